Source: an optimization exercise on an open RTL-to-GDS flow (aim: small area, a short achievable clock period and few clock cycles per item). Production flows keep margins and buffers that such runs may drop.
RTL that was checked went through simulation tests only; none was proved equivalent to the original.
Order is by start time. A run may have started before the one above it ended, and the first run may already hold edits.
The series may have gaps, and a smaller design here may also do less where the tests do not look.
No functional check of the RTL was part of runs 2 to 5, 7 and 8.
No activity file was given, so power comes from the tool's default toggle rates.

<file path="flow/design.v">
`timescale 1ns / 1ps
`default_nettype none
package ppdr_pkg;
    localparam int VEL_W      = 16;
    localparam int DT_W       = 20;
    localparam int POS_W      = 48;
    localparam int HEAD_W     = 32;
    localparam int SUM_W      = POS_W + 1;
    localparam int CORD_W     = 34;
    localparam int TRIG_W     = 26;
    localparam int ROUND_SH   = 6;
    localparam int MUL_A_W    = 18;
    localparam int MUL_B_W    = 26;
    localparam int MUL_P_W    = MUL_A_W + MUL_B_W;
    localparam int MAG_W      = 2 * MUL_A_W;
    localparam int ACC_W      = 62;
    localparam int POS_FRAC   = 24;
    localparam int DVD_W      = 34;
    localparam int RCP_SH     = 2;
    localparam int RCP_FRAC   = 34;
    localparam int DIV_Q_W    = 22;
    localparam int ANG_FRAC   = 28;
    localparam int ATAN_IDX_W = 5;
    localparam int CORDIC_STEPS_DEF = 24;
    localparam logic signed [CORD_W-1:0] CORDIC_GAIN  = 34'sd652032874;
    localparam logic signed [CORD_W-1:0] QUARTER_TURN = 34'sd1073741824;
    localparam logic signed [CORD_W-1:0] HALF_TURN    = 34'sd2147483648;
    localparam logic [ACC_W-1:0] POS_HALF  = ACC_W'(64'd31250 << POS_FRAC);
    localparam logic [MUL_A_W-1:0] DIV_D   = 18'd15625;
    localparam logic [MUL_B_W-1:0] DIV_RCP = 26'd1099511;
    localparam logic [MUL_B_W-1:0] ANG_SCALE = 26'd44798134;
    localparam logic [ACC_W-1:0] ANG_HALF  = ACC_W'(64'd1 << (ANG_FRAC - 1));
    localparam logic signed [SUM_W-1:0] POS_MAX_EXT = {2'b00, {(POS_W - 1){1'b1}}};
    localparam logic signed [SUM_W-1:0] POS_MIN_EXT = {2'b11, {(POS_W - 1){1'b0}}};
    localparam logic [3:0] S_IDLE = 4'd0;
    localparam logic [3:0] S_MUL_T = 4'd1;
    localparam logic [3:0] S_MUL_P = 4'd2;
    localparam logic [3:0] S_TRIG = 4'd3;
    localparam logic [3:0] S_MUL_LO = 4'd4;
    localparam logic [3:0] S_MUL_HI = 4'd5;
    localparam logic [3:0] S_DIV_INIT = 4'd6;
    localparam logic [3:0] S_RCP_LO = 4'd7;
    localparam logic [3:0] S_RCP_HI = 4'd8;
    localparam logic [3:0] S_RCP_FIX = 4'd9;
    localparam logic [3:0] S_POS_UPD = 4'd10;
    localparam logic [3:0] S_HEAD_UPD = 4'd11;
    localparam logic [3:0] S_OUT = 4'd12;
    localparam logic [1:0] OP_X = 2'd0;
    localparam logic [1:0] OP_Y = 2'd1;
    localparam logic [1:0] OP_H = 2'd2;
endpackage
`default_nettype wire
`timescale 1ns / 1ps
`default_nettype none
import ppdr_pkg::*;
module ppdr_cordic
#(
    parameter int CORDIC_STEPS = CORDIC_STEPS_DEF
) (
    input  logic              i_clk,
    input  logic              i_rst_n,
    input  logic              i_start,
    input  logic [HEAD_W-1:0] i_angle,
    output logic              o_done,
    output logic [TRIG_W-1:0] o_cos_mag,
    output logic              o_cos_neg,
    output logic [TRIG_W-1:0] o_sin_mag,
    output logic              o_sin_neg
);
    localparam int CW = $clog2(CORDIC_STEPS);
    localparam logic [CW-1:0] LAST = CW'(CORDIC_STEPS - 1);
    logic                     r_busy;
    logic                     r_done;
    logic                     r_flip;
    logic [CW-1:0]            r_cnt;
    logic signed [CORD_W-1:0] r_x;
    logic signed [CORD_W-1:0] r_y;
    logic signed [CORD_W-1:0] r_z;
    logic signed [CORD_W-1:0] w_a;
    logic signed [CORD_W-1:0] w_z0;
    logic                     w_flip0;
    logic signed [CORD_W-1:0] w_xs;
    logic signed [CORD_W-1:0] w_ys;
    logic signed [CORD_W-1:0] w_at;
    logic [HEAD_W-1:0]        w_atu;
    logic [CORD_W-1:0]        w_xm;
    logic [CORD_W-1:0]        w_ym;
    always_comb begin
        w_a = {{(CORD_W - HEAD_W){i_angle[HEAD_W-1]}}, i_angle};
        w_flip0 = 1'b0;
        w_z0 = w_a;
        if (w_a > QUARTER_TURN) begin
            w_z0 = w_a - HALF_TURN;
            w_flip0 = 1'b1;
        end else if (w_a < -QUARTER_TURN) begin
            w_z0 = w_a + HALF_TURN;
            w_flip0 = 1'b1;
        end
    end
    assign w_xs = r_x >>> r_cnt;
    assign w_ys = r_y >>> r_cnt;
    always_comb begin
        case (ATAN_IDX_W'(r_cnt))
            5'd0:     w_atu = 32'd536870912;
            5'd1:     w_atu = 32'd316933406;
            5'd2:     w_atu = 32'd167458907;
            5'd3:     w_atu = 32'd85004756;
            5'd4:     w_atu = 32'd42667331;
            5'd5:     w_atu = 32'd21354465;
            5'd6:     w_atu = 32'd10679838;
            5'd7:     w_atu = 32'd5340245;
            5'd8:     w_atu = 32'd2670163;
            5'd9:     w_atu = 32'd1335087;
            5'd10:    w_atu = 32'd667544;
            5'd11:    w_atu = 32'd333772;
            5'd12:    w_atu = 32'd166886;
            5'd13:    w_atu = 32'd83443;
            5'd14:    w_atu = 32'd41722;
            5'd15:    w_atu = 32'd20861;
            5'd16:    w_atu = 32'd10430;
            5'd17:    w_atu = 32'd5215;
            5'd18:    w_atu = 32'd2608;
            5'd19:    w_atu = 32'd1304;
            5'd20:    w_atu = 32'd652;
            5'd21:    w_atu = 32'd326;
            5'd22:    w_atu = 32'd163;
            5'd23:    w_atu = 32'd81;
            5'd24:    w_atu = 32'd41;
            5'd25:    w_atu = 32'd20;
            5'd26:    w_atu = 32'd10;
            5'd27:    w_atu = 32'd5;
            5'd28:    w_atu = 32'd3;
            5'd29:    w_atu = 32'd1;
            5'd30:    w_atu = 32'd1;
            default: w_atu = '0;
        endcase
    end
    assign w_at = signed'(CORD_W'(w_atu));
    always_ff @(posedge i_clk) begin
        if (!i_rst_n) begin
            r_busy <= 1'b0;
            r_done <= 1'b0;
            r_cnt  <= '0;
        end else if (i_start) begin
            r_busy <= 1'b1;
            r_done <= 1'b0;
            r_cnt  <= '0;
        end else if (r_busy) begin
            r_cnt <= r_cnt + 1'b1;
            if (r_cnt == LAST) begin
                r_busy <= 1'b0;
                r_done <= 1'b1;
            end
        end
    end
    always_ff @(posedge i_clk) begin
        if (i_start) begin
            r_x    <= CORDIC_GAIN;
            r_y    <= '0;
            r_z    <= w_z0;
            r_flip <= w_flip0;
        end else if (r_busy) begin
            if (!r_z[CORD_W-1]) begin
                r_x <= r_x - w_ys;
                r_y <= r_y + w_xs;
                r_z <= r_z - w_at;
            end else begin
                r_x <= r_x + w_ys;
                r_y <= r_y - w_xs;
                r_z <= r_z + w_at;
            end
        end
    end
    assign w_xm = r_x[CORD_W-1] ? CORD_W'(-r_x) : CORD_W'(r_x);
    assign w_ym = r_y[CORD_W-1] ? CORD_W'(-r_y) : CORD_W'(r_y);
    assign o_done    = r_done;
    assign o_cos_mag = TRIG_W'((w_xm + CORD_W'(32)) >> ROUND_SH);
    assign o_cos_neg = r_x[CORD_W-1] ^ r_flip;
    assign o_sin_mag = TRIG_W'((w_ym + CORD_W'(32)) >> ROUND_SH);
    assign o_sin_neg = r_y[CORD_W-1] ^ r_flip;
endmodule
`default_nettype wire
`timescale 1ns / 1ps
`default_nettype none
import ppdr_pkg::*;
module planar_pose_dead_reckoning_top
#(
    parameter int CORDIC_STEPS = CORDIC_STEPS_DEF
) (
    input  logic                    i_clk,
    input  logic                    i_rst_n,
    input  logic                    i_valid,
    output logic                    o_ready,
    input  logic signed [VEL_W-1:0] i_linear_velocity,
    input  logic signed [VEL_W-1:0] i_angular_velocity,
    input  logic [DT_W-1:0]         i_step_time,
    output logic                    o_valid,
    input  logic                    i_ready,
    output logic signed [POS_W-1:0] o_pos_x,
    output logic signed [POS_W-1:0] o_pos_y,
    output logic [HEAD_W-1:0]       o_heading,
    output logic signed [VEL_W-1:0] o_speed_echo,
    output logic signed [VEL_W-1:0] o_turn_rate_echo,
    output logic                    o_saturated
);
    logic [3:0] r_state;
    logic [3:0] n_state;
    logic [1:0] r_op;
    logic signed [VEL_W-1:0] r_v;
    logic signed [VEL_W-1:0] r_w;
    logic [DT_W-1:0]         r_dt;
    logic [MAG_W-1:0]        r_tmag;
    logic [MAG_W-1:0]        r_pmag;
    logic [TRIG_W-1:0]       r_cmag;
    logic [TRIG_W-1:0]       r_smag;
    logic                    r_cneg;
    logic                    r_sneg;
    logic [ACC_W-1:0]        r_acc;
    logic [DVD_W-1:0]        r_rem;
    logic [DIV_Q_W-1:0]      r_quo;
    logic signed [POS_W-1:0] r_pos_x;
    logic signed [POS_W-1:0] r_pos_y;
    logic [HEAD_W-1:0]       r_head;
    logic                    r_sat;
    logic                    r_ovalid;
    logic signed [POS_W-1:0] r_out_x;
    logic signed [POS_W-1:0] r_out_y;
    logic [HEAD_W-1:0]       r_out_head;
    logic signed [VEL_W-1:0] r_out_v;
    logic signed [VEL_W-1:0] r_out_w;
    logic                    r_out_sat;
    logic                    w_accept;
    logic                    w_load_out;
    logic                    w_trig_done;
    logic [TRIG_W-1:0]       w_trig_cos_mag;
    logic                    w_trig_cos_neg;
    logic [TRIG_W-1:0]       w_trig_sin_mag;
    logic                    w_trig_sin_neg;
    logic [VEL_W-1:0]        w_vmag;
    logic [VEL_W-1:0]        w_wmag;
    logic [MUL_A_W-1:0]      w_ma;
    logic [MUL_B_W-1:0]      w_mb;
    logic [MUL_P_W-1:0]      w_prod;
    logic [ACC_W-1:0]        w_acc_rnd;
    logic [DIV_Q_W-1:0]      w_q0;
    logic [DVD_W-1:0]        w_rcp_rem;
    logic                    w_fix;
    logic                    w_neg;
    logic signed [SUM_W-1:0] w_q;
    logic signed [SUM_W-1:0] w_delta;
    logic signed [POS_W-1:0] w_pos_cur;
    logic signed [SUM_W-1:0] w_sum;
    logic signed [POS_W-1:0] n_pos;
    logic                    w_clip;
    logic [ACC_W-1:0]        w_h_rnd;
    logic [HEAD_W-1:0]       w_dm;
    logic [HEAD_W-1:0]       n_head;
    ppdr_cordic #(
        .CORDIC_STEPS(CORDIC_STEPS)
    ) u_cordic (
        .i_clk   (i_clk),
        .i_rst_n (i_rst_n),
        .i_start (w_accept),
        .i_angle (r_head),
        .o_done    (w_trig_done),
        .o_cos_mag (w_trig_cos_mag),
        .o_cos_neg (w_trig_cos_neg),
        .o_sin_mag (w_trig_sin_mag),
        .o_sin_neg (w_trig_sin_neg)
    );
    assign o_ready  = (r_state == S_IDLE);
    assign w_accept = i_valid && o_ready;
    always_comb begin
        n_state    = r_state;
        w_load_out = 1'b0;
        case (r_state)
            S_IDLE: begin
                if (i_valid) begin
                    n_state = S_MUL_T;
                end
            end
            S_MUL_T:    n_state = S_MUL_P;
            S_MUL_P:    n_state = S_TRIG;
            S_TRIG: begin
                if (w_trig_done) begin
                    n_state = S_MUL_LO;
                end
            end
            S_MUL_LO:   n_state = S_MUL_HI;
            S_MUL_HI:   n_state = (r_op == OP_H) ? S_HEAD_UPD : S_DIV_INIT;
            S_DIV_INIT: n_state = S_RCP_LO;
            S_RCP_LO:   n_state = S_RCP_HI;
            S_RCP_HI:   n_state = S_RCP_FIX;
            S_RCP_FIX:  n_state = S_POS_UPD;
            S_POS_UPD:  n_state = S_MUL_LO;
            S_HEAD_UPD: n_state = S_OUT;
            S_OUT: begin
                if (!r_ovalid || i_ready) begin
                    w_load_out = 1'b1;
                    n_state    = S_IDLE;
                end
            end
            default:    n_state = S_IDLE;
        endcase
    end
    assign w_vmag = r_v[VEL_W-1] ? VEL_W'(-r_v) : VEL_W'(r_v);
    assign w_wmag = r_w[VEL_W-1] ? VEL_W'(-r_w) : VEL_W'(r_w);
    always_comb begin
        case (r_state)
            S_MUL_T: w_ma = MUL_A_W'(w_vmag);
            S_MUL_P: w_ma = MUL_A_W'(w_wmag);
            S_MUL_LO: w_ma = (r_op == OP_H) ? r_pmag[MUL_A_W-1:0] : r_tmag[MUL_A_W-1:0];
            S_MUL_HI: w_ma = (r_op == OP_H) ? r_pmag[MAG_W-1:MUL_A_W]
                                            : r_tmag[MAG_W-1:MUL_A_W];
            S_RCP_LO: w_ma = r_rem[MUL_A_W-1:0];
            S_RCP_HI: w_ma = MUL_A_W'(r_rem[DVD_W-1:MUL_A_W]);
            S_RCP_FIX: w_ma = DIV_D;
            default: w_ma = '0;
        endcase
        case (r_state)
            S_MUL_T, S_MUL_P: w_mb = MUL_B_W'(r_dt);
            S_MUL_LO, S_MUL_HI: begin
                case (r_op)
                    OP_X:    w_mb = r_cmag;
                    OP_Y:    w_mb = r_smag;
                    default: w_mb = ANG_SCALE;
                endcase
            end
            S_RCP_LO, S_RCP_HI: w_mb = DIV_RCP;
            S_RCP_FIX: w_mb = MUL_B_W'(w_q0);
            default: w_mb = '0;
        endcase
    end
    assign w_prod    = MUL_P_W'(w_ma) * MUL_P_W'(w_mb);
    assign w_acc_rnd = r_acc + POS_HALF;
    assign w_q0      = r_acc[RCP_FRAC +: DIV_Q_W];
    assign w_rcp_rem = r_rem - DVD_W'(w_prod);
    assign w_fix     = (w_rcp_rem >= DVD_W'(DIV_D));
    assign w_neg     = r_v[VEL_W-1] ^ ((r_op == OP_X) ? r_cneg : r_sneg);
    assign w_q       = signed'(SUM_W'(r_quo));
    assign w_delta   = w_neg ? -w_q : w_q;
    assign w_pos_cur = (r_op == OP_X) ? r_pos_x : r_pos_y;
    assign w_sum     = signed'({w_pos_cur[POS_W-1], w_pos_cur}) + w_delta;
    always_comb begin
        w_clip = 1'b0;
        n_pos  = w_sum[POS_W-1:0];
        if (w_sum > POS_MAX_EXT) begin
            w_clip = 1'b1;
            n_pos  = POS_MAX_EXT[POS_W-1:0];
        end else if (w_sum < POS_MIN_EXT) begin
            w_clip = 1'b1;
            n_pos  = POS_MIN_EXT[POS_W-1:0];
        end
    end
    assign w_h_rnd = r_acc + ANG_HALF;
    assign w_dm    = w_h_rnd[ANG_FRAC +: HEAD_W];
    assign n_head  = r_w[VEL_W-1] ? (r_head - w_dm) : (r_head + w_dm);
    always_ff @(posedge i_clk) begin
        if (!i_rst_n) begin
            r_state  <= S_IDLE;
            r_op     <= OP_X;
            r_pos_x  <= '0;
            r_pos_y  <= '0;
            r_head   <= '0;
            r_sat    <= 1'b0;
            r_ovalid <= 1'b0;
        end else begin
            r_state <= n_state;
            if (w_accept) begin
                r_sat <= 1'b0;
            end
            if (r_state == S_TRIG && w_trig_done) begin
                r_op <= OP_X;
            end
            if (r_state == S_POS_UPD) begin
                if (r_op == OP_X) begin
                    r_pos_x <= n_pos;
                    r_op    <= OP_Y;
                end else begin
                    r_pos_y <= n_pos;
                    r_op    <= OP_H;
                end
                if (w_clip) begin
                    r_sat <= 1'b1;
                end
            end
            if (r_state == S_HEAD_UPD) begin
                r_head <= n_head;
            end
            if (w_load_out) begin
                r_ovalid <= 1'b1;
            end else if (i_ready) begin
                r_ovalid <= 1'b0;
            end
        end
    end
    always_ff @(posedge i_clk) begin
        if (w_accept) begin
            r_v  <= i_linear_velocity;
            r_w  <= i_angular_velocity;
            r_dt <= i_step_time;
        end
        case (r_state)
            S_MUL_T: r_tmag <= MAG_W'(w_prod);
            S_MUL_P: r_pmag <= MAG_W'(w_prod);
            S_TRIG: begin
                if (w_trig_done) begin
                    r_cmag <= w_trig_cos_mag;
                    r_cneg <= w_trig_cos_neg;
                    r_smag <= w_trig_sin_mag;
                    r_sneg <= w_trig_sin_neg;
                end
            end
            S_MUL_LO, S_RCP_LO: r_acc <= ACC_W'(w_prod);
            S_MUL_HI, S_RCP_HI: r_acc <= r_acc + (ACC_W'(w_prod) << MUL_A_W);
            S_DIV_INIT: r_rem <= DVD_W'(w_acc_rnd >> (POS_FRAC + RCP_SH));
            S_RCP_FIX:  r_quo <= w_q0 + DIV_Q_W'(w_fix);
            default: ;
        endcase
        if (w_load_out) begin
            r_out_x    <= r_pos_x;
            r_out_y    <= r_pos_y;
            r_out_head <= r_head;
            r_out_v    <= r_v;
            r_out_w    <= r_w;
            r_out_sat  <= r_sat;
        end
    end
    assign o_valid          = r_ovalid;
    assign o_pos_x          = r_out_x;
    assign o_pos_y          = r_out_y;
    assign o_heading        = r_out_head;
    assign o_speed_echo     = r_out_v;
    assign o_turn_rate_echo = r_out_w;
    assign o_saturated      = r_out_sat;
endmodule
`default_nettype wire
</file>
<file path="flow/run.sh">
#!/bin/bash
# synth_recipe.tcl (not shown) runs the flow's synth.tcl, then flattens the netlist and writes it again
# the make line also repeats each setting of config.mk as NAME=value (left out here)
make -C /OpenROAD-flow-scripts/flow DESIGN_CONFIG=/design/flow/config.mk WORK_HOME=/design/flow/orfs CLKGATE_MAP_FILE= SYNTH_SCRIPT=/design/flow/synth_recipe.tcl finish
</file>
<file path="flow/config.mk">
export PLATFORM = sky130hd
export DESIGN_NAME = planar_pose_dead_reckoning_top
export DESIGN_NICKNAME = planar_pose_dead_reckoning_top
export VERILOG_FILES = /design/flow/design.v
export SDC_FILE = /design/flow/constraint.sdc
export NUM_CORES = 4
export LEC_CHECK = 0
export CAP_MARGIN = 20
export CORE_MARGIN = 2
export CORE_UTILIZATION = 40
export SLEW_MARGIN = 20
</file>
<file path="flow/constraint.sdc">
create_clock -name core_clock -period 12.5 [get_ports {i_clk}]
set_input_delay 2.5000 -clock core_clock [delete_from_list [all_inputs] [get_ports {i_clk}]]
set_output_delay 2.5000 -clock core_clock [all_outputs]
set_load 0.01 [all_outputs]
</file>
==> flow_summary.toml, run 1 <==
[synth]
synth_seq_cells = 713
synthDistinctLibCells = 97
syn-cell-area_um2 = 66200
async_flop_share = 0
yosys-top-cells-count = "nand2_1 (819), nor2_1 (683), inv_1 (598), edfxtp_1 (472), a21oi_1 (458)"
synthMuxAreaShare = 0.0677
synth_most_common_cell = "nand2_1"
synthTopCellsByArea = "edfxtp_1 (21%), fa_1 (12%), ha_1 (7.4%), dfxtp_1 (7.3%), nand2_1 (4.6%)"
syn_area_per_cell_um2 = 9.09
yosys.area_share.xor_xnor = 0.0766
synthSimpleGateAreaFrac = 0.153
seq_area_frac_synth = 0.287
synthCells = 7279
synth_nets = 8116
yosysTopAreaCell = "edfxtp_1"
synth_top_area_share = 0.214
synthAdderAreaFrac = 0.193
synth_warnings = 2
synth_edf_count = 472
ys.flop_type = "edfxtp_1"
synth_compound_area_frac = 0.161
synth_comb_area_leader = "adder cells"

[outcome]
status = "finished clean"

[global_routing]
gr-total-overflow = 0
busiest_layer = "met2"
grt_pass1_wl_mm = 340
met1_usage = 0.358
grt_start_max_net_pins = 88
grt_use_total = 0.262
antenna_found_initial = 7
grt_pass1_vias = 54300
met2_usage = 0.422
use_met3 = 0.0379

[die]
initial_core_util = 0.402
ios = 219
rows = 149
dieWidth_um = 411
core_area_um2 = 165000
die_area_um2 = 169000
die_h_um = 411

[detailed_routing]
routed_via_density = 5.82
ant_nets = 0
wl_mm = 226
drc = 0
dr.pass1.iters = 8
avgRoutedWirePerCell_um = 23.4
vias = 56200
drtIter0Drc = 5306

[timing]
fin_skew_ps = 68.8
fin_crit_ps = 11900
drv_slew = 0
setup_slack_ps = 596
slew-limit-headroom = 0.301
finalHoldViolCount = 0
whs_ps = 449
setup_viol = 0
timing.fmax_ghz = 0.0840
worstMarginPinSlew_ps = 1040
post-route-period-util = 0.952
finalSetupTns_ps = 0

[hold_path]
hp-class = "reg2reg"
holdPathEnd = "r_out_x[41]"
hold_path.startpoint = "r_pos_x[41]"
holdPathStages = 0

[place]
place_congestion = 0.999
place_worst_setup_slack_ps = 265
dpl_cell_area_um2 = 71000
portBuffers = 218
place_hpwl_mm = 175

[clock_tree]
clock-sinks = 713
clockBufferDepth = 3
numCtsBuffers = 82
cts_tree = "done"
hold_buffers = 0
clkLatencyLatePin_ps = 740
clkSlewWorstSetupHoldPaths_ps = 60
htree_levels = 3
root_buffer = "clkbuf_16"

[run]
cap_violations = 0

[setup_path]
crit_path_start_kind = "register"
worstSetupPathDepth = 48
r2r-end = "r_quo[14]"
cp_slowest_cell = "fa_1"
end_kind = "register"
worst_ep_required_time_ps = 12930
cp_top_family = "adder cells"
rr_startpoint = "r_w[3]"
crit_arrival_ps = 12330
crit_type = "reg2reg"
cp_max_fo = 11
reg2regPathDepth = 48
path_buf_inv = 6
max_stage_delay_ps = 560
r2r_slack_ps = 600

[layout]
utilization = 0.450
num_antenna_cells = 0
drive_above_1_share = 0.0781
final_nets = 8232
final_cell_area_um2 = 74100
syn2layout_area_growth_pct = 11.9

[power_and_ir_drop]
p_per_area_nw_per_um2 = 229
p_leak_nw = 30.4
peakVddDrop_mv = 0.188
kinds of logic after synthesis:
group,count (synthesis)
buffers and inverters,1002
AO/OA/AOI/OAI,1645
XOR/XNOR,579
flip-flops,713
adder cells (fa/ha/maj),786
AND/OR/NAND/NOR,2243
multiplexers,311
final cells by class:
| class | count | area (um^2) |
|---|---|---|
| Inverter | 604 | 2270 |
| Fill cell | 15900 | 90500 |
| Tap cell | 2189 | 2740 |
| Sequential cell | 713 | 19000 |
| Clock buffer | 107 | 2350 |
| Multi-Input combinational cell | 5564 | 43300 |
| Timing Repair Buffer | 430 | 3780 |
| Clock inverter | 46 | 592 |
repair_timing:
item / 4_1_cts / 5_1_grt
endpoints found under the setup margin: 0 / 23
endpoints found under the hold margin: 0 / 0
setup buffers: 0 / 1
gates resized for setup: 0 / 20
placed cells by master (no fill, tap or decap), types with 42 or more instances in the layout:
cell type        count
nand4_1             62
mux2i_1            137
a21o_1             138
ha_1               389
nand3_1            122
or3_1               48
a211oi_1            63
nand2_1            817
nor2_1             677
nand2b_1            86
clkdlybuf4s50_1    218
clkbuf_16           87
a21oi_1            458
nor2b_1             59
edfxtp_1           472
o21ai_0            346
o21a_1              69
and3_1              51
xor2_1             245
xnor2_1            332
a22o_1              94
o21bai_1            42
fa_1               391
nor4_1              44
nor3_1             109
inv_1              597
mux2_2              81
buf_4              210
mux4_2              66
a31oi_1             64
dfxtp_1            232
and2_1              55
layer usage:
layer | vias to the layer above | share of wire | wire, um
li1 | 25900 | - | -
met1 | 27600 | 0.43 | 97700
met2 | 2223 | 0.46 | 104000
met3 | 459 | 0.069 | 15500
met4 | 2 | 0.041 | 9250
met5 | - | 0.000044 | 10
worst reg2reg max path, delay by kind of cell, from the launching register on:
kind	cells	cell delay, ps
and+or+nand+nor	10	2210
buffers and inverters	6	610
adders and majority gates	10	3950
xor gates and xnor gates	3	810
AOI/OAI and AO/OA	18	3460
DFF	1	440
muxes	1	160
worst max path at each step:
stage	startpoint	slack (ps)	endpoint
floorplan	r_w[4]	1350	r_quo[20]
global placement	r_v[8]	470	r_quo[14]
detailed placement	r_v[8]	270	r_quo[14]
CTS	r_v[8]	210	r_quo[14]
global route	r_w[4]	-50	r_quo[14]
finish	r_w[3]	600	r_quo[14]
where the power goes:
part	leakage (nW)	internal (W)	switching (W)
clock	1.44	0.00155	0.00109
combinational	22.6	0.00432	0.00658
sequential	6.37	0.00300	0.000454
total	30.4	0.00887	0.00813
per-stage QoR:
stage / total power (W) / std cells
after floorplan: 0.0109 / 7279
after global placement: 0.0141 / 9499
after detailed placement: 0.0142 / 9499
after CTS: 0.0169 / 9652
after global routing: 0.0182 / 9653
final: 0.0170 / 9653
registers in the layout, indices dropped and copies added (netlist names), 34 cells and up:
register and flops:
r_tmag 36, r_out_x 48, r_pos_x 48, r_out_y 48
r_rem 34, r_pmag 36, u_cordic.r_x 34, r_acc 42
u_cordic.r_y 34, u_cordic.r_z 34, r_pos_y 48
Testbench counts, summed over its fixed seeds: cycles 105,608, items 2,400.
==> run 2, diff against run 1 <==
==> flow/design.v (replaced) <==
`timescale 1ns / 1ps
`default_nettype none
package ppdr_pkg;
    localparam int VEL_W  = 16;
    localparam int DT_W   = 20;
    localparam int POS_W  = 48;
    localparam int HEAD_W = 32;
    localparam int CORD_W = 32;
    localparam int TRIG_W = 25;
    localparam int T_W    = 36;
    localparam int ACC_W  = 40;
    localparam logic signed [CORD_W-1:0] CORDIC_GAIN = 32'sd652032874;
    localparam logic signed [CORD_W-1:0] ATAN0 = 32'sd536870912;
    localparam logic signed [CORD_W-1:0] ATAN1 = 32'sd316933406;
    localparam logic [ACC_W-1:0] POS_HALF = ACC_W'(64'd31250 << 24);
    localparam logic [13:0]      DIV_D    = 14'd15625;
    localparam logic [27:0]      ANG_SCALE = 28'd44798134;
    localparam logic [ACC_W-1:0] ANG_HALF  = ACC_W'(64'd1 << 27);
endpackage
`default_nettype wire
`timescale 1ns / 1ps
`default_nettype none
import ppdr_pkg::*;
module ppdr_cordic (
    input  logic              i_clk,
    input  logic              i_load,
    input  logic [HEAD_W-1:0] i_angle,
    input  logic              i_step,
    input  logic [4:0]        i_idx,
    output logic [TRIG_W-1:0] o_cos_mag,
    output logic              o_cos_neg,
    output logic [TRIG_W-1:0] o_sin_mag,
    output logic              o_sin_neg
);
    logic                     r_flip;
    logic signed [CORD_W-1:0] r_x;
    logic signed [CORD_W-1:0] r_y;
    logic signed [CORD_W-1:0] r_z;
    logic                     w_flip0;
    logic signed [CORD_W-1:0] w_z0;
    logic                     w_s0;
    logic                     w_s1;
    logic signed [CORD_W-1:0] w_x2;
    logic signed [CORD_W-1:0] w_y2;
    logic signed [CORD_W-1:0] w_z2;
    always_comb begin
        w_flip0 = (i_angle[31] ^ i_angle[30]) && (i_angle != 32'h4000_0000);
        w_z0    = signed'({i_angle[31] ^ w_flip0, i_angle[30:0]});
        w_s0    = !w_z0[CORD_W-1];
        w_s1    = w_s0 ? (w_z0 >= ATAN0) : (w_z0 >= -ATAN0);
        case ({w_s0, w_s1})
            2'b11: begin
                w_x2 = 32'sd326016437;  w_y2 = 32'sd978049311;
                w_z2 = w_z0 - (ATAN0 + ATAN1);
            end
            2'b10: begin
                w_x2 = 32'sd978049311;  w_y2 = 32'sd326016437;
                w_z2 = w_z0 - (ATAN0 - ATAN1);
            end
            2'b01: begin
                w_x2 = 32'sd978049311;  w_y2 = -32'sd326016437;
                w_z2 = w_z0 + (ATAN0 - ATAN1);
            end
            default: begin
                w_x2 = 32'sd326016437;  w_y2 = -32'sd978049311;
                w_z2 = w_z0 + (ATAN0 + ATAN1);
            end
        endcase
    end
    logic [31:0]              w_at;
    logic signed [CORD_W-1:0] w_xs;
    logic signed [CORD_W-1:0] w_ys;
    logic signed [CORD_W-1:0] w_xn;
    logic signed [CORD_W-1:0] w_yn;
    logic signed [CORD_W-1:0] w_zn;
    always_comb begin
        case (i_idx)
            5'd2:       w_at = 32'd167458907;
            5'd3:       w_at = 32'd85004756;
            5'd4:       w_at = 32'd42667331;
            5'd5:       w_at = 32'd21354465;
            5'd6:       w_at = 32'd10679838;
            5'd7:       w_at = 32'd5340245;
            5'd8:       w_at = 32'd2670163;
            5'd9:       w_at = 32'd1335087;
            5'd10:      w_at = 32'd667544;
            5'd11:      w_at = 32'd333772;
            5'd12:      w_at = 32'd166886;
            5'd13:      w_at = 32'd83443;
            5'd14:      w_at = 32'd41722;
            5'd15:      w_at = 32'd20861;
            5'd16:      w_at = 32'd10430;
            5'd17:      w_at = 32'd5215;
            5'd18:      w_at = 32'd2608;
            5'd19:      w_at = 32'd1304;
            5'd20:      w_at = 32'd652;
            5'd21:      w_at = 32'd326;
            5'd22:      w_at = 32'd163;
            5'd23:      w_at = 32'd81;
            default: w_at = 32'd0;
        endcase
    end
    assign w_xs = r_x >>> i_idx;
    assign w_ys = r_y >>> i_idx;
    always_comb begin
        if (!r_z[CORD_W-1]) begin
            w_xn = r_x - w_ys;
            w_yn = r_y + w_xs;
            w_zn = r_z - signed'(w_at);
        end else begin
            w_xn = r_x + w_ys;
            w_yn = r_y - w_xs;
            w_zn = r_z + signed'(w_at);
        end
    end
    always_ff @(posedge i_clk) begin
        if (i_load) begin
            r_x    <= w_x2;
            r_y    <= w_y2;
            r_z    <= w_z2;
            r_flip <= w_flip0;
        end else if (i_step) begin
            r_x <= w_xn;
            r_y <= w_yn;
            r_z <= w_zn;
        end
    end
    logic [CORD_W-1:0] w_xm;
    logic [CORD_W-1:0] w_ym;
    assign w_xm = (r_x[CORD_W-1] ? ~r_x : r_x) + (r_x[CORD_W-1] ? CORD_W'(33) : CORD_W'(32));
    assign w_ym = (r_y[CORD_W-1] ? ~r_y : r_y) + (r_y[CORD_W-1] ? CORD_W'(33) : CORD_W'(32));
    assign o_cos_mag = TRIG_W'(w_xm >> 6);
    assign o_cos_neg = r_x[CORD_W-1] ^ r_flip;
    assign o_sin_mag = TRIG_W'(w_ym >> 6);
    assign o_sin_neg = r_y[CORD_W-1] ^ r_flip;
endmodule
`default_nettype wire
`timescale 1ns / 1ps
`default_nettype none
import ppdr_pkg::*;
module planar_pose_dead_reckoning_top (
    input  logic                    i_clk,
    input  logic                    i_rst_n,
    input  logic                    i_valid,
    output logic                    o_ready,
    input  logic signed [VEL_W-1:0] i_linear_velocity,
    input  logic signed [VEL_W-1:0] i_angular_velocity,
    input  logic [DT_W-1:0]         i_step_time,
    output logic                    o_valid,
    input  logic                    i_ready,
    output logic signed [POS_W-1:0] o_pos_x,
    output logic signed [POS_W-1:0] o_pos_y,
    output logic [HEAD_W-1:0]       o_heading,
    output logic signed [VEL_W-1:0] o_speed_echo,
    output logic signed [VEL_W-1:0] o_turn_rate_echo,
    output logic                    o_saturated
);
    localparam logic [4:0] LAST   = 5'd22;
    localparam logic [4:0] B_LAST = 5'd20;
    logic                    a_valid;
    logic [4:0]              a_cnt;
    logic signed [VEL_W-1:0] r_v;
    logic signed [VEL_W-1:0] r_w;
    logic [DT_W-1:0]         r_dt;
    logic [T_W-1:0]          r_p;
    logic [ACC_W-1:0]        r_hacc;
    logic                    b_valid;
    logic [4:0]              b_cnt;
    logic [T_W-1:0]          r_t;
    logic [TRIG_W-1:0]       r_cm;
    logic [TRIG_W-1:0]       r_sm;
    logic                    r_xneg;
    logic                    r_yneg;
    logic [ACC_W-1:0]        r_ax;
    logic [ACC_W-1:0]        r_ay;
    logic signed [VEL_W-1:0] r_ev;
    logic signed [VEL_W-1:0] r_ew;
    logic                    r_sat;
    logic signed [POS_W-1:0] r_pos_x;
    logic signed [POS_W-1:0] r_pos_y;
    logic [HEAD_W-1:0]       r_head;
    logic                    r_oready;
    logic                    r_ovalid;
    logic                    w_xfer;
    logic                    n_a_valid;
    logic [4:0]              n_a_cnt;
    logic                    n_b_valid;
    logic [4:0]              n_b_cnt;
    logic [TRIG_W-1:0]       w_cos_mag;
    logic                    w_cos_neg;
    logic [TRIG_W-1:0]       w_sin_mag;
    logic                    w_sin_neg;
    assign w_xfer    = r_oready && a_valid;
    assign n_a_valid = r_oready ? i_valid : a_valid;
    assign n_a_cnt   = r_oready ? 5'd0 : ((a_cnt == LAST) ? LAST : a_cnt + 5'd1);
    assign n_b_valid = w_xfer || (b_valid && !(r_ovalid && i_ready));
    assign n_b_cnt   = w_xfer ? 5'd0 : ((b_cnt == B_LAST) ? B_LAST : b_cnt + 5'd1);
    ppdr_cordic u_cordic (
        .i_clk     (i_clk),
        .i_load    (r_oready),
        .i_angle   (a_valid ? r_hacc[HEAD_W-1:0] : r_head),
        .i_step    (a_cnt < 5'd22),
        .i_idx     (a_cnt + 5'd2),
        .o_cos_mag (w_cos_mag),
        .o_cos_neg (w_cos_neg),
        .o_sin_mag (w_sin_mag),
        .o_sin_neg (w_sin_neg)
    );
    logic [VEL_W-1:0] w_vmag;
    logic [VEL_W-1:0] w_wmag;
    logic [2:0]       w_dig;
    logic [T_W-1:0]   w_hb;
    logic [T_W-1:0]   w_horner;
    logic [1:0]       w_kdig;
    logic [ACC_W-1:0] w_hsum;
    logic [HEAD_W-1:0] w_head_new;
    assign w_vmag = r_v[VEL_W-1] ? VEL_W'(-r_v) : VEL_W'(r_v);
    assign w_wmag = r_w[VEL_W-1] ? VEL_W'(-r_w) : VEL_W'(r_w);
    always_comb begin
        case (a_cnt)
            5'd0:    w_dig = {2'b00, w_wmag[15]};
            5'd1:    w_dig = w_wmag[14:12];
            5'd2:    w_dig = w_wmag[11:9];
            5'd3:    w_dig = w_wmag[8:6];
            5'd4:    w_dig = w_wmag[5:3];
            5'd5:    w_dig = w_wmag[2:0];
            5'd13:   w_dig = {2'b00, w_vmag[15]};
            5'd14:   w_dig = w_vmag[14:12];
            5'd15:   w_dig = w_vmag[11:9];
            5'd16:   w_dig = w_vmag[8:6];
            5'd17:   w_dig = w_vmag[5:3];
            default: w_dig = w_vmag[2:0];
        endcase
        case (a_cnt)
            5'd0, 5'd13: w_hb = '0;
            5'd1, 5'd2, 5'd3, 5'd4, 5'd5: w_hb = r_p << 3;
            default: w_hb = r_t << 3;
        endcase
    end
    assign w_horner = w_hb + (T_W'(r_dt) * T_W'(w_dig));
    assign w_kdig = ANG_SCALE[{a_cnt - 5'd6, 1'b0} +: 2];
    assign w_hsum = r_hacc + (ACC_W'(r_p) * ACC_W'(w_kdig));
    assign w_head_new = r_w[VEL_W-1] ? (r_head - r_hacc[HEAD_W-1:0])
                                     : (r_head + r_hacc[HEAD_W-1:0]);
    logic [ACC_W-1:0] w_ax_mul;
    logic [ACC_W-1:0] w_ay_mul;
    logic [33:0]      w_ax_div;
    logic [33:0]      w_ay_div;
    assign w_ax_mul = (r_ax + (ACC_W'(r_t) * ACC_W'(r_cm[1:0]))) >> 2;
    assign w_ay_mul = (r_ay + (ACC_W'(r_t) * ACC_W'(r_sm[1:0]))) >> 2;
    function automatic logic [33:0] div4(input logic [33:0] a);
        logic [13:0] rem;
        logic [19:0] dq;
        logic [14:0] r;
        rem = a[33:20];
        dq  = a[19:0];
        for (int i = 0; i < 4; i++) begin
            r  = {rem, dq[19]};
            dq = {dq[18:0], 1'b0};
            if (r >= {1'b0, DIV_D}) begin
                rem   = 14'(r - {1'b0, DIV_D});
                dq[0] = 1'b1;
            end else begin
                rem = r[13:0];
            end
        end
        div4 = {rem, dq};
    endfunction
    assign w_ax_div = div4(r_ax[33:0]);
    assign w_ay_div = div4(r_ay[33:0]);
    logic                    w_sel_y;
    logic signed [POS_W-1:0] w_pos;
    logic [19:0]             w_q;
    logic                    w_neg;
    logic signed [POS_W:0]   w_d;
    logic signed [POS_W:0]   w_s;
    logic                    w_clip;
    logic [POS_W-1:0]        w_npos;
    assign w_sel_y = b_cnt[0];
    assign w_pos   = w_sel_y ? r_pos_y : r_pos_x;
    assign w_q     = w_sel_y ? r_ay[19:0] : r_ax[19:0];
    assign w_neg   = w_sel_y ? r_yneg : r_xneg;
    assign w_d     = w_neg ? -signed'((POS_W+1)'(w_q)) : signed'((POS_W+1)'(w_q));
    assign w_s     = signed'({w_pos[POS_W-1], w_pos}) + w_d;
    assign w_clip  = (w_s[POS_W] != w_s[POS_W-1]);
    assign w_npos  = w_clip ? {w_s[POS_W], {(POS_W-1){!w_s[POS_W]}}} : w_s[POS_W-1:0];
    always_ff @(posedge i_clk) begin
        if (!i_rst_n) begin
            a_valid  <= 1'b0;
            b_valid  <= 1'b0;
            a_cnt    <= LAST;
            b_cnt    <= B_LAST;
            r_oready <= 1'b1;
            r_ovalid <= 1'b0;
            r_pos_x  <= '0;
            r_pos_y  <= '0;
            r_head   <= '0;
        end else begin
            a_valid  <= n_a_valid;
            a_cnt    <= n_a_cnt;
            b_valid  <= n_b_valid;
            b_cnt    <= n_b_cnt;
            r_oready <= !n_a_valid || (n_a_cnt == LAST && !n_b_valid);
            r_ovalid <= n_b_valid && (n_b_cnt == B_LAST);
            if (w_xfer) begin
                r_head <= r_hacc[HEAD_W-1:0];
            end
            if (b_valid && b_cnt == 5'd18) begin
                r_pos_x <= w_npos;
            end
            if (b_valid && b_cnt == 5'd19) begin
                r_pos_y <= w_npos;
            end
        end
    end
    always_ff @(posedge i_clk) begin
        if (r_oready) begin
            r_v    <= i_linear_velocity;
            r_w    <= i_angular_velocity;
            r_dt   <= i_step_time;
            r_hacc <= ANG_HALF;
        end else begin
            if (a_cnt <= 5'd5) begin
                r_p <= w_horner;
            end
            if (a_cnt >= 5'd13 && a_cnt <= 5'd18) begin
                r_t <= w_horner;
            end
            if (a_cnt >= 5'd6 && a_cnt <= 5'd19) begin
                r_hacc <= w_hsum >> 2;
            end
            if (a_cnt == 5'd20) begin
                r_hacc[HEAD_W-1:0] <= w_head_new;
            end
        end
        if (w_xfer) begin
            r_cm   <= w_cos_mag;
            r_sm   <= w_sin_mag;
            r_xneg <= r_v[VEL_W-1] ^ w_cos_neg;
            r_yneg <= r_v[VEL_W-1] ^ w_sin_neg;
            r_ax   <= POS_HALF;
            r_ay   <= POS_HALF;
            r_ev   <= r_v;
            r_ew   <= r_w;
        end else begin
            if (b_cnt <= 5'd12) begin
                r_ax <= w_ax_mul;
                r_ay <= w_ay_mul;
                r_cm <= r_cm >> 2;
                r_sm <= r_sm >> 2;
            end else if (b_cnt <= 5'd17) begin
                r_ax[33:0] <= w_ax_div;
                r_ay[33:0] <= w_ay_div;
            end
            if (b_cnt == 5'd18) begin
                r_sat <= w_clip;
            end else if (b_cnt == 5'd19) begin
                r_sat <= r_sat | w_clip;
            end
        end
    end
    assign o_ready          = r_oready;
    assign o_valid          = r_ovalid;
    assign o_pos_x          = r_pos_x;
    assign o_pos_y          = r_pos_y;
    assign o_heading        = r_head;
    assign o_speed_echo     = r_ev;
    assign o_turn_rate_echo = r_ew;
    assign o_saturated      = r_sat;
endmodule
`default_nettype wire
--- a/flow/config.mk
+++ b/flow/config.mk
@@ -7,5 +7,7 @@
 export LEC_CHECK = 0
 export CAP_MARGIN = 20
 export CORE_MARGIN = 2
-export CORE_UTILIZATION = 40
+export CORE_UTILIZATION = 55
+export SETUP_SLACK_MARGIN = 5
 export SLEW_MARGIN = 20
+export TNS_END_PERCENT = 100
==> flow_summary.toml, run 2 <==
[setup_path]
cp_max_fo = 6
cp_slowest_cell = "or4_4"
end_kind = "register"
crit_type = "reg2reg"
crit_path_start_kind = "register"
max_stage_delay_ps = 550
worst_ep_required_time_ps = 12890
crit_arrival_ps = 7450

[die]
initial_core_util = 0.553
ios = 219
die_h_um = 315
rows = 114
die_area_um2 = 99300
dieWidth_um = 315
core_area_um2 = 96300

[power_and_ir_drop]
internal-power_w = 0.00736
p_leak_nw = 24.4
peakVddDrop_mv = 0.224
seq_power_share = 0.199
clock_power_share = 0.146
switching_share = 0.486
p_per_area_nw_per_um2 = 239
p_sw_w = 0.00696
p_comb_frac = 0.654

[timing]
rsz0062_at_grt = "no"
post-route-period-util = 0.565
fin_skew_ps = 29.3
fin_crit_ps = 7060
worstMarginPinSlew_ps = 1130
timing.fmax_ghz = 0.142
whs_ps = 447
slew-limit-headroom = 0.243
finalSetupTns_ps = 0
finalHoldViolCount = 0
drv_slew = 0
setup_slack_ps = 5440
setup_viol = 0

[layout]
layout_commonest_cell = "nand2_1"
drive_above_1_share = 0.0883
utilization = 0.622
n_fill_cell = 8624
final_cell_mix = "nand2_1 (856), nor2_1 (483), a21oi_1 (433)"
final_nets = 7074
syn2layout_area_growth_pct = 12.5
num_antenna_cells = 0
largest_registers = "r_pos_x: 48 flops, r_pos_y: 48 flops, r_t: 36 flops"
stdcell_count = 7892

[detailed_routing]
avgRoutedWirePerCell_um = 20.6
vias = 48600
ant_nets = 0
routed_via_density = 6.15
wl_mm = 163
dr.pass1.iters = 6
drtIter0Drc = 4351
drc = 0

[synth]
synth_warnings = 4
yosys.area_share.xor_xnor = 0.0917
ys.flop_type = "edfxtp_1"
synth_nets = 7021
synthCells = 6510
yosys-top-cells-count = "nand2_1 (861), nor2_1 (485), a21oi_1 (444), o21ai_0 (409), inv_1 (388)"
synthSimpleGateAreaFrac = 0.183
synth_comb_area_leader = "compound AO/OA/AOI/OAI gates"
synth_compound_area_frac = 0.222
async_flop_share = 0
synthAdderAreaFrac = 0.125
synth_seq_cells = 554
synthMuxAreaShare = 0.0595
syn-cell-area_um2 = 53200
yosysTopAreaCell = "edfxtp_1"
syn_area_per_cell_um2 = 8.18
synthDistinctLibCells = 114
synth_top_area_share = 0.171
synth_edf_count = 303
synthTopCellsByArea = "edfxtp_1 (17%), dfxtp_1 (9.4%), ha_1 (8.0%), nand2_1 (6.1%), xnor2_1 (5.8%)"
seq_area_frac_synth = 0.265
synth_most_common_cell = "nand2_1"

[global_routing]
met1_usage = 0.421
grt_pass1_vias = 45400
antenna_found_initial = 0
gr-total-overflow = 0
use_met3 = 0.0383
grt_use_total = 0.319
busiest_layer = "met2"
grt_start_max_net_pins = 88
met2_usage = 0.534
grt_pass1_wl_mm = 255

[clock_tree]
numCtsBuffers = 69
htree_levels = 3
clock-sinks = 554
clkSlewWorstSetupHoldPaths_ps = 60
cts_tree = "done"
clockBufferDepth = 3
hold_buffers = 0
clkLatencyLatePin_ps = 660
root_buffer = "clkbuf_16"

[hold_path]
hp-class = "reg2reg"

[place]
place_hpwl_mm = 119
place_congestion = 0.949
portBuffers = 218
place_worst_setup_slack_ps = 3880
dp.cells = 7707

[outcome]
status = "finished clean"

[run]
cap_violations = 0
==> run 2: cell families after synthesis <==
| family | count (synthesis) |
|---|---|
| simple gates | 2130 |
| fa+ha+maj | 463 |
| xor+xnor | 554 |
| mux | 250 |
| compound gates | 1809 |
| flops | 554 |
| buf+inv | 750 |
==> run 2: worst max-delay path: cells and delay by family (launching register included) <==
kind | cells | cell delay (ps)
fa+ha+maj | 4 | 1460
compound gates | 17 | 2750
buf+inv | 2 | 140
xor+xnor | 2 | 330
simple gates | 6 | 1680
flops | 1 | 430
==> run 2: area by class of cell <==
class	count	area, um^2	share of cell area
Multi-Input combinational cell	5209	37000	0.618
Tap cell	1276	1600	0.0267
Inverter	392	1490	0.0249
Clock buffer	96	1980	0.0330
Clock inverter	28	343	0.00573
Sequential cell	554	14200	0.236
Timing Repair Buffer	337	3300	0.0552
==> run 2: routing by layer <==
metal	wire length [um]	vias up	share of wire
li1	-	23500	-
met1	70500	23200	0.43
met2	77000	1515	0.47
met3	8630	304	0.053
met4	6680	0	0.041
met5	0	-	0
==> run 2: what timing repair did <==
action                     CTS  global route
setup buffers               24            33
pin swaps                    5            28
resized for setup           50           102
setup endpoints to repair  171           165
gates cloned                 4             0
==> run 2: path summary, 6_finish.rpt <==
check	slack, ps	cells after the start	endpoint	from
max	5440	31	r_p[31]	r_w[8]
max reg2reg	5440	31	r_p[31]	r_w[8]
min	450	0	r_ew[15]	r_w[15]
min reg2reg	450	0	r_ew[15]	r_w[15]
==> run 2: through the flow <==
stage	instance area [um^2]	power, W
after floorplan	53400	0.00975
after global placement	56300	0.0117
after detailed placement	56300	0.0117
after CTS	59200	0.0140
after global routing	59900	0.0154
final	59900	0.0143
==> run 2: power groups by stage <==
stage	logic (W)	clock network, W	registers (W)
CTS	0.00902	0.00214	0.00283
floorplan	0.00720	0	0.00255
finish	0.00937	0.00210	0.00286
global placement	0.00880	0	0.00288
detailed placement	0.00887	0	0.00288
global route	0.0103	0.00219	0.00289
==> run 3, diff against run 2 <==
--- a/flow/config.mk
+++ b/flow/config.mk
@@ -7,7 +7,5 @@
 export LEC_CHECK = 0
 export CAP_MARGIN = 20
 export CORE_MARGIN = 2
-export CORE_UTILIZATION = 55
-export SETUP_SLACK_MARGIN = 5
+export CORE_UTILIZATION = 40
 export SLEW_MARGIN = 20
-export TNS_END_PERCENT = 100
==> flow_summary.toml, run 3 <==
[clock_tree]
clockBufferDepth = 3
clkLatencyLatePin_ps = 690
hold_buffers = 0
root_buffer = "clkbuf_16"
cts_tree = "done"
post_cts_buffers = 0
numCtsBuffers = 72
clock-sinks = 554
htree_levels = 3
clkSlewWorstSetupHoldPaths_ps = 60
cts.repair.resized = 0

[layout]
largest_registers = "r_pos_x: 48 flops, r_pos_y: 48 flops, r_t: 36 flops"
utilization = 0.450
final_cell_mix = "nand2_1 (857), nor2_1 (484), a21oi_1 (440)"
layout_commonest_cell = "nand2_1"
drive_above_1_share = 0.0678
multi_input_area_um2 = 36400
n_fill_cell = 13100
seqCellArea_um2 = 14100
final_nets = 7017
syn2layout_area_growth_pct = 11.5

[timing]
worstMarginPinSlew_ps = 1130
fin_skew_ps = 42.2
setup_slack_ps = 2850
finalSetupTns_ps = 0
rsz0062_at_grt = "no"
post-route-period-util = 0.772
setup_viol = 0
slew-limit-headroom = 0.241
timing.fmax_ghz = 0.104
drv_slew = 0
fin_crit_ps = 9650
finalHoldViolCount = 0
whs_ps = 454

[die]
ios = 219
die_area_um2 = 136000
die_h_um = 369
initial_core_util = 0.404
core_area_um2 = 132000
dieWidth_um = 369
rows = 133

[synth]
synth_nets = 7021
synthDistinctLibCells = 114
synth_edf_count = 303
synthTopCellsByArea = "edfxtp_1 (17%), dfxtp_1 (9.4%), ha_1 (8.0%), nand2_1 (6.1%), xnor2_1 (5.8%)"
seq_area_frac_synth = 0.265
ys.flop_type = "edfxtp_1"
syn-cell-area_um2 = 53200
synth_seq_cells = 554
async_flop_share = 0
synth_top_area_share = 0.171
syn_area_per_cell_um2 = 8.18
yosysTopAreaCell = "edfxtp_1"
synth_most_common_cell = "nand2_1"
synthCells = 6510
synth_warnings = 4
yosys-top-cells-count = "nand2_1 (861), nor2_1 (485), a21oi_1 (444), o21ai_0 (409), inv_1 (388)"

[setup_path]
rr_startpoint = "a_cnt[0]"
reg2regPathDepth = 33
cp_slowest_cell = "a2111oi_2"
cp_top_family = "compound AO/OA/AOI/OAI gates"
end_kind = "register"
path_common_cell = "o21ai_0"
r2r-end = "r_p[31]"
max_stage_delay_ps = 840
cp_max_fo = 20
path_buf_inv = 3
worst_ep_required_time_ps = 12890
r2r_slack_ps = 2850
crit_arrival_ps = 10050
crit_path_start_kind = "register"
crit_type = "reg2reg"

[power_and_ir_drop]
seq_power_share = 0.203
peakVddDrop_mv = 0.193
p_comb_frac = 0.639
p_leak_nw = 23.9
p_sw_w = 0.00689
switching_share = 0.489
internal-power_w = 0.00721
clock_power_share = 0.157
p_per_area_nw_per_um2 = 238

[detailed_routing]
met1Wirelength_mm = 77.9
wl_met2_mm = 76.1
dr.pass1.iters = 6
wl_mm = 169
top_layer = "met5"
met3_wirelength_mm = 10.8
drtIter0Drc = 4225
ant_nets = 0
vias = 48600
drc = 0
avgRoutedWirePerCell_um = 20.4
routed_via_density = 5.84

[hold_path]
hp-class = "reg2reg"
holdPathStages = 2
holdPathEnd = "r_ax[34]"
hold_path.startpoint = "r_ax[34]"

[place]
portBuffers = 218
place_hpwl_mm = 127
place_worst_setup_slack_ps = 2860
place_congestion = 0.944

[outcome]
status = "finished clean"

[global_routing]
grt_pass1_wl_mm = 265
antenna_found_initial = 14
grt_pass1_vias = 46100
grt_start_max_net_pins = 89
grt_use_total = 0.242
gr-total-overflow = 0

[run]
cap_violations = 0
-- run 3: cell counts after synthesis --
No cell type changed its count.
-- run 3: layer usage --
| metal | GRT usage | vias to the layer above |
|---|---|---|
| met1 | 0.339 | 23300 |
| met4 | 0.0648 | 18 |
| met2 | 0.388 | 1519 |
| li1 | - | 23400 |
| met3 | 0.0372 | 286 |
| met5 | 0 | - |
-- run 3: power by group through the flow --
stage               logic, W  clock network (W)  registers, W
finish               0.00901            0.00222       0.00287
global route          0.0100            0.00233       0.00290
CTS                  0.00891            0.00226       0.00285
detailed placement   0.00885                  0       0.00289
global placement     0.00877                  0       0.00288
floorplan            0.00717                  0       0.00255
-- run 3: through the flow --
stage | total power (W) | instances | instance area [um^2]
after detailed placement | 0.0117 | 8187 | 56800
final | 0.0141 | 8321 | 59300
after CTS | 0.0140 | 8319 | 59300
after global placement | 0.0116 | 8187 | 56800
after floorplan | 0.00972 | 6510 | 53200
after global routing | 0.0152 | 8319 | 59300
-- run 3: cells by family (layout without fill, tap and decap cells) --
kind of cell | Yosys count | after routing | synth area share
buffers and inverters | 750 | 804 | 0.0543
and+or+nand+nor | 2130 | 2130 | 0.183
DFF | 554 | 554 | 0.265
xor gates and xnor gates | 554 | 554 | 0.0917
muxes | 250 | 250 | 0.0595
AOI/OAI and AO/OA | 1809 | 1809 | 0.222
other | 0 | 2 | 0
adders and majority gates | 463 | 463 | 0.125
-- run 3: area by class of cell --
type,count,area share
multi-input combinational,5206,0.613
sequential,554,0.238
timing repair buffer,280,0.0446
tap,1755,0.0370
clock buffer,87,0.0320
inverter,392,0.0248
clock inverter,45,0.00981
antenna,2,0.0000844
-- run 3: worst max-delay path by stage --
| stage | from | endpoint | slack, ps | depth (start not counted) |
|---|---|---|---|---|
| floorplan | a_cnt[1] | r_p[31] | 2580 | 40 |
| global placement | a_cnt[0] | r_p[31] | 3010 | 33 |
| detailed placement | a_cnt[0] | r_p[31] | 2860 | 33 |
| CTS | a_cnt[0] | r_p[31] | 2820 | 33 |
| global route | a_cnt[0] | r_p[31] | 1910 | 35 |
| finish | a_cnt[0] | r_p[31] | 2850 | 33 |
-- run 3: worst reg2reg max path, delay by kind of cell, from the launching register on --
family / cells / cell delay (ps)
AO/OA/AOI/OAI: 18 / 4560
XOR/XNOR: 1 / 150
adder cells (fa/ha/maj): 5 / 2170
buffers and inverters: 3 / 590
flip-flops: 1 / 580
AND/OR/NAND/NOR: 6 / 1330
==> run 4, diff against run 3 <==
==> flow/design.v (replaced) <==
`timescale 1ns / 1ps
`default_nettype none
package ppdr_pkg;
    localparam int VEL_W  = 16;
    localparam int DT_W   = 20;
    localparam int POS_W  = 48;
    localparam int HEAD_W = 32;
    localparam int CORD_W = 32;
    localparam int TRIG_W = 25;
    localparam int T_W    = 36;
    localparam int ACC_W  = 41;
    localparam logic [ACC_W-1:0] POS_HALF2 = ACC_W'(64'd31250 << 25);
    localparam logic [13:0]      DIV_D     = 14'd15625;
    localparam logic [29:0]      ANG_SCALE4 = 30'd179192536;
    localparam logic [ACC_W-1:0] ANG_HALF4  = ACC_W'(64'd1 << 29);
endpackage
`default_nettype wire
`timescale 1ns / 1ps
`default_nettype none
import ppdr_pkg::*;
module ppdr_cordic (
    input  logic              i_clk,
    input  logic [HEAD_W-1:0] i_fangle,
    output logic [3:0]        o_flags,
    input  logic              i_load,
    input  logic [HEAD_W-1:0] i_angle,
    input  logic [3:0]        i_flags,
    input  logic              i_step,
    output logic [TRIG_W-1:0] o_cos_mag,
    output logic              o_cos_neg,
    output logic [TRIG_W-1:0] o_sin_mag,
    output logic              o_sin_neg
);
    localparam logic signed [CORD_W-1:0] A0 = 32'sd536870912;
    localparam logic signed [CORD_W-1:0] A1 = 32'sd316933406;
    logic                     w_fflip;
    logic signed [CORD_W-1:0] w_fz;
    logic                     w_s0;
    logic                     w_s1;
    logic                     w_s2;
    logic signed [CORD_W-1:0] w_th1;
    logic signed [CORD_W-1:0] w_th2;
    always_comb begin
        w_fflip = (i_fangle[31] ^ i_fangle[30]) && (i_fangle != 32'h4000_0000);
        w_fz    = signed'({i_fangle[31] ^ w_fflip, i_fangle[30:0]});
        w_s0    = !w_fz[CORD_W-1];
        w_th1   = w_s0 ? A0 : -A0;
        w_s1    = (w_fz >= w_th1);
        w_th2   = w_th1 + (w_s1 ? A1 : -A1);
        w_s2    = (w_fz >= w_th2);
    end
    assign o_flags = {w_fflip, w_s0, w_s1, w_s2};
    logic                     r_flip;
    logic [4:0]               r_i;
    logic signed [CORD_W-1:0] r_x;
    logic signed [CORD_W-1:0] r_y;
    logic signed [CORD_W-1:0] r_z;
    logic signed [CORD_W-1:0] w_z0;
    logic signed [CORD_W-1:0] w_x3;
    logic signed [CORD_W-1:0] w_y3;
    logic signed [CORD_W-1:0] w_zc;
    assign w_z0 = signed'({i_angle[31] ^ i_flags[3], i_angle[30:0]});
    always_comb begin
        case (i_flags[2:0])
            3'b111: begin w_x3 = 32'sd81504110;   w_y3 = 32'sd1059553420;  w_zc = 32'sd1021263225;  end
            3'b110: begin w_x3 = 32'sd570528764;  w_y3 = 32'sd896545202;   w_zc = 32'sd686345411;   end
            3'b101: begin w_x3 = 32'sd896545202;  w_y3 = 32'sd570528764;   w_zc = 32'sd387396413;   end
            3'b100: begin w_x3 = 32'sd1059553420; w_y3 = 32'sd81504110;    w_zc = 32'sd52478599;    end
            3'b011: begin w_x3 = 32'sd1059553421; w_y3 = -32'sd81504110;   w_zc = -32'sd52478599;   end
            3'b010: begin w_x3 = 32'sd896545201;  w_y3 = -32'sd570528764;  w_zc = -32'sd387396413;  end
            3'b001: begin w_x3 = 32'sd570528765;  w_y3 = -32'sd896545202;  w_zc = -32'sd686345411;  end
            default: begin w_x3 = 32'sd81504109;  w_y3 = -32'sd1059553420; w_zc = -32'sd1021263225; end
        endcase
    end
    logic [31:0]              w_at;
    logic signed [CORD_W-1:0] w_xs;
    logic signed [CORD_W-1:0] w_ys;
    logic signed [CORD_W-1:0] w_xn;
    logic signed [CORD_W-1:0] w_yn;
    logic signed [CORD_W-1:0] w_zn;
    always_comb begin
        case (r_i)
            5'd3:       w_at = 32'd85004756;
            5'd4:       w_at = 32'd42667331;
            5'd5:       w_at = 32'd21354465;
            5'd6:       w_at = 32'd10679838;
            5'd7:       w_at = 32'd5340245;
            5'd8:       w_at = 32'd2670163;
            5'd9:       w_at = 32'd1335087;
            5'd10:      w_at = 32'd667544;
            5'd11:      w_at = 32'd333772;
            5'd12:      w_at = 32'd166886;
            5'd13:      w_at = 32'd83443;
            5'd14:      w_at = 32'd41722;
            5'd15:      w_at = 32'd20861;
            5'd16:      w_at = 32'd10430;
            5'd17:      w_at = 32'd5215;
            5'd18:      w_at = 32'd2608;
            5'd19:      w_at = 32'd1304;
            5'd20:      w_at = 32'd652;
            5'd21:      w_at = 32'd326;
            5'd22:      w_at = 32'd163;
            5'd23:      w_at = 32'd81;
            default: w_at = 32'd0;
        endcase
    end
    assign w_xs = r_x >>> r_i;
    assign w_ys = r_y >>> r_i;
    always_comb begin
        if (!r_z[CORD_W-1]) begin
            w_xn = r_x - w_ys;
            w_yn = r_y + w_xs;
            w_zn = r_z - signed'(w_at);
        end else begin
            w_xn = r_x + w_ys;
            w_yn = r_y - w_xs;
            w_zn = r_z + signed'(w_at);
        end
    end
    always_ff @(posedge i_clk) begin
        if (i_load) begin
            r_x    <= w_x3;
            r_y    <= w_y3;
            r_z    <= w_z0 - w_zc;
            r_i    <= 5'd3;
            r_flip <= i_flags[3];
        end else if (i_step) begin
            r_x <= w_xn;
            r_y <= w_yn;
            r_z <= w_zn;
            r_i <= r_i + 5'd1;
        end
    end
    logic [CORD_W-1:0] w_xm;
    logic [CORD_W-1:0] w_ym;
    assign w_xm = (r_x[CORD_W-1] ? ~r_x : r_x) + (r_x[CORD_W-1] ? CORD_W'(33) : CORD_W'(32));
    assign w_ym = (r_y[CORD_W-1] ? ~r_y : r_y) + (r_y[CORD_W-1] ? CORD_W'(33) : CORD_W'(32));
    assign o_cos_mag = TRIG_W'(w_xm >> 6);
    assign o_cos_neg = r_x[CORD_W-1] ^ r_flip;
    assign o_sin_mag = TRIG_W'(w_ym >> 6);
    assign o_sin_neg = r_y[CORD_W-1] ^ r_flip;
endmodule
`default_nettype wire
`timescale 1ns / 1ps
`default_nettype none
import ppdr_pkg::*;
module planar_pose_dead_reckoning_top (
    input  logic                    i_clk,
    input  logic                    i_rst_n,
    input  logic                    i_valid,
    output logic                    o_ready,
    input  logic signed [VEL_W-1:0] i_linear_velocity,
    input  logic signed [VEL_W-1:0] i_angular_velocity,
    input  logic [DT_W-1:0]         i_step_time,
    output logic                    o_valid,
    input  logic                    i_ready,
    output logic signed [POS_W-1:0] o_pos_x,
    output logic signed [POS_W-1:0] o_pos_y,
    output logic [HEAD_W-1:0]       o_heading,
    output logic signed [VEL_W-1:0] o_speed_echo,
    output logic signed [VEL_W-1:0] o_turn_rate_echo,
    output logic                    o_saturated
);
    localparam logic [4:0] LAST   = 5'd21;
    localparam logic [4:0] B_LAST = 5'd18;
    localparam logic [3:0] FLAGS0 = 4'b0100;
    logic                    a_valid;
    logic [4:0]              a_cnt;
    logic signed [VEL_W-1:0] r_v;
    logic signed [VEL_W-1:0] r_w;
    logic [DT_W-1:0]         r_dt;
    logic [2:0]              r_dig;
    logic                    r_h_first;
    logic                    r_h_p;
    logic                    r_h_t;
    logic [T_W-1:0]          r_p;
    logic [2:0]              r_kdig;
    logic                    r_k_en;
    logic [ACC_W-1:0]        r_hacc;
    logic [3:0]              r_hflags;
    logic                    b_valid;
    logic [4:0]              b_cnt;
    logic [T_W-1:0]          r_t;
    logic [TRIG_W:0]         r_cm;
    logic [TRIG_W:0]         r_sm;
    logic                    r_xneg;
    logic                    r_yneg;
    logic [ACC_W-1:0]        r_ax;
    logic [ACC_W-1:0]        r_ay;
    logic signed [VEL_W-1:0] r_ev;
    logic signed [VEL_W-1:0] r_ew;
    logic                    r_sat;
    logic signed [POS_W-1:0] r_pos_x;
    logic signed [POS_W-1:0] r_pos_y;
    logic [HEAD_W-1:0]       r_head;
    logic [3:0]              r_head_flags;
    logic                    r_oready;
    logic                    r_ovalid;
    logic                    w_xfer;
    logic                    n_a_valid;
    logic [4:0]              n_a_cnt;
    logic                    n_b_valid;
    logic [4:0]              n_b_cnt;
    logic [3:0]              w_flags;
    logic [TRIG_W-1:0]       w_cos_mag;
    logic                    w_cos_neg;
    logic [TRIG_W-1:0]       w_sin_mag;
    logic                    w_sin_neg;
    assign w_xfer    = r_oready && a_valid;
    assign n_a_valid = r_oready ? i_valid : a_valid;
    assign n_a_cnt   = r_oready ? 5'd0 : ((a_cnt == LAST) ? LAST : a_cnt + 5'd1);
    assign n_b_valid = w_xfer || (b_valid && !(r_ovalid && i_ready));
    assign n_b_cnt   = w_xfer ? 5'd0 : ((b_cnt == B_LAST) ? B_LAST : b_cnt + 5'd1);
    ppdr_cordic u_cordic (
        .i_clk     (i_clk),
        .i_fangle  (r_hacc[HEAD_W-1:0]),
        .o_flags   (w_flags),
        .i_load    (r_oready),
        .i_angle   (a_valid ? r_hacc[HEAD_W-1:0] : r_head),
        .i_flags   (a_valid ? r_hflags : r_head_flags),
        .i_step    (a_cnt != LAST),
        .o_cos_mag (w_cos_mag),
        .o_cos_neg (w_cos_neg),
        .o_sin_mag (w_sin_mag),
        .o_sin_neg (w_sin_neg)
    );
    logic [VEL_W-1:0]  w_vmag;
    logic [VEL_W-1:0]  w_wmag;
    logic [2:0]        n_dig;
    logic [T_W-1:0]    w_hb;
    logic [T_W-1:0]    w_horner;
    logic [ACC_W-1:0]  w_hsum;
    logic [HEAD_W-1:0] w_head_new;
    assign w_vmag = r_v[VEL_W-1] ? VEL_W'(-r_v) : VEL_W'(r_v);
    assign w_wmag = r_w[VEL_W-1] ? VEL_W'(-r_w) : VEL_W'(r_w);
    always_comb begin
        case (n_a_cnt)
            5'd1:    n_dig = {2'b00, w_wmag[15]};
            5'd2:    n_dig = w_wmag[14:12];
            5'd3:    n_dig = w_wmag[11:9];
            5'd4:    n_dig = w_wmag[8:6];
            5'd5:    n_dig = w_wmag[5:3];
            5'd6:    n_dig = w_wmag[2:0];
            5'd9:    n_dig = {2'b00, w_vmag[15]};
            5'd10:   n_dig = w_vmag[14:12];
            5'd11:   n_dig = w_vmag[11:9];
            5'd12:   n_dig = w_vmag[8:6];
            5'd13:   n_dig = w_vmag[5:3];
            default: n_dig = w_vmag[2:0];
        endcase
    end
    assign w_hb     = r_h_first ? '0 : ((r_h_t ? r_t : r_p) << 3);
    assign w_horner = w_hb + (T_W'(r_dt) * T_W'(r_dig));
    assign w_hsum = r_hacc + (ACC_W'(r_p) * ACC_W'(r_kdig));
    assign w_head_new = r_w[VEL_W-1] ? (r_head - r_hacc[HEAD_W-1:0])
                                     : (r_head + r_hacc[HEAD_W-1:0]);
    logic [ACC_W-1:0] w_ax_mul;
    logic [ACC_W-1:0] w_ay_mul;
    logic [34:0]      w_ax_div;
    logic [34:0]      w_ay_div;
    assign w_ax_mul = (r_ax + (ACC_W'(r_t) * ACC_W'(r_cm[2:0]))) >> 3;
    assign w_ay_mul = (r_ay + (ACC_W'(r_t) * ACC_W'(r_sm[2:0]))) >> 3;
    function automatic logic [34:0] div3(input logic [34:0] a);
        logic [13:0] rem;
        logic [20:0] dq;
        logic [14:0] r;
        rem = a[34:21];
        dq  = a[20:0];
        for (int i = 0; i < 3; i++) begin
            r  = {rem, dq[20]};
            dq = {dq[19:0], 1'b0};
            if (r >= {1'b0, DIV_D}) begin
                rem   = 14'(r - {1'b0, DIV_D});
                dq[0] = 1'b1;
            end else begin
                rem = r[13:0];
            end
        end
        div3 = {rem, dq};
    endfunction
    assign w_ax_div = div3(r_ax[34:0]);
    assign w_ay_div = div3(r_ay[34:0]);
    logic                    w_sel_y;
    logic signed [POS_W-1:0] w_pos;
    logic [20:0]             w_q;
    logic                    w_neg;
    logic signed [POS_W:0]   w_d;
    logic signed [POS_W:0]   w_s;
    logic                    w_clip;
    logic [POS_W-1:0]        w_npos;
    assign w_sel_y = b_cnt[0];
    assign w_pos   = w_sel_y ? r_pos_y : r_pos_x;
    assign w_q     = w_sel_y ? r_ay[20:0] : r_ax[20:0];
    assign w_neg   = w_sel_y ? r_yneg : r_xneg;
    assign w_d     = w_neg ? -signed'((POS_W+1)'(w_q)) : signed'((POS_W+1)'(w_q));
    assign w_s     = signed'({w_pos[POS_W-1], w_pos}) + w_d;
    assign w_clip  = (w_s[POS_W] != w_s[POS_W-1]);
    assign w_npos  = w_clip ? {w_s[POS_W], {(POS_W-1){!w_s[POS_W]}}} : w_s[POS_W-1:0];
    always_ff @(posedge i_clk) begin
        if (!i_rst_n) begin
            a_valid      <= 1'b0;
            b_valid      <= 1'b0;
            a_cnt        <= LAST;
            b_cnt        <= B_LAST;
            r_oready     <= 1'b1;
            r_ovalid     <= 1'b0;
            r_pos_x      <= '0;
            r_pos_y      <= '0;
            r_head       <= '0;
            r_head_flags <= FLAGS0;
        end else begin
            a_valid  <= n_a_valid;
            a_cnt    <= n_a_cnt;
            b_valid  <= n_b_valid;
            b_cnt    <= n_b_cnt;
            r_oready <= !n_a_valid || (n_a_cnt == LAST && !n_b_valid);
            r_ovalid <= n_b_valid && (n_b_cnt == B_LAST);
            if (w_xfer) begin
                r_head       <= r_hacc[HEAD_W-1:0];
                r_head_flags <= r_hflags;
            end
            if (b_valid && b_cnt == 5'd16) begin
                r_pos_x <= w_npos;
            end
            if (b_valid && b_cnt == 5'd17) begin
                r_pos_y <= w_npos;
            end
        end
    end
    always_ff @(posedge i_clk) begin
        r_dig     <= n_dig;
        r_h_first <= (n_a_cnt == 5'd1) || (n_a_cnt == 5'd9);
        r_h_p     <= (n_a_cnt >= 5'd1) && (n_a_cnt <= 5'd6);
        r_h_t     <= (n_a_cnt >= 5'd9) && (n_a_cnt <= 5'd14);
        r_k_en    <= (n_a_cnt >= 5'd7) && (n_a_cnt <= 5'd16);
        r_kdig    <= ANG_SCALE4[3 * (n_a_cnt - 5'd7) +: 3];
        if (r_oready) begin
            r_v    <= i_linear_velocity;
            r_w    <= i_angular_velocity;
            r_dt   <= i_step_time;
            r_hacc <= ANG_HALF4;
        end else begin
            if (r_h_p) begin
                r_p <= w_horner;
            end
            if (r_k_en) begin
                r_hacc <= w_hsum >> 3;
            end
            if (a_cnt == 5'd17) begin
                r_hacc[HEAD_W-1:0] <= w_head_new;
            end
        end
        if (r_h_t) begin
            r_t <= w_horner;
        end
        r_hflags <= w_flags;
        if (w_xfer) begin
            r_cm   <= {w_cos_mag, 1'b0};
            r_sm   <= {w_sin_mag, 1'b0};
            r_xneg <= r_v[VEL_W-1] ^ w_cos_neg;
            r_yneg <= r_v[VEL_W-1] ^ w_sin_neg;
            r_ax   <= POS_HALF2;
            r_ay   <= POS_HALF2;
            r_ev   <= r_v;
            r_ew   <= r_w;
        end else begin
            if (b_cnt <= 5'd8) begin
                r_ax <= w_ax_mul;
                r_ay <= w_ay_mul;
                r_cm <= r_cm >> 3;
                r_sm <= r_sm >> 3;
            end else if (b_cnt <= 5'd15) begin
                r_ax[34:0] <= w_ax_div;
                r_ay[34:0] <= w_ay_div;
            end
            if (b_cnt == 5'd16) begin
                r_sat <= w_clip;
            end else if (b_cnt == 5'd17) begin
                r_sat <= r_sat | w_clip;
            end
        end
    end
    assign o_ready          = r_oready;
    assign o_valid          = r_ovalid;
    assign o_pos_x          = r_pos_x;
    assign o_pos_y          = r_pos_y;
    assign o_heading        = r_head;
    assign o_speed_echo     = r_ev;
    assign o_turn_rate_echo = r_ew;
    assign o_saturated      = r_sat;
endmodule
`default_nettype wire
==> flow/flow/run.sh (new file) <==
#!/bin/bash
# The standard layout, with the timing repair aiming 8.5 ns below the clock period
set -euo pipefail
bash standard.sh SETUP_SLACK_MARGIN=8.5 finish > make_finish.log 2>&1
==> flow/standard.sh (new file) <==
#!/bin/bash
# synth_recipe.tcl (not shown) runs the flow's synth.tcl, then flattens the netlist and writes it again
# the make line also repeats each setting of config.mk as NAME=value (left out here)
make -C /OpenROAD-flow-scripts/flow DESIGN_CONFIG=/design/flow/config.mk WORK_HOME=/design/flow/orfs CLKGATE_MAP_FILE= SYNTH_SCRIPT=/design/flow/synth_recipe.tcl "${@:-finish}"
--- a/flow/config.mk
+++ b/flow/config.mk
@@ -7,5 +7,6 @@
 export LEC_CHECK = 0
 export CAP_MARGIN = 20
 export CORE_MARGIN = 2
-export CORE_UTILIZATION = 40
+export CORE_UTILIZATION = 55
 export SLEW_MARGIN = 20
+export TNS_END_PERCENT = 100
removed: flow/run.sh
==> flow_summary.toml, run 4 <==
[outcome]
status = "finished clean"

[synth]
ys.flop_type = "edfxtp_1"
seq_area_frac_synth = 0.267
syn-cell-area_um2 = 56500
synthTopCellsByArea = "edfxtp_1 (16%), dfxtp_1 (11%), ha_1 (8.4%), fa_1 (6.7%), nand2_1 (5.3%)"
yosysTopAreaCell = "edfxtp_1"
synth_nets = 7262
synth_warnings = 4
syn_area_per_cell_um2 = 8.50
yosys-top-cells-count = "nand2_1 (801), a21oi_1 (526), nor2_1 (509), o21ai_0 (438), ha_1 (377)"
synthDistinctLibCells = 106
synth_seq_cells = 603
synth_top_area_share = 0.161
synth_most_common_cell = "nand2_1"
synth_edf_count = 303
synthCells = 6641
async_flop_share = 0

[die]
die_h_um = 324
initial_core_util = 0.555
dieWidth_um = 324
rows = 117
core_area_um2 = 102000
ios = 219
die_area_um2 = 105000

[place]
portBuffers = 218
place_worst_setup_slack_ps = 5210
place_hpwl_mm = 130
place_congestion = 0.968

[timing]
worstMarginPinSlew_ps = 1210
slew-limit-headroom = 0.183
finalSetupTns_ps = 0
setup_slack_ps = 6340
fin_crit_ps = 6160
timing.fmax_ghz = 0.162
finalHoldViolCount = 0
rsz0062_at_grt = "yes"
setup_viol = 0
post-route-period-util = 0.493
fin_skew_ps = 35.3
drv_slew = 0
whs_ps = 462

[clock_tree]
root_buffer = "clkbuf_16"
numCtsBuffers = 76
htree_levels = 3
clockBufferDepth = 3
cts_tree = "done"
clock-sinks = 603
clkSlewWorstSetupHoldPaths_ps = 60
clkLatencyLatePin_ps = 680

[global_routing]
antenna_found_initial = 3
grt_pass1_wl_mm = 296
grt_start_max_net_pins = 87
grt_pass1_vias = 50800
grt_use_total = 0.351
gr-total-overflow = 0

[run]
cap_violations = 0

[setup_path]
reg2regPathDepth = 25
r2r_slack_ps = 6340
max_stage_delay_ps = 530
cp_top_family = "compound AO/OA/AOI/OAI gates"
end_kind = "register"
crit_path_end = "u_cordic.r_x[25]"
path_buf_inv = 4
crit_arrival_ps = 6540
r2r-end = "u_cordic.r_x[25]"
crit_start = "u_cordic.r_i[0]"
worstSetupPathDepth = 25
cp_max_fo = 7
crit_path_start_kind = "register"
cp_slowest_cell = "mux4_2"
worst_ep_required_time_ps = 12880
rr_startpoint = "u_cordic.r_i[0]"
crit_type = "reg2reg"

[layout]
final_cell_mix = "nand2_1 (761), nor2_1 (474), a21oi_1 (419)"
final_nets = 7757
syn2layout_area_growth_pct = 26.8
drive_above_1_share = 0.235
layout_commonest_cell = "nand2_1"
largest_registers = "r_pos_x: 48 flops, r_pos_y: 48 flops, r_t: 36 flops"
n_fill_cell = 8058

[detailed_routing]
wl_mm = 196
vias = 54400
drtIter0Drc = 5286
ant_nets = 0
routed_via_density = 6.35
dr.pass1.iters = 5
avgRoutedWirePerCell_um = 22.9
drc = 0

[power_and_ir_drop]
p_leak_nw = 29.8
peakVddDrop_mv = 0.307
p_per_area_nw_per_um2 = 254

[hold_path]
hold_path.startpoint = "r_pos_x[36]"
hp-class = "reg2reg"
-- run 4: cell count changes in the layout (fill, tap and decap cells not counted), sizes merged, moves of 42 or more --
cell,delta
buf,+484
clkdlybuf4s50,-163
dlygate4sd2,+163
a21oi,+80
fa,+72
inv,-63
nand2,-58
o22ai,-50
dfxtp,+49
nand3,+47
nor3,-42
-- run 4: worst register-to-register path, cell delays in order, from the launching register on --
cell	delay, ps
dfxtp_4	450
buf_4	160
buf_12	110
buf_16	140
mux4_2	530
mux4_2	510
and2_4	190
a31oi_4	220
ha_4	170
and3_4	200
a21oi_2	60
xor2_1	190
ha_2	230
or3_4	350
or4b_4	520
a31oi_4	220
a211oi_2	110
o31a_1	280
nand2b_1	180
a31o_4	270
a41oi_4	230
buf_6	150
nand2b_1	60
a21oi_2	130
xor2_1	140
o211ai_1	90
-- run 4: layer usage --
metal  vias up  share of wire  GRT usage
li1      25000              -          -
met1     26600           0.41      0.468
met2      2362           0.46      0.563
met3       545          0.074     0.0502
met4         0          0.056      0.169
met5         -              0          0
-- run 4: final cells by class --
type                    instances  area (um^2)  area share
diodes                          2         5.00   0.0000699
flip-flops and latches        603        15300       0.213
clock buffers                  95         2150      0.0300
multi-input cells            5343        43100       0.602
repair buffers                776         7600       0.106
clock inverters                47          494     0.00690
well taps                    1368         1710      0.0239
inverters                     336         1310      0.0183
-- run 4: cell families (layout without fill, tap and decap cells) --
logic type	after synthesis	count (layout)	share of synthesized area
AOI/OAI and AO/OA	1767	1768	0.198
xor gates and xnor gates	535	535	0.0830
adders and majority gates	576	576	0.152
buffers and inverters	697	1254	0.0471
DFF	603	603	0.267
muxes	322	322	0.0778
other	0	2	0
and+or+nand+nor	2141	2142	0.175
-- run 4: repair_timing --
action                     4_1_cts  5_1_grt
cloned                          27        3
resized for setup              685      410
setup buffers                  303      162
hold buffers                     0        0
setup endpoints to repair      586      300
pin swaps                      271      292
-- run 4: metrics by stage --
| step | util | instances | area, um^2 | total power (W) |
|---|---|---|---|---|
| after detailed placement | 0.597 | 7929 | 60700 | 0.0129 |
| after global routing | 0.704 | 8570 | 71600 | 0.0193 |
| final | 0.704 | 8570 | 71600 | 0.0182 |
| after floorplan | - | 6641 | 58100 | 0.0107 |
| after global placement | 0.597 | 7929 | 60700 | 0.0128 |
| after CTS | 0.674 | 8401 | 68500 | 0.0168 |
-- run 4: how the worst min path moves through the flow --
stage                 endpoint  cells after the start
5_1_grt        r_head_flags[3]                      2
3_3_place_gp   r_head_flags[3]                      2
3_5_place_dp           r_sm[0]                      2
6_report           r_pos_x[36]                      2
2_1_floorplan         r_ew[15]                      0
4_1_cts        r_head_flags[3]                      2
-- run 4: where the power goes --
group,internal [W],leakage [nW],switching (W)
Sequential,0.00256,5.46,0.000714
Combinational,0.00570,23.0,0.00690
Clock,0.00136,1.28,0.000987
Total,0.00962,29.8,0.00861
==> run 5, diff against run 4 <==
==> flow/run.sh (new file) <==
#!/bin/bash
# synth_recipe.tcl (not shown) runs the flow's synth.tcl, then flattens the netlist and writes it again
# the make line also repeats each setting of config.mk as NAME=value (left out here)
make -C /OpenROAD-flow-scripts/flow DESIGN_CONFIG=/design/flow/config.mk WORK_HOME=/design/flow/orfs CLKGATE_MAP_FILE= SYNTH_SCRIPT=/design/flow/synth_recipe.tcl finish
--- a/flow/config.mk
+++ b/flow/config.mk
@@ -8,5 +8,6 @@
 export CAP_MARGIN = 20
 export CORE_MARGIN = 2
 export CORE_UTILIZATION = 55
+export SETUP_SLACK_MARGIN = 5
 export SLEW_MARGIN = 20
 export TNS_END_PERCENT = 100
removed: flow/flow/run.sh
removed: flow/standard.sh
==> flow_summary.toml, run 5 <==
[outcome]
status = "finished clean"

[timing]
post-route-period-util = 0.565
drv_slew = 0
rsz0062_at_grt = "no"
setup_viol = 0
worstMarginPinSlew_ps = 1170
fin_crit_ps = 7060
finalHoldViolCount = 0
finalSetupTns_ps = 0
timing.fmax_ghz = 0.142
fin_skew_ps = 30.9
slew-limit-headroom = 0.213

[clock_tree]
htree_levels = 3
clock-sinks = 603
clkLatencyLatePin_ps = 650
clkSlewWorstSetupHoldPaths_ps = 60
clockBufferDepth = 3
numCtsBuffers = 73
root_buffer = "clkbuf_16"
cts_tree = "done"

[synth]
yosys-top-cells-count = "nand2_1 (801), a21oi_1 (526), nor2_1 (509), o21ai_0 (438), ha_1 (377)"
synth_edf_count = 303
yosysTopAreaCell = "edfxtp_1"
synth_seq_cells = 603
async_flop_share = 0
synth_top_area_share = 0.161
synthCells = 6641
synth_most_common_cell = "nand2_1"
synthTopCellsByArea = "edfxtp_1 (16%), dfxtp_1 (11%), ha_1 (8.4%), fa_1 (6.7%), nand2_1 (5.3%)"
synthDistinctLibCells = 106
ys.flop_type = "edfxtp_1"
syn-cell-area_um2 = 56500
synth_warnings = 4
seq_area_frac_synth = 0.267
synth_nets = 7262
syn_area_per_cell_um2 = 8.50

[detailed_routing]
avgRoutedWirePerCell_um = 21.8
routed_via_density = 6.23
wl_mm = 176
ant_nets = 0
vias = 50300
drtIter0Drc = 4185
drc = 0
dr.pass1.iters = 5

[place]
portBuffers = 218
place_congestion = 0.959
place_hpwl_mm = 131

[global_routing]
grt_use_total = 0.324
gr-total-overflow = 0
antenna_found_initial = 0
grt_start_max_net_pins = 68
grt_pass1_wl_mm = 274
grt_pass1_vias = 47600

[layout]
syn2layout_area_growth_pct = 10.0
largest_registers = "r_pos_x: 48 flops, r_pos_y: 48 flops, r_t: 36 flops"
utilization = 0.611
layout_commonest_cell = "nand2_1"
final_nets = 7265
drive_above_1_share = 0.0722
final_cell_mix = "nand2_1 (796), a21oi_1 (525), nor2_1 (506)"
num_antenna_cells = 0

[die]
initial_core_util = 0.555
die_h_um = 324
rows = 117
core_area_um2 = 102000
dieWidth_um = 324
ios = 219
die_area_um2 = 105000

[run]
cap_violations = 0

[setup_path]
crit_arrival_ps = 7410
end_kind = "register"
crit_type = "reg2reg"
worst_ep_required_time_ps = 12850
cp_max_fo = 28
max_stage_delay_ps = 690
cp_slowest_cell = "or4b_2"
crit_path_start_kind = "register"
crit_chain = "buf_16 > mux2_2 > mux2_2 > mux4_2 > and2_1 > a31oi_1 > ha_1 > and3_1 > a21oi_1 > xor2_1 > ha_1 > or3_1 > or4b_2 > a31oi_2 > a211oi_1 > o31a_1 > nand2b_1 > a31o_2 > a41oi_2 > a2111oi_0 > o31ai_1 > xnor2_1 > nor2_1"

[power_and_ir_drop]
peakVddDrop_mv = 0.219
p_leak_nw = 25.3
p_per_area_nw_per_um2 = 237

[hold_path]
hp-class = "reg2reg"
## run 5: cell count changes in the layout (fill, tap and decap cells not counted), moves of 85 or more
cell / delta
a21oi_1: +106
o21ai_0: +158
buf_4: -334
a21oi_2: -87
o21ai_1: -85
clkdlybuf4s50_1: +163
buf_6: -86
dlygate4sd2_1: -163
## run 5: worst paths after layout
kind,startpoint,endpoint,slack (ps),cells past startpoint
worst min register to register,r_head_flags[3],r_head_flags[3],460,2
worst max register to register,u_cordic.r_i[0],u_cordic.r_x[31],5440,23
worst min-delay path,r_head_flags[3],r_head_flags[3],460,2
worst max-delay path,u_cordic.r_i[0],u_cordic.r_x[31],5440,23
## run 5: logic make-up after synthesis
kind of cell	count (synthesis)	synth area share
and+or+nand+nor	2141	0.175
muxes	322	0.0778
buffers and inverters	697	0.0471
xor gates and xnor gates	535	0.0830
AOI/OAI and AO/OA	1767	0.198
DFF	603	0.267
adders and majority gates	576	0.152
## run 5: per-stage QoR
step | worst slack, ps | instance area (um^2) | std cells | total power, W | hold slack [ps]
floorplan | 5480 | 56500 | 6641 | 0.0101 | 424
global placement | 3820 | 59600 | 7933 | 0.0122 | 440
finish | 5440 | 62100 | 8067 | 0.0147 | 456
CTS | 5020 | 62000 | 8065 | 0.0146 | 456
global route | 4990 | 62100 | 8067 | 0.0158 | 492
detailed placement | 4020 | 59600 | 7934 | 0.0123 | 448
## run 5: final cells by class
class / instances / area, um^2
inverters: 336 / 1270
flip-flops and latches: 603 / 15100
multi-input cells: 5341 / 38900
clock inverters: 35 / 363
well taps: 1368 / 1710
clock buffers: 95 / 2030
fillers: 9174 / 39600
repair buffers: 289 / 2790
## run 5: timing repair
item / 4_1_cts / 5_1_grt
setup buffers: 1 / 1
gates cloned: 0 / 1
endpoints found under the setup margin: 100 / 105
gates resized for setup: 7 / 13
hold buffers: 0 / 0
## run 5: power by group
part	switching, W	internal, W	leakage, nW	total [W]
sequential	0.000761	0.00254	5.43	0.00330
combinational	0.00536	0.00388	18.7	0.00923
clock	0.000912	0.00126	1.17	0.00217
## run 5: metal layers
metal  global-route usage  vias to the layer above  part of all wire
met5                    0                        -                 0
met4                0.135                        0             0.045
met3               0.0387                      345             0.058
met2                0.533                     1646              0.47
met1                0.433                    24300              0.43
li1                     -                    23900                 -
## run 5: critical path: cells and delay by family, from the launching register on
family / cells / cell delay, ps
adders and majority gates: 2 / 470
buffers and inverters: 1 / 260
AOI/OAI and AO/OA: 9 / 2350
and+or+nand+nor: 6 / 1650
DFF: 1 / 530
muxes: 3 / 1130
xor gates and xnor gates: 2 / 330
==> run 6, diff against run 5 <==
--- a/flow/design.v
+++ b/flow/design.v
@@ -21,55 +21,76 @@
 module ppdr_cordic (
     input  logic              i_clk,
     input  logic [HEAD_W-1:0] i_fangle,
-    output logic [3:0]        o_flags,
+    output logic [4:0]        o_flags,
     input  logic              i_load,
     input  logic [HEAD_W-1:0] i_angle,
-    input  logic [3:0]        i_flags,
+    input  logic [4:0]        i_flags,
     input  logic              i_step,
     output logic [TRIG_W-1:0] o_cos_mag,
     output logic              o_cos_neg,
     output logic [TRIG_W-1:0] o_sin_mag,
     output logic              o_sin_neg
 );
-    localparam logic signed [CORD_W-1:0] A0 = 32'sd536870912;
-    localparam logic signed [CORD_W-1:0] A1 = 32'sd316933406;
     logic                     w_fflip;
     logic signed [CORD_W-1:0] w_fz;
+    logic [1:0]               w_c1;
+    logic [3:0]               w_c2;
+    logic [7:0]               w_c3;
     logic                     w_s0;
     logic                     w_s1;
     logic                     w_s2;
-    logic signed [CORD_W-1:0] w_th1;
-    logic signed [CORD_W-1:0] w_th2;
+    logic                     w_s3;
     always_comb begin
         w_fflip = (i_fangle[31] ^ i_fangle[30]) && (i_fangle != 32'h4000_0000);
         w_fz    = signed'({i_fangle[31] ^ w_fflip, i_fangle[30:0]});
-        w_s0    = !w_fz[CORD_W-1];
-        w_th1   = w_s0 ? A0 : -A0;
-        w_s1    = (w_fz >= w_th1);
-        w_th2   = w_th1 + (w_s1 ? A1 : -A1);
-        w_s2    = (w_fz >= w_th2);
+        w_c1[1] = (w_fz >= 32'sd536870912);
+        w_c1[0] = (w_fz >= -32'sd536870912);
+        w_c2[0] = (w_fz >= -32'sd853804318);
+        w_c2[1] = (w_fz >= -32'sd219937506);
+        w_c2[2] = (w_fz >= 32'sd219937506);
+        w_c2[3] = (w_fz >= 32'sd853804318);
+        w_c3[0] = (w_fz >= -32'sd1021263225);
+        w_c3[1] = (w_fz >= -32'sd686345411);
+        w_c3[2] = (w_fz >= -32'sd387396413);
+        w_c3[3] = (w_fz >= -32'sd52478599);
+        w_c3[4] = (w_fz >= 32'sd52478599);
+        w_c3[5] = (w_fz >= 32'sd387396413);
+        w_c3[6] = (w_fz >= 32'sd686345411);
+        w_c3[7] = (w_fz >= 32'sd1021263225);
+        w_s0 = !w_fz[CORD_W-1];
+        w_s1 = w_c1[w_s0];
+        w_s2 = w_c2[{w_s0, w_s1}];
+        w_s3 = w_c3[{w_s0, w_s1, w_s2}];
     end
-    assign o_flags = {w_fflip, w_s0, w_s1, w_s2};
+    assign o_flags = {w_fflip, w_s0, w_s1, w_s2, w_s3};
     logic                     r_flip;
-    logic [4:0]               r_i;
+    logic [4:0]               r_j;
     logic signed [CORD_W-1:0] r_x;
     logic signed [CORD_W-1:0] r_y;
     logic signed [CORD_W-1:0] r_z;
     logic signed [CORD_W-1:0] w_z0;
-    logic signed [CORD_W-1:0] w_x3;
-    logic signed [CORD_W-1:0] w_y3;
+    logic signed [CORD_W-1:0] w_x4;
+    logic signed [CORD_W-1:0] w_y4;
     logic signed [CORD_W-1:0] w_zc;
-    assign w_z0 = signed'({i_angle[31] ^ i_flags[3], i_angle[30:0]});
+    assign w_z0 = signed'({i_angle[31] ^ i_flags[4], i_angle[30:0]});
     always_comb begin
-        case (i_flags[2:0])
-            3'b111: begin w_x3 = 32'sd81504110;   w_y3 = 32'sd1059553420;  w_zc = 32'sd1021263225;  end
-            3'b110: begin w_x3 = 32'sd570528764;  w_y3 = 32'sd896545202;   w_zc = 32'sd686345411;   end
-            3'b101: begin w_x3 = 32'sd896545202;  w_y3 = 32'sd570528764;   w_zc = 32'sd387396413;   end
-            3'b100: begin w_x3 = 32'sd1059553420; w_y3 = 32'sd81504110;    w_zc = 32'sd52478599;    end
-            3'b011: begin w_x3 = 32'sd1059553421; w_y3 = -32'sd81504110;   w_zc = -32'sd52478599;   end
-            3'b010: begin w_x3 = 32'sd896545201;  w_y3 = -32'sd570528764;  w_zc = -32'sd387396413;  end
-            3'b001: begin w_x3 = 32'sd570528765;  w_y3 = -32'sd896545202;  w_zc = -32'sd686345411;  end
-            default: begin w_x3 = 32'sd81504109;  w_y3 = -32'sd1059553420; w_zc = -32'sd1021263225; end
+        case (i_flags[3:0])
+            4'b1111: begin w_x4 = -32'sd50940067; w_y4 = 32'sd1069741433; w_zc = 32'sd1106267981; end
+            4'b1110: begin w_x4 = 32'sd213948287; w_y4 = 32'sd1049365407; w_zc = 32'sd936258469; end
+            4'b1101: begin w_x4 = 32'sd458460614; w_y4 = 32'sd967861297; w_zc = 32'sd771350167; end
+            4'b1100: begin w_x4 = 32'sd682596914; w_y4 = 32'sd825229107; w_zc = 32'sd601340655; end
+            4'b1011: begin w_x4 = 32'sd825229107; w_y4 = 32'sd682596914; w_zc = 32'sd472401169; end
+            4'b1010: begin w_x4 = 32'sd967861297; w_y4 = 32'sd458460614; w_zc = 32'sd302391657; end
+            4'b1001: begin w_x4 = 32'sd1049365407; w_y4 = 32'sd213948287; w_zc = 32'sd137483355; end
+            4'b1000: begin w_x4 = 32'sd1069741433; w_y4 = -32'sd50940067; w_zc = -32'sd32526157; end
+            4'b0111: begin w_x4 = 32'sd1069741435; w_y4 = 32'sd50940067; w_zc = 32'sd32526157; end
+            4'b0110: begin w_x4 = 32'sd1049365407; w_y4 = -32'sd213948287; w_zc = -32'sd137483355; end
+            4'b0101: begin w_x4 = 32'sd967861297; w_y4 = -32'sd458460614; w_zc = -32'sd302391657; end
+            4'b0100: begin w_x4 = 32'sd825229105; w_y4 = -32'sd682596914; w_zc = -32'sd472401169; end
+            4'b0011: begin w_x4 = 32'sd682596916; w_y4 = -32'sd825229107; w_zc = -32'sd601340655; end
+            4'b0010: begin w_x4 = 32'sd458460614; w_y4 = -32'sd967861297; w_zc = -32'sd771350167; end
+            4'b0001: begin w_x4 = 32'sd213948287; w_y4 = -32'sd1049365407; w_zc = -32'sd936258469; end
+            4'b0000: begin w_x4 = -32'sd50940069; w_y4 = -32'sd1069741433; w_zc = -32'sd1106267981; end
         endcase
     end
     logic [31:0]              w_at;
@@ -79,56 +100,49 @@
     logic signed [CORD_W-1:0] w_yn;
     logic signed [CORD_W-1:0] w_zn;
     always_comb begin
-        case (r_i)
-            5'd3:       w_at = 32'd85004756;
-            5'd4:       w_at = 32'd42667331;
-            5'd5:       w_at = 32'd21354465;
-            5'd6:       w_at = 32'd10679838;
-            5'd7:       w_at = 32'd5340245;
-            5'd8:       w_at = 32'd2670163;
-            5'd9:       w_at = 32'd1335087;
-            5'd10:      w_at = 32'd667544;
-            5'd11:      w_at = 32'd333772;
-            5'd12:      w_at = 32'd166886;
-            5'd13:      w_at = 32'd83443;
-            5'd14:      w_at = 32'd41722;
-            5'd15:      w_at = 32'd20861;
-            5'd16:      w_at = 32'd10430;
-            5'd17:      w_at = 32'd5215;
-            5'd18:      w_at = 32'd2608;
-            5'd19:      w_at = 32'd1304;
-            5'd20:      w_at = 32'd652;
-            5'd21:      w_at = 32'd326;
-            5'd22:      w_at = 32'd163;
-            5'd23:      w_at = 32'd81;
+        case (r_j)
+            5'd0:       w_at = 32'd42667331;
+            5'd1:       w_at = 32'd21354465;
+            5'd2:       w_at = 32'd10679838;
+            5'd3:       w_at = 32'd5340245;
+            5'd4:       w_at = 32'd2670163;
+            5'd5:       w_at = 32'd1335087;
+            5'd6:       w_at = 32'd667544;
+            5'd7:       w_at = 32'd333772;
+            5'd8:       w_at = 32'd166886;
+            5'd9:       w_at = 32'd83443;
+            5'd10:      w_at = 32'd41722;
+            5'd11:      w_at = 32'd20861;
+            5'd12:      w_at = 32'd10430;
+            5'd13:      w_at = 32'd5215;
+            5'd14:      w_at = 32'd2608;
+            5'd15:      w_at = 32'd1304;
+            5'd16:      w_at = 32'd652;
+            5'd17:      w_at = 32'd326;
+            5'd18:      w_at = 32'd163;
+            5'd19:      w_at = 32'd81;
             default: w_at = 32'd0;
         endcase
     end
-    assign w_xs = r_x >>> r_i;
-    assign w_ys = r_y >>> r_i;
-    always_comb begin
-        if (!r_z[CORD_W-1]) begin
-            w_xn = r_x - w_ys;
-            w_yn = r_y + w_xs;
-            w_zn = r_z - signed'(w_at);
-        end else begin
-            w_xn = r_x + w_ys;
-            w_yn = r_y - w_xs;
-            w_zn = r_z + signed'(w_at);
-        end
-    end
+    assign w_xs = (r_x >>> 4) >>> r_j;
+    assign w_ys = (r_y >>> 4) >>> r_j;
+    logic w_dir;
+    assign w_dir = !r_z[CORD_W-1];
+    ppdr_add32 u_addx (.i_a(r_x), .i_b(w_dir ? ~w_ys : w_ys), .i_c(w_dir), .o_s(w_xn));
+    ppdr_add32 u_addy (.i_a(r_y), .i_b(w_dir ? w_xs : ~w_xs), .i_c(!w_dir), .o_s(w_yn));
+    ppdr_add32 u_addz (.i_a(r_z), .i_b(w_dir ? ~w_at : w_at), .i_c(w_dir), .o_s(w_zn));
     always_ff @(posedge i_clk) begin
         if (i_load) begin
-            r_x    <= w_x3;
-            r_y    <= w_y3;
+            r_x    <= w_x4;
+            r_y    <= w_y4;
             r_z    <= w_z0 - w_zc;
-            r_i    <= 5'd3;
-            r_flip <= i_flags[3];
+            r_j    <= 5'd0;
+            r_flip <= i_flags[4];
         end else if (i_step) begin
             r_x <= w_xn;
             r_y <= w_yn;
             r_z <= w_zn;
-            r_i <= r_i + 5'd1;
+            r_j <= r_j + 5'd1;
         end
     end
     logic [CORD_W-1:0] w_xm;
@@ -140,10 +154,56 @@
     assign o_sin_mag = TRIG_W'(w_ym >> 6);
     assign o_sin_neg = r_y[CORD_W-1] ^ r_flip;
 endmodule
+module ppdr_add32 (
+    input  logic [31:0] i_a,
+    input  logic [31:0] i_b,
+    input  logic        i_c,
+    output logic [31:0] o_s
+);
+    logic [31:0] w_g;
+    logic [31:0] w_p;
+    logic [31:0] w_gg [0:5];
+    logic [31:0] w_pp [0:5];
+    assign w_g = i_a & i_b;
+    assign w_p = i_a ^ i_b;
+    assign w_gg[0] = {w_g[31:1], w_g[0] | (w_p[0] & i_c)};
+    assign w_pp[0] = w_p;
+    for (genvar l = 0; l < 5; l++) begin : g_lvl
+        for (genvar i = 0; i < 32; i++) begin : g_bit
+            if (i >= (1 << l)) begin : g_op
+                assign w_gg[l+1][i] = w_gg[l][i] | (w_pp[l][i] & w_gg[l][i-(1<<l)]);
+                assign w_pp[l+1][i] = w_pp[l][i] & w_pp[l][i-(1<<l)];
+            end else begin : g_pass
+                assign w_gg[l+1][i] = w_gg[l][i];
+                assign w_pp[l+1][i] = w_pp[l][i];
+            end
+        end
+    end
+    assign o_s = w_p ^ {w_gg[5][30:0], i_c};
+endmodule
 `default_nettype wire
 `timescale 1ns / 1ps
 `default_nettype none
 import ppdr_pkg::*;
+module ppdr_div3 (
+    input  logic [34:0] i_a,
+    output logic [34:0] o_y
+);
+    logic [13:0] w_rem [0:3];
+    logic [20:0] w_dq  [0:3];
+    logic [14:0] w_r   [0:2];
+    logic [2:0]  w_ge;
+    assign w_rem[0] = i_a[34:21];
+    assign w_dq[0]  = i_a[20:0];
+    for (genvar i = 0; i < 3; i++) begin : g_step
+        assign w_r[i]      = {w_rem[i], w_dq[i][20]};
+        assign w_ge[i]     = (w_r[i] >= {1'b0, DIV_D});
+        assign w_rem[i+1]  = w_ge[i] ? 14'(w_r[i] - {1'b0, DIV_D}) : w_r[i][13:0];
+        assign w_dq[i+1]   = {w_dq[i][19:0], w_ge[i]};
+    end
+    assign o_y = {w_rem[3], w_dq[3]};
+endmodule
+import ppdr_pkg::*;
 module planar_pose_dead_reckoning_top (
     input  logic                    i_clk,
     input  logic                    i_rst_n,
@@ -161,9 +221,9 @@
     output logic signed [VEL_W-1:0] o_turn_rate_echo,
     output logic                    o_saturated
 );
-    localparam logic [4:0] LAST   = 5'd21;
+    localparam logic [4:0] LAST   = 5'd20;
     localparam logic [4:0] B_LAST = 5'd18;
-    localparam logic [3:0] FLAGS0 = 4'b0100;
+    localparam logic [4:0] FLAGS0 = 5'b01000;
     logic                    a_valid;
     logic [4:0]              a_cnt;
     logic signed [VEL_W-1:0] r_v;
@@ -177,7 +237,7 @@
     logic [2:0]              r_kdig;
     logic                    r_k_en;
     logic [ACC_W-1:0]        r_hacc;
-    logic [3:0]              r_hflags;
+    logic [4:0]              r_hflags;
     logic                    b_valid;
     logic [4:0]              b_cnt;
     logic [T_W-1:0]          r_t;
@@ -193,7 +253,7 @@
     logic signed [POS_W-1:0] r_pos_x;
     logic signed [POS_W-1:0] r_pos_y;
     logic [HEAD_W-1:0]       r_head;
-    logic [3:0]              r_head_flags;
+    logic [4:0]              r_head_flags;
     logic                    r_oready;
     logic                    r_ovalid;
     logic                    w_xfer;
@@ -201,7 +261,7 @@
     logic [4:0]              n_a_cnt;
     logic                    n_b_valid;
     logic [4:0]              n_b_cnt;
-    logic [3:0]              w_flags;
+    logic [4:0]              w_flags;
     logic [TRIG_W-1:0]       w_cos_mag;
     logic                    w_cos_neg;
     logic [TRIG_W-1:0]       w_sin_mag;
@@ -213,7 +273,7 @@
     assign n_b_cnt   = w_xfer ? 5'd0 : ((b_cnt == B_LAST) ? B_LAST : b_cnt + 5'd1);
     ppdr_cordic u_cordic (
         .i_clk     (i_clk),
-        .i_fangle  (r_hacc[HEAD_W-1:0]),
+        .i_fangle  (w_head_new),
         .o_flags   (w_flags),
         .i_load    (r_oready),
         .i_angle   (a_valid ? r_hacc[HEAD_W-1:0] : r_head),
@@ -229,7 +289,6 @@
     logic [2:0]        n_dig;
     logic [T_W-1:0]    w_hb;
     logic [T_W-1:0]    w_horner;
-    logic [ACC_W-1:0]  w_hsum;
     logic [HEAD_W-1:0] w_head_new;
     assign w_vmag = r_v[VEL_W-1] ? VEL_W'(-r_v) : VEL_W'(r_v);
     assign w_wmag = r_w[VEL_W-1] ? VEL_W'(-r_w) : VEL_W'(r_w);
@@ -251,35 +310,38 @@
     end
     assign w_hb     = r_h_first ? '0 : ((r_h_t ? r_t : r_p) << 3);
     assign w_horner = w_hb + (T_W'(r_dt) * T_W'(r_dig));
-    assign w_hsum = r_hacc + (ACC_W'(r_p) * ACC_W'(r_kdig));
+    logic [2:0] n_kdig;
+    always_comb begin
+        case (n_a_cnt)
+            5'd9:      n_kdig = 3'd0;
+            5'd10:     n_kdig = 3'd3;
+            5'd11:     n_kdig = 3'd3;
+            5'd12:     n_kdig = 3'd1;
+            5'd13:     n_kdig = 3'd4;
+            5'd14:     n_kdig = 3'd4;
+            5'd15:     n_kdig = 3'd3;
+            5'd16:     n_kdig = 3'd5;
+            5'd17:     n_kdig = 3'd2;
+            5'd18:     n_kdig = 3'd1;
+            default: n_kdig = 3'd0;
+        endcase
+    end
     assign w_head_new = r_w[VEL_W-1] ? (r_head - r_hacc[HEAD_W-1:0])
                                      : (r_head + r_hacc[HEAD_W-1:0]);
+    logic [ACC_W-1:0] w_xm_acc;
+    logic [T_W-1:0]   w_xm_a;
+    logic [2:0]       w_xm_d;
     logic [ACC_W-1:0] w_ax_mul;
     logic [ACC_W-1:0] w_ay_mul;
     logic [34:0]      w_ax_div;
     logic [34:0]      w_ay_div;
-    assign w_ax_mul = (r_ax + (ACC_W'(r_t) * ACC_W'(r_cm[2:0]))) >> 3;
+    assign w_xm_acc = r_k_en ? r_hacc : r_ax;
+    assign w_xm_a   = r_k_en ? r_p : r_t;
+    assign w_xm_d   = r_k_en ? r_kdig : r_cm[2:0];
+    assign w_ax_mul = (w_xm_acc + (ACC_W'(w_xm_a) * ACC_W'(w_xm_d))) >> 3;
     assign w_ay_mul = (r_ay + (ACC_W'(r_t) * ACC_W'(r_sm[2:0]))) >> 3;
-    function automatic logic [34:0] div3(input logic [34:0] a);
-        logic [13:0] rem;
-        logic [20:0] dq;
-        logic [14:0] r;
-        rem = a[34:21];
-        dq  = a[20:0];
-        for (int i = 0; i < 3; i++) begin
-            r  = {rem, dq[20]};
-            dq = {dq[19:0], 1'b0};
-            if (r >= {1'b0, DIV_D}) begin
-                rem   = 14'(r - {1'b0, DIV_D});
-                dq[0] = 1'b1;
-            end else begin
-                rem = r[13:0];
-            end
-        end
-        div3 = {rem, dq};
-    endfunction
-    assign w_ax_div = div3(r_ax[34:0]);
-    assign w_ay_div = div3(r_ay[34:0]);
+    ppdr_div3 u_divx (.i_a(r_ax[34:0]), .o_y(w_ax_div));
+    ppdr_div3 u_divy (.i_a(r_ay[34:0]), .o_y(w_ay_div));
     logic                    w_sel_y;
     logic signed [POS_W-1:0] w_pos;
     logic [20:0]             w_q;
@@ -332,8 +394,8 @@
         r_h_first <= (n_a_cnt == 5'd1) || (n_a_cnt == 5'd9);
         r_h_p     <= (n_a_cnt >= 5'd1) && (n_a_cnt <= 5'd6);
         r_h_t     <= (n_a_cnt >= 5'd9) && (n_a_cnt <= 5'd14);
-        r_k_en    <= (n_a_cnt >= 5'd7) && (n_a_cnt <= 5'd16);
-        r_kdig    <= ANG_SCALE4[3 * (n_a_cnt - 5'd7) +: 3];
+        r_k_en    <= (n_a_cnt >= 5'd9) && (n_a_cnt <= 5'd18);
+        r_kdig    <= n_kdig;
         if (r_oready) begin
             r_v    <= i_linear_velocity;
             r_w    <= i_angular_velocity;
@@ -344,16 +406,16 @@
                 r_p <= w_horner;
             end
             if (r_k_en) begin
-                r_hacc <= w_hsum >> 3;
+                r_hacc <= w_ax_mul;
             end
-            if (a_cnt == 5'd17) begin
+            if (a_cnt == 5'd19) begin
                 r_hacc[HEAD_W-1:0] <= w_head_new;
+                r_hflags           <= w_flags;
             end
         end
         if (r_h_t) begin
             r_t <= w_horner;
         end
-        r_hflags <= w_flags;
         if (w_xfer) begin
             r_cm   <= {w_cos_mag, 1'b0};
             r_sm   <= {w_sin_mag, 1'b0};
@@ -364,11 +426,11 @@
             r_ev   <= r_v;
             r_ew   <= r_w;
         end else begin
+            r_cm <= r_cm >> 3;
+            r_sm <= r_sm >> 3;
             if (b_cnt <= 5'd8) begin
                 r_ax <= w_ax_mul;
                 r_ay <= w_ay_mul;
-                r_cm <= r_cm >> 3;
-                r_sm <= r_sm >> 3;
             end else if (b_cnt <= 5'd15) begin
                 r_ax[34:0] <= w_ax_div;
                 r_ay[34:0] <= w_ay_div;
==> flow_summary.toml, run 6 <==
[run]
cap_violations = 0

[synth]
synth_top_area_share = 0.140
synth_edf_count = 261
synth_nets = 7329
yosysTopAreaCell = "edfxtp_1"
synthDistinctLibCells = 110
synth_warnings = 9
syn-cell-area_um2 = 55900
synth_most_common_cell = "nand2_1"
async_flop_share = 0
synth_seq_cells = 616
seq_area_frac_synth = 0.267
ys.flop_type = "dfxtp_1"
synthTopCellsByArea = "edfxtp_1 (14%), dfxtp_1 (13%), ha_1 (7.9%), fa_1 (6.6%), nand2_1 (6.1%)"
yosys-top-cells-count = "nand2_1 (915), nor2_1 (527), a21oi_1 (500), o21ai_0 (484), xnor2_1 (377)"
synthCells = 6737
syn_area_per_cell_um2 = 8.30

[detailed_routing]
ant_nets = 0
drc = 0
drtIter0Drc = 5404
vias = 50500
avgRoutedWirePerCell_um = 21.8
dr.pass1.iters = 6
routed_via_density = 6.20
wl_mm = 177

[clock_tree]
htree_levels = 3
root_buffer = "clkbuf_16"
clkLatencyLatePin_ps = 670
cts_tree = "done"
clkSlewWorstSetupHoldPaths_ps = 60
hold_buffers = 0
numCtsBuffers = 76
clockBufferDepth = 3
clock-sinks = 616

[setup_path]
end_kind = "register"
max_stage_delay_ps = 680
r2r-end = "r_hflags[0]"
crit_type = "reg2reg"
worst_ep_required_time_ps = 12910
reg2regPathDepth = 26
crit_arrival_ps = 7590
cp_max_fo = 8
rr_startpoint = "r_hacc[8]"
r2r_slack_ps = 5330
crit_path_start_kind = "register"
cp_slowest_cell = "a211oi_1"

[timing]
worstMarginPinSlew_ps = 1060
finalHoldViolCount = 0
fin_crit_ps = 7170
timing.fmax_ghz = 0.139
rsz0062_at_grt = "yes"
drv_slew = 0
setup_viol = 0
post-route-period-util = 0.574
slew-limit-headroom = 0.293
fin_skew_ps = 22.0
finalSetupTns_ps = 0

[layout]
final_cell_mix = "nand2_1 (913), nor2_1 (522), a21oi_1 (497)"
stdcell_count = 8147
layout_commonest_cell = "nand2_1"
n_fill_cell = 9072
final_nets = 7320
syn2layout_area_growth_pct = 10.3
drive_above_1_share = 0.0757
utilization = 0.614
largest_registers = "r_pos_x: 48 flops, r_pos_y: 48 flops, r_hacc: 38 flops"

[global_routing]
gr-total-overflow = 0
grt_use_total = 0.333
grt_pass1_wl_mm = 274
grt_pass1_vias = 47000
antenna_found_initial = 7
grt_start_max_net_pins = 170

[outcome]
status = "finished clean"

[die]
rows = 116
core_area_um2 = 100000
die_h_um = 323
ios = 219
die_area_um2 = 104000
dieWidth_um = 323
initial_core_util = 0.557

[place]
place_hpwl_mm = 133
dp.cells = 8001
portBuffers = 218
place_congestion = 0.967

[power_and_ir_drop]
p_leak_nw = 25.2
peakVddDrop_mv = 0.168
p_per_area_nw_per_um2 = 280

[hold_path]
hold_path.startpoint = "r_cm[14]"
holdPathStages = 2
holdPathEnd = "r_cm[11]"
hp-class = "reg2reg"
[run 6: worst max-delay path: cells and delay by family (launching register included)]
family          cells  cell delay (ps)
fa+ha+maj           2              690
simple gates       12             3490
buf+inv             1              120
compound gates     10             2080
flops               1              390
xor+xnor            1              150
[run 6: logic make-up (layout without fill, tap and decap cells)]
logic type               after synthesis  in the layout  share of synthesized area
XOR/XNOR                             536            536                     0.0839
flip-flops                           616            616                      0.267
adder cells (fa/ha/maj)              536            536                      0.145
other                                  0              2                          0
multiplexers                         348            348                     0.0756
AO/OA/AOI/OAI                       1802           1802                      0.203
buffers and inverters                729            779                     0.0495
AND/OR/NAND/NOR                     2170           2171                      0.177
[run 6: final cells by class]
class	count	area, um^2	area share
multi-input cells	5393	38500	0.624
flip-flops and latches	616	15000	0.243
repair buffers	284	2700	0.0437
clock buffers	107	2240	0.0362
well taps	1357	1700	0.0275
inverters	357	1340	0.0218
clock inverters	31	250	0.00406
diodes	2	5.00	0.0000811
[run 6: how the worst max path moves through the flow]
stage / slack [ps] / endpoint / start / depth (start not counted)
after global placement: 4520 / r_hflags[0] / r_hacc[8] / 27
after global routing: 4890 / r_hflags[0] / r_hacc[8] / 26
after detailed placement: 4320 / r_hflags[0] / r_hacc[8] / 27
after floorplan: 5520 / r_pos_x[37] / b_cnt[0] / 29
after CTS: 4930 / r_hflags[0] / r_hacc[8] / 27
final: 5330 / r_hflags[0] / r_hacc[8] / 26
[run 6: timing repair]
item	in CTS	in global routing
resized for setup	10	27
cloned	0	1
setup endpoints to repair	98	98
pin swaps	2	3
setup buffers	2	3
[run 6: power by group]
part	leakage [nW]	switching [W]	internal [W]
Sequential	5.46	0.000679	0.00262
Combinational	18.5	0.00699	0.00471
Clock	1.22	0.000952	0.00129
[run 6: per-layer routing]
layer	global-route usage	vias to the layer above	share of wire
li1	-	24000	-
met1	0.485	24300	0.45
met2	0.515	2018	0.44
met3	0.0436	268	0.080
met4	0.0937	2	0.028
met5	0	-	0.000073
[run 6: metrics by stage]
| step | setup slack [ps] | power, W | hold slack [ps] | instance area (um^2) |
|---|---|---|---|---|
| finish | 5330 | 0.0172 | 425 | 61700 |
| detailed placement | 4320 | 0.0146 | 417 | 59000 |
| CTS | 4930 | 0.0170 | 415 | 61500 |
| global route | 4890 | 0.0186 | 447 | 61700 |
| global placement | 4520 | 0.0146 | 406 | 59000 |
| floorplan | 5520 | 0.0118 | 401 | 55900 |
Testbench counts for the RTL of run 6, summed over its fixed seeds: cycles 50,560, items 2,400.
==> run 7, diff against run 6 <==
--- a/flow/design.v
+++ b/flow/design.v
@@ -7,7 +7,7 @@
     localparam int HEAD_W = 32;
     localparam int CORD_W = 32;
     localparam int TRIG_W = 25;
-    localparam int T_W    = 36;
+    localparam int T_W    = 35;
     localparam int ACC_W  = 41;
     localparam logic [ACC_W-1:0] POS_HALF2 = ACC_W'(64'd31250 << 25);
     localparam logic [13:0]      DIV_D     = 14'd15625;
@@ -124,12 +124,16 @@
             default: w_at = 32'd0;
         endcase
     end
-    assign w_xs = (r_x >>> 4) >>> r_j;
-    assign w_ys = (r_y >>> 4) >>> r_j;
-    logic w_dir;
+    logic                     w_dir;
+    logic signed [CORD_W-1:0] w_xi;
+    logic signed [CORD_W-1:0] w_yi;
     assign w_dir = !r_z[CORD_W-1];
-    ppdr_add32 u_addx (.i_a(r_x), .i_b(w_dir ? ~w_ys : w_ys), .i_c(w_dir), .o_s(w_xn));
-    ppdr_add32 u_addy (.i_a(r_y), .i_b(w_dir ? w_xs : ~w_xs), .i_c(!w_dir), .o_s(w_yn));
+    assign w_xi  = w_dir ? r_x : ~r_x;
+    assign w_yi  = w_dir ? ~r_y : r_y;
+    assign w_xs  = (w_xi >>> 4) >>> r_j;
+    assign w_ys  = (w_yi >>> 4) >>> r_j;
+    ppdr_add32 u_addx (.i_a(r_x), .i_b(w_ys), .i_c(w_dir), .o_s(w_xn));
+    ppdr_add32 u_addy (.i_a(r_y), .i_b(w_xs), .i_c(!w_dir), .o_s(w_yn));
     ppdr_add32 u_addz (.i_a(r_z), .i_b(w_dir ? ~w_at : w_at), .i_c(w_dir), .o_s(w_zn));
     always_ff @(posedge i_clk) begin
         if (i_load) begin
--- a/flow/config.mk
+++ b/flow/config.mk
@@ -7,7 +7,7 @@
 export LEC_CHECK = 0
 export CAP_MARGIN = 20
 export CORE_MARGIN = 2
-export CORE_UTILIZATION = 55
+export CORE_UTILIZATION = 65
 export SETUP_SLACK_MARGIN = 5
 export SLEW_MARGIN = 20
-export TNS_END_PERCENT = 100
+export TNS_END_PERCENT = 5
==> flow_summary.toml, run 7 <==
[timing]
setup_slack_ps = 5490
fin_crit_ps = 7010
setup_viol = 0
finalSetupTns_ps = 0
finalHoldViolCount = 0
timing.fmax_ghz = 0.143
drv_slew = 0
fin_skew_ps = 27.7
worstMarginPinSlew_ps = 1210
rsz0062_at_grt = "yes"
slew-limit-headroom = 0.197
post-route-period-util = 0.561

[global_routing]
gr-total-overflow = 0
grt_use_total = 0.378
grt_start_max_net_pins = 87
antenna_found_initial = 6
grt_pass1_vias = 47100
grt_pass1_wl_mm = 262

[synth]
synth_most_common_cell = "nand2_1"
synth_edf_count = 259
yosysTopAreaCell = "edfxtp_1"
synth_warnings = 9
async_flop_share = 0
yosys-top-cells-count = "nand2_1 (884), nor2_1 (555), a21oi_1 (517), o21ai_0 (446), xnor2_1 (371)"
synth_nets = 7219
ys.flop_type = "dfxtp_1"
synth_seq_cells = 614
syn_area_per_cell_um2 = 8.31
syn-cell-area_um2 = 55200
synth_top_area_share = 0.141
synthDistinctLibCells = 108
seq_area_frac_synth = 0.270
synthTopCellsByArea = "edfxtp_1 (14%), dfxtp_1 (13%), ha_1 (7.8%), fa_1 (6.6%), nand2_1 (6.0%)"
synthCells = 6635

[die]
ios = 219
initial_core_util = 0.658
die_area_um2 = 87200
dieWidth_um = 295
rows = 106
die_h_um = 295
core_area_um2 = 83800

[clock_tree]
cts_tree = "done"
numCtsBuffers = 72
clockBufferDepth = 3
hold_buffers = 0
clock-sinks = 614
clkLatencyLatePin_ps = 650
htree_levels = 3
root_buffer = "clkbuf_16"
clkSlewWorstSetupHoldPaths_ps = 60

[layout]
syn2layout_area_growth_pct = 9.55
largest_registers = "r_pos_x: 48 flops, r_pos_y: 48 flops, r_hacc: 38 flops"
final_cell_mix = "nand2_1 (883), nor2_1 (550), a21oi_1 (515)"
final_nets = 7223
drive_above_1_share = 0.0673
final_cell_area_um2 = 60400
layout_commonest_cell = "nand2_1"
stdcell_count = 7836

[power_and_ir_drop]
p_per_area_nw_per_um2 = 276
seq_power_share = 0.197
p_comb_frac = 0.670
internal-power_w = 0.00834
p_sw_w = 0.00835
clock_power_share = 0.134
peakVddDrop_mv = 0.180
p_leak_nw = 24.8
switching_share = 0.500
total_power_w = 0.0167

[detailed_routing]
avgRoutedWirePerCell_um = 21.6
drtIter0Drc = 5603
dr.pass1.iters = 6
drc = 0
vias = 50400
routed_via_density = 6.43
wl_mm = 169
ant_nets = 0

[place]
dp.cells = 7698
place_worst_setup_slack_ps = 5140
portBuffers = 218
place_hpwl_mm = 126
place_congestion = 0.977
dpl_cell_area_um2 = 58000

[setup_path]
end_kind = "register"
cp_top_family = "compound AO/OA/AOI/OAI gates"
cp_max_fo = 35
max_stage_delay_ps = 730
worst_ep_required_time_ps = 13030
crit_path_start_kind = "register"
path_common_cell = "a21o_1"
crit_type = "reg2reg"
cp_slowest_cell = "mux2_2"
crit_chain = "mux2_2 > nand2_1 > fa_1 > inv_1 > fa_1 > ha_1 > a21o_1 > a2111oi_0 > a211oi_1 > a31oi_1 > or4b_2 > a21oi_1 > o31a_1 > o21a_1 > o21a_1 > o22a_1 > a21o_1 > a21o_1 > a21oi_1 > nor3_1 > a211o_1"
path_buf_inv = 1
crit_arrival_ps = 7540

[hold_path]
hp-class = "reg2reg"

[outcome]
status = "finished clean"

[run]
cap_violations = 0
==> run 7: routing by layer <==
metal,track usage,up-vias,part of all wire
li1,-,23600,-
met1,0.519,24000,0.42
met2,0.594,2402,0.45
met3,0.0662,419,0.092
met4,0.147,6,0.043
met5,0,-,0.00022
==> run 7: path summary, 6_finish.rpt <==
check                           slack, ps  cells past startpoint        to  startpoint
worst max-delay path                 5490                     21  r_ax[37]      r_k_en
worst min-delay path                  420                      2  r_sm[18]    r_sm[21]
worst max register to register       5490                     21  r_ax[37]      r_k_en
worst min register to register        420                      2  r_sm[18]    r_sm[21]
==> run 7: through the flow <==
step | util | hold WS [ps]
6_report | 0.721 | 422
3_5_place_dp | 0.691 | 412
4_1_cts | 0.721 | 428
2_1_floorplan | - | 401
3_3_place_gp | 0.691 | 413
5_1_grt | 0.721 | 437
==> run 7: power by group through the flow <==
stage | combinational, W | clock [W] | sequential [W]
5_1_grt | 0.0123 | 0.00231 | 0.00332
3_5_place_dp | 0.0108 | 0 | 0.00329
4_1_cts | 0.0109 | 0.00224 | 0.00326
2_1_floorplan | 0.00855 | 0 | 0.00291
6_report | 0.0112 | 0.00223 | 0.00328
3_3_place_gp | 0.0106 | 0 | 0.00328
==> run 7: cells by family (layout without fill, tap and decap cells) <==
kind of cell | count (synthesis) | after routing | synth area share
AND/OR/NAND/NOR | 2129 | 2129 | 0.173
AO/OA/AOI/OAI | 1774 | 1774 | 0.203
other | 0 | 4 | 0
buffers and inverters | 709 | 772 | 0.0494
XOR/XNOR | 531 | 531 | 0.0846
flip-flops | 614 | 614 | 0.270
multiplexers | 349 | 349 | 0.0748
adder cells (fa/ha/maj) | 529 | 529 | 0.145
==> run 7: repair_timing <==
| action | 4_1_cts | 5_1_grt |
|---|---|---|
| setup buffers | 0 | 1 |
| endpoints found under the hold margin | 0 | 0 |
| gates resized for setup | 0 | 2 |
| endpoints found under the setup margin | 0 | 95 |
==> run 7: final cells by class <==
class / count / area, um^2
diodes: 4 / 10.0
clock inverters: 34 / 430
flip-flops and latches: 614 / 14900
repair buffers: 277 / 2650
fillers: 6677 / 23400
inverters: 362 / 1360
clock buffers: 99 / 2020
multi-input cells: 5312 / 37600
well taps: 1134 / 1420
==> run 7: worst register-to-register path: cells and delay by family (launching register included) <==
| kind | cells | cell delay [ps] |
|---|---|---|
| compound gates | 13 | 3480 |
| fa+ha+maj | 3 | 1410 |
| mux | 1 | 730 |
| flops | 1 | 660 |
| simple gates | 3 | 570 |
| buf+inv | 1 | 50 |
==> run 8, diff against run 7 <==
==> flow/flow/run.sh (new file) <==
#!/bin/bash
# The standard layout, with the timing repair aiming 7 ns below the clock period
set -euo pipefail
bash standard.sh SETUP_SLACK_MARGIN=7 finish > make_finish.log 2>&1
==> flow/standard.sh (new file) <==
#!/bin/bash
# synth_recipe.tcl (not shown) runs the flow's synth.tcl, then flattens the netlist and writes it again
# the make line also repeats each setting of config.mk as NAME=value (left out here)
make -C /OpenROAD-flow-scripts/flow DESIGN_CONFIG=/design/flow/config.mk WORK_HOME=/design/flow/orfs CLKGATE_MAP_FILE= SYNTH_SCRIPT=/design/flow/synth_recipe.tcl "${@:-finish}"
--- a/flow/config.mk
+++ b/flow/config.mk
@@ -8,6 +8,5 @@
 export CAP_MARGIN = 20
 export CORE_MARGIN = 2
 export CORE_UTILIZATION = 65
-export SETUP_SLACK_MARGIN = 5
 export SLEW_MARGIN = 20
 export TNS_END_PERCENT = 5
removed: flow/run.sh
==> flow_summary.toml, run 8 <==
[outcome]
status = "finished clean"

[global_routing]
grt_pass1_vias = 47700
gr-total-overflow = 0
grt_start_max_net_pins = 92
grt_pass1_wl_mm = 265
antenna_found_initial = 2
grt_use_total = 0.382

[die]
die_area_um2 = 87200
die_h_um = 295
dieWidth_um = 295
initial_core_util = 0.658
rows = 106
ios = 219
core_area_um2 = 83800

[timing]
rsz0062_at_grt = "yes"
post-route-period-util = 0.480
finalSetupTns_ps = 0
timing.fmax_ghz = 0.167
setup_viol = 0
slew-limit-headroom = 0.260
fin_crit_ps = 6000
worstMarginPinSlew_ps = 1100
setup_slack_ps = 6500
drv_slew = 0
fin_skew_ps = 42.3
finalHoldViolCount = 0

[synth]
syn_area_per_cell_um2 = 8.31
syn-cell-area_um2 = 55200
yosysTopAreaCell = "edfxtp_1"
synth_seq_cells = 614
ys.flop_type = "dfxtp_1"
synth_warnings = 9
synthDistinctLibCells = 108
synth_edf_count = 259
seq_area_frac_synth = 0.270
yosys-top-cells-count = "nand2_1 (884), nor2_1 (555), a21oi_1 (517), o21ai_0 (446), xnor2_1 (371)"
async_flop_share = 0
synthCells = 6635
synth_most_common_cell = "nand2_1"
synth_top_area_share = 0.141
synth_nets = 7219
synthTopCellsByArea = "edfxtp_1 (14%), dfxtp_1 (13%), ha_1 (7.8%), fa_1 (6.6%), nand2_1 (6.0%)"

[setup_path]
crit_arrival_ps = 6520
worstSetupPathDepth = 19
crit_chain = "inv_1 > ha_1 > and4b_1 > a21oi_1 > a31oi_4 > xnor2_1 > ha_1 > nand3_1 > o31a_1 > a21oi_4 > xnor2_1 > ha_1 > and4_1 > o311a_1 > a311oi_4 > nor2_1 > xnor2_1 > a21oi_1 > a22o_1"
rr_startpoint = "u_divx.i_a[21]"
cp_top_family = "compound AO/OA/AOI/OAI gates"
worst_ep_required_time_ps = 13020
end_kind = "register"
crit_type = "reg2reg"
max_stage_delay_ps = 670
crit_path_start_kind = "register"
path_buf_inv = 1
reg2regPathDepth = 19
cp_max_fo = 19
cp_slowest_cell = "a311oi_4"
crit_start = "u_divx.i_a[21]"

[place]
place_worst_setup_slack_ps = 5270
dp.cells = 7692
place_congestion = 1.01
place_hpwl_mm = 126
portBuffers = 218
dpl_cell_area_um2 = 57900

[detailed_routing]
ant_nets = 0
avgRoutedWirePerCell_um = 21.9
drc = 0
drtIter0Drc = 5638
dr.pass1.iters = 8
routed_via_density = 6.50
vias = 51900
wl_mm = 175

[hold_path]
hold_path.startpoint = "r_sm[12]"
holdPathStages = 2
hp-class = "reg2reg"

[layout]
multi_input_area_um2 = 38800
stdcell_count = 7994
final_cell_area_um2 = 63200
largest_registers = "r_pos_x: 48 flops, r_pos_y: 48 flops, r_hacc: 38 flops"
drive_above_1_share = 0.117
n_fill_cell = 6322
final_cell_mix = "nand2_1 (877), nor2_1 (543), a21oi_1 (491)"
syn2layout_area_growth_pct = 14.6
utilization = 0.754
seqCellArea_um2 = 15000
num_antenna_cells = 0
final_nets = 7383
layout_commonest_cell = "nand2_1"

[power_and_ir_drop]
peakVddDrop_mv = 0.201
p_leak_nw = 26.0
p_per_area_nw_per_um2 = 277

[clock_tree]
clock-sinks = 614
root_buffer = "clkbuf_16"
hold_buffers = 0
clockBufferDepth = 3
clkSlewWorstSetupHoldPaths_ps = 60
clkLatencyLatePin_ps = 660
numCtsBuffers = 73
cts_tree = "done"
htree_levels = 3

[run]
cap_violations = 0
==> run 8: cell counts after synthesis <==
Identical to the previous run, type by type.
==> run 8: final cells by class <==
cell class | count | share of cell area
clock buffer | 92 | 0.0318
sequential | 614 | 0.237
inverter | 362 | 0.0218
multi-input combinational | 5315 | 0.613
clock inverter | 44 | 0.00691
timing repair buffer | 433 | 0.0671
tap | 1134 | 0.0224
==> run 8: per-stage QoR <==
stage,hold slack (ps),total power (W)
global route,446,0.0187
finish,429,0.0175
CTS,423,0.0167
floorplan,401,0.0115
detailed placement,420,0.0140
global placement,416,0.0138
==> run 8: path summary, 6_finish.rpt <==
| kind | endpoint | slack (ps) |
|---|---|---|
| setup / recovery | u_divx.i_a[25] | 6500 |
| hold / removal | r_sm[9] | 430 |
| setup reg to reg | u_divx.i_a[25] | 6500 |
| hold reg to reg | r_sm[9] | 430 |
==> run 8: per-layer routing <==
metal  up-vias  global-route usage  wire (um)
li1      24000                   -          -
met1     24800               0.523      71400
met2      2735               0.601      78000
met3       481              0.0649      17600
met4         0               0.156       7950
met5         -                   0          0
==> run 8: cell families (layout without fill, tap and decap cells) <==
logic type,count (synthesis),after routing,synth area share
simple gates,2129,2129,0.173
compound gates,1774,1774,0.203
buf+inv,709,931,0.0494
flops,614,614,0.270
xor+xnor,531,531,0.0846
fa+ha+maj,529,529,0.145
mux,349,352,0.0748
==> run 8: tightest hold or removal path, stage by stage, from the launching register on <==
cell	delay [ps]
dfxtp_1	300
nand2_1	40
o21ai_0	70
==> run 8: power breakdown <==
group,internal [W],switching (W)
Sequential,0.00261,0.000687
Clock,0.00126,0.000953
Combinational,0.00493,0.00707
Total,0.00880,0.00871
==> run 8: what timing repair did <==
action	in CTS	in global routing
resized for setup	160	159
gates cloned	8	4
setup buffers	56	96
setup endpoints to repair	256	221
pin swaps	40	72
==> run 9, diff against run 8 <==
--- a/flow/design.v
+++ b/flow/design.v
@@ -11,8 +11,7 @@
     localparam int ACC_W  = 41;
     localparam logic [ACC_W-1:0] POS_HALF2 = ACC_W'(64'd31250 << 25);
     localparam logic [13:0]      DIV_D     = 14'd15625;
-    localparam logic [29:0]      ANG_SCALE4 = 30'd179192536;
-    localparam logic [ACC_W-1:0] ANG_HALF4  = ACC_W'(64'd1 << 29);
+    localparam logic [ACC_W-1:0] ANG_HALF = ACC_W'(64'd1 << 27);
 endpackage
 `default_nettype wire
 `timescale 1ns / 1ps
@@ -277,7 +276,7 @@
     assign n_b_cnt   = w_xfer ? 5'd0 : ((b_cnt == B_LAST) ? B_LAST : b_cnt + 5'd1);
     ppdr_cordic u_cordic (
         .i_clk     (i_clk),
-        .i_fangle  (w_head_new),
+        .i_fangle  (r_hacc[HEAD_W-1:0]),
         .o_flags   (w_flags),
         .i_load    (r_oready),
         .i_angle   (a_valid ? r_hacc[HEAD_W-1:0] : r_head),
@@ -317,21 +316,20 @@
     logic [2:0] n_kdig;
     always_comb begin
         case (n_a_cnt)
-            5'd9:      n_kdig = 3'd0;
-            5'd10:     n_kdig = 3'd3;
-            5'd11:     n_kdig = 3'd3;
-            5'd12:     n_kdig = 3'd1;
-            5'd13:     n_kdig = 3'd4;
-            5'd14:     n_kdig = 3'd4;
-            5'd15:     n_kdig = 3'd3;
+            5'd9:      n_kdig = 3'd6;
+            5'd10:     n_kdig = 3'd6;
+            5'd11:     n_kdig = 3'd2;
+            5'd12:     n_kdig = 3'd0;
+            5'd13:     n_kdig = 3'd1;
+            5'd14:     n_kdig = 3'd7;
+            5'd15:     n_kdig = 3'd2;
             5'd16:     n_kdig = 3'd5;
             5'd17:     n_kdig = 3'd2;
-            5'd18:     n_kdig = 3'd1;
             default: n_kdig = 3'd0;
         endcase
     end
-    assign w_head_new = r_w[VEL_W-1] ? (r_head - r_hacc[HEAD_W-1:0])
-                                     : (r_head + r_hacc[HEAD_W-1:0]);
+    assign w_head_new = r_w[VEL_W-1] ? (r_head - r_hacc[HEAD_W:1])
+                                     : (r_head + r_hacc[HEAD_W:1]);
     logic [ACC_W-1:0] w_xm_acc;
     logic [T_W-1:0]   w_xm_a;
     logic [2:0]       w_xm_d;
@@ -398,13 +396,13 @@
         r_h_first <= (n_a_cnt == 5'd1) || (n_a_cnt == 5'd9);
         r_h_p     <= (n_a_cnt >= 5'd1) && (n_a_cnt <= 5'd6);
         r_h_t     <= (n_a_cnt >= 5'd9) && (n_a_cnt <= 5'd14);
-        r_k_en    <= (n_a_cnt >= 5'd9) && (n_a_cnt <= 5'd18);
+        r_k_en    <= (n_a_cnt >= 5'd9) && (n_a_cnt <= 5'd17);
         r_kdig    <= n_kdig;
         if (r_oready) begin
             r_v    <= i_linear_velocity;
             r_w    <= i_angular_velocity;
             r_dt   <= i_step_time;
-            r_hacc <= ANG_HALF4;
+            r_hacc <= ANG_HALF;
         end else begin
             if (r_h_p) begin
                 r_p <= w_horner;
@@ -412,9 +410,11 @@
             if (r_k_en) begin
                 r_hacc <= w_ax_mul;
             end
-            if (a_cnt == 5'd19) begin
+            if (a_cnt == 5'd18) begin
                 r_hacc[HEAD_W-1:0] <= w_head_new;
-                r_hflags           <= w_flags;
+            end
+            if (a_cnt == 5'd19) begin
+                r_hflags <= w_flags;
             end
         end
         if (r_h_t) begin
==> flow/flow/run.sh (replaced) <==
#!/bin/bash
# The standard layout, with the timing repair aiming 8 ns below the clock period
set -euo pipefail
bash standard.sh SETUP_SLACK_MARGIN=8 finish > make_finish.log 2>&1
==> flow_summary.toml, run 9 <==
[place]
place_congestion = 1.04
place_hpwl_mm = 136
portBuffers = 218
place_worst_setup_slack_ps = 5150

[layout]
syn2layout_area_growth_pct = 16.0
final_cell_mix = "nand2_1 (886), nor2_1 (503), a21oi_1 (446)"
n_fill_cell = 5996
largest_registers = "r_pos_x: 48 flops, r_pos_y: 48 flops"
layout_commonest_cell = "nand2_1"
final_nets = 7350
drive_above_1_share = 0.127

[timing]
slew-limit-headroom = 0.204
setup_viol = 0
post-route-period-util = 0.451
timing.fmax_ghz = 0.177
setup_slack_ps = 6860
fin_skew_ps = 42.1
finalHoldViolCount = 0
worstMarginPinSlew_ps = 1180
drv_slew = 0
finalSetupTns_ps = 0
rsz0062_at_grt = "yes"
fin_crit_ps = 5640

[global_routing]
use_met3 = 0.106
antenna_found_initial = 12
grt_use_total = 0.439
met2_usage = 0.690
grt_pass1_vias = 50400
gr-total-overflow = 0
busiest_layer = "met2"
grt_pass1_wl_mm = 296
met1_usage = 0.542
grt_start_max_net_pins = 80

[clock_tree]
clock-sinks = 614
root_buffer = "clkbuf_16"
htree_levels = 3
clkSlewWorstSetupHoldPaths_ps = 60
clockBufferDepth = 3
clkLatencyLatePin_ps = 670
cts_tree = "done"
numCtsBuffers = 73
hold_buffers = 0

[die]
die_area_um2 = 87000
initial_core_util = 0.657
die_h_um = 295
rows = 106
ios = 219
dieWidth_um = 295
core_area_um2 = 83700

[power_and_ir_drop]
p_leak_nw = 26.2
p_per_area_nw_per_um2 = 263
peakVddDrop_mv = 0.183

[detailed_routing]
ant_nets = 0
drtIter0Drc = 6475
routed_via_density = 6.67
wl_mm = 196
dr.pass1.iters = 9
avgRoutedWirePerCell_um = 24.6
drc = 0
vias = 53100

[synth]
syn_area_per_cell_um2 = 8.37
ys.flop_type = "dfxtp_1"
async_flop_share = 0
synth_seq_cells = 614
synthDistinctLibCells = 110
synth_nets = 7164
yosysTopAreaCell = "edfxtp_1"
synth_edf_count = 259
synth_most_common_cell = "nand2_1"
synthTopCellsByArea = "edfxtp_1 (14%), dfxtp_1 (13%), ha_1 (8.0%), fa_1 (6.6%), nand2_1 (6.1%)"
synthCells = 6575
seq_area_frac_synth = 0.271
synth_warnings = 9
yosys-top-cells-count = "nand2_1 (891), nor2_1 (512), o21ai_0 (488), a21oi_1 (467), xnor2_1 (365)"
syn-cell-area_um2 = 55000
synth_top_area_share = 0.141

[setup_path]
cp_max_fo = 5
crit_arrival_ps = 6210
crit_path_start_kind = "register"
crit_type = "reg2reg"
end_kind = "register"
worst_ep_required_time_ps = 13070

[hold_path]
hp-class = "reg2reg"

[run]
cap_violations = 0

[outcome]
status = "finished clean"
[run 9: worst paths after layout]
kind / depth (start not counted) / slack (ps) / to / from
setup / recovery: 24 / 6860 / r_pos_y[11] / b_cnt[0]
hold / removal: 2 / 420 / r_sm[20] / r_sm[23]
setup reg to reg: 24 / 6860 / r_pos_y[11] / b_cnt[0]
hold reg to reg: 2 / 420 / r_sm[20] / r_sm[23]
[run 9: power breakdown]
part / internal [W] / total (W) / switching, W
clock network: 0.00124 / 0.00218 / 0.000945
logic: 0.00473 / 0.0112 / 0.00652
registers: 0.00260 / 0.00332 / 0.000722
total: 0.00857 / 0.0168 / 0.00819
[run 9: critical path, stage by stage (launching register included)]
cell and delay (ps):
dfxtp_4 430, buf_6 130, mux2i_2 220, ha_2 260
o221ai_4 130, nor3_2 200, nor3b_4 290, o221ai_2 180
o21ai_4 280, buf_12 150, o21ai_1 150, ha_1 410
nand3_1 170, o32a_1 440, o31a_1 350, a21oi_2 190
o22ai_2 110, o21ai_2 170, xor2_2 310, or2_4 260
buf_12 140, buf_12 110, buf_8 100, nand3_4 150
o21ai_1 200
[run 9: kinds of logic after synthesis]
kind of cell | count (synthesis) | share of synthesized area
adders and majority gates | 534 | 0.146
buffers and inverters | 700 | 0.0487
xor gates and xnor gates | 548 | 0.0874
muxes | 364 | 0.0777
DFF | 614 | 0.271
and+or+nand+nor | 2088 | 0.171
AOI/OAI and AO/OA | 1727 | 0.198
[run 9: layout make-up]
type                            count  area, um^2  share of cell area
Antenna cell                        7        17.5            0.000275
Clock buffer                      111        2180              0.0342
Clock inverter                     25         224             0.00351
Inverter                          332        1280              0.0201
Multi-Input combinational cell   5280       39000               0.612
Sequential cell                   614       14900               0.234
Tap cell                         1134        1420              0.0222
Timing Repair Buffer              458        4690              0.0734
Timing Repair inverter              2        12.5            0.000196
[run 9: repair_timing]
action	4_1_cts	5_1_grt
endpoints found under the setup margin	325	291
pin swaps	73	42
setup buffers	142	33
gates cloned	29	2
endpoints found under the hold margin	0	0
gates resized for setup	276	70
[run 9: layer usage]
layer | routed length [um] | vias to the layer above
met4 | 14800 | 14
met3 | 22500 | 844
met2 | 86700 | 3364
li1 | - | 23800
met1 | 72100 | 25100
met5 | 91 | -
[run 9: stage by stage]
step / hold slack (ps) / instances / util / area [um^2] / power [W]
6_report: 420 / 7963 / 0.762 / 63800 / 0.0168
5_1_grt: 443 / 7958 / 0.762 / 63800 / 0.0178
4_1_cts: 419 / 7921 / 0.756 / 63200 / 0.0161
3_5_place_dp: 415 / 7614 / 0.691 / 57800 / 0.0131
3_3_place_gp: 407 / 7613 / 0.690 / 57800 / 0.0128
2_1_floorplan: 392 / 6575 / - / 55300 / 0.0107
Testbench counts for the RTL of run 9, summed over its fixed seeds: cycles 50,560, items 2,400.
==> run 10, diff against run 9 <==
==> flow/flow/run.sh (replaced) <==
#!/bin/bash
# The standard layout (standard.sh, unchanged synthesis and steps), with
# the timing repair aiming 7 ns below the clock period instead of at it; the
# clock period and constraints are the design's. make's full output goes to
# make_finish.log here, and each ORFS step's log to orfs/logs/.
set -euo pipefail
bash standard.sh SETUP_SLACK_MARGIN=7 finish > make_finish.log 2>&1
==> flow_summary.toml, run 10 <==
[outcome]
status = "finished clean"

[clock_tree]
root_buffer = "clkbuf_16"
clkSlewWorstSetupHoldPaths_ps = 60
hold_buffers = 0
clock-sinks = 614
cts_tree = "done"
clkLatencyLatePin_ps = 660
htree_levels = 3
numCtsBuffers = 73
clockBufferDepth = 3

[setup_path]
cp_max_fo = 4
end_kind = "register"
worst_ep_required_time_ps = 12900
crit_path_start_kind = "register"
crit_arrival_ps = 6010
crit_type = "reg2reg"

[die]
initial_core_util = 0.657
dieWidth_um = 295
ios = 219
core_area_um2 = 83700
die_area_um2 = 87000
die_h_um = 295
rows = 106

[synth]
synthTopCellsByArea = "edfxtp_1 (14%), dfxtp_1 (13%), ha_1 (8.0%), fa_1 (6.6%), nand2_1 (6.1%)"
yosys-top-cells-count = "nand2_1 (891), nor2_1 (512), o21ai_0 (488), a21oi_1 (467), xnor2_1 (365)"
synth_seq_cells = 614
synthDistinctLibCells = 110
synth_most_common_cell = "nand2_1"
synthCells = 6575
async_flop_share = 0
synth_top_area_share = 0.141
seq_area_frac_synth = 0.271
syn_area_per_cell_um2 = 8.37
synth_nets = 7164
yosys.area_share.xor_xnor = 0.0874
synth_compound_area_frac = 0.198
syn-cell-area_um2 = 55000
yosysTopAreaCell = "edfxtp_1"
synthSimpleGateAreaFrac = 0.171
ys.flop_type = "dfxtp_1"
synthAdderAreaFrac = 0.146
synthMuxAreaShare = 0.0777
synth_edf_count = 259
synth_warnings = 9
synth_comb_area_leader = "compound AO/OA/AOI/OAI gates"

[global_routing]
gr-total-overflow = 0
grt_start_max_net_pins = 83
antenna_found_initial = 13
use_met3 = 0.0937
busiest_layer = "met2"
grt_pass1_wl_mm = 286
grt_use_total = 0.423
met2_usage = 0.654
met1_usage = 0.544
grt_pass1_vias = 49200

[layout]
multi_input_area_um2 = 38800
largest_registers = "r_pos_x: 48 flops, r_pos_y: 48 flops"
final_cell_mix = "nand2_1 (885), nor2_1 (506), a21oi_1 (453)"
syn2layout_area_growth_pct = 14.7
drive_above_1_share = 0.115
final_nets = 7300
utilization = 0.754
layout_commonest_cell = "nand2_1"
n_fill_cell = 6182
seqCellArea_um2 = 14900
final_cell_area_um2 = 63100

[timing]
worstMarginPinSlew_ps = 1180
slew-limit-headroom = 0.210
fin_crit_ps = 5610
finalSetupTns_ps = 0
finalHoldViolCount = 0
timing.fmax_ghz = 0.178
setup_slack_ps = 6890
rsz0062_at_grt = "yes"
post-route-period-util = 0.449
setup_viol = 0
drv_slew = 0
fin_skew_ps = 26.4

[detailed_routing]
wl_mm = 190
routed_via_density = 6.61
drtIter0Drc = 5943
avgRoutedWirePerCell_um = 24.0
drc = 0
dr.pass1.iters = 8
vias = 52300
ant_nets = 0

[place]
dpl_cell_area_um2 = 57800
portBuffers = 218
place_hpwl_mm = 134
place_congestion = 0.988
place_worst_setup_slack_ps = 5000

[power_and_ir_drop]
peakVddDrop_mv = 0.179
p_per_area_nw_per_um2 = 262
p_leak_nw = 25.8

[run]
cap_violations = 0

[hold_path]
hp-class = "reg2reg"
-- run 10: report_power, final --
part / internal (W) / switching (W) / total [W] / leakage [nW]
registers: 0.00260 / 0.000673 / 0.00327 / 5.44
clock network: 0.00124 / 0.000949 / 0.00219 / 1.18
logic: 0.00461 / 0.00644 / 0.0111 / 19.2
-- run 10: worst paths after layout --
kind / from / to / slack, ps / cells past startpoint
setup / recovery: r_dt[3] / r_p[30] / 6890 / 19
hold / removal: r_cm[4] / r_cm[1] / 430 / 2
setup reg to reg: r_dt[3] / r_p[30] / 6890 / 19
hold reg to reg: r_cm[4] / r_cm[1] / 430 / 2
-- run 10: final cells by class --
cell class,instances,share of cell area
Antenna cell,12,0.000476
Clock buffer,94,0.0322
Clock inverter,42,0.00617
Inverter,332,0.0204
Multi-Input combinational cell,5278,0.615
Sequential cell,614,0.237
Tap cell,1134,0.0225
Timing Repair Buffer,409,0.0662
Timing Repair inverter,3,0.000278
-- run 10: timing repair --
action | 4_1_cts | 5_1_grt
gates resized for setup | 167 | 111
setup buffers | 71 | 47
setup endpoints to repair | 241 | 191
pin swaps | 23 | 39
gates cloned | 28 | 5
-- run 10: worst max-delay path: stages (launching register included) --
cell,delay [ps]
edfxtp_1,460
nand2_1,110
fa_1,520
inv_1,60
fa_1,500
ha_1,310
a21o_1,190
a21oi_1,240
o21ai_0,130
a21oi_1,250
o21ai_0,110
a21oi_1,240
nor2b_1,80
o21ai_0,390
o41a_1,300
a211o_1,200
and3_1,520
nor3_1,150
xnor2_1,150
a211oi_1,420
-- run 10: cells by family after synthesis --
logic type	count (synthesis)
and+or+nand+nor	2088
AOI/OAI and AO/OA	1727
buffers and inverters	700
DFF	614
xor gates and xnor gates	548
adders and majority gates	534
muxes	364
-- run 10: metrics by stage --
step                std cells  hold slack, ps  total power [W]
floorplan                6575             392           0.0107
global placement         7618             407           0.0128
detailed placement       7619             405           0.0130
CTS                      7854             427           0.0158
global route             7909             445           0.0176
finish                   7918             425           0.0165
-- run 10: metal layers --
metal	routed length, um	vias to the layer above
met5	86	-
met1	72500	25000
met4	12500	12
met3	21500	667
met2	83300	2996
li1	-	23700
==> run 11, diff against run 10 <==
==> flow/flow/run.sh (replaced) <==
#!/bin/bash
# The standard layout (standard.sh, unchanged synthesis and steps), with
# the timing repair aiming 8 ns below the clock period instead of at it; the
# clock period and constraints are the design's. make's full output goes to
# make_finish.log here, and each ORFS step's log to orfs/logs/.
set -euo pipefail
bash standard.sh SETUP_SLACK_MARGIN=8 finish > make_finish.log 2>&1
==> flow_summary.toml, run 11 <==
[setup_path]
path_buf_inv = 5
path_common_cell = "buf_12"
cp_slowest_cell = "o32a_1"
cp_max_fo = 5
max_stage_delay_ps = 440
crit_arrival_ps = 6210
cp_top_family = "compound AO/OA/AOI/OAI gates"
crit_type = "reg2reg"
end_kind = "register"
worst_ep_required_time_ps = 13070
crit_chain = "buf_6 > mux2i_2 > ha_2 > o221ai_4 > nor3_2 > nor3b_4 > o221ai_2 > o21ai_4 > buf_12 > o21ai_1 > ha_1 > nand3_1 > o32a_1 > o31a_1 > a21oi_2 > o22ai_2 > o21ai_2 > xor2_2 > or2_4 > buf_12 > buf_12 > buf_8 > nand3_4 > o21ai_1"
crit_path_start_kind = "register"

[timing]
timing.fmax_ghz = 0.177
setup_slack_ps = 6860
fin_crit_ps = 5640
finalHoldViolCount = 0
rsz0062_at_grt = "yes"
finalSetupTns_ps = 0
worstMarginPinSlew_ps = 1180
post-route-period-util = 0.451
fin_skew_ps = 42.1
slew-limit-headroom = 0.204
setup_viol = 0
drv_slew = 0

[synth]
synthCells = 6575
synth_edf_count = 259
yosysTopAreaCell = "edfxtp_1"
syn-cell-area_um2 = 55000
synth_seq_cells = 614
synth_most_common_cell = "nand2_1"
seq_area_frac_synth = 0.271
synth_top_area_share = 0.141
synth_warnings = 9
synth_nets = 7164
synthTopCellsByArea = "edfxtp_1 (14%), dfxtp_1 (13%), ha_1 (8.0%), fa_1 (6.6%), nand2_1 (6.1%)"
ys.flop_type = "dfxtp_1"
yosys-top-cells-count = "nand2_1 (891), nor2_1 (512), o21ai_0 (488), a21oi_1 (467), xnor2_1 (365)"
synthDistinctLibCells = 110
async_flop_share = 0
syn_area_per_cell_um2 = 8.37

[clock_tree]
cts_tree = "done"
clkSlewWorstSetupHoldPaths_ps = 60
htree_levels = 3
clockBufferDepth = 3
clkLatencyLatePin_ps = 670
hold_buffers = 0
numCtsBuffers = 73
clock-sinks = 614
root_buffer = "clkbuf_16"

[power_and_ir_drop]
p_sw_w = 0.00819
clock_power_share = 0.130
total_power_w = 0.0168
internal-power_w = 0.00857
seq_power_share = 0.198
p_per_area_nw_per_um2 = 263
switching_share = 0.489
p_comb_frac = 0.671
peakVddDrop_mv = 0.183
p_leak_nw = 26.2

[die]
core_area_um2 = 83700
die_area_um2 = 87000
ios = 219
dieWidth_um = 295
die_h_um = 295
rows = 106
initial_core_util = 0.657

[global_routing]
grt_start_max_net_pins = 80
grt_pass1_wl_mm = 296
gr-total-overflow = 0
antenna_found_initial = 12
grt_pass1_vias = 50400
grt_use_total = 0.439

[place]
place_worst_setup_slack_ps = 5150
place_congestion = 1.04
portBuffers = 218
place_hpwl_mm = 136

[layout]
drive_above_1_share = 0.127
final_nets = 7350
utilization = 0.762
n_fill_cell = 5996
layout_commonest_cell = "nand2_1"
syn2layout_area_growth_pct = 16.0
final_cell_mix = "nand2_1 (886), nor2_1 (503), a21oi_1 (446)"
largest_registers = "r_pos_x: 48 flops, r_pos_y: 48 flops"

[detailed_routing]
vias = 53100
routed_via_density = 6.67
dr.pass1.iters = 9
drc = 0
ant_nets = 0
wl_mm = 196
avgRoutedWirePerCell_um = 24.6
drtIter0Drc = 6475

[hold_path]
hp-class = "reg2reg"

[outcome]
status = "finished clean"

[run]
cap_violations = 0
## run 11: final cells by class
cell class | count | area (um^2) | area share
Antenna cell | 7 | 17.5 | 0.000275
Clock buffer | 111 | 2180 | 0.0342
Clock inverter | 25 | 224 | 0.00351
Inverter | 332 | 1280 | 0.0201
Multi-Input combinational cell | 5280 | 39000 | 0.612
Sequential cell | 614 | 14900 | 0.234
Tap cell | 1134 | 1420 | 0.0222
Timing Repair Buffer | 458 | 4690 | 0.0734
Timing Repair inverter | 2 | 12.5 | 0.000196
## run 11: metrics by stage
| stage | instances | hold WS (ps) | cell area [um^2] |
|---|---|---|---|
| finish | 7963 | 420 | 63800 |
| detailed placement | 7614 | 415 | 57800 |
| CTS | 7921 | 419 | 63200 |
| global route | 7958 | 443 | 63800 |
| floorplan | 6575 | 392 | 55300 |
| global placement | 7613 | 407 | 57800 |
## run 11: final timing paths
check | slack (ps) | cells after the start | to | startpoint
worst min-delay path | 420 | 2 | r_sm[20] | r_sm[23]
worst max register to register | 6860 | 24 | r_pos_y[11] | b_cnt[0]
worst min register to register | 420 | 2 | r_sm[20] | r_sm[23]
worst max-delay path | 6860 | 24 | r_pos_y[11] | b_cnt[0]
## run 11: cell families (layout without fill, tap and decap cells)
group / after synthesis / count (layout) / synth area share
buffers and inverters: 700 / 928 / 0.0487
AOI/OAI and AO/OA: 1727 / 1727 / 0.198
adders and majority gates: 534 / 534 / 0.146
DFF: 614 / 614 / 0.271
muxes: 364 / 367 / 0.0777
and+or+nand+nor: 2088 / 2104 / 0.171
xor gates and xnor gates: 548 / 548 / 0.0874
other: 0 / 7 / 0
## run 11: worst reg2reg max path: stages (launching register included)
cell      delay [ps]
dfxtp_4          430
buf_6            130
mux2i_2          220
ha_2             260
o221ai_4         130
nor3_2           200
nor3b_4          290
o221ai_2         180
o21ai_4          280
buf_12           150
o21ai_1          150
ha_1             410
nand3_1          170
o32a_1           440
o31a_1           350
a21oi_2          190
o22ai_2          110
o21ai_2          170
xor2_2           310
or2_4            260
buf_12           140
buf_12           110
buf_8            100
nand3_4          150
o21ai_1          210
## run 11: metal layers
| metal | global-route usage | wire length [um] |
|---|---|---|
| met2 | 0.690 | 86700 |
| met1 | 0.542 | 72100 |
| met4 | 0.279 | 14800 |
| met3 | 0.106 | 22500 |
| met5 | 0 | 91 |
## run 11: power groups by stage
stage               Sequential [W]  Combinational, W  Clock [W]
finish                     0.00332            0.0112    0.00218
global route               0.00334            0.0122    0.00226
CTS                        0.00325            0.0107    0.00218
detailed placement         0.00334           0.00971          0
global placement           0.00333           0.00949          0
floorplan                  0.00291           0.00784          0
## run 11: repair_timing
item	in CTS	in global routing
pin swaps	73	42
cloned	29	2
setup endpoints to repair	325	291
setup buffers	142	33
resized for setup	276	70
==> run 12, diff against run 11 <==
==> flow/flow/run.sh (replaced) <==
#!/bin/bash
# The standard layout (standard.sh, unchanged synthesis and steps), with
# the timing repair aiming 9 ns below the clock period instead of at it; the
# clock period and constraints are the design's. make's full output goes to
# make_finish.log here, and each ORFS step's log to orfs/logs/.
set -euo pipefail
bash standard.sh SETUP_SLACK_MARGIN=9 finish > make_finish.log 2>&1
==> flow_summary.toml, run 12 <==
[synth]
async_flop_share = 0
synth_warnings = 9
synthSimpleGateAreaFrac = 0.171
synthMuxAreaShare = 0.0777
yosys-top-cells-count = "nand2_1 (891), nor2_1 (512), o21ai_0 (488), a21oi_1 (467), xnor2_1 (365)"
yosysTopAreaCell = "edfxtp_1"
synth_seq_cells = 614
synthTopCellsByArea = "edfxtp_1 (14%), dfxtp_1 (13%), ha_1 (8.0%), fa_1 (6.6%), nand2_1 (6.1%)"
synth_most_common_cell = "nand2_1"
synth_compound_area_frac = 0.198
ys.flop_type = "dfxtp_1"
synthCells = 6575
synth_top_area_share = 0.141
yosys.area_share.xor_xnor = 0.0874
synth_edf_count = 259
synth_nets = 7164
seq_area_frac_synth = 0.271
synthAdderAreaFrac = 0.146
synth_comb_area_leader = "compound AO/OA/AOI/OAI gates"
synthDistinctLibCells = 110
syn-cell-area_um2 = 55000
syn_area_per_cell_um2 = 8.37

[global_routing]
grt_pass1_vias = 50300
grt_start_max_net_pins = 88
antenna_found_initial = 17
grt_use_total = 0.433
gr-total-overflow = 0
grt_pass1_wl_mm = 292

[run]
cap_violations = 0

[power_and_ir_drop]
p_per_area_nw_per_um2 = 269
peakVddDrop_mv = 0.212
total_power_w = 0.0177
p_leak_nw = 27.0

[layout]
layout_commonest_cell = "nand2_1"
utilization = 0.786
stdcell_count = 8052
final_nets = 7440
final_cell_mix = "nand2_1 (869), nor2_1 (498), a21oi_1 (434)"
largest_registers = "r_pos_x: 48 flops, r_pos_y: 48 flops"
drive_above_1_share = 0.155
syn2layout_area_growth_pct = 19.6

[clock_tree]
clockBufferDepth = 3
clkLatencyLatePin_ps = 660
hold_buffers = 0
clkSlewWorstSetupHoldPaths_ps = 60
root_buffer = "clkbuf_16"
cts_tree = "done"
clock-sinks = 614
numCtsBuffers = 73
htree_levels = 3

[timing]
worstMarginPinSlew_ps = 1310
rsz0062_at_grt = "yes"
fin_skew_ps = 33.3
timing.fmax_ghz = 0.173
drv_slew = 0
finalSetupTns_ps = 0
setup_viol = 0
post-route-period-util = 0.461
fin_crit_ps = 5770
slew-limit-headroom = 0.116
finalHoldViolCount = 0

[setup_path]
crit_arrival_ps = 6140
path_buf_inv = 3
crit_path_start_kind = "register"
cp_max_fo = 10
cp_slowest_cell = "mux4_2"
max_stage_delay_ps = 510
end_kind = "register"
cp_top_family = "compound AO/OA/AOI/OAI gates"
worst_ep_required_time_ps = 12870
crit_type = "reg2reg"
path_common_cell = "a21o_1"

[detailed_routing]
avgRoutedWirePerCell_um = 24.6
ant_nets = 0
wl_mm = 198
drc = 0
drtIter0Drc = 6394
dr.pass1.iters = 7
routed_via_density = 6.67
vias = 53700

[outcome]
status = "finished clean"

[place]
dp.cells = 7620
place_congestion = 0.993
portBuffers = 218
place_hpwl_mm = 135

[die]
ios = 219
dieWidth_um = 295
die_area_um2 = 87000
core_area_um2 = 83700
initial_core_util = 0.657
rows = 106
die_h_um = 295

[hold_path]
hp-class = "reg2reg"
[run 12: changes by cell type in the layout (fill, tap and decap cells not counted), sizes merged, moves of 2 or more]
cell    change
bufinv      +6
and2        -2
clkbuf      -2
diode       +2
buf        +85
[run 12: logic make-up (layout without fill, tap and decap cells)]
| kind of cell | Yosys count | after routing |
|---|---|---|
| flip-flops | 614 | 614 |
| adder cells (fa/ha/maj) | 534 | 534 |
| other | 0 | 9 |
| AO/OA/AOI/OAI | 1727 | 1728 |
| AND/OR/NAND/NOR | 2088 | 2102 |
| buffers and inverters | 700 | 1016 |
| multiplexers | 364 | 367 |
| XOR/XNOR | 548 | 548 |
[run 12: worst register-to-register path, stage by stage (launching register included)]
cell,delay (ps)
dfxtp_4,460
buf_12,150
buf_16,140
mux4_2,510
xnor2_1,230
nand2_1,130
nand2_1,150
nor2_1,70
a21oi_2,160
mux2i_2,110
ha_1,310
a21o_1,150
a21o_1,200
a2111oi_4,400
o21ai_1,120
a21o_1,210
o311ai_4,290
a21oi_4,130
o311ai_4,290
a21oi_2,140
o41ai_4,400
buf_4,190
o211ai_1,100
a21oi_1,210
xnor2_1,150
mux2i_1,90
[run 12: per-stage QoR]
step | instance area (um^2) | setup WS [ps] | hold WS [ps]
6_report | 65800 | 6730 | 415
3_5_place_dp | 57800 | 4920 | 413
2_1_floorplan | 55300 | 6810 | 392
3_3_place_gp | 57800 | 5080 | 402
4_1_cts | 63300 | 7110 | 408
5_1_grt | 65800 | 6650 | 440
[run 12: final timing paths]
kind	start	end	slack [ps]	depth (start not counted)
max reg2reg	u_cordic.r_j[0]	u_cordic.r_y[31]	6730	25
min reg2reg	r_sm[25]	r_sm[22]	410	2
max	u_cordic.r_j[0]	u_cordic.r_y[31]	6730	25
min	r_sm[25]	r_sm[22]	410	2
[run 12: where the power goes]
part / internal, W / switching, W / total, W / leakage [nW]
Clock: 0.00138 / 0.000951 / 0.00234 / 1.27
Sequential: 0.00260 / 0.000715 / 0.00332 / 5.45
Combinational: 0.00514 / 0.00693 / 0.0121 / 20.2
[run 12: metal layers]
metal  vias up  global-route usage  part of all wire  wire length, um
met3       814               0.107              0.12            24200
met4        12               0.259             0.074            14600
met1     25400               0.554              0.37            73400
li1      24000                   -                 -                -
met5         -                   0           0.00041               81
met2      3489               0.662              0.43            86100
[run 12: final cells by class]
type / instances / area, um^2
Fill cell: 5575 / 17900
Clock buffer: 102 / 2200
Sequential cell: 614 / 15000
Tap cell: 1134 / 1420
Inverter: 332 / 1290
Multi-Input combinational cell: 5279 / 40000
Clock inverter: 31 / 399
Timing Repair Buffer: 549 / 5550
Timing Repair inverter: 2 / 10.0
Antenna cell: 9 / 22.5
[run 12: what timing repair did]
action                                  4_1_cts  5_1_grt
endpoints found under the setup margin      552      590
pin swaps                                    74      155
setup buffers                               121      126
cloned                                       34        8
resized for setup                           283      277
==> run 13, diff against run 12 <==
==> flow/flow/run.sh (replaced) <==
#!/bin/bash
# The standard layout (standard.sh, unchanged synthesis and steps), with
# the timing repair aiming 7 ns below the clock period instead of at it; the
# clock period and constraints are the design's. make's full output goes to
# make_finish.log here, and each ORFS step's log to orfs/logs/.
set -euo pipefail
bash standard.sh SETUP_SLACK_MARGIN=7 finish > make_finish.log 2>&1
--- a/flow/config.mk
+++ b/flow/config.mk
@@ -7,6 +7,6 @@
 export LEC_CHECK = 0
 export CAP_MARGIN = 20
 export CORE_MARGIN = 2
-export CORE_UTILIZATION = 65
+export CORE_UTILIZATION = 72
 export SLEW_MARGIN = 20
 export TNS_END_PERCENT = 5
==> flow_summary.toml, run 13 <==
[timing]
setup_viol = 0
fin_skew_ps = 32.7
rsz0062_at_grt = "yes"
finalHoldViolCount = 0
finalSetupTns_ps = 0
timing.fmax_ghz = 0.174
slew-limit-headroom = 0.0545
whs_ps = 431
worstMarginPinSlew_ps = 1400
drv_slew = 0
post-route-period-util = 0.459
fin_crit_ps = 5740

[layout]
layout_commonest_cell = "nand2_1"
largest_registers = "r_pos_x: 48 flops, r_pos_y: 48 flops"
final_cell_mix = "nand2_1 (884), nor2_1 (506), a21oi_1 (451)"
syn2layout_area_growth_pct = 14.4
drive_above_1_share = 0.115
final_nets = 7288
utilization = 0.830

[synth]
synth_seq_cells = 614
yosys-top-cells-count = "nand2_1 (891), nor2_1 (512), o21ai_0 (488), a21oi_1 (467), xnor2_1 (365)"
synth_edf_count = 259
synth_top_area_share = 0.141
synth_warnings = 9
yosysTopAreaCell = "edfxtp_1"
synth_most_common_cell = "nand2_1"
synthDistinctLibCells = 110
ys.flop_type = "dfxtp_1"
syn_area_per_cell_um2 = 8.37
syn-cell-area_um2 = 55000
async_flop_share = 0
synth_nets = 7164
seq_area_frac_synth = 0.271
synthCells = 6575
synthTopCellsByArea = "edfxtp_1 (14%), dfxtp_1 (13%), ha_1 (8.0%), fa_1 (6.6%), nand2_1 (6.1%)"

[global_routing]
gr-total-overflow = 0
antenna_found_initial = 12
grt_use_total = 0.468
grt_start_max_net_pins = 166
grt_pass1_wl_mm = 288
grt_pass1_vias = 51100

[clock_tree]
clkLatencyLatePin_ps = 650
cts_tree = "done"
clockBufferDepth = 3
root_buffer = "clkbuf_16"
clkSlewWorstSetupHoldPaths_ps = 70
clock-sinks = 614
htree_levels = 3
numCtsBuffers = 71
hold_buffers = 0

[place]
portBuffers = 218
place_hpwl_mm = 133
place_congestion = 1.01

[detailed_routing]
ant_nets = 0
drc = 0
wl_mm = 196
dr.pass1.iters = 11
drtIter0Drc = 7653
routed_via_density = 7.03
avgRoutedWirePerCell_um = 25.3
vias = 54400

[setup_path]
crit_arrival_ps = 6290
end_kind = "register"
crit_path_start_kind = "register"
worst_ep_required_time_ps = 13050
cp_max_fo = 18
crit_type = "reg2reg"

[die]
die_h_um = 280
die_area_um2 = 78600
initial_core_util = 0.725
dieWidth_um = 280
core_area_um2 = 75800
ios = 219
rows = 101

[outcome]
status = "finished clean"

[power_and_ir_drop]
p_per_area_nw_per_um2 = 267
p_leak_nw = 25.8
peakVddDrop_mv = 0.183

[run]
cap_violations = 0

[hold_path]
hp-class = "reg2reg"
-- run 13: cell counts after synthesis --
No cell type changed its count.
-- run 13: per-stage QoR --
step / instance area (um^2) / instances / total power (W) / setup WS [ps]
2_1_floorplan: 55300 / 6575 / 0.0107 / 6810
5_1_grt: 62900 / 7736 / 0.0177 / 6620
3_3_place_gp: 57600 / 7458 / 0.0128 / 5550
6_report: 62900 / 7747 / 0.0168 / 6760
4_1_cts: 61500 / 7661 / 0.0158 / 6840
3_5_place_dp: 57600 / 7459 / 0.0131 / 5380
-- run 13: critical path: stages (launching register included) --
cell       delay [ps]
dfxtp_4           430
buf_12            180
nand2_1            90
fa_1              560
inv_1              60
fa_1              610
ha_4              250
a21oi_1           140
nor2b_1            60
a311o_1           350
o311a_4           370
a41oi_4           290
o21ai_4           160
o2111ai_4         290
a21oi_2           140
o311a_1           410
o31a_1            300
or4b_1            490
o21ai_0           100
o21ai_0           130
a31oi_1           210
-- run 13: final cells by class --
type	count	area, um^2
diodes	12	30.0
repair inverters	3	15.0
fillers	4595	12900
clock inverters	37	422
repair buffers	398	4130
flip-flops and latches	614	14900
clock buffers	94	2050
inverters	332	1290
well taps	978	1220
multi-input cells	5279	38800
-- run 13: report_power, final --
part           internal, W  switching, W  total, W
logic              0.00460       0.00663    0.0112
clock network      0.00130      0.000946   0.00224
registers          0.00260      0.000725   0.00332
total              0.00849       0.00830    0.0168
-- run 13: kinds of logic after synthesis --
logic type	share of synthesized area
XOR/XNOR	0.0874
adder cells (fa/ha/maj)	0.146
AND/OR/NAND/NOR	0.171
AO/OA/AOI/OAI	0.198
multiplexers	0.0777
flip-flops	0.271
buffers and inverters	0.0487
-- run 13: final timing paths --
| kind | slack [ps] | cells past startpoint | end | startpoint |
|---|---|---|---|---|
| worst max-delay path | 6760 | 20 | u_divy.i_a[32] | r_sm[2] |
| worst min-delay path | 430 | 2 | r_sm[18] | r_sm[21] |
| worst max register to register | 6760 | 20 | u_divy.i_a[32] | r_sm[2] |
| worst min register to register | 430 | 2 | r_sm[18] | r_sm[21] |
-- run 13: per-layer routing --
layer  up-vias  track usage  share of wire
li1      23700            -              -
met1     25400        0.573           0.35
met2      4254        0.725           0.43
met3      1060        0.119           0.13
met4         6        0.324          0.086
met5         -            0        0.00066
-- run 13: what timing repair did --
| action | in CTS | in global routing |
|---|---|---|
| setup buffers | 48 | 61 |
| endpoints found under the setup margin | 233 | 189 |
| gates cloned | 23 | 13 |
| resized for setup | 158 | 147 |
| pin swaps | 21 | 57 |
==> run 14, diff against run 13 <==
==> flow/flow/run.sh (replaced) <==
#!/bin/bash
# The standard layout (standard.sh, unchanged synthesis and steps), with
# the timing repair aiming 7.5 ns below the clock period instead of at it; the
# clock period and constraints are the design's. make's full output goes to
# make_finish.log here, and each ORFS step's log to orfs/logs/.
set -euo pipefail
bash standard.sh SETUP_SLACK_MARGIN=7.5 finish > make_finish.log 2>&1
--- a/flow/config.mk
+++ b/flow/config.mk
@@ -7,6 +7,6 @@
 export LEC_CHECK = 0
 export CAP_MARGIN = 20
 export CORE_MARGIN = 2
-export CORE_UTILIZATION = 72
+export CORE_UTILIZATION = 65
 export SLEW_MARGIN = 20
 export TNS_END_PERCENT = 5
==> flow_summary.toml, run 14 <==
[place]
place_hpwl_mm = 135
dpl_cell_area_um2 = 57800
portBuffers = 218
place_congestion = 0.973
dp.cells = 7616

[clock_tree]
numCtsBuffers = 72
clkSlewWorstSetupHoldPaths_ps = 70
htree_levels = 3
clkLatencyLatePin_ps = 670
cts_tree = "done"
root_buffer = "clkbuf_16"
clockBufferDepth = 3
clock-sinks = 614

[timing]
worstMarginPinSlew_ps = 1330
rsz0062_at_grt = "yes"
finalSetupTns_ps = 0
slew-limit-headroom = 0.101
finalHoldViolCount = 0
drv_slew = 0
setup_viol = 0
fin_skew_ps = 32.4
post-route-period-util = 0.445
timing.fmax_ghz = 0.180
fin_crit_ps = 5560

[detailed_routing]
vias = 52800
routed_via_density = 6.62
ant_nets = 0
avgRoutedWirePerCell_um = 24.2
drtIter0Drc = 5899
drc = 0
wl_mm = 194
dr.pass1.iters = 8

[layout]
drive_above_1_share = 0.135
stdcell_count = 7981
largest_registers = "r_pos_x: 48 flops, r_pos_y: 48 flops"
final_cell_area_um2 = 64200
n_fill_cell = 6049
syn2layout_area_growth_pct = 16.8
multi_input_area_um2 = 39400
final_nets = 7364
utilization = 0.768
seqCellArea_um2 = 14900
final_cell_mix = "nand2_1 (876), nor2_1 (498), a21oi_1 (449)"
layout_commonest_cell = "nand2_1"

[setup_path]
end_kind = "register"
worst_ep_required_time_ps = 12870
crit_path_start_kind = "register"
crit_type = "reg2reg"
cp_max_fo = 14
crit_arrival_ps = 5920

[synth]
seq_area_frac_synth = 0.271
syn_area_per_cell_um2 = 8.37
synth_nets = 7164
yosysTopAreaCell = "edfxtp_1"
synthDistinctLibCells = 110
syn-cell-area_um2 = 55000
ys.flop_type = "dfxtp_1"
synth_top_area_share = 0.141
yosys-top-cells-count = "nand2_1 (891), nor2_1 (512), o21ai_0 (488), a21oi_1 (467), xnor2_1 (365)"
synthTopCellsByArea = "edfxtp_1 (14%), dfxtp_1 (13%), ha_1 (8.0%), fa_1 (6.6%), nand2_1 (6.1%)"
async_flop_share = 0
synthCells = 6575
synth_edf_count = 259
synth_seq_cells = 614
synth_most_common_cell = "nand2_1"
synth_warnings = 9

[power_and_ir_drop]
p_sw_w = 0.00826
p_comb_frac = 0.676
internal-power_w = 0.00872
p_per_area_nw_per_um2 = 264
peakVddDrop_mv = 0.225
p_leak_nw = 26.3
switching_share = 0.486
seq_power_share = 0.194
clock_power_share = 0.130

[global_routing]
grt_use_total = 0.431
grt_pass1_wl_mm = 290
gr-total-overflow = 0
grt_start_max_net_pins = 188
grt_pass1_vias = 49600
antenna_found_initial = 13

[die]
initial_core_util = 0.657
rows = 106
die_area_um2 = 87000
core_area_um2 = 83700
die_h_um = 295
dieWidth_um = 295
ios = 219

[outcome]
status = "finished clean"

[hold_path]
hp-class = "reg2reg"

[run]
cap_violations = 0
## run 14: cell count changes in the layout (fill, tap and decap cells not counted), sizes merged, moves of 2 or more
cell | previous run | this run
buf | 167 | 250
clkbuf | 103 | 111
clkinv | 26 | 20
clkinvlp | 12 | 6
bufbuf | 4 | 8
bufinv | 6 | 4
inv | 328 | 326
nand3 | 133 | 131
## run 14: per-stage QoR
stage               hold WS [ps]  setup slack (ps)  total power, W
detailed placement           408              5220          0.0131
floorplan                    392              6810          0.0107
finish                       424              6940          0.0170
global placement             406              5340          0.0128
global route                 449              6850          0.0180
CTS                          421              7190          0.0162
## run 14: cell families after synthesis
| group | synth area share |
|---|---|
| compound gates | 0.198 |
| xor+xnor | 0.0874 |
| fa+ha+maj | 0.146 |
| buf+inv | 0.0487 |
| flops | 0.271 |
| mux | 0.0777 |
| simple gates | 0.171 |
## run 14: worst paths after layout
path / slack [ps] / cells past startpoint / from / to
min reg2reg: 420 / 2 / r_cm[22] / r_cm[19]
min: 420 / 2 / r_cm[22] / r_cm[19]
max reg2reg: 6940 / 20 / u_cordic.r_j[1] / u_cordic.r_y[27]
max: 6940 / 20 / u_cordic.r_j[1] / u_cordic.r_y[27]
## run 14: power by group through the flow
stage	Combinational (W)	Clock [W]	Sequential (W)
floorplan	0.00784	0	0.00291
global placement	0.00952	0	0.00332
detailed placement	0.00973	0	0.00333
CTS	0.0108	0.00221	0.00323
global route	0.0124	0.00228	0.00331
finish	0.0115	0.00221	0.00329
## run 14: worst max-delay path: stages (launching register included)
cell and delay, ps:
dfxtp_4 440, buf_12 200, mux4_2 520, xnor2_1 250
mux2i_1 210, a211oi_2 310, a21oi_1 90, ha_1 350
a21o_1 250, a2111oi_4 410, o21ai_1 110, a21o_1 200
o311ai_4 300, a21oi_4 120, o311ai_4 280, a21oi_2 130
o41ai_4 380, buf_4 190, o21bai_1 70, a211oi_1 310
o31ai_1 120
## run 14: final cells by class
cell class | instances | area share
multi-input cells | 5277 | 0.613
flip-flops and latches | 614 | 0.233
repair buffers | 477 | 0.0742
clock buffers | 110 | 0.0336
well taps | 1134 | 0.0221
inverters | 332 | 0.0200
clock inverters | 23 | 0.00417
diodes | 13 | 0.000506
repair inverters | 1 | 0.0000779
## run 14: routing by layer
layer  share of wire  wire length [um]  GRT usage  vias to the layer above
met5         0.00013                26          0                        -
met4           0.073             14100      0.259                        4
met3            0.12             23300      0.117                      713
met2            0.43             83500      0.657                     3195
met1            0.38             72600      0.548                    25100
li1                -                 -          -                    23800
## run 14: repair_timing
item | in CTS | in global routing
setup buffers | 140 | 51
endpoints found under the setup margin | 271 | 214
pin swaps | 78 | 58
gates cloned | 25 | 2
gates resized for setup | 282 | 134
hold buffers | 0 | 0
==> run 15, diff against run 14 <==
==> flow/flow/run.sh (replaced) <==
#!/bin/bash
# The standard layout (standard.sh, unchanged synthesis and steps), with
# the timing repair aiming 6.5 ns below the clock period instead of at it; the
# clock period and constraints are the design's. make's full output goes to
# make_finish.log here, and each ORFS step's log to orfs/logs/.
set -euo pipefail
bash standard.sh SETUP_SLACK_MARGIN=6.5 finish > make_finish.log 2>&1
==> flow_summary.toml, run 15 <==
[detailed_routing]
ant_nets = 0
avgRoutedWirePerCell_um = 23.7
wl_mm = 185
vias = 51700
routed_via_density = 6.59
dr.pass1.iters = 6
drc = 0
drtIter0Drc = 5742

[synth]
yosysTopAreaCell = "edfxtp_1"
synthCells = 6575
ys.flop_type = "dfxtp_1"
synth_top_area_share = 0.141
syn_area_per_cell_um2 = 8.37
async_flop_share = 0
syn-cell-area_um2 = 55000
synth_seq_cells = 614
synth_edf_count = 259
synthTopCellsByArea = "edfxtp_1 (14%), dfxtp_1 (13%), ha_1 (8.0%), fa_1 (6.6%), nand2_1 (6.1%)"
yosys-top-cells-count = "nand2_1 (891), nor2_1 (512), o21ai_0 (488), a21oi_1 (467), xnor2_1 (365)"
synth_warnings = 9
synthDistinctLibCells = 110
synth_most_common_cell = "nand2_1"
synth_nets = 7164
seq_area_frac_synth = 0.271

[hold_path]
hold_path.startpoint = "r_cm[21]"
hp-class = "reg2reg"
holdPathStages = 2
holdPathEnd = "r_cm[18]"

[die]
ios = 219
initial_core_util = 0.657
dieWidth_um = 295
rows = 106
core_area_um2 = 83700
die_h_um = 295
die_area_um2 = 87000

[timing]
post-route-period-util = 0.480
fin_skew_ps = 29.0
fin_crit_ps = 6000
worstMarginPinSlew_ps = 1130
setup_viol = 0
slew-limit-headroom = 0.247
finalHoldViolCount = 0
finalSetupTns_ps = 0
rsz0062_at_grt = "yes"
timing.fmax_ghz = 0.167
drv_slew = 0

[setup_path]
crit_type = "reg2reg"
end_kind = "register"
crit_path_start_kind = "register"
worst_ep_required_time_ps = 12880
crit_arrival_ps = 6380
path_common_cell = "a21o_1"
cp_max_fo = 8
max_stage_delay_ps = 620
rr_startpoint = "u_cordic.r_x[25]"
reg2regPathDepth = 21
r2r-end = "u_cordic.r_y[29]"
r2r_slack_ps = 6500
crit_chain = "mux4_2 > xnor2_1 > nand2_1 > nand2_1 > o21a_1 > mux2i_1 > ha_1 > a21o_1 > a21o_1 > a2111oi_2 > o21ai_0 > a21o_1 > o311ai_4 > a21oi_2 > o311ai_4 > a21oi_2 > o41ai_4 > o21ai_0 > o31ai_1 > xor2_1 > a21oi_1"
cp_slowest_cell = "edfxtp_1"

[global_routing]
grt_pass1_wl_mm = 280
gr-total-overflow = 0
grt_pass1_vias = 48500
grt_use_total = 0.413
grt_start_max_net_pins = 81
antenna_found_initial = 14

[layout]
final_cell_mix = "nand2_1 (888), nor2_1 (507), o21ai_0 (476)"
drive_above_1_share = 0.0918
utilization = 0.736
largest_registers = "r_pos_x: 48 flops, r_pos_y: 48 flops"
final_nets = 7226
layout_commonest_cell = "nand2_1"
syn2layout_area_growth_pct = 12.0

[clock_tree]
root_buffer = "clkbuf_16"
cts_tree = "done"
hold_buffers = 0
clkLatencyLatePin_ps = 670
clock-sinks = 614
numCtsBuffers = 73
clockBufferDepth = 3
clkSlewWorstSetupHoldPaths_ps = 60
htree_levels = 3

[power_and_ir_drop]
p_leak_nw = 25.3
p_per_area_nw_per_um2 = 260
peakVddDrop_mv = 0.212

[place]
place_hpwl_mm = 137
place_congestion = 1.04
portBuffers = 218

[run]
cap_violations = 0

[outcome]
status = "finished clean"
==> run 15: cell types whose count changed in the layout (fill, tap and decap cells not counted), moves of 14 or more <==
cell,delta
xnor2_1,+16
o21ai_2,-23
a211oi_1,+14
o21ai_0,+99
mux2_2,+16
buf_4,-105
o21ai_1,-73
ha_1,+21
mux2_4,-17
==> run 15: timing repair <==
item,in CTS,in global routing
hold endpoints to repair,0,0
setup endpoints to repair,177,179
resized for setup,53,97
setup buffers,14,44
pin swaps,4,11
cloned,3,11
==> run 15: stage by stage <==
step           power [W]  hold slack, ps  setup slack (ps)  cells  cell area, um^2
2_1_floorplan     0.0107             392              6320   6575            55100
3_3_place_gp      0.0129             406              5230   7624            57800
3_5_place_dp      0.0131             411              5140   7624            57800
4_1_cts           0.0155             426              6320   7777            60600
5_1_grt           0.0171             444              6230   7834            61600
6_report          0.0160             416              6500   7838            61600
==> run 15: final cells by class <==
class / instances / area (um^2)
multi-input cells: 5264 / 38000
fillers: 6385 / 22100
diodes: 6 / 15.0
flip-flops and latches: 614 / 14900
clock inverters: 40 / 384
repair inverters: 2 / 10.0
inverters: 332 / 1280
clock buffers: 96 / 2030
well taps: 1134 / 1420
repair buffers: 350 / 3530
==> run 15: layer usage <==
metal / GRT usage / vias up / part of all wire
li1: - / 23500 / -
met1: 0.530 / 24600 / 0.38
met2: 0.646 / 2979 / 0.44
met3: 0.0940 / 681 / 0.11
met4: 0.230 / 10 / 0.068
met5: 0 / - / 0.00042
==> run 15: kinds of logic (layout without fill, tap and decap cells) <==
kind of cell    count (synthesis)  count (layout)  share of synthesized area
other cells                     0               6                          0
simple gates                 2088            2088                      0.171
mux                           364             367                     0.0777
compound gates               1727            1727                      0.198
flops                         614             614                      0.271
buf+inv                       700             820                     0.0487
xor+xnor                      548             548                     0.0874
fa+ha+maj                     534             534                      0.146
==> run 15: worst max-delay path by stage <==
stage | cells past startpoint | slack (ps) | from | end
after floorplan | 26 | 6320 | u_cordic.r_j[0] | u_cordic.r_y[29]
after detailed placement | 23 | 5140 | b_cnt[0] | r_pos_x[20]
final | 21 | 6500 | u_cordic.r_x[25] | u_cordic.r_y[29]
after global placement | 23 | 5230 | b_cnt[0] | r_pos_x[7]
after global routing | 21 | 6230 | u_cordic.r_x[31] | u_cordic.r_y[29]
after CTS | 21 | 6320 | r_k_en | r_ax[37]
==> run 15: power breakdown <==
group	leakage, nW	internal [W]	switching, W
registers	5.44	0.00260	0.000682
logic	18.7	0.00433	0.00624
clock network	1.17	0.00126	0.000937
==> run 15: worst max-delay path: cells and delay by family (launching register included) <==
| family | cells | cell delay (ps) |
|---|---|---|
| AND/OR/NAND/NOR | 2 | 170 |
| multiplexers | 2 | 890 |
| AO/OA/AOI/OAI | 14 | 3370 |
| adder cells (fa/ha/maj) | 1 | 310 |
| flip-flops | 1 | 620 |
| XOR/XNOR | 2 | 360 |
==> run 16, diff against run 15 <==
==> flow/flow/run.sh (replaced) <==
#!/bin/bash
# The standard layout (standard.sh, unchanged synthesis and steps), with
# the timing repair aiming 7 ns below the clock period instead of at it; the
# clock period and constraints are the design's. make's full output goes to
# make_finish.log here, and each ORFS step's log to orfs/logs/.
set -euo pipefail
bash standard.sh SETUP_SLACK_MARGIN=7 finish > make_finish.log 2>&1
--- a/flow/config.mk
+++ b/flow/config.mk
@@ -9,4 +9,4 @@
 export CORE_MARGIN = 2
 export CORE_UTILIZATION = 65
 export SLEW_MARGIN = 20
-export TNS_END_PERCENT = 5
+export TNS_END_PERCENT = 20
==> flow_summary.toml, run 16 <==
[layout]
utilization = 0.758
layout_commonest_cell = "nand2_1"
stdcell_count = 7932
largest_registers = "r_pos_x: 48 flops, r_pos_y: 48 flops"
final_cell_mix = "nand2_1 (885), nor2_1 (505), a21oi_1 (448)"
syn2layout_area_growth_pct = 15.4
drive_above_1_share = 0.123
final_nets = 7324

[run]
cap_violations = 0

[timing]
fin_skew_ps = 30.1
slew-limit-headroom = 0.230
finalSetupTns_ps = 0
post-route-period-util = 0.452
worstMarginPinSlew_ps = 1150
finalHoldViolCount = 0
drv_slew = 0
setup_viol = 0
rsz0062_at_grt = "yes"
timing.fmax_ghz = 0.177
fin_crit_ps = 5650

[clock_tree]
hold_buffers = 0
cts_tree = "done"
numCtsBuffers = 74
root_buffer = "clkbuf_16"
clkLatencyLatePin_ps = 660
clkSlewWorstSetupHoldPaths_ps = 60
htree_levels = 3
clock-sinks = 614
clockBufferDepth = 3

[detailed_routing]
wl_mm = 187
avgRoutedWirePerCell_um = 23.6
vias = 52000
drc = 0
dr.pass1.iters = 8
drtIter0Drc = 5806
ant_nets = 0
routed_via_density = 6.56

[setup_path]
crit_path_start_kind = "register"
end_kind = "register"
crit_type = "reg2reg"
cp_max_fo = 8
worst_ep_required_time_ps = 12880
crit_arrival_ps = 6030

[outcome]
status = "finished clean"

[synth]
yosys.area_share.xor_xnor = 0.0874
synth_comb_area_leader = "compound AO/OA/AOI/OAI gates"
synthMuxAreaShare = 0.0777
synth_most_common_cell = "nand2_1"
async_flop_share = 0
seq_area_frac_synth = 0.271
yosysTopAreaCell = "edfxtp_1"
synthDistinctLibCells = 110
synthCells = 6575
synthTopCellsByArea = "edfxtp_1 (14%), dfxtp_1 (13%), ha_1 (8.0%), fa_1 (6.6%), nand2_1 (6.1%)"
synth_nets = 7164
synth_seq_cells = 614
synthAdderAreaFrac = 0.146
syn_area_per_cell_um2 = 8.37
synth_warnings = 9
synth_top_area_share = 0.141
synth_edf_count = 259
yosys-top-cells-count = "nand2_1 (891), nor2_1 (512), o21ai_0 (488), a21oi_1 (467), xnor2_1 (365)"
syn-cell-area_um2 = 55000
synth_compound_area_frac = 0.198
synthSimpleGateAreaFrac = 0.171
ys.flop_type = "dfxtp_1"

[die]
initial_core_util = 0.657
die_area_um2 = 87000
core_area_um2 = 83700
die_h_um = 295
dieWidth_um = 295
rows = 106
ios = 219

[global_routing]
grt_pass1_vias = 48600
antenna_found_initial = 20
gr-total-overflow = 0
grt_use_total = 0.416
grt_start_max_net_pins = 186
grt_pass1_wl_mm = 281

[power_and_ir_drop]
p_leak_nw = 26.0
p_per_area_nw_per_um2 = 262
peakVddDrop_mv = 0.166

[place]
place_congestion = 0.994
dp.cells = 7617
place_hpwl_mm = 134
portBuffers = 218

[hold_path]
hp-class = "reg2reg"
run 16: cell count changes in the layout (fill, tap and decap cells not counted), sizes merged:
| cell | previous run | this run |
|---|---|---|
| clkinv | 29 | 21 |
| clkinvlp | 12 | 7 |
| nand3 | 119 | 132 |
| buf | 123 | 213 |
| bufinv | 5 | 4 |
| clkbuf | 104 | 108 |
| bufbuf | 1 | 0 |
| inv | 328 | 330 |
run 16: worst paths after layout:
check / start / to / slack [ps] / cells past startpoint
worst max-delay path: u_cordic.r_j[0] / u_cordic.r_y[31] / 6850 / 22
worst min-delay path: r_cm[20] / r_cm[17] / 420 / 2
worst max register to register: u_cordic.r_j[0] / u_cordic.r_y[31] / 6850 / 22
worst min register to register: r_cm[20] / r_cm[17] / 420 / 2
run 16: timing repair:
item / 4_1_cts / 5_1_grt
setup buffers: 69 / 83
pin swaps: 25 / 82
gates resized for setup: 141 / 210
setup endpoints to repair: 227 / 201
gates cloned: 19 / 4
run 16: cell type report:
class	count	area, um^2
sequential	614	15000
fill	6153	20200
clock buffer	104	2230
tap	1134	1420
timing repair inverter	1	5.00
antenna	6	15.0
inverter	332	1280
timing repair buffer	435	4260
multi-input combinational	5277	39000
clock inverter	29	274
run 16: per-layer routing:
metal  wire length, um  up-vias  share of wire  GRT usage
met2             82500     2935           0.44      0.651
met5               108        -        0.00058          0
met4             12100       16          0.065      0.226
met1             72600    24700           0.39      0.531
met3             20100      696           0.11     0.0983
li1                  -    23700              -          -
run 16: metrics by stage:
stage	setup WS (ps)	hold WS [ps]	cell area, um^2	power (W)
after floorplan	6810	392	55300	0.0107
after global placement	5190	407	57800	0.0128
after detailed placement	4970	411	57800	0.0130
after CTS	6810	425	61800	0.0157
after global routing	6730	448	63500	0.0177
final	6850	423	63500	0.0166
run 16: cell families after synthesis:
kind of cell | Yosys count
AND/OR/NAND/NOR | 2088
multiplexers | 364
flip-flops | 614
XOR/XNOR | 548
buffers and inverters | 700
adder cells (fa/ha/maj) | 534
AO/OA/AOI/OAI | 1727
run 16: worst max-delay path: stages (launching register included):
cell and delay (ps):
dfxtp_4 480, clkbuf_16 230, mux4_2 530, xnor2_2 190
mux2i_2 110, mux2i_1 230, a21oi_2 120, fa_2 410
a21o_1 190, a21o_1 210, a2111oi_4 350, o21ai_1 120
a21o_1 230, o311ai_4 330, a21oi_4 130, o311ai_4 260
a21oi_2 120, o41ai_2 390, buf_4 200, o211ai_1 90
a21oi_1 190, xnor2_1 130, mux2i_1 90
run 16: power breakdown:
part	internal (W)	switching, W
logic	0.00464	0.00643
clock network	0.00133	0.000929
registers	0.00260	0.000709

[separate check: timing with driven ports]
No port has a modelled driver above. Below, the same layouts with a new extraction and two added sets of constraints. Step 1: set_driving_cell puts a clkbuf_16 on i_clk and a buf_2 on each other input, an assumption about the parent block. Step 2 times the ports against the registers' clock, not the clock port: input delays grow and output delays shrink by t, the midpoint of the rising clock arrivals with the driver on. Slacks: ideal / step 1 / step 2; pairs: ideal / step 1.
run | shift t [ns] | setup slack, ns | worst hold slack (ns) | clock arrival spread, ns
run 1 | 0.782 | 0.596 / 0.596 / 0.596 | 0.449 / 0.449 / 0.449 | 0.069 / 0.069
run 2 | 0.725 | 5.435 / 5.435 / 5.435 | 0.447 / 0.447 / 0.447 | 0.030 / 0.030
run 3 | 0.740 | 2.846 / 2.846 / 2.846 | 0.454 / 0.454 / 0.454 | 0.042 / 0.043
run 4 | 0.734 | 6.341 / 6.341 / 6.341 | 0.462 / 0.462 / 0.462 | 0.035 / 0.035
run 5 | 0.712 | 5.438 / 5.438 / 5.438 | 0.456 / 0.456 / 0.456 | 0.032 / 0.032
run 6 | 0.740 | 5.325 / 5.325 / 5.325 | 0.425 / 0.425 / 0.425 | 0.023 / 0.022
run 7 | 0.707 | 5.489 / 5.489 / 5.489 | 0.422 / 0.422 / 0.422 | 0.028 / 0.028
run 8 | 0.712 | 6.498 / 6.498 / 6.498 | 0.429 / 0.429 / 0.429 | 0.043 / 0.042
run 9 | 0.726 | 6.860 / 6.860 / 6.860 | 0.420 / 0.420 / 0.420 | 0.042 / 0.042
run 10 | 0.718 | 6.893 / 6.893 / 6.893 | 0.425 / 0.425 / 0.425 | 0.029 / 0.029
run 11 | 0.726 | 6.860 / 6.860 / 6.860 | 0.420 / 0.420 / 0.420 | 0.042 / 0.042
run 12 | 0.725 | 6.733 / 6.733 / 6.733 | 0.415 / 0.415 / 0.415 | 0.034 / 0.034
run 13 | 0.714 | 6.761 / 6.761 / 6.761 | 0.431 / 0.431 / 0.431 | 0.033 / 0.033
run 14 | 0.726 | 6.942 / 6.942 / 6.942 | 0.424 / 0.424 / 0.424 | 0.033 / 0.033
run 15 | 0.733 | 6.501 / 6.501 / 6.501 | 0.416 / 0.416 / 0.416 | 0.030 / 0.030
run 16 | 0.726 | 6.852 / 6.852 / 6.852 | 0.423 / 0.423 / 0.423 | 0.031 / 0.031
After both steps setup and hold are still met in every run listed.
